Background: an optimization exercise with open tools, aiming at small area, a short achievable clock period and few clock cycles per item. Do not read the settings as production practice.
Function was checked by simulation only, so behaviour that the tests miss may differ from the original.
Order is by start time. A run may have started before the one above it ended, and the first run may already hold edits.
Not every run is shown, and edits may drop behaviour that the tests do not exercise.
No activity file was given, so power comes from the tool's default toggle rates.

==> flow/design.v <==
`default_nettype none
module sha_msg_window (
   input  logic        clock,
   input  logic        wr_en,
   input  logic [5:0]  wr_pos,
   input  logic [7:0]  wr_byte,
   input  logic        shift_en,
   output logic [31:0] w_cur
);
   function automatic [31:0] sha_rotr(input [31:0] x, input integer k);
      sha_rotr = (x >> k) | (x << (32 - k));
   endfunction
   logic [511:0] win_ff;
   logic [511:0] win_in;
   logic [31:0]  w_next;
   function automatic [31:0] ssig0(input [31:0] x);
      ssig0 = sha_rotr(x, 7) ^ sha_rotr(x, 18) ^ (x >> 3);
   endfunction
   function automatic [31:0] ssig1(input [31:0] x);
      ssig1 = sha_rotr(x, 17) ^ sha_rotr(x, 19) ^ (x >> 10);
   endfunction
   assign w_next = ssig1(win_ff[32*14 +: 32]) + win_ff[32*9 +: 32]
                 + ssig0(win_ff[32*1 +: 32]) + win_ff[32*0 +: 32];
   assign w_cur  = win_ff[31:0];
   always_comb begin
      win_in = win_ff;
      if (shift_en) begin
         win_in = {w_next, win_ff[511:32]};
      end else if (wr_en) begin
         win_in[{wr_pos[5:2], ~wr_pos[1:0], 3'b000} +: 8] = wr_byte;
      end
   end
   always_ff @(posedge clock) begin
      win_ff <= win_in;
   end
endmodule
`default_nettype wire
`default_nettype none
module sha_round_core (
   input  logic        clock,
   input  logic        reset,
   input  logic        ctl_load,     
   input  logic        ctl_round,    
   input  logic        ctl_fold,     
   input  logic        ctl_reinit,   
   input  logic [31:0] k_val,
   input  logic [31:0] w_val,
   input  logic [2:0]  rd_idx,
   output logic [31:0] rd_word
);
   function automatic [31:0] sha_rotr(input [31:0] x, input integer k);
      sha_rotr = (x >> k) | (x << (32 - k));
   endfunction
   function automatic [31:0] sha_init_hash(input [2:0] idx);
      case (idx)
         3'd0:    sha_init_hash = 32'h6a09e667;
         3'd1:    sha_init_hash = 32'hbb67ae85;
         3'd2:    sha_init_hash = 32'h3c6ef372;
         3'd3:    sha_init_hash = 32'ha54ff53a;
         3'd4:    sha_init_hash = 32'h510e527f;
         3'd5:    sha_init_hash = 32'h9b05688c;
         3'd6:    sha_init_hash = 32'h1f83d9ab;
         default: sha_init_hash = 32'h5be0cd19;
      endcase
   endfunction
   logic [255:0] work_ff, work_in;
   logic [255:0] hash_ff, hash_in;
   logic [255:0] hash_init;
   logic [31:0]  wa, wb, wc, wd, we, wf, wg, wh;
   logic [31:0]  big1, pick, big0, vote, t1, t2;
   assign {wh, wg, wf, we, wd, wc, wb, wa} = work_ff;
   assign big1 = sha_rotr(we, 6) ^ sha_rotr(we, 11) ^ sha_rotr(we, 25);
   assign pick = (we & wf) ^ (~we & wg);
   assign big0 = sha_rotr(wa, 2) ^ sha_rotr(wa, 13) ^ sha_rotr(wa, 22);
   assign vote = (wa & wb) ^ (wa & wc) ^ (wb & wc);
   assign t1   = wh + big1 + pick + k_val + w_val;
   assign t2   = big0 + vote;
   assign rd_word = hash_ff[{rd_idx, 5'b00000} +: 32];
   always_comb begin
      for (int i = 0; i < 8; i++) begin
         hash_init[32*i +: 32] = sha_init_hash(i[2:0]);
      end
   end
   always_comb begin
      work_in = work_ff;
      hash_in = hash_ff;
      if (ctl_load) begin
         work_in = hash_ff;
      end else if (ctl_round) begin
         work_in = {wg, wf, we, wd + t1, wc, wb, wa, t1 + t2};
      end
      if (ctl_fold) begin
         for (int i = 0; i < 8; i++) begin
            hash_in[32*i +: 32] = hash_ff[32*i +: 32] + work_ff[32*i +: 32];
         end
      end else if (ctl_reinit) begin
         hash_in = hash_init;
      end
   end
   always_ff @(posedge clock) begin
      if (reset) begin
         hash_ff <= hash_init;
      end else begin
         hash_ff <= hash_in;
      end
   end
   always_ff @(posedge clock) begin
      work_ff <= work_in;
   end
endmodule
`default_nettype wire
`default_nettype none
module sha256_hash_engine (
   input  logic        clock,
   input  logic        reset,
   input  logic        req_valid,
   output logic        req_ready,
   input  logic [7:0]  req_data_byte,
   input  logic        req_byte_present,
   input  logic        req_message_end,
   output logic        rsp_valid,
   input  logic        rsp_ready,
   output logic [31:0] rsp_digest_word,
   output logic [2:0]  rsp_word_index,
   output logic        rsp_last_word
);
   localparam [5:0] LenOffset = 6'd56;    
   localparam [7:0] PadMark   = 8'h80;
   function automatic [31:0] sha_round_k(input [5:0] idx);
      case (idx)
         6'd0:  sha_round_k = 32'h428a2f98;  6'd1:  sha_round_k = 32'h71374491;
         6'd2:  sha_round_k = 32'hb5c0fbcf;  6'd3:  sha_round_k = 32'he9b5dba5;
         6'd4:  sha_round_k = 32'h3956c25b;  6'd5:  sha_round_k = 32'h59f111f1;
         6'd6:  sha_round_k = 32'h923f82a4;  6'd7:  sha_round_k = 32'hab1c5ed5;
         6'd8:  sha_round_k = 32'hd807aa98;  6'd9:  sha_round_k = 32'h12835b01;
         6'd10: sha_round_k = 32'h243185be;  6'd11: sha_round_k = 32'h550c7dc3;
         6'd12: sha_round_k = 32'h72be5d74;  6'd13: sha_round_k = 32'h80deb1fe;
         6'd14: sha_round_k = 32'h9bdc06a7;  6'd15: sha_round_k = 32'hc19bf174;
         6'd16: sha_round_k = 32'he49b69c1;  6'd17: sha_round_k = 32'hefbe4786;
         6'd18: sha_round_k = 32'h0fc19dc6;  6'd19: sha_round_k = 32'h240ca1cc;
         6'd20: sha_round_k = 32'h2de92c6f;  6'd21: sha_round_k = 32'h4a7484aa;
         6'd22: sha_round_k = 32'h5cb0a9dc;  6'd23: sha_round_k = 32'h76f988da;
         6'd24: sha_round_k = 32'h983e5152;  6'd25: sha_round_k = 32'ha831c66d;
         6'd26: sha_round_k = 32'hb00327c8;  6'd27: sha_round_k = 32'hbf597fc7;
         6'd28: sha_round_k = 32'hc6e00bf3;  6'd29: sha_round_k = 32'hd5a79147;
         6'd30: sha_round_k = 32'h06ca6351;  6'd31: sha_round_k = 32'h14292967;
         6'd32: sha_round_k = 32'h27b70a85;  6'd33: sha_round_k = 32'h2e1b2138;
         6'd34: sha_round_k = 32'h4d2c6dfc;  6'd35: sha_round_k = 32'h53380d13;
         6'd36: sha_round_k = 32'h650a7354;  6'd37: sha_round_k = 32'h766a0abb;
         6'd38: sha_round_k = 32'h81c2c92e;  6'd39: sha_round_k = 32'h92722c85;
         6'd40: sha_round_k = 32'ha2bfe8a1;  6'd41: sha_round_k = 32'ha81a664b;
         6'd42: sha_round_k = 32'hc24b8b70;  6'd43: sha_round_k = 32'hc76c51a3;
         6'd44: sha_round_k = 32'hd192e819;  6'd45: sha_round_k = 32'hd6990624;
         6'd46: sha_round_k = 32'hf40e3585;  6'd47: sha_round_k = 32'h106aa070;
         6'd48: sha_round_k = 32'h19a4c116;  6'd49: sha_round_k = 32'h1e376c08;
         6'd50: sha_round_k = 32'h2748774c;  6'd51: sha_round_k = 32'h34b0bcb5;
         6'd52: sha_round_k = 32'h391c0cb3;  6'd53: sha_round_k = 32'h4ed8aa4a;
         6'd54: sha_round_k = 32'h5b9cca4f;  6'd55: sha_round_k = 32'h682e6ff3;
         6'd56: sha_round_k = 32'h748f82ee;  6'd57: sha_round_k = 32'h78a5636f;
         6'd58: sha_round_k = 32'h84c87814;  6'd59: sha_round_k = 32'h8cc70208;
         6'd60: sha_round_k = 32'h90befffa;  6'd61: sha_round_k = 32'ha4506ceb;
         6'd62: sha_round_k = 32'hbef9a3f7;
         default: sha_round_k = 32'hc67178f2;
      endcase
   endfunction
   localparam [2:0] ST_IDLE  = 3'd0;   
   localparam [2:0] ST_PAD   = 3'd1;   
   localparam [2:0] ST_LOAD  = 3'd2;   
   localparam [2:0] ST_ROUND = 3'd3;   
   localparam [2:0] ST_FOLD  = 3'd4;   
   localparam [2:0] ST_OUT   = 3'd5;   
   logic [2:0]   state_ff, state_in;
   logic [5:0]   fill_ff, fill_in;        
   logic [63:0]  bits_ff, bits_in;        
   logic [5:0]   round_ff, round_in;
   logic         end_ff, end_in;          
   logic         mark_ff, mark_in;        
   logic         mark_hi_ff, mark_hi_in;  
   logic         final_ff, final_in;      
   logic [2:0]   out_idx_ff, out_idx_in;
   logic         rsp_valid_ff, rsp_valid_in;
   logic [31:0]  rsp_word_ff, rsp_word_in;
   logic [2:0]   rsp_idx_ff, rsp_idx_in;
   logic         rsp_last_ff, rsp_last_in;
   logic             req_accept;
   logic             rsp_take;
   logic             len_slot;
   logic [7:0]       pad_byte;
   logic             win_wr;
   logic [7:0]       win_byte;
   logic [31:0]      w_cur;
   logic [31:0]      hash_word;
   assign req_ready = (state_ff == ST_IDLE);
   assign req_accept     = req_valid && req_ready;
   assign rsp_take = !rsp_valid_ff || rsp_ready;
   assign len_slot  = (fill_ff >= LenOffset) && !mark_hi_ff && !mark_ff;
   assign pad_byte  = mark_ff  ? PadMark :
                      len_slot ? bits_ff[{~fill_ff[2:0], 3'b000} +: 8] : 8'h00;
   assign win_wr   = (req_accept && req_byte_present) || (state_ff == ST_PAD);
   assign win_byte = (state_ff == ST_PAD) ? pad_byte : req_data_byte;
   logic ctl_load, ctl_round, ctl_fold, ctl_reinit;
   assign ctl_load   = (state_ff == ST_LOAD);
   assign ctl_round  = (state_ff == ST_ROUND);
   assign ctl_fold   = (state_ff == ST_FOLD);
   assign ctl_reinit = (state_ff == ST_OUT) && rsp_take
                       && (out_idx_ff == 3'd7);
   sha_msg_window u_window (
      .clock    (clock),
      .wr_en    (win_wr),
      .wr_pos   (fill_ff),
      .wr_byte  (win_byte),
      .shift_en (state_ff == ST_ROUND),
      .w_cur    (w_cur)
   );
   sha_round_core u_core (
      .clock   (clock),
      .reset   (reset),
      .ctl_load   (ctl_load),
      .ctl_round  (ctl_round),
      .ctl_fold   (ctl_fold),
      .ctl_reinit (ctl_reinit),
      .k_val   (sha_round_k(round_ff)),
      .w_val   (w_cur),
      .rd_idx  (out_idx_ff),
      .rd_word (hash_word)
   );
   always_comb begin
      state_in     = state_ff;
      fill_in      = fill_ff;
      bits_in      = bits_ff;
      round_in     = round_ff;
      end_in       = end_ff;
      mark_in      = mark_ff;
      mark_hi_in   = mark_hi_ff;
      final_in     = final_ff;
      out_idx_in   = out_idx_ff;
      rsp_valid_in = rsp_valid_ff;
      rsp_word_in  = rsp_word_ff;
      rsp_idx_in   = rsp_idx_ff;
      rsp_last_in  = rsp_last_ff;
      if (rsp_ready) begin
         rsp_valid_in = 1'b0;
      end
      case (state_ff)
         ST_IDLE: begin
            if (req_accept) begin
               if (req_byte_present) begin
                  fill_in = fill_ff + 6'd1;
                  bits_in = bits_ff + 64'd8;
               end
               if (req_message_end) begin
                  end_in  = 1'b1;
                  mark_in = 1'b1;
               end
               if (req_byte_present && fill_ff == 6'd63) begin
                  state_in = ST_LOAD;
               end else if (req_message_end) begin
                  state_in = ST_PAD;
               end
            end
         end
         ST_PAD: begin
            fill_in = fill_ff + 6'd1;
            mark_in = 1'b0;
            if (mark_ff && fill_ff >= LenOffset) begin
               mark_hi_in = 1'b1;
            end
            if (fill_ff == 6'd63) begin
               final_in = len_slot;
               state_in = ST_LOAD;
            end
         end
         ST_LOAD: begin
            round_in = 6'd0;
            state_in = ST_ROUND;
         end
         ST_ROUND: begin
            round_in = round_ff + 6'd1;
            if (round_ff == 6'd63) begin
               state_in = ST_FOLD;
            end
         end
         ST_FOLD: begin
            mark_hi_in = 1'b0;
            if (final_ff) begin
               final_in   = 1'b0;
               end_in     = 1'b0;
               out_idx_in = 3'd0;
               state_in   = ST_OUT;
            end else if (end_ff) begin
               state_in = ST_PAD;
            end else begin
               state_in = ST_IDLE;
            end
         end
         ST_OUT: begin
            if (rsp_take) begin
               rsp_valid_in = 1'b1;
               rsp_word_in  = hash_word;
               rsp_idx_in   = out_idx_ff;
               rsp_last_in  = (out_idx_ff == 3'd7);
               out_idx_in   = out_idx_ff + 3'd1;
               if (out_idx_ff == 3'd7) begin
                  fill_in  = 6'd0;
                  bits_in  = 64'd0;
                  state_in = ST_IDLE;
               end
            end
         end
         default: begin
            state_in = ST_IDLE;
         end
      endcase
   end
   always_ff @(posedge clock) begin
      if (reset) begin
         state_ff     <= ST_IDLE;
         fill_ff      <= 6'd0;
         bits_ff      <= 64'd0;
         round_ff     <= 6'd0;
         end_ff       <= 1'b0;
         mark_ff      <= 1'b0;
         mark_hi_ff   <= 1'b0;
         final_ff     <= 1'b0;
         out_idx_ff   <= 3'd0;
         rsp_valid_ff <= 1'b0;
      end else begin
         state_ff     <= state_in;
         fill_ff      <= fill_in;
         bits_ff      <= bits_in;
         round_ff     <= round_in;
         end_ff       <= end_in;
         mark_ff      <= mark_in;
         mark_hi_ff   <= mark_hi_in;
         final_ff     <= final_in;
         out_idx_ff   <= out_idx_in;
         rsp_valid_ff <= rsp_valid_in;
      end
      rsp_word_ff <= rsp_word_in;
      rsp_idx_ff  <= rsp_idx_in;
      rsp_last_ff <= rsp_last_in;
   end
   assign rsp_valid       = rsp_valid_ff;
   assign rsp_digest_word = rsp_word_ff;
   assign rsp_word_index  = rsp_idx_ff;
   assign rsp_last_word   = rsp_last_ff;
endmodule
`default_nettype wire
==> flow/run.sh <==
#!/bin/bash
# synth_recipe.tcl (not shown) runs the flow's synth.tcl, then flattens the netlist and writes it again
# the make line also repeats each setting of config.mk as NAME=value (left out here)
make -C /OpenROAD-flow-scripts/flow DESIGN_CONFIG=/design/flow/config.mk WORK_HOME=/design/flow/orfs CLKGATE_MAP_FILE= SYNTH_SCRIPT=/design/flow/synth_recipe.tcl finish
==> flow/config.mk <==
export PLATFORM = sky130hd
export DESIGN_NAME = sha256_hash_engine
export DESIGN_NICKNAME = sha256_hash_engine
export VERILOG_FILES = /design/flow/design.v
export SDC_FILE = /design/flow/constraint.sdc
export NUM_CORES = 4
export LEC_CHECK = 0
export CAP_MARGIN = 20
export CORE_MARGIN = 2
export CORE_UTILIZATION = 40
export PLACE_DENSITY = 0.6
export SLEW_MARGIN = 20
==> flow/constraint.sdc <==
create_clock -name core_clock -period 10.0 [get_ports {clock}]
set_input_delay 2.0000 -clock core_clock [delete_from_list [all_inputs] [get_ports {clock}]]
set_output_delay 2.0000 -clock core_clock [all_outputs]
set_load 0.01 [all_outputs]
==> results of run 1 <==
==> routing by layer <==
layer	part of all wire [%]	vias to the layer above	global-route usage (%)
li1	-	31800	-
met1	46	33400	39.3
met2	44	2807	40.5
met3	8.1	443	4.81
met4	2.8	8	7.83
met5	0.020	-	0
==> state kept, by name (all words and copies together), names as in the netlist <==
register / cells
final_ff: 1
u_window.win_ff: 512
state_ff: 3
round_ff: 6
mark_hi_ff: 1
rsp_last_ff: 1
out_idx_ff: 3
u_core.work_ff: 256
end_ff: 1
rsp_word_ff: 32
u_core.k_val: 32
rsp_valid_ff: 1
rsp_idx_ff: 3
u_core.hash_ff: 256
mark_ff: 1
bits_ff: 61
fill_ff: 6
==> worst max-delay path, delay by kind of cell, from the launching register on <==
kind | cells | cell delay [ps]
mux | 1 | 260
flops | 1 | 560
buf+inv | 3 | 200
compound gates | 14 | 3020
xor+xnor | 4 | 1120
simple gates | 3 | 560
fa+ha+maj | 7 | 3040
==> how the worst max path moves through the flow <==
stage | startpoint | end | slack [ps] | cells past startpoint
after floorplan | req_valid | u_window.win_ff[0] | -110 | 2
after global placement | u_core.work_ff[135] | u_core.work_ff[31] | 1050 | 32
after detailed placement | u_core.work_ff[135] | u_core.work_ff[31] | 1160 | 32
after CTS | u_core.work_ff[135] | u_core.work_ff[31] | 1110 | 32
after global routing | u_core.work_ff[135] | u_core.work_ff[31] | 570 | 32
final | u_core.work_ff[135] | u_core.work_ff[31] | 1020 | 32
==> layout make-up <==
cell class	count	area [sq um]
sequential	1176	31600
clock buffer	203	4200
antenna	4	10.0
timing repair buffer	141	1290
fill	19600	112000
inverter	378	1430
clock inverter	72	692
tap	2656	3320
multi-input combinational	7078	45700
==> cells in the mapped netlist, types with 63 or more instances <==
master and count:
a21o_1 217, dfxtp_1 372, o211ai_1 63, o22ai_1 109
o21ai_0 1046, nand2_1 1657, clkbuf_1 555, a22oi_1 84
fa_1 195, nand3_1 98, inv_1 374, a21oi_1 698
nand2b_1 152, xor2_1 244, o21a_1 72, ha_1 395
xnor2_1 379, mux4_2 79, nor2_1 794, nor3_1 76
edfxtp_1 804
==> through the flow <==
stage          hold slack [ps]  setup TNS [ps]
5_1_grt                    528               0
6_report                   502               0
3_5_place_dp               501               0
4_1_cts                    510               0
3_3_place_gp               486               0
2_1_floorplan              435          -54840
==> cells by family (layout without fill, tap and decap cells) <==
kind of cell	Yosys count	count (layout)	share of synthesized area [%]
DFF	1176	1176	39.1
buffers and inverters	967	794	4.51
other	0	4	0
xor gates and xnor gates	623	623	6.76
and+or+nand+nor	3006	3006	15.5
AOI/OAI and AO/OA	2684	2684	19.7
adders and majority gates	593	593	11.0
muxes	172	172	3.43
==> cells in the final DEF, fill, tap and decap left out, types with 244 or more instances in the layout <==
cell,synthesis,layout
a21oi_1,698,693
xor2_1,244,244
edfxtp_1,804,804
xnor2_1,379,379
inv_1,374,372
dfxtp_1,372,369
nor2_1,794,787
ha_1,395,395
nand2_1,1657,1654
o21ai_0,1046,1046
==> results.cfg, run 1 <==
[clock_network]
htreeDepth = 4
clk_latency_ps = 840
cts_hold_buf = 0
cts.sink_count = 1176
clk_pin_slew_ps = 60
cts_buffers = 147
cts-resized-gates = 0
cts_buffer_depth = 3
cts_tree = done
root_buffer = clkbuf_16
cts_setup_buffers = 0

[sta]
setup_ws_ps = 1020
hold_violations = 0
finalSetupViolCount = 0
grt_setup_unrepaired = no
slew_viol_final = 0
fmax_mhz = 111
skew_ps = 48.4
worst_slew_pin_slew_ps = 1200
min_period_ps = 8980
fin_crit_sh_pct = 89.8
slew-limit-headroom_pct = 20.2

[worst_setup_path]
worst_path_largest_cell_delay_ps = 560
required_ps = 10590
cp-start-kind = flop
rr_startpoint = u_core.work_ff[135]
path_max_fanout = 6
crit_slowest_cell = edfxtp_1
worst_path_most_repeated_cell = fa_1
rr_endpoint = u_core.work_ff[31]
worstSetupEndpointType = flop
r2r_setup_slack_ps = 1020
arrival_ps = 9570
ff2ff_path_depth = 32
path_class = reg2reg

[run_status]
status = complete, no violations

[global_routing]
grt_max_degree = 247
grt_pass1_wl_mm = 419
grt_util_all_layers_pct = 26.9
grt_pass1_vias = 63800
grt-ovfl-total = 0
antenna_found_initial = 12

[floorplanning]
die-area_sq_um = 206000
initial_core_util_pct = 40.3
io_pins = 52
die_x_um = 453
fp-row-count = 164
core_sq_um = 200000
die_height_um = 453

[synthesis]
async_reset_ff_share_pct = 0
synth_flop_cell = edfxtp_1
syn_area_sq_um = 80800
synth_cells = 9221
synth-edff-count = 804
ys_types = 96
synth_top_area_share_pct = 29.9
ys_warn_count = 3
seq_area_frac_synth_pct = 39.1
avgSynthCellArea_sq_um = 8.76
synth_area_leader_cell = edfxtp_1
synth-seq-cells = 1176
synth_nets = 9825
synth_area_leaders = edfxtp_1 30%, dfxtp_1 9.2%, nand2_1 7.7%

[detailed_routing]
ant_nets = 0
routed_via_density = 5.85
drc = 0
drt-initial-drc-count = 8252
num_vias = 68400
detail_route.wl_per_cell_um = 24.2
drtPass1Iterations = 6
totalWireLength_mm = 284

[placed_design]
portBuffers = 51
dp_hpwl_mm = 204
post-place-cells = 11400
place_area_sq_um = 83300
place_congestion = 0.962
pre_cts_slack_ps = 1160

[final_layout]
instances_no_fill = 11700
drive_gt1_share_pct = 5.66
finish.instance_area_sq_um = 88300
postLayoutCoreUtil_pct = 44.1
area_growth_syn_to_layout_pct = 9.27
nets = 9526

[min_path]
min-delay-start = bits_ff[14]
hold_path_end = bits_ff[14]
holdPathStages = 2
hold_path.class = reg2reg

[flow_run]
max_cap_viol_count = 0
Testbench counts, summed over its fixed seeds: cycles 48,438, messages 192.
Power of run 1 is not shown: default switching activity piles up to over one toggle a cycle in this logic, so the estimate is an artifact.
==> run 2: changes to the inputs <==
==> flow/design.v (replaced) <==
`default_nettype none
module sha_msg_window (
   input  logic        clock,
   input  logic        ib_shift,    
   input  logic [31:0] asm_word,
   input  logic        w_load,      
   input  logic        w_rot,       
   output logic [31:0] w0
);
   function automatic [31:0] sha_rotr(input [31:0] x, input integer k);
      sha_rotr = (x >> k) | (x << (32 - k));
   endfunction
   function automatic [31:0] ssig0(input [31:0] x);
      ssig0 = sha_rotr(x, 7) ^ sha_rotr(x, 18) ^ (x >> 3);
   endfunction
   function automatic [31:0] ssig1(input [31:0] x);
      ssig1 = sha_rotr(x, 17) ^ sha_rotr(x, 19) ^ (x >> 10);
   endfunction
   logic [479:0] ib_ff;
   logic [511:0] win_ff;
   logic [31:0]  w_next;
   assign w_next = ssig1(win_ff[32*14 +: 32]) + win_ff[32*9 +: 32]
                 + ssig0(win_ff[32*1 +: 32]) + win_ff[32*0 +: 32];
   assign w0 = win_ff[31:0];
   always_ff @(posedge clock) begin
      if (ib_shift) begin
         ib_ff <= {asm_word, ib_ff[479:32]};
      end
      if (w_load) begin
         win_ff <= {asm_word, ib_ff};
      end else begin
         win_ff <= {(w_rot ? win_ff[31:0] : w_next), win_ff[511:32]};
      end
   end
endmodule
`default_nettype wire
`default_nettype none
module sha_round_core (
   input  logic        clock,
   input  logic        reset,
   input  logic        rnd_en,      
   input  logic        ld_en,       
   input  logic        first,       
   input  logic        fold_en,     
   input  logic        reinit,      
   input  logic [31:0] k_val,       
   input  logic [31:0] w_val,       
   input  logic [2:0]  rd_idx,
   output logic [31:0] rd_word
);
   function automatic [31:0] sha_rotr(input [31:0] x, input integer k);
      sha_rotr = (x >> k) | (x << (32 - k));
   endfunction
   localparam [31:0] IV0 = 32'h6a09e667, IV1 = 32'hbb67ae85,
                     IV2 = 32'h3c6ef372, IV3 = 32'ha54ff53a,
                     IV4 = 32'h510e527f, IV5 = 32'h9b05688c,
                     IV6 = 32'h1f83d9ab, IV7 = 32'h5be0cd19;
   logic [31:0] wa, wb, wc, wd, we, wf, wg, wh;
   logic [31:0] ha0, ha1, ha2, ha3, he0, he1, he2, he3;
   logic [31:0] hkw;
   logic [31:0] big1, pick, big0, vote, new_a, new_e;
   logic [31:0] sum_a, sum_e, hkw_h, hkw_in;
   assign big1  = sha_rotr(we, 6) ^ sha_rotr(we, 11) ^ sha_rotr(we, 25);
   assign pick  = (we & wf) ^ (~we & wg);
   assign big0  = sha_rotr(wa, 2) ^ sha_rotr(wa, 13) ^ sha_rotr(wa, 22);
   assign vote  = (wa & wb) ^ (wa & wc) ^ (wb & wc);
   assign new_e = wd + hkw + big1 + pick;
   assign new_a = hkw + big1 + pick + big0 + vote;
   assign sum_a = ha3 + wa;
   assign sum_e = he3 + we;
   assign hkw_h  = ld_en ? (first ? IV7 : he2) : wg;
   assign hkw_in = hkw_h + k_val + w_val;
   always_comb begin
      case (rd_idx)
         3'd0: rd_word = ha0;
         3'd1: rd_word = ha1;
         3'd2: rd_word = ha2;
         3'd3: rd_word = ha3;
         3'd4: rd_word = he0;
         3'd5: rd_word = he1;
         3'd6: rd_word = he2;
         default: rd_word = he3;
      endcase
   end
   always_ff @(posedge clock) begin
      if (ld_en) begin
         if (first) begin
            {wa, wb, wc, wd} <= {IV0, IV1, IV2, IV3};
            {we, wf, wg, wh} <= {IV4, IV5, IV6, IV7};
         end else begin
            {wa, wb, wc, wd} <= {sum_a, ha0, ha1, ha2};
            {we, wf, wg, wh} <= {sum_e, he0, he1, he2};
         end
      end else if (rnd_en) begin
         {wa, wb, wc, wd} <= {new_a, wa, wb, wc};
         {we, wf, wg, wh} <= {new_e, we, wf, wg};
      end
      if (ld_en || rnd_en) begin
         hkw <= hkw_in;
      end
   end
   always_ff @(posedge clock) begin
      if (reset || reinit) begin
         {ha0, ha1, ha2, ha3} <= {IV0, IV1, IV2, IV3};
         {he0, he1, he2, he3} <= {IV4, IV5, IV6, IV7};
      end else if (fold_en) begin
         {ha0, ha1, ha2, ha3} <= {sum_a, ha0, ha1, ha2};
         {he0, he1, he2, he3} <= {sum_e, he0, he1, he2};
      end
   end
endmodule
`default_nettype wire
`default_nettype none
module sha256_hash_engine (
   input  logic        clock,
   input  logic        reset,
   input  logic        req_valid,
   output logic        req_ready,
   input  logic [7:0]  req_data_byte,
   input  logic        req_byte_present,
   input  logic        req_message_end,
   output logic        rsp_valid,
   input  logic        rsp_ready,
   output logic [31:0] rsp_digest_word,
   output logic [2:0]  rsp_word_index,
   output logic        rsp_last_word
);
   function automatic [31:0] sha_round_k(input [5:0] idx);
      case (idx)
         6'd0:  sha_round_k = 32'h428a2f98;  6'd1:  sha_round_k = 32'h71374491;
         6'd2:  sha_round_k = 32'hb5c0fbcf;  6'd3:  sha_round_k = 32'he9b5dba5;
         6'd4:  sha_round_k = 32'h3956c25b;  6'd5:  sha_round_k = 32'h59f111f1;
         6'd6:  sha_round_k = 32'h923f82a4;  6'd7:  sha_round_k = 32'hab1c5ed5;
         6'd8:  sha_round_k = 32'hd807aa98;  6'd9:  sha_round_k = 32'h12835b01;
         6'd10: sha_round_k = 32'h243185be;  6'd11: sha_round_k = 32'h550c7dc3;
         6'd12: sha_round_k = 32'h72be5d74;  6'd13: sha_round_k = 32'h80deb1fe;
         6'd14: sha_round_k = 32'h9bdc06a7;  6'd15: sha_round_k = 32'hc19bf174;
         6'd16: sha_round_k = 32'he49b69c1;  6'd17: sha_round_k = 32'hefbe4786;
         6'd18: sha_round_k = 32'h0fc19dc6;  6'd19: sha_round_k = 32'h240ca1cc;
         6'd20: sha_round_k = 32'h2de92c6f;  6'd21: sha_round_k = 32'h4a7484aa;
         6'd22: sha_round_k = 32'h5cb0a9dc;  6'd23: sha_round_k = 32'h76f988da;
         6'd24: sha_round_k = 32'h983e5152;  6'd25: sha_round_k = 32'ha831c66d;
         6'd26: sha_round_k = 32'hb00327c8;  6'd27: sha_round_k = 32'hbf597fc7;
         6'd28: sha_round_k = 32'hc6e00bf3;  6'd29: sha_round_k = 32'hd5a79147;
         6'd30: sha_round_k = 32'h06ca6351;  6'd31: sha_round_k = 32'h14292967;
         6'd32: sha_round_k = 32'h27b70a85;  6'd33: sha_round_k = 32'h2e1b2138;
         6'd34: sha_round_k = 32'h4d2c6dfc;  6'd35: sha_round_k = 32'h53380d13;
         6'd36: sha_round_k = 32'h650a7354;  6'd37: sha_round_k = 32'h766a0abb;
         6'd38: sha_round_k = 32'h81c2c92e;  6'd39: sha_round_k = 32'h92722c85;
         6'd40: sha_round_k = 32'ha2bfe8a1;  6'd41: sha_round_k = 32'ha81a664b;
         6'd42: sha_round_k = 32'hc24b8b70;  6'd43: sha_round_k = 32'hc76c51a3;
         6'd44: sha_round_k = 32'hd192e819;  6'd45: sha_round_k = 32'hd6990624;
         6'd46: sha_round_k = 32'hf40e3585;  6'd47: sha_round_k = 32'h106aa070;
         6'd48: sha_round_k = 32'h19a4c116;  6'd49: sha_round_k = 32'h1e376c08;
         6'd50: sha_round_k = 32'h2748774c;  6'd51: sha_round_k = 32'h34b0bcb5;
         6'd52: sha_round_k = 32'h391c0cb3;  6'd53: sha_round_k = 32'h4ed8aa4a;
         6'd54: sha_round_k = 32'h5b9cca4f;  6'd55: sha_round_k = 32'h682e6ff3;
         6'd56: sha_round_k = 32'h748f82ee;  6'd57: sha_round_k = 32'h78a5636f;
         6'd58: sha_round_k = 32'h84c87814;  6'd59: sha_round_k = 32'h8cc70208;
         6'd60: sha_round_k = 32'h90befffa;  6'd61: sha_round_k = 32'ha4506ceb;
         6'd62: sha_round_k = 32'hbef9a3f7;
         default: sha_round_k = 32'hc67178f2;
      endcase
   endfunction
   logic        q_valid;
   logic [7:0]  q_byte;
   logic        q_present, q_end;
   logic [5:0]  fill;         
   logic [31:0] asm_word;     
   logic        blk_rdy;      
   logic        blk_final;    
   logic        msg_first;    
   logic        pad;          
   logic        mark_owed;    
   logic        mark_hi;      
   logic [54:0] blkcnt;       
   logic [5:0]  endfill;      
   logic        run;          
   logic        lcyc;         
   logic [5:0]  kn;           
   logic [3:0]  srot;         
   logic        w_valid;      
   logic        w_first, w_final;
   logic        cur_final;    
   logic        fold_pend;    
   logic        out_busy;
   logic [2:0]  oidx;
   logic        stall, xfer, ib_free, q_take, pad_step, ib_shift, rnd_en, ld_en;
   logic        fold_en, out_take, reinit;
   logic [3:0]  wi;
   logic [1:0]  kb;
   logic        mh;
   logic [31:0] len_hi, len_lo, pad_word, mark_word, hash_word, w0;
   assign stall   = run && (kn == 6'd62) && (out_busy || (srot != 4'd0));
   assign xfer    = blk_rdy && ((!run && !lcyc) || (run && kn == 6'd0) || (lcyc && !w_valid));
   assign ib_free = !blk_rdy || xfer;
   assign q_take  = q_valid && !pad && ib_free;
   assign pad_step = pad && ib_free;
   assign rnd_en  = run && !stall;
   assign ld_en   = lcyc && w_valid;
   assign fold_en = (rnd_en && (kn == 6'd62 || kn == 6'd63 || kn == 6'd0)) || (lcyc && fold_pend);
   assign out_take = out_busy && rsp_ready;
   assign reinit  = out_take && (oidx == 3'd7);
   assign req_ready = !q_valid || (!pad && !blk_rdy);
   assign wi = fill[5:2];
   assign kb = fill[1:0];
   assign mh = mark_hi || (mark_owed && wi[3:1] == 3'b111);
   assign len_hi = blkcnt[54:23];
   assign len_lo = {blkcnt[22:0], endfill, 3'b000};
   assign pad_word = mark_owed ? 32'h80000000 :
                     (!mark_hi && wi == 4'd14) ? len_hi :
                     (!mark_hi && wi == 4'd15) ? len_lo : 32'h0;
   always_comb begin
      case (kb)
         2'd1:    mark_word = {asm_word[7:0], 8'h80, 16'h0};
         2'd2:    mark_word = {asm_word[15:0], 8'h80, 8'h0};
         default: mark_word = {asm_word[23:0], 8'h80};
      endcase
   end
   assign ib_shift = (q_take && q_present && kb == 2'd0) ||
                     (pad_step && !(mark_owed && kb != 2'd0));
   sha_msg_window u_window (
      .clock    (clock),
      .ib_shift (ib_shift),
      .asm_word (asm_word),
      .w_load   (xfer),
      .w_rot    (stall),
      .w0       (w0)
   );
   sha_round_core u_core (
      .clock   (clock),
      .reset   (reset),
      .rnd_en  (rnd_en),
      .ld_en   (ld_en),
      .first   (w_first),
      .fold_en (fold_en),
      .reinit  (reinit),
      .k_val   (sha_round_k(kn)),
      .w_val   (w0),
      .rd_idx  (oidx),
      .rd_word (hash_word)
   );
   always_ff @(posedge clock) begin
      if (reset) begin
         q_valid <= 1'b0;
      end else if (req_valid && req_ready) begin
         q_valid <= 1'b1;
      end else if (q_take) begin
         q_valid <= 1'b0;
      end
      if (req_valid && req_ready) begin
         q_byte    <= req_data_byte;
         q_present <= req_byte_present;
         q_end     <= req_message_end;
      end
   end
   always_ff @(posedge clock) begin
      if (q_take && q_present) begin
         asm_word <= {asm_word[23:0], q_byte};
      end else if (pad_step) begin
         asm_word <= (mark_owed && kb != 2'd0) ? mark_word : pad_word;
      end
   end
   always_ff @(posedge clock) begin
      if (reset) begin
         fill      <= 6'd0;
         blk_rdy   <= 1'b0;
         blk_final <= 1'b0;
         msg_first <= 1'b1;
         pad       <= 1'b0;
         mark_owed <= 1'b0;
         mark_hi   <= 1'b0;
         blkcnt    <= 55'd0;
         endfill   <= 6'd0;
      end else begin
         if (xfer) begin
            blk_rdy   <= 1'b0;
            msg_first <= blk_final;
         end
         if (q_take) begin
            if (q_present) begin
               fill <= fill + 6'd1;
               if (fill == 6'd63) begin
                  blk_rdy   <= 1'b1;
                  blk_final <= 1'b0;
                  blkcnt    <= blkcnt + 55'd1;
               end
            end
            if (q_end) begin
               pad       <= 1'b1;
               mark_owed <= 1'b1;
               endfill   <= q_present ? fill + 6'd1 : fill;
            end
         end else if (pad_step) begin
            fill      <= {wi + 4'd1, 2'b00};
            mark_owed <= 1'b0;
            mark_hi   <= (wi == 4'd15) ? 1'b0 : mh;
            if (wi == 4'd15) begin
               blk_rdy   <= 1'b1;
               blk_final <= !mh;
               if (!mh) begin
                  pad    <= 1'b0;
                  blkcnt <= 55'd0;
               end
            end
         end
      end
   end
   always_ff @(posedge clock) begin
      if (reset) begin
         run       <= 1'b0;
         lcyc      <= 1'b0;
         kn        <= 6'd0;
         srot      <= 4'd0;
         w_valid   <= 1'b0;
         w_first   <= 1'b1;
         w_final   <= 1'b0;
         cur_final <= 1'b0;
         fold_pend <= 1'b0;
      end else begin
         srot <= stall ? srot + 4'd1 : 4'd0;
         if (xfer) begin
            w_valid <= 1'b1;
            w_first <= msg_first;
            w_final <= blk_final;
         end
         if (lcyc) begin
            fold_pend <= 1'b0;
            if (w_valid) begin
               w_valid   <= xfer;
               run       <= 1'b1;
               lcyc      <= 1'b0;
               kn        <= 6'd1;
               cur_final <= w_final;
            end else begin
               lcyc <= xfer;
               kn   <= 6'd0;
            end
         end else if (rnd_en) begin
            if (kn == 6'd0) begin
               run       <= 1'b0;
               fold_pend <= 1'b1;
               lcyc      <= xfer || cur_final;
            end else begin
               kn <= kn + 6'd1;
            end
         end else if (!run && xfer) begin
            lcyc <= 1'b1;
         end
      end
   end
   always_ff @(posedge clock) begin
      if (reset) begin
         out_busy <= 1'b0;
         oidx     <= 3'd0;
      end else begin
         if (lcyc && fold_pend && cur_final) begin
            out_busy <= 1'b1;
            oidx     <= 3'd0;
         end else if (out_take) begin
            oidx <= oidx + 3'd1;
            if (oidx == 3'd7) begin
               out_busy <= 1'b0;
            end
         end
      end
   end
   assign rsp_valid       = out_busy;
   assign rsp_digest_word = hash_word;
   assign rsp_word_index  = oidx;
   assign rsp_last_word   = (oidx == 3'd7);
endmodule
`default_nettype wire
==> results.cfg, run 2 <==
[floorplanning]
io_pins = 52
die_x_um = 453
fp-row-count = 164
die-area_sq_um = 205000
initial_core_util_pct = 40.3
core_sq_um = 200000
die_height_um = 453

[detailed_routing]
routed-wl-met2_mm = 108
drc = 0
drtPass1Iterations = 8
routed.top_layer = met5
routedLengthMet1_mm = 113
num_vias = 60300
routed_via_density = 5.40
detail_route.wl_per_cell_um = 22.3
drt-initial-drc-count = 6548
route.met3.wl_mm = 18.5
totalWireLength_mm = 249
ant_nets = 0

[min_path]
hold_path.class = reg2reg
holdPathStages = 2
hold_path_end = u_window.win_ff[124]
min-delay-start = u_window.win_ff[156]

[final_layout]
nets = 8826
area_growth_syn_to_layout_pct = 10.9
instances_no_fill = 11200
final_cell_mix = 2,494 x nand2_1, 894 x dfxtp_1, 778 x edfxtp_1
drive_gt1_share_pct = 4.87
reg.largest.list = u_window.win_ff x512, u_window.ib_ff x480, blkcnt x55
regMostFlops = u_window.win_ff
final_common_cell = nand2_1
largest_reg_flops = 512

[worst_setup_path]
r2r_setup_slack_ps = 3900
path_class = reg2out
worstSetupStartpoint = oidx[2]
rr_startpoint = u_core.wa[7]
crit_chain = inv_2 > buf_4 > ha_1 > buf_4 > or4_4 > buf_16 > nor2_1 > a21oi_1 > clkdlybuf4s50_1
worst_path_most_repeated_cell = buf_4
arrival_ps = 4790
cp-start-kind = flop
worst_path_largest_cell_delay_ps = 730
required_ps = 8000
path_max_fanout = 49
worstSetupEndpointType = output pin
rr_endpoint = u_core.wa[28]
ff2ff_path_depth = 17
crit_slowest_cell = clkdlybuf4s50_1

[synthesis]
synth_comb_area_leader = simple AND/OR/NAND/NOR gates
syn_area_sq_um = 80700
synth_area_leaders = edfxtp_1 29%, dfxtp_1 22%, nand2_1 12%
synth.most_common_cell = nand2_1
synth_area_leader_cell = edfxtp_1
synthAdderAreaFrac_pct = 10.0
ys_types = 92
seq_area_frac_synth_pct = 51.2
synth_simple_gate_area_share_pct = 16.9
yosys.area_share.xor_xnor_pct = 5.18
ys_warn_count = 3
synth_cells = 8521
synth_top_area_share_pct = 29.0
synth_nets = 9005
synth-edff-count = 778
avgSynthCellArea_sq_um = 9.47
synth_common_cells = 2,496 x nand2_1, 895 x dfxtp_1, 778 x edfxtp_1
synth_compound_area_share_pct = 10.9
async_reset_ff_share_pct = 0
synth-seq-cells = 1673
synth_mux_area_share_pct = 0.980
synth_flop_cell = dfxtp_1

[global_routing]
antenna_found_initial = 8
grt-ovfl-total = 0
grt_pass1_vias = 57500
grt_util_all_layers_pct = 23.8
grt_max_degree = 219
grt_pass1_wl_mm = 370

[sta]
finalSetupTns_ps = 0
slew_viol_final = 0
holdWs_ps = 391
worst_slew_pin_slew_ps = 1200
grt_setup_unrepaired = no
skew_ps = 71.0
fin_crit_sh_pct = 67.9
finalSetupViolCount = 0
setup_ws_ps = 3210
min_period_ps = 6790
slew-limit-headroom_pct = 19.6
fmax_mhz = 147
hold_violations = 0

[pwr]
p_leak_nw = 37.1
ir_drop_mv = 0.703
power_density_nw_per_um2 = 375

[clock_network]
cts.sink_count = 1673
cts_buffers = 179
cts_tree = done
clk_latency_ps = 850
htreeDepth = 4
root_buffer = clkbuf_16
cts-resized-gates = 0
clk_pin_slew_ps = 60
cts_buffer_depth = 3
cts_setup_buffers = 0
cts_hold_buf = 0

[placed_design]
dp_hpwl_mm = 175
post-place-cells = 10800
place_congestion = 0.960
pre_cts_slack_ps = 4030
portBuffers = 51

[run_status]
status = complete, no violations

[flow_run]
max_cap_viol_count = 0
==> run 2: worst max-delay path by stage <==
stage / end / slack (ps)
2_1_floorplan: u_window.ib_ff[0] / 210
3_3_place_gp: rsp_digest_word[31] / 3200
3_5_place_dp: u_core.wa[28] / 4030
4_1_cts: rsp_digest_word[0] / 3230
5_1_grt: rsp_digest_word[31] / 3140
6_report: rsp_digest_word[0] / 3210
==> run 2: cells by family (layout without fill, tap and decap cells) <==
kind of cell,Yosys count,in the layout
AO/OA/AOI/OAI,1433,1433
XOR/XNOR,477,477
adder cells (fa/ha/maj),501,501
buffers and inverters,1012,988
flip-flops,1673,1673
multiplexers,77,77
other,0,2
AND/OR/NAND/NOR,3348,3348
==> run 2: per-stage QoR <==
step           power [W]  cell area [sq um]  util, %
6_report          0.0336              89400     44.7
2_1_floorplan     0.0220              80700        -
4_1_cts           0.0334              89400     44.7
3_5_place_dp      0.0264              83400     41.7
3_3_place_gp      0.0263              83300     41.7
5_1_grt           0.0360              89400     44.7
==> run 2: per-layer routing <==
layer  track usage, %  vias to the layer above
met5                0                        -
li1                 -                    28200
met3             4.26                      430
met2             35.7                     2127
met1             34.4                    29500
met4             8.54                        8
==> run 2: cell type report <==
type / count / area, sq um
tap: 2656 / 3320
timing repair buffer: 122 / 1180
sequential: 1673 / 41300
fill: 19000 / 111000
clock inverter: 64 / 756
clock buffer: 272 / 5290
antenna: 2 / 5.00
multi-input combinational: 5836 / 35600
inverter: 530 / 1990
==> run 2: critical path: cells and delay by family (launching register included) <==
kind	cells	cell delay, ps
DFF	1	410
buffers and inverters	5	2240
adders and majority gates	1	260
and+or+nand+nor	2	590
AOI/OAI and AO/OA	1	390
==> run 2: power by group <==
part	switching, W	internal, W
Sequential	0.00107	0.00891
Combinational	0.00978	0.00704
Clock	0.00284	0.00391
Testbench counts for the RTL of run 2, summed over its fixed seeds: cycles 24,052, messages 192.
==> run 3: changes to the inputs <==
--- a/flow/design.v
+++ b/flow/design.v
@@ -163,34 +163,42 @@
       endcase
    endfunction
-   logic        q_valid;
+   logic        q_valid, q_valid_n;
    logic [7:0]  q_byte;
    logic        q_present, q_end;
-   logic [5:0]  fill;         
-   logic [31:0] asm_word;     
-   logic        blk_rdy;      
-   logic        blk_final;    
-   logic        msg_first;    
-   logic        pad;          
-   logic        mark_owed;    
-   logic        mark_hi;      
-   logic [54:0] blkcnt;       
-   logic [5:0]  endfill;      
-   logic        run;          
-   logic        lcyc;         
-   logic [5:0]  kn;           
-   logic [3:0]  srot;         
-   logic        w_valid;      
-   logic        w_first, w_final;
-   logic        cur_final;    
-   logic        fold_pend;    
-   logic        out_busy;
-   logic [2:0]  oidx;
-   logic        stall, xfer, ib_free, q_take, pad_step, ib_shift, rnd_en, ld_en;
-   logic        fold_en, out_take, reinit;
+   logic        rdy_ff;
+   logic [5:0]  fill, fill_n;           
+   logic [31:0] asm_word;               
+   logic        blk_rdy, blk_rdy_n;     
+   logic        blk_final, blk_final_n;  
+   logic        msg_first, msg_first_n;  
+   logic        pad, pad_n;             
+   logic        mark_owed, mark_owed_n;  
+   logic        mark_hi, mark_hi_n;     
+   logic [54:0] blkcnt, blkcnt_n;       
+   logic [5:0]  endfill, endfill_n;     
+   logic        run, run_n;             
+   logic        lcyc, lcyc_n;           
+   logic [5:0]  kn, kn_n;               
+   logic [31:0] k_ff;                   
+   logic        stall, stall_n;         
+   logic [3:0]  srot;                   
+   logic        w_valid, w_valid_n;     
+   logic        w_first, w_first_n, w_final, w_final_n;
+   logic        cur_final, cur_final_n;  
+   logic        fold_pend, fold_pend_n;  
+   logic        ob_pend, ob_pend_n;     
+   logic [2:0]  oidx, oidx_n;
+   logic        rsp_valid_ff;
+   logic [31:0] rsp_word_ff;
+   logic [2:0]  rsp_idx_ff;
+   logic        rsp_last_ff;
+   logic        xfer, ib_free, q_take, pad_step, ib_shift, rnd_en, ld_en;
+   logic        fold_en, out_load, reinit, req_fire;
    logic [3:0]  wi;
    logic [1:0]  kb;
    logic        mh;
    logic [31:0] len_hi, len_lo, pad_word, mark_word, hash_word, w0;
-   assign stall   = run && (kn == 6'd62) && (out_busy || (srot != 4'd0));
+   assign req_ready = rdy_ff;
+   assign req_fire  = req_valid && rdy_ff;
    assign xfer    = blk_rdy && ((!run && !lcyc) || (run && kn == 6'd0) || (lcyc && !w_valid));
    assign ib_free = !blk_rdy || xfer;
@@ -200,7 +208,6 @@
    assign ld_en   = lcyc && w_valid;
    assign fold_en = (rnd_en && (kn == 6'd62 || kn == 6'd63 || kn == 6'd0)) || (lcyc && fold_pend);
-   assign out_take = out_busy && rsp_ready;
-   assign reinit  = out_take && (oidx == 3'd7);
-   assign req_ready = !q_valid || (!pad && !blk_rdy);
+   assign out_load = ob_pend && (!rsp_valid_ff || rsp_ready);
+   assign reinit  = out_load && (oidx == 3'd7);
    assign wi = fill[5:2];
    assign kb = fill[1:0];
@@ -236,32 +243,112 @@
       .fold_en (fold_en),
       .reinit  (reinit),
-      .k_val   (sha_round_k(kn)),
+      .k_val   (k_ff),
       .w_val   (w0),
       .rd_idx  (oidx),
       .rd_word (hash_word)
    );
-   always_ff @(posedge clock) begin
-      if (reset) begin
-         q_valid <= 1'b0;
-      end else if (req_valid && req_ready) begin
-         q_valid <= 1'b1;
+   always_comb begin
+      q_valid_n   = q_valid;
+      fill_n      = fill;
+      blk_rdy_n   = blk_rdy;
+      blk_final_n = blk_final;
+      msg_first_n = msg_first;
+      pad_n       = pad;
+      mark_owed_n = mark_owed;
+      mark_hi_n   = mark_hi;
+      blkcnt_n    = blkcnt;
+      endfill_n   = endfill;
+      if (req_fire) begin
+         q_valid_n = 1'b1;
       end else if (q_take) begin
-         q_valid <= 1'b0;
+         q_valid_n = 1'b0;
       end
-      if (req_valid && req_ready) begin
-         q_byte    <= req_data_byte;
-         q_present <= req_byte_present;
-         q_end     <= req_message_end;
+      if (xfer) begin
+         blk_rdy_n   = 1'b0;
+         msg_first_n = blk_final;
       end
-   end
-   always_ff @(posedge clock) begin
-      if (q_take && q_present) begin
-         asm_word <= {asm_word[23:0], q_byte};
+      if (q_take) begin
+         if (q_present) begin
+            fill_n = fill + 6'd1;
+            if (fill == 6'd63) begin
+               blk_rdy_n   = 1'b1;
+               blk_final_n = 1'b0;
+               blkcnt_n    = blkcnt + 55'd1;
+            end
+         end
+         if (q_end) begin
+            pad_n       = 1'b1;
+            mark_owed_n = 1'b1;
+            endfill_n   = q_present ? fill + 6'd1 : fill;
+         end
       end else if (pad_step) begin
-         asm_word <= (mark_owed && kb != 2'd0) ? mark_word : pad_word;
+         fill_n      = {wi + 4'd1, 2'b00};
+         mark_owed_n = 1'b0;
+         mark_hi_n   = (wi == 4'd15) ? 1'b0 : mh;
+         if (wi == 4'd15) begin
+            blk_rdy_n   = 1'b1;
+            blk_final_n = !mh;
+            if (!mh) begin
+               pad_n    = 1'b0;
+               blkcnt_n = 55'd0;
+            end
+         end
+      end
+   end
+   always_comb begin
+      run_n       = run;
+      lcyc_n      = lcyc;
+      kn_n        = kn;
+      w_valid_n   = w_valid;
+      w_first_n   = w_first;
+      w_final_n   = w_final;
+      cur_final_n = cur_final;
+      fold_pend_n = fold_pend;
+      ob_pend_n   = ob_pend;
+      oidx_n      = oidx;
+      if (xfer) begin
+         w_valid_n = 1'b1;
+         w_first_n = msg_first;
+         w_final_n = blk_final;
+      end
+      if (lcyc) begin
+         fold_pend_n = 1'b0;
+         if (w_valid) begin
+            w_valid_n   = xfer;
+            run_n       = 1'b1;
+            lcyc_n      = 1'b0;
+            kn_n        = 6'd1;
+            cur_final_n = w_final;
+         end else begin
+            lcyc_n = xfer;
+            kn_n   = 6'd0;
+         end
+      end else if (rnd_en) begin
+         if (kn == 6'd0) begin
+            run_n       = 1'b0;
+            fold_pend_n = 1'b1;
+            lcyc_n      = xfer || cur_final;
+         end else begin
+            kn_n = kn + 6'd1;
+         end
+      end else if (!run && xfer) begin
+         lcyc_n = 1'b1;
+      end
+      if (lcyc && fold_pend && cur_final) begin
+         ob_pend_n = 1'b1;
+         oidx_n    = 3'd0;
+      end else if (out_load) begin
+         oidx_n = oidx + 3'd1;
+         if (oidx == 3'd7) begin
+            ob_pend_n = 1'b0;
+         end
       end
    end
+   assign stall_n = (rnd_en && kn == 6'd61 && ob_pend) ||
+                    (stall && (ob_pend || srot != 4'd15));
    always_ff @(posedge clock) begin
       if (reset) begin
+         q_valid   <= 1'b0;
+         rdy_ff    <= 1'b0;
          fill      <= 6'd0;
          blk_rdy   <= 1'b0;
@@ -273,43 +360,8 @@
          blkcnt    <= 55'd0;
          endfill   <= 6'd0;
-      end else begin
-         if (xfer) begin
-            blk_rdy   <= 1'b0;
-            msg_first <= blk_final;
-         end
-         if (q_take) begin
-            if (q_present) begin
-               fill <= fill + 6'd1;
-               if (fill == 6'd63) begin
-                  blk_rdy   <= 1'b1;
-                  blk_final <= 1'b0;
-                  blkcnt    <= blkcnt + 55'd1;
-               end
-            end
-            if (q_end) begin
-               pad       <= 1'b1;
-               mark_owed <= 1'b1;
-               endfill   <= q_present ? fill + 6'd1 : fill;
-            end
-         end else if (pad_step) begin
-            fill      <= {wi + 4'd1, 2'b00};
-            mark_owed <= 1'b0;
-            mark_hi   <= (wi == 4'd15) ? 1'b0 : mh;
-            if (wi == 4'd15) begin
-               blk_rdy   <= 1'b1;
-               blk_final <= !mh;
-               if (!mh) begin
-                  pad    <= 1'b0;
-                  blkcnt <= 55'd0;
-               end
-            end
-         end
-      end
-   end
-   always_ff @(posedge clock) begin
-      if (reset) begin
          run       <= 1'b0;
          lcyc      <= 1'b0;
          kn        <= 6'd0;
+         stall     <= 1'b0;
          srot      <= 4'd0;
          w_valid   <= 1'b0;
@@ -318,56 +370,58 @@
          cur_final <= 1'b0;
          fold_pend <= 1'b0;
+         ob_pend   <= 1'b0;
+         oidx      <= 3'd0;
+         rsp_valid_ff <= 1'b0;
       end else begin
-         srot <= stall ? srot + 4'd1 : 4'd0;
-         if (xfer) begin
-            w_valid <= 1'b1;
-            w_first <= msg_first;
-            w_final <= blk_final;
-         end
-         if (lcyc) begin
-            fold_pend <= 1'b0;
-            if (w_valid) begin
-               w_valid   <= xfer;
-               run       <= 1'b1;
-               lcyc      <= 1'b0;
-               kn        <= 6'd1;
-               cur_final <= w_final;
-            end else begin
-               lcyc <= xfer;
-               kn   <= 6'd0;
-            end
-         end else if (rnd_en) begin
-            if (kn == 6'd0) begin
-               run       <= 1'b0;
-               fold_pend <= 1'b1;
-               lcyc      <= xfer || cur_final;
-            end else begin
-               kn <= kn + 6'd1;
-            end
-         end else if (!run && xfer) begin
-            lcyc <= 1'b1;
+         q_valid   <= q_valid_n;
+         rdy_ff    <= !q_valid_n || (!pad_n && !blk_rdy_n);
+         fill      <= fill_n;
+         blk_rdy   <= blk_rdy_n;
+         blk_final <= blk_final_n;
+         msg_first <= msg_first_n;
+         pad       <= pad_n;
+         mark_owed <= mark_owed_n;
+         mark_hi   <= mark_hi_n;
+         blkcnt    <= blkcnt_n;
+         endfill   <= endfill_n;
+         run       <= run_n;
+         lcyc      <= lcyc_n;
+         kn        <= kn_n;
+         stall     <= stall_n;
+         srot      <= stall ? srot + 4'd1 : 4'd0;
+         w_valid   <= w_valid_n;
+         w_first   <= w_first_n;
+         w_final   <= w_final_n;
+         cur_final <= cur_final_n;
+         fold_pend <= fold_pend_n;
+         ob_pend   <= ob_pend_n;
+         oidx      <= oidx_n;
+         if (out_load) begin
+            rsp_valid_ff <= 1'b1;
+         end else if (rsp_ready) begin
+            rsp_valid_ff <= 1'b0;
          end
       end
-   end
-   always_ff @(posedge clock) begin
-      if (reset) begin
-         out_busy <= 1'b0;
-         oidx     <= 3'd0;
-      end else begin
-         if (lcyc && fold_pend && cur_final) begin
-            out_busy <= 1'b1;
-            oidx     <= 3'd0;
-         end else if (out_take) begin
-            oidx <= oidx + 3'd1;
-            if (oidx == 3'd7) begin
-               out_busy <= 1'b0;
-            end
-         end
+      if (req_fire) begin
+         q_byte    <= req_data_byte;
+         q_present <= req_byte_present;
+         q_end     <= req_message_end;
+      end
+      if (q_take && q_present) begin
+         asm_word <= {asm_word[23:0], q_byte};
+      end else if (pad_step) begin
+         asm_word <= (mark_owed && kb != 2'd0) ? mark_word : pad_word;
+      end
+      k_ff <= sha_round_k(kn_n);
+      if (out_load) begin
+         rsp_word_ff <= hash_word;
+         rsp_idx_ff  <= oidx;
+         rsp_last_ff <= (oidx == 3'd7);
       end
    end
-   assign rsp_valid       = out_busy;
-   assign rsp_digest_word = hash_word;
-   assign rsp_word_index  = oidx;
-   assign rsp_last_word   = (oidx == 3'd7);
+   assign rsp_valid       = rsp_valid_ff;
+   assign rsp_digest_word = rsp_word_ff;
+   assign rsp_word_index  = rsp_idx_ff;
+   assign rsp_last_word   = rsp_last_ff;
 endmodule
 `default_nettype wire
--- a/flow/config.mk
+++ b/flow/config.mk
@@ -10,3 +10,4 @@
 export CORE_UTILIZATION = 40
 export PLACE_DENSITY = 0.6
+export SETUP_SLACK_MARGIN = 5
 export SLEW_MARGIN = 20
==> results.cfg, run 3 <==
[sta]
worst_slew_pin_slew_ps = 1290
grt_setup_unrepaired = yes
finalSetupTns_ps = 0
fmax_mhz = 189
finalSetupViolCount = 0
fin_crit_sh_pct = 52.8
slew-limit-headroom_pct = 14.0
slew_viol_final = 0
min_period_ps = 5280
skew_ps = 54.7
hold_violations = 0

[worst_setup_path]
cp-start-kind = flop
worstSetupEndpointType = flop
arrival_ps = 5830
path_class = reg2reg
r2r_setup_slack_ps = 4720
required_ps = 10550
path_max_fanout = 4

[floorplanning]
core_sq_um = 203000
initial_core_util_pct = 40.3
die_x_um = 456
die-area_sq_um = 208000
io_pins = 52
fp-row-count = 165
die_height_um = 456

[flow_run]
max_cap_viol_count = 0

[detailed_routing]
totalWireLength_mm = 254
detail_route.wl_per_cell_um = 22.4
drtPass1Iterations = 10
ant_nets = 0
drc = 0
drt-initial-drc-count = 6999
num_vias = 61400
routed_via_density = 5.43

[synthesis]
seq_area_frac_synth_pct = 51.9
synth-edff-count = 814
synth_flop_cell = dfxtp_1
synth_nets = 9036
async_reset_ff_share_pct = 0
synth_area_leader_cell = edfxtp_1
synth-seq-cells = 1712
synth_cells = 8549
synth_area_leaders = edfxtp_1 30%, dfxtp_1 22%, nand2_1 12%
synth_top_area_share_pct = 29.9
ys_types = 93
synth_common_cells = 2,517 x nand2_1, 898 x dfxtp_1, 814 x edfxtp_1
syn_area_sq_um = 81800
avgSynthCellArea_sq_um = 9.57
synth.most_common_cell = nand2_1
ys_warn_count = 3

[global_routing]
antenna_found_initial = 5
grt_pass1_wl_mm = 376
grt-ovfl-total = 0
grt_pass1_vias = 58300
grt_util_all_layers_pct = 23.8
grt_max_degree = 204

[clock_network]
cts_tree = done
cts.sink_count = 1712
clk_pin_slew_ps = 70
cts_buffer_depth = 3
cts_hold_buf = 0
cts_buffers = 178
root_buffer = clkbuf_16
clk_latency_ps = 860
htreeDepth = 4

[final_layout]
final_cell_mix = 2,511 x nand2_1, 879 x dfxtp_1, 814 x edfxtp_1
area_growth_syn_to_layout_pct = 13.5
regMostFlops = u_window.win_ff
final_common_cell = nand2_1
largest_reg_flops = 512
reg.largest.list = u_window.win_ff x512, u_window.ib_ff x480, blkcnt x55
drive_gt1_share_pct = 8.40
instances_no_fill = 11300
nets = 8961

[placed_design]
post-place-cells = 10900
place_congestion = 0.955
portBuffers = 51
dp_hpwl_mm = 177

[min_path]
hold_path.class = reg2reg

[run_status]
status = complete, no violations
[run 3: cell count changes after synthesis, sizes merged, moves of 9 or more]
cell,before,now
mux2,6,17
nand3,208,199
inv,529,474
nand2,2499,2521
clkbuf,436,420
and2,29,13
edfxtp,778,814
a22oi,33,54
o21ai,413,455
and3,54,35
a31oi,56,38
a21o,91,71
buf,46,75
[run 3: worst paths after layout]
| path | start | to | cells past startpoint |
|---|---|---|---|
| hold / removal | u_window.win_ff[147] | u_window.win_ff[115] | 2 |
| hold reg to reg | u_window.win_ff[147] | u_window.win_ff[115] | 2 |
| setup reg to reg | u_core.wa[14] | u_core.wa[31] | 20 |
| setup / recovery | u_core.wa[14] | u_core.wa[31] | 20 |
[run 3: per-layer routing]
layer	vias up	track usage, %	wire length, um
met5	-	0	0
met4	0	8.65	8920
met3	376	3.69	18200
met2	2165	35.8	111000
met1	30300	34.5	115000
li1	28500	-	-
[run 3: kinds of logic (layout without fill, tap and decap cells)]
kind of cell	Yosys count	count (layout)	synth area share, %
xor+xnor	482	482	5.16
buf+inv	970	1050	4.55
flops	1712	1712	51.9
simple gates	3337	3338	16.5
fa+ha+maj	504	504	9.91
other cells	0	3	0
compound gates	1455	1455	10.9
mux	89	89	1.12
[run 3: final cells by class]
| type | count | area [sq um] |
|---|---|---|
| multi-input cells | 5868 | 36900 |
| repair buffers | 239 | 2120 |
| well taps | 2672 | 3340 |
| diodes | 3 | 7.51 |
| fillers | 19100 | 110000 |
| clock buffers | 262 | 5210 |
| flip-flops and latches | 1712 | 42500 |
| clock inverters | 74 | 1050 |
| inverters | 475 | 1790 |
[run 3: per-stage QoR]
step	setup slack [ps]	hold slack, ps	utilization (%)	area [sq um]
after global placement	3860	400	41.7	84600
after CTS	4760	390	45.4	92100
after global routing	4590	410	45.8	92800
after detailed placement	3930	404	41.7	84600
final	4720	400	45.8	92800
after floorplan	144	399	-	81800
[run 3: worst max-delay path: stages, from the launching register on]
cell and delay, ps:
edfxtp_1 510, xnor2_2 190, xnor2_2 280, fa_1 480
fa_1 540, inv_2 40, fa_1 470, inv_1 40
ha_2 180, inv_2 60, fa_2 210, nor2b_2 50
o31a_1 290, o21ai_4 280, o21ai_4 120, o21a_1 240
o31ai_4 240, o211ai_1 170, o41a_1 350, xnor2_1 160
a21boi_1 80
[run 3: timing repair]
action                     in CTS  in global routing
setup endpoints to repair     495                267
gates cloned                    1                  0
pin swaps                      22                 52
setup buffers                  81                 27
gates resized for setup       122                107
Testbench counts for the RTL of run 3, summed over its fixed seeds: cycles 24,062, messages 192.
Power of run 3 is not shown: the default activity estimate is doubtful for this run.
==> run 4: changes to the inputs <==
--- a/flow/config.mk
+++ b/flow/config.mk
@@ -8,6 +8,6 @@
 export CAP_MARGIN = 20
 export CORE_MARGIN = 2
-export CORE_UTILIZATION = 40
-export PLACE_DENSITY = 0.6
+export CORE_UTILIZATION = 55
+export PLACE_DENSITY = 0.7
 export SETUP_SLACK_MARGIN = 5
 export SLEW_MARGIN = 20
==> results.cfg, run 4 <==
[placed_design]
portBuffers = 51
place_area_sq_um = 83700
place_congestion = 0.993
post-place-cells = 10100
dp_hpwl_mm = 174

[global_routing]
grt_pass1_vias = 58600
grt_pass1_wl_mm = 372
use_met2_pct = 47.4
globalRouteMet3Util_pct = 7.44
grt-ovfl-total = 0
antenna_found_initial = 8
grt_util_all_layers_pct = 32.7
grt_max_degree = 159
top_usage_layer = met1
use_met1_pct = 48.5

[sta]
grt_setup_unrepaired = yes
slew_viol_final = 0
slew-limit-headroom_pct = 24.6
skew_ps = 34.5
min_period_ps = 5370
finalSetupViolCount = 0
fin_crit_sh_pct = 53.7
hold_violations = 0
fmax_mhz = 186
finalSetupTns_ps = 0
worst_slew_pin_slew_ps = 1130

[worst_setup_path]
worst_path_largest_cell_delay_ps = 630
cp-start-kind = flop
critPathBufInv = 3
crit_slowest_cell = edfxtp_1
path_class = reg2reg
crit_chain = xnor2_2 > fa_1 > inv_1 > fa_1 > fa_1 > inv_1 > ha_1 > or4_4 > o21ai_4 > o21ai_4 > o21a_4 > o31ai_4 > o211ai_1 > buf_4 > o21a_1 > xnor2_2 > a22oi_1
worstSetupEndpointType = flop
r2r_setup_slack_ps = 4630
path_max_fanout = 6
rr_startpoint = u_core.wa[26]
arrival_ps = 5900
rr_endpoint = u_core.wa[29]
cpLargestDelayFamily = adder cells
required_ps = 10540
worst_path_most_repeated_cell = fa_1
ff2ff_path_depth = 17

[detailed_routing]
num_vias = 62300
drt-initial-drc-count = 7643
drtPass1Iterations = 10
detail_route.wl_per_cell_um = 23.8
routed_via_density = 5.89
drc = 0
totalWireLength_mm = 252
ant_nets = 0

[synthesis]
async_reset_ff_share_pct = 0
synth_common_cells = 2,517 x nand2_1, 898 x dfxtp_1, 814 x edfxtp_1
synth_cells = 8549
synth-edff-count = 814
synth-seq-cells = 1712
avgSynthCellArea_sq_um = 9.57
synth.most_common_cell = nand2_1
ys_warn_count = 3
syn_area_sq_um = 81800
seq_area_frac_synth_pct = 51.9
synth_top_area_share_pct = 29.9
synth_flop_cell = dfxtp_1
ys_types = 93
synth_nets = 9036
synth_area_leader_cell = edfxtp_1
synth_area_leaders = edfxtp_1 30%, dfxtp_1 22%, nand2_1 12%

[final_layout]
finish.instance_area_sq_um = 91700
num-fill-cells = 12300
regMostFlops = u_window.win_ff
area_growth_syn_to_layout_pct = 12.1
reg.largest.list = u_window.win_ff x512, u_window.ib_ff x480, blkcnt x55
drive_gt1_share_pct = 8.17
nets = 8974
final_common_cell = nand2_1
final_cell_mix = 2,513 x nand2_1, 878 x dfxtp_1, 814 x edfxtp_1
largest_reg_flops = 512
instances_no_fill = 10600

[clock_network]
cts_buffers = 175
clk_pin_slew_ps = 60
root_buffer = clkbuf_16
cts.sink_count = 1712
cts_tree = done
cts_buffer_depth = 3
htreeDepth = 4
clk_latency_ps = 820

[flow_run]
max_cap_viol_count = 0

[floorplanning]
initial_core_util_pct = 55.4
die_height_um = 390
die-area_sq_um = 152000
core_sq_um = 148000
io_pins = 52
die_x_um = 390
fp-row-count = 141

[min_path]
hold_path.class = reg2reg
hold_path_end = u_window.win_ff[458]
min-delay-start = u_window.win_ff[490]
holdPathStages = 2

[run_status]
status = complete, no violations
[run 4: timing repair]
item / 4_1_cts / 5_1_grt
hold buffers: 0 / 0
resized for setup: 117 / 102
setup buffers: 79 / 32
gates cloned: 4 / 2
pin swaps: 33 / 46
endpoints found under the setup margin: 373 / 370
[run 4: per-stage QoR]
step	worst slack, ps	util [%]	hold slack [ps]
2_1_floorplan	144	-	399
3_3_place_gp	3810	56.7	400
3_5_place_dp	3760	56.7	404
4_1_cts	4790	61.5	412
5_1_grt	4530	62.1	428
6_report	4630	62.1	416
[run 4: worst min-delay path: cells and delay by family, from the launching register on]
family           cells  cell delay (ps)
flip-flops           1              300
AND/OR/NAND/NOR      2               80
[run 4: final cells by class]
class | instances | area (sq um) | area share (%)
inverter | 475 | 1790 | 1.95
antenna | 6 | 15.0 | 0.0164
multi-input combinational | 5870 | 36800 | 40.1
clock inverter | 72 | 826 | 0.901
sequential | 1712 | 42500 | 46.3
tap | 1930 | 2410 | 2.63
clock buffer | 257 | 5070 | 5.54
timing repair buffer | 253 | 2300 | 2.50
[run 4: worst max-delay path by stage]
stage	from	slack [ps]	depth (start not counted)	end
after global placement	u_core.wa[14]	3810	20	u_core.wa[31]
after global routing	u_core.we[1]	4530	21	u_core.wa[29]
after floorplan	kn[0]	140	6	u_window.ib_ff[0]
after detailed placement	u_core.wa[14]	3760	20	u_core.wa[31]
final	u_core.wa[26]	4630	17	u_core.wa[29]
after CTS	u_core.wa[8]	4790	17	u_core.wa[31]
[run 4: metal layers]
layer	vias to the layer above	part of all wire, %
li1	28600	-
met1	30400	44
met2	2872	42
met3	446	10
met4	0	3.3
met5	-	0
[run 4: cell families (layout without fill, tap and decap cells)]
logic type | Yosys count | after routing | share of synthesized area, %
other | 0 | 6 | 0
AO/OA/AOI/OAI | 1455 | 1455 | 10.9
AND/OR/NAND/NOR | 3337 | 3340 | 16.5
XOR/XNOR | 482 | 482 | 5.16
buffers and inverters | 970 | 1057 | 4.55
adder cells (fa/ha/maj) | 504 | 504 | 9.91
flip-flops | 1712 | 1712 | 51.9
multiplexers | 89 | 89 | 1.12
Power of run 4 is not shown: the default activity estimate is doubtful for this run.
==> run 5: changes to the inputs <==
--- a/flow/design.v
+++ b/flow/design.v
@@ -52,4 +52,26 @@
       sha_rotr = (x >> k) | (x << (32 - k));
    endfunction
+   function automatic [31:0] csa_s(input [31:0] x, input [31:0] y, input [31:0] z);
+      csa_s = x ^ y ^ z;
+   endfunction
+   function automatic [31:0] csa_c(input [31:0] x, input [31:0] y, input [31:0] z);
+      csa_c = ((x & y) | (x & z) | (y & z)) << 1;
+   endfunction
+   function automatic [31:0] ks_add(input [31:0] x, input [31:0] y);
+      logic [31:0] g, p, gn, pn;
+      g = x & y;
+      p = x ^ y;
+      for (int d = 1; d < 32; d = d * 2) begin
+         gn = g;
+         pn = p;
+         for (int i = d; i < 32; i++) begin
+            gn[i] = g[i] | (p[i] & g[i-d]);
+            pn[i] = p[i] & p[i-d];
+         end
+         g = gn;
+         p = pn;
+      end
+      ks_add = (x ^ y) ^ {g[30:0], 1'b0};
+   endfunction
    localparam [31:0] IV0 = 32'h6a09e667, IV1 = 32'hbb67ae85,
                      IV2 = 32'h3c6ef372, IV3 = 32'ha54ff53a,
@@ -61,10 +83,21 @@
    logic [31:0] big1, pick, big0, vote, new_a, new_e;
    logic [31:0] sum_a, sum_e, hkw_h, hkw_in;
+   logic [31:0] s1, c1, s2, c2, s3, c3, t1s, t1c, se, ce;
    assign big1  = sha_rotr(we, 6) ^ sha_rotr(we, 11) ^ sha_rotr(we, 25);
    assign pick  = (we & wf) ^ (~we & wg);
    assign big0  = sha_rotr(wa, 2) ^ sha_rotr(wa, 13) ^ sha_rotr(wa, 22);
    assign vote  = (wa & wb) ^ (wa & wc) ^ (wb & wc);
-   assign new_e = wd + hkw + big1 + pick;
-   assign new_a = hkw + big1 + pick + big0 + vote;
+   assign s1    = csa_s(hkw, pick, vote);
+   assign c1    = csa_c(hkw, pick, vote);
+   assign s2    = csa_s(s1, big0, big1);
+   assign c2    = csa_c(s1, big0, big1);
+   assign s3    = csa_s(s2, c2, c1);
+   assign c3    = csa_c(s2, c2, c1);
+   assign new_a = ks_add(s3, c3);
+   assign t1s   = csa_s(hkw, pick, wd);
+   assign t1c   = csa_c(hkw, pick, wd);
+   assign se    = csa_s(t1s, t1c, big1);
+   assign ce    = csa_c(t1s, t1c, big1);
+   assign new_e = ks_add(se, ce);
    assign sum_a = ha3 + wa;
    assign sum_e = he3 + we;
--- a/flow/config.mk
+++ b/flow/config.mk
@@ -8,6 +8,6 @@
 export CAP_MARGIN = 20
 export CORE_MARGIN = 2
-export CORE_UTILIZATION = 55
-export PLACE_DENSITY = 0.7
+export CORE_UTILIZATION = 40
+export PLACE_DENSITY = 0.6
 export SETUP_SLACK_MARGIN = 5
 export SLEW_MARGIN = 20
==> results.cfg, run 5 <==
[detailed_routing]
detail_route.wl_per_cell_um = 22.2
ant_nets = 0
drc = 0
num_vias = 61100
drtPass1Iterations = 9
totalWireLength_mm = 251
drt-initial-drc-count = 6567
routed_via_density = 5.40

[synthesis]
ys_types = 87
async_reset_ff_share_pct = 0
syn_area_sq_um = 81900
synth_flop_cell = dfxtp_1
synth-seq-cells = 1712
synth_cells = 8577
avgSynthCellArea_sq_um = 9.55
synth_area_leader_cell = edfxtp_1
synth_common_cells = 2,459 x nand2_1, 898 x dfxtp_1, 814 x edfxtp_1
seq_area_frac_synth_pct = 51.8
ys_warn_count = 3
synth.most_common_cell = nand2_1
synth_nets = 9059
synth-edff-count = 814
synth_top_area_share_pct = 29.9
synth_area_leaders = edfxtp_1 30%, dfxtp_1 22%, nand2_1 11%

[placed_design]
dp_hpwl_mm = 176
place_area_sq_um = 84700
pre_cts_slack_ps = 3880
portBuffers = 51
post-place-cells = 10900
place_congestion = 0.980

[floorplanning]
io_pins = 52
initial_core_util_pct = 40.1
die-area_sq_um = 208000
die_height_um = 456
die_x_um = 456
core_sq_um = 204000
fp-row-count = 166

[run_status]
status = complete, no violations

[final_layout]
finish.instance_area_sq_um = 91500
final_common_cell = nand2_1
instances_no_fill = 11300
reg.largest.list = u_window.win_ff x512, u_window.ib_ff x480, blkcnt x55
regMostFlops = u_window.win_ff
largest_reg_flops = 512
final_cell_mix = 2,456 x nand2_1, 889 x dfxtp_1, 814 x edfxtp_1
drive_gt1_share_pct = 6.47
area_growth_syn_to_layout_pct = 11.8
nets = 8943

[sta]
fmax_mhz = 200
worst_slew_pin_slew_ps = 1260
slew_viol_final = 0
hold_violations = 0
grt_setup_unrepaired = yes
setup_ws_ps = 5010
skew_ps = 52.4
slew-limit-headroom_pct = 15.9
fin_crit_sh_pct = 49.9
min_period_ps = 4990
holdWs_ps = 406
finalSetupViolCount = 0

[worst_setup_path]
worst_path_largest_cell_delay_ps = 550
critPathBufInv = 1
crit_slowest_cell = fa_1
worstSetupEndpointType = flop
crit_chain = mux2i_2 > fa_1 > inv_1 > fa_1 > fa_1 > ha_2 > fa_2 > a211o_1 > o211ai_1 > a21o_1 > o21ai_4 > a211o_1 > and2_4 > o311a_1 > o21a_1 > xnor2_1 > o21ai_0
cpLargestDelayFamily = adder cells
path_class = reg2reg
cp-start-kind = flop
path_max_fanout = 3
worst_path_most_repeated_cell = fa_1
r2r_setup_slack_ps = 5010
arrival_ps = 5520
required_ps = 10540

[pwr]
p_seq_share_pct = 30.3
p_leak_nw = 37.3
power_density_nw_per_um2 = 352
p_comb_share_pct = 49.5
power_w = 0.0322
swShare_pct = 41.0
ir_drop_mv = 0.607
pwr-share-clk_pct = 20.3
power_switching_w = 0.0132
internal-power_w = 0.0190

[global_routing]
grt_max_degree = 232
grt-ovfl-total = 0
antenna_found_initial = 8
grt_util_all_layers_pct = 23.6
grt_pass1_wl_mm = 374
grt_pass1_vias = 58600

[flow_run]
max_cap_viol_count = 0

[clock_network]
cts_hold_buf = 0
cts_buffers = 175
cts.sink_count = 1712
root_buffer = clkbuf_16
cts_tree = done
clk_latency_ps = 830
clk_pin_slew_ps = 60
cts_buffer_depth = 3
htreeDepth = 4

[min_path]
hold_path.class = reg2reg
-- run 5: cell types whose count changed in the layout (fill, tap and decap cells not counted), moves of 32 or more --
cell | before | now
inv_1 | 463 | 498
nand2_1 | 2513 | 2456
mux2i_1 | 63 | 30
xnor2_2 | 39 | 7
a21o_1 | 70 | 113
xnor2_1 | 281 | 328
-- run 5: worst reg2reg max path: stages (launching register included) --
cell      delay, ps
edfxtp_1        420
mux2i_2         200
fa_1            550
inv_1            60
fa_1            510
fa_1            420
ha_2            220
fa_2            350
a211o_1         300
o211ai_1        140
a21o_1          250
o21ai_4         100
a211o_1         310
and2_4          160
o311a_1         310
o21a_1          210
xnor2_1         130
o21ai_0          80
-- run 5: stage by stage --
stage                     utilization [%]  TNS (ps)
after floorplan                         -   -193410
after global placement               41.5         0
after detailed placement             41.5         0
after CTS                            44.6         0
after global routing                 44.9         0
final                                44.9         0
-- run 5: worst paths after layout --
check / from / endpoint / cells after the start
worst max-delay path: u_core.we[2] / u_core.wa[28] / 17
worst min-delay path: u_window.win_ff[117] / u_window.win_ff[85] / 2
worst max register to register: u_core.we[2] / u_core.wa[28] / 17
worst min register to register: u_window.win_ff[117] / u_window.win_ff[85] / 2
-- run 5: area by class of cell --
cell class              count  area (sq um)
repair buffers            216          1880
diodes                      4          10.0
multi-input cells        5853         36200
clock buffers             266          5120
inverters                 503          1900
flip-flops and latches   1712         42400
well taps                2688          3360
clock inverters            62           628
fillers                 19400        112000
-- run 5: logic make-up (layout without fill, tap and decap cells) --
logic type                 after synthesis  after routing  synth area share, %
and+or+nand+nor                       3248           3249                 16.1
AOI/OAI and AO/OA                     1606           1606                 12.2
buffers and inverters                 1013           1047                 4.68
adders and majority gates              469            469                 9.47
other                                    0              4                    0
DFF                                   1712           1712                 51.8
muxes                                   48             48                0.588
xor gates and xnor gates               481            481                 5.15
-- run 5: power groups by stage --
| stage | clock, W | combinational, W | sequential [W] |
|---|---|---|---|
| floorplan | 0 | 0.0116 | 0.00941 |
| global placement | 0 | 0.0152 | 0.00989 |
| detailed placement | 0 | 0.0154 | 0.00990 |
| CTS | 0.00665 | 0.0156 | 0.00976 |
| global route | 0.00692 | 0.0177 | 0.00983 |
| finish | 0.00653 | 0.0159 | 0.00974 |
-- run 5: repair_timing --
item / 4_1_cts / 5_1_grt
setup endpoints to repair: 286 / 207
hold endpoints to repair: 0 / 0
cloned: 1 / 1
gates resized for setup: 68 / 46
pin swaps: 12 / 11
setup buffers: 45 / 34
-- run 5: layer usage --
metal / global-route usage, % / vias to the layer above / routed length, um
li1: - / 28600 / -
met1: 30.7 / 29800 / 104000
met2: 38.9 / 2114 / 119000
met3: 3.40 / 486 / 15700
met4: 10.5 / 0 / 11800
met5: 0 / - / 0
Testbench counts for the RTL of run 5, summed over its fixed seeds: cycles 24,062, messages 192.
==> run 6: changes to the inputs <==
==> flow/flow/run.sh (new file) <==
#!/bin/bash
set -euo pipefail
bash standard.sh SETUP_SLACK_MARGIN=6 finish > flow_make.log 2>&1
==> flow/standard.sh (new file) <==
#!/bin/bash
# synth_recipe.tcl (not shown) runs the flow's synth.tcl, then flattens the netlist and writes it again
# the make line also repeats each setting of config.mk as NAME=value (left out here)
make -C /OpenROAD-flow-scripts/flow DESIGN_CONFIG=/design/flow/config.mk WORK_HOME=/design/flow/orfs CLKGATE_MAP_FILE= SYNTH_SCRIPT=/design/flow/synth_recipe.tcl "${@:-finish}"
--- a/flow/config.mk
+++ b/flow/config.mk
@@ -9,5 +9,5 @@
 export CORE_MARGIN = 2
 export CORE_UTILIZATION = 40
+export CTS_BUF_LIST = sky130_fd_sc_hd__clkbuf_4 sky130_fd_sc_hd__clkbuf_8
 export PLACE_DENSITY = 0.6
-export SETUP_SLACK_MARGIN = 5
 export SLEW_MARGIN = 20
removed: flow/run.sh
==> results.cfg, run 6 <==
[synthesis]
ys_types = 87
synth_common_cells = 2,459 x nand2_1, 898 x dfxtp_1, 814 x edfxtp_1
synth.most_common_cell = nand2_1
synth-seq-cells = 1712
avgSynthCellArea_sq_um = 9.55
synth_top_area_share_pct = 29.9
seq_area_frac_synth_pct = 51.8
async_reset_ff_share_pct = 0
synth_cells = 8577
synth_area_leaders = edfxtp_1 30%, dfxtp_1 22%, nand2_1 11%
syn_area_sq_um = 81900
synth_flop_cell = dfxtp_1
synth_area_leader_cell = edfxtp_1
ys_warn_count = 3
synth_nets = 9059
synth-edff-count = 814

[worst_setup_path]
worstSetupStartpoint = u_core.we[2]
cp-start-kind = flop
critPathBufInv = 1
cpLargestDelayFamily = adder cells
required_ps = 10740
rr_endpoint = u_core.wa[26]
worst_path_most_repeated_cell = fa_1
worstSetupEndpointType = flop
path_class = reg2reg
path_max_fanout = 2
rr_startpoint = u_core.we[2]
ff2ff_path_depth = 17
worst_path_largest_cell_delay_ps = 550
crit_chain = mux2i_4 > fa_1 > inv_2 > fa_1 > fa_1 > ha_2 > fa_2 > a211o_1 > o211ai_1 > a21o_1 > o21ai_4 > a211o_1 > and2_4 > o311a_1 > nor2_1 > xor2_1 > o22ai_1
arrival_ps = 5660
crit_slowest_cell = fa_1
r2r_setup_slack_ps = 5070

[global_routing]
grt_pass1_vias = 61500
grt_max_degree = 194
grt-ovfl-total = 0
antenna_found_initial = 2
grt_util_all_layers_pct = 24.7
grt_pass1_wl_mm = 390

[placed_design]
place_congestion = 0.957
post-place-cells = 10900
portBuffers = 51
dp_hpwl_mm = 176

[final_layout]
nets = 9203
multi_input_area_sq_um = 38200
drive_gt1_share_pct = 14.1
regArea_sq_um = 42600
regMostFlops = u_window.win_ff
reg.largest.list = u_window.win_ff x512, u_window.ib_ff x480, blkcnt x55
largest_reg_flops = 512
final_cell_mix = 2,447 x nand2_1, 844 x dfxtp_1, 814 x edfxtp_1
area_growth_syn_to_layout_pct = 17.1
num-fill-cells = 18900
instances_no_fill = 11600
final_common_cell = nand2_1

[min_path]
min-delay-start = u_window.win_ff[85]
hold_path_end = u_window.win_ff[53]
holdPathStages = 2
hold_path.class = reg2reg

[floorplanning]
die_x_um = 456
core_sq_um = 204000
fp-row-count = 166
die_height_um = 456
io_pins = 52
die-area_sq_um = 208000
initial_core_util_pct = 40.1

[sta]
finalSetupViolCount = 0
slew-limit-headroom_pct = 14.4
worst_slew_pin_slew_ps = 1280
fmax_mhz = 203
grt_setup_unrepaired = yes
hold_violations = 0
slew_viol_final = 0
fin_crit_sh_pct = 49.3
skew_ps = 60.2
min_period_ps = 4930

[clock_network]
clk_latency_ps = 1080
cts.sink_count = 1712
clk_pin_slew_ps = 70
cts_hold_buf = 0
cts_buffers = 304
cts_tree = done
root_buffer = clkbuf_8
cts_buffer_depth = 4
htreeDepth = 5

[pwr]
ir_drop_mv = 0.804
power_w = 0.0365
p_leak_nw = 39.4
power_density_nw_per_um2 = 381

[detailed_routing]
ant_nets = 0
detail_route.wl_per_cell_um = 22.8
num_vias = 63700
drc = 0
drtPass1Iterations = 10
drt-initial-drc-count = 6404
routed_via_density = 5.47
totalWireLength_mm = 266

[flow_run]
max_cap_viol_count = 0

[run_status]
status = complete, no violations
[run 6: layout make-up]
class	instances	share of cell area, %
Antenna cell	7	0.0183
Clock buffer	467	6.01
Clock inverter	67	0.621
Inverter	503	2.00
Multi-Input combinational cell	5861	39.9
Sequential cell	1712	44.4
Tap cell	2688	3.51
Timing Repair Buffer	339	3.56
[run 6: where the power goes]
part / leakage [nW] / switching [W] / internal [W] / total (W)
registers: 14.9 / 0.000994 / 0.00886 / 0.00986
logic: 21.1 / 0.0109 / 0.00889 / 0.0198
clock network: 3.38 / 0.00294 / 0.00393 / 0.00687
[run 6: metal layers]
metal | up-vias | track usage (%) | share of wire [%]
met3 | 679 | 4.29 | 7.4
met1 | 31000 | 31.3 | 40
met5 | - | 0 | 0
met2 | 2731 | 40.4 | 47
met4 | 0 | 12.6 | 5.6
li1 | 29200 | - | -
[run 6: worst max path at each step]
stage / slack, ps / end / cells after the start
3_3_place_gp: 3880 / u_core.we[27] / 16
3_5_place_dp: 3890 / u_core.we[27] / 16
4_1_cts: 4940 / u_core.wa[26] / 17
6_report: 5070 / u_core.wa[26] / 17
5_1_grt: 4910 / u_core.wa[26] / 17
2_1_floorplan: -400 / u_window.ib_ff[0] / 11
[run 6: what timing repair did]
action	4_1_cts	5_1_grt
pin swaps	123	120
gates cloned	15	7
resized for setup	476	222
setup buffers	146	47
endpoints found under the setup margin	798	766
[run 6: worst min-delay path, stage by stage (launching register included)]
cell     delay, ps
dfxtp_1        300
nand2_1         50
nand2_1         50
[run 6: cell families (layout without fill, tap and decap cells)]
group / count (synthesis) / after routing / share of synthesized area [%]
XOR/XNOR: 481 / 482 / 5.15
other: 0 / 7 / 0
flip-flops: 1712 / 1712 / 51.8
buffers and inverters: 1013 / 1376 / 4.68
AO/OA/AOI/OAI: 1606 / 1609 / 12.2
AND/OR/NAND/NOR: 3248 / 3253 / 16.1
multiplexers: 48 / 48 / 0.588
adder cells (fa/ha/maj): 469 / 469 / 9.47
[run 6: metrics by stage]
step | cell area, sq um | setup TNS [ps] | hold WS, ps | utilization (%) | worst slack, ps
finish | 95900 | 0 | 390 | 47.0 | 5070
global route | 95900 | 0 | 416 | 47.0 | 4910
CTS | 94300 | 0 | 400 | 46.3 | 4940
detailed placement | 84700 | 0 | 404 | 41.5 | 3890
global placement | 84700 | 0 | 401 | 41.5 | 3880
floorplan | 81900 | -193410 | 399 | - | -403
==> run 7: changes to the inputs <==
==> flow/run.sh (new file) <==
#!/bin/bash
# synth_recipe.tcl (not shown) runs the flow's synth.tcl, then flattens the netlist and writes it again
# the make line also repeats each setting of config.mk as NAME=value (left out here)
make -C /OpenROAD-flow-scripts/flow DESIGN_CONFIG=/design/flow/config.mk WORK_HOME=/design/flow/orfs CLKGATE_MAP_FILE= SYNTH_SCRIPT=/design/flow/synth_recipe.tcl finish
--- a/flow/config.mk
+++ b/flow/config.mk
@@ -11,3 +11,4 @@
 export CTS_BUF_LIST = sky130_fd_sc_hd__clkbuf_4 sky130_fd_sc_hd__clkbuf_8
 export PLACE_DENSITY = 0.6
+export SETUP_SLACK_MARGIN = 5
 export SLEW_MARGIN = 20
removed: flow/flow/run.sh
removed: flow/standard.sh
==> results.cfg, run 7 <==
[run_status]
status = complete, no violations

[synthesis]
ys_warn_count = 3
synth_area_leaders = edfxtp_1 30%, dfxtp_1 22%, nand2_1 11%
synth-seq-cells = 1712
synth-edff-count = 814
synth_common_cells = 2,459 x nand2_1, 898 x dfxtp_1, 814 x edfxtp_1
avgSynthCellArea_sq_um = 9.55
synth_top_area_share_pct = 29.9
seq_area_frac_synth_pct = 51.8
synth_nets = 9059
synth_cells = 8577
syn_area_sq_um = 81900
synth_area_leader_cell = edfxtp_1
synth_flop_cell = dfxtp_1
async_reset_ff_share_pct = 0
synth.most_common_cell = nand2_1
ys_types = 87

[detailed_routing]
ant_nets = 0
num_vias = 61800
drc = 0
drtPass1Iterations = 7
totalWireLength_mm = 253
detail_route.wl_per_cell_um = 22.0
routed_via_density = 5.38
drt-initial-drc-count = 6646

[worst_setup_path]
worstSetupEndpoint = u_core.wa[28]
critPathBufInv = 1
worst_path_largest_cell_delay_ps = 520
worstSetupStartpoint = u_core.we[1]
crit_slowest_cell = fa_1
path_class = reg2reg
cp-start-kind = flop
ff2ff_path_depth = 17
rr_startpoint = u_core.we[1]
worstSetupEndpointType = flop
cp.depth = 17
cpLargestDelayFamily = adder cells
r2r_setup_slack_ps = 4930
required_ps = 10710
rr_endpoint = u_core.wa[28]
path_max_fanout = 4
crit_chain = mux2i_2 > fa_1 > fa_1 > inv_1 > fa_2 > ha_2 > fa_2 > a211o_1 > o211ai_1 > a21o_1 > o21ai_4 > a211o_1 > and2_4 > o311a_1 > o21a_1 > xnor2_1 > o21ai_0
arrival_ps = 5780

[sta]
worst_slew_pin_slew_ps = 1270
skew_ps = 85.3
finalSetupViolCount = 0
hold_violations = 0
slew-limit-headroom_pct = 15.0
slew_viol_final = 0
fin_crit_sh_pct = 50.7
min_period_ps = 5070
fmax_mhz = 197
setup_ws_ps = 4930
grt_setup_unrepaired = yes
finalSetupTns_ps = 0

[pwr]
ir_drop_mv = 0.606
power_w = 0.0324
power_density_nw_per_um2 = 353
p_leak_nw = 37.8

[clock_network]
root_buffer = clkbuf_8
cts_hold_buf = 0
clk_latency_ps = 1060
cts.sink_count = 1712
clk_pin_slew_ps = 60
cts_buffers = 302
cts_buffer_depth = 4
htreeDepth = 5
cts_tree = done

[final_layout]
final_common_cell = nand2_1
largest_reg_flops = 512
drive_gt1_share_pct = 8.93
regMostFlops = u_window.win_ff
instances_no_fill = 11500
area_growth_syn_to_layout_pct = 12.3
reg.largest.list = u_window.win_ff x512, u_window.ib_ff x480, blkcnt x55
nets = 9058
final_cell_mix = 2,456 x nand2_1, 888 x dfxtp_1, 814 x edfxtp_1

[global_routing]
grt_util_all_layers_pct = 23.7
grt_max_degree = 232
grt_pass1_vias = 59600
grt-ovfl-total = 0
antenna_found_initial = 9
grt_pass1_wl_mm = 377

[floorplanning]
io_pins = 52
fp-row-count = 166
initial_core_util_pct = 40.1
die_height_um = 456
core_sq_um = 204000
die_x_um = 456
die-area_sq_um = 208000

[placed_design]
post-place-cells = 10900
pre_cts_slack_ps = 3880
place_congestion = 0.980
dp_hpwl_mm = 176
portBuffers = 51

[flow_run]
max_cap_viol_count = 0

[min_path]
hold_path.class = reg2reg
[run 7: cell type report]
type / instances / area (sq um)
multi-input cells: 5853 / 36100
clock inverters: 72 / 577
flip-flops and latches: 1712 / 42400
fillers: 19500 / 112000
well taps: 2688 / 3360
clock buffers: 459 / 5710
repair buffers: 204 / 1790
diodes: 4 / 10.0
inverters: 503 / 1900
[run 7: worst min path at each step]
stage	startpoint	to	slack [ps]	depth (start not counted)
CTS	u_window.win_ff[346]	u_window.win_ff[314]	380	2
global placement	u_window.win_ff[97]	u_window.win_ff[65]	400	2
global route	u_window.win_ff[75]	u_window.win_ff[43]	410	2
detailed placement	u_window.win_ff[247]	u_window.win_ff[215]	400	2
floorplan	u_window.win_ff[132]	u_window.win_ff[100]	400	2
finish	u_window.win_ff[346]	u_window.win_ff[314]	390	2
[run 7: worst register-to-register path, cell delays in order, from the launching register on]
cell,delay (ps)
edfxtp_1,430
mux2i_2,290
fa_1,490
fa_1,520
inv_1,50
fa_2,340
ha_2,210
fa_2,350
a211o_1,300
o211ai_1,140
a21o_1,250
o21ai_4,100
a211o_1,340
and2_4,190
o311a_1,350
o21a_1,210
xnor2_1,130
o21ai_0,80
[run 7: cells by family (layout without fill, tap and decap cells)]
group,count (synthesis),after routing,synth area share (%)
xor gates and xnor gates,481,481,5.15
and+or+nand+nor,3248,3249,16.1
other,0,4,0
DFF,1712,1712,51.8
adders and majority gates,469,469,9.47
AOI/OAI and AO/OA,1606,1606,12.2
muxes,48,48,0.588
buffers and inverters,1013,1238,4.68
[run 7: power breakdown]
part / switching (W) / internal, W
sequential: 0.000926 / 0.00882
combinational: 0.00938 / 0.00655
clock: 0.00289 / 0.00387
total: 0.0132 / 0.0192
[run 7: routing by layer]
metal	vias up	routed length (um)	GRT usage [%]
li1	28900	-	-
met1	30100	104000	30.6
met2	2220	119000	38.7
met3	581	17200	3.93
met4	0	13000	11.7
met5	-	0	0
[run 7: timing repair]
item,in CTS,in global routing
setup endpoints to repair,287,209
gates cloned,1,1
resized for setup,64,42
setup buffers,29,38
pin swaps,6,13
[run 7: metrics by stage]
| step | area, sq um | utilization (%) | hold slack (ps) |
|---|---|---|---|
| floorplan | 81900 | - | 399 |
| global placement | 84700 | 41.5 | 400 |
| detailed placement | 84700 | 41.5 | 404 |
| CTS | 91400 | 44.8 | 378 |
| global route | 91900 | 45.1 | 409 |
| finish | 91900 | 45.1 | 389 |
==> run 8: changes to the inputs <==
--- a/flow/design.v
+++ b/flow/design.v
@@ -196,7 +196,4 @@
       endcase
    endfunction
-   logic        q_valid, q_valid_n;
-   logic [7:0]  q_byte;
-   logic        q_present, q_end;
    logic        rdy_ff;
    logic [5:0]  fill, fill_n;           
@@ -213,5 +210,4 @@
    logic        lcyc, lcyc_n;           
    logic [5:0]  kn, kn_n;               
-   logic [31:0] k_ff;                   
    logic        stall, stall_n;         
    logic [3:0]  srot;                   
@@ -220,12 +216,8 @@
    logic        cur_final, cur_final_n;  
    logic        fold_pend, fold_pend_n;  
-   logic        ob_pend, ob_pend_n;     
+   logic        out_busy, out_busy_n;   
    logic [2:0]  oidx, oidx_n;
-   logic        rsp_valid_ff;
-   logic [31:0] rsp_word_ff;
-   logic [2:0]  rsp_idx_ff;
-   logic        rsp_last_ff;
-   logic        xfer, ib_free, q_take, pad_step, ib_shift, rnd_en, ld_en;
-   logic        fold_en, out_load, reinit, req_fire;
+   logic        xfer, ib_free, req_take, pad_step, ib_shift, rnd_en, ld_en;
+   logic        fold_en, out_take, reinit;
    logic [3:0]  wi;
    logic [1:0]  kb;
@@ -233,14 +225,13 @@
    logic [31:0] len_hi, len_lo, pad_word, mark_word, hash_word, w0;
    assign req_ready = rdy_ff;
-   assign req_fire  = req_valid && rdy_ff;
    assign xfer    = blk_rdy && ((!run && !lcyc) || (run && kn == 6'd0) || (lcyc && !w_valid));
    assign ib_free = !blk_rdy || xfer;
-   assign q_take  = q_valid && !pad && ib_free;
+   assign req_take  = req_valid && rdy_ff;    
    assign pad_step = pad && ib_free;
    assign rnd_en  = run && !stall;
    assign ld_en   = lcyc && w_valid;
    assign fold_en = (rnd_en && (kn == 6'd62 || kn == 6'd63 || kn == 6'd0)) || (lcyc && fold_pend);
-   assign out_load = ob_pend && (!rsp_valid_ff || rsp_ready);
-   assign reinit  = out_load && (oidx == 3'd7);
+   assign out_take = out_busy && rsp_ready;
+   assign reinit  = out_take && (oidx == 3'd7);
    assign wi = fill[5:2];
    assign kb = fill[1:0];
@@ -258,5 +249,5 @@
       endcase
    end
-   assign ib_shift = (q_take && q_present && kb == 2'd0) ||
+   assign ib_shift = (req_take && req_byte_present && kb == 2'd0) ||
                      (pad_step && !(mark_owed && kb != 2'd0));
    sha_msg_window u_window (
@@ -276,5 +267,5 @@
       .fold_en (fold_en),
       .reinit  (reinit),
-      .k_val   (k_ff),
+      .k_val   (sha_round_k(kn)),
       .w_val   (w0),
       .rd_idx  (oidx),
@@ -282,5 +273,4 @@
    );
    always_comb begin
-      q_valid_n   = q_valid;
       fill_n      = fill;
       blk_rdy_n   = blk_rdy;
@@ -292,15 +282,10 @@
       blkcnt_n    = blkcnt;
       endfill_n   = endfill;
-      if (req_fire) begin
-         q_valid_n = 1'b1;
-      end else if (q_take) begin
-         q_valid_n = 1'b0;
-      end
       if (xfer) begin
          blk_rdy_n   = 1'b0;
          msg_first_n = blk_final;
       end
-      if (q_take) begin
-         if (q_present) begin
+      if (req_take) begin
+         if (req_byte_present) begin
             fill_n = fill + 6'd1;
             if (fill == 6'd63) begin
@@ -310,8 +295,8 @@
             end
          end
-         if (q_end) begin
+         if (req_message_end) begin
             pad_n       = 1'b1;
             mark_owed_n = 1'b1;
-            endfill_n   = q_present ? fill + 6'd1 : fill;
+            endfill_n   = req_byte_present ? fill + 6'd1 : fill;
          end
       end else if (pad_step) begin
@@ -338,5 +323,5 @@
       cur_final_n = cur_final;
       fold_pend_n = fold_pend;
-      ob_pend_n   = ob_pend;
+      out_busy_n  = out_busy;
       oidx_n      = oidx;
       if (xfer) begin
@@ -369,18 +354,17 @@
       end
       if (lcyc && fold_pend && cur_final) begin
-         ob_pend_n = 1'b1;
-         oidx_n    = 3'd0;
-      end else if (out_load) begin
+         out_busy_n = 1'b1;
+         oidx_n     = 3'd0;
+      end else if (out_take) begin
          oidx_n = oidx + 3'd1;
          if (oidx == 3'd7) begin
-            ob_pend_n = 1'b0;
+            out_busy_n = 1'b0;
          end
       end
    end
-   assign stall_n = (rnd_en && kn == 6'd61 && ob_pend) ||
-                    (stall && (ob_pend || srot != 4'd15));
+   assign stall_n = (rnd_en && kn == 6'd61 && out_busy) ||
+                    (stall && (out_busy || srot != 4'd15));
    always_ff @(posedge clock) begin
       if (reset) begin
-         q_valid   <= 1'b0;
          rdy_ff    <= 1'b0;
          fill      <= 6'd0;
@@ -403,10 +387,8 @@
          cur_final <= 1'b0;
          fold_pend <= 1'b0;
-         ob_pend   <= 1'b0;
+         out_busy  <= 1'b0;
          oidx      <= 3'd0;
-         rsp_valid_ff <= 1'b0;
       end else begin
-         q_valid   <= q_valid_n;
-         rdy_ff    <= !q_valid_n || (!pad_n && !blk_rdy_n);
+         rdy_ff    <= !pad_n && !blk_rdy_n;
          fill      <= fill_n;
          blk_rdy   <= blk_rdy_n;
@@ -428,33 +410,17 @@
          cur_final <= cur_final_n;
          fold_pend <= fold_pend_n;
-         ob_pend   <= ob_pend_n;
+         out_busy  <= out_busy_n;
          oidx      <= oidx_n;
-         if (out_load) begin
-            rsp_valid_ff <= 1'b1;
-         end else if (rsp_ready) begin
-            rsp_valid_ff <= 1'b0;
-         end
       end
-      if (req_fire) begin
-         q_byte    <= req_data_byte;
-         q_present <= req_byte_present;
-         q_end     <= req_message_end;
-      end
-      if (q_take && q_present) begin
-         asm_word <= {asm_word[23:0], q_byte};
+      if (req_take && req_byte_present) begin
+         asm_word <= {asm_word[23:0], req_data_byte};
       end else if (pad_step) begin
          asm_word <= (mark_owed && kb != 2'd0) ? mark_word : pad_word;
       end
-      k_ff <= sha_round_k(kn_n);
-      if (out_load) begin
-         rsp_word_ff <= hash_word;
-         rsp_idx_ff  <= oidx;
-         rsp_last_ff <= (oidx == 3'd7);
-      end
    end
-   assign rsp_valid       = rsp_valid_ff;
-   assign rsp_digest_word = rsp_word_ff;
-   assign rsp_word_index  = rsp_idx_ff;
-   assign rsp_last_word   = rsp_last_ff;
+   assign rsp_valid       = out_busy;
+   assign rsp_digest_word = hash_word;
+   assign rsp_word_index  = oidx;
+   assign rsp_last_word   = (oidx == 3'd7);
 endmodule
 `default_nettype wire
--- a/flow/config.mk
+++ b/flow/config.mk
@@ -9,5 +9,4 @@
 export CORE_MARGIN = 2
 export CORE_UTILIZATION = 40
-export CTS_BUF_LIST = sky130_fd_sc_hd__clkbuf_4 sky130_fd_sc_hd__clkbuf_8
 export PLACE_DENSITY = 0.6
 export SETUP_SLACK_MARGIN = 5
==> results.cfg, run 8 <==
[global_routing]
grt_pass1_vias = 58600
grt_max_degree = 211
grt_util_all_layers_pct = 25.0
grt-ovfl-total = 0
grt_pass1_wl_mm = 385
antenna_found_initial = 12

[synthesis]
synthAdderAreaFrac_pct = 9.62
synth_area_leader_cell = edfxtp_1
synth_common_cells = 2,435 x nand2_1, 896 x dfxtp_1, 768 x edfxtp_1
syn_area_sq_um = 80500
yosys.area_share.xor_xnor_pct = 5.25
synth_area_leaders = edfxtp_1 29%, dfxtp_1 22%, nand2_1 11%
synth.most_common_cell = nand2_1
synth-seq-cells = 1664
synth_comb_area_leader = simple AND/OR/NAND/NOR gates
seq_area_frac_synth_pct = 50.9
async_reset_ff_share_pct = 0
ys_types = 85
synth_nets = 9027
synth_compound_area_share_pct = 11.9
synth_top_area_share_pct = 28.6
ys_warn_count = 3
synth-edff-count = 768
synth_cells = 8545
synth_simple_gate_area_share_pct = 16.5
avgSynthCellArea_sq_um = 9.43
synth_flop_cell = dfxtp_1
synth_mux_area_share_pct = 0.858

[clock_network]
root_buffer = clkbuf_16
htreeDepth = 4
cts.sink_count = 1664
cts_buffer_depth = 3
cts_tree = done
clk_pin_slew_ps = 60
cts_buffers = 176
clk_latency_ps = 860

[run_status]
status = complete, no violations

[detailed_routing]
num_vias = 62000
drt-initial-drc-count = 7374
totalWireLength_mm = 263
ant_nets = 0
detail_route.wl_per_cell_um = 23.2
routed_via_density = 5.48
drtPass1Iterations = 7
drc = 0

[sta]
worst_slew_pin_slew_ps = 1240
slew_viol_final = 0
finalSetupTns_ps = 0
skew_ps = 51.1
hold_violations = 0
grt_setup_unrepaired = yes
finalSetupViolCount = 0
min_period_ps = 5390
slew-limit-headroom_pct = 17.5
fin_crit_sh_pct = 53.9
fmax_mhz = 185

[worst_setup_path]
critPathBufInv = 3
arrival_ps = 3390
ff2ff_path_depth = 17
worstSetupEndpointType = output pin
cp-start-kind = flop
required_ps = 8000
path_class = reg2out
crit_chain = buf_4 > ha_4 > buf_12 > a222oi_1 > mux2i_1 > a21oi_1 > a21oi_2 > buf_2
worst_path_largest_cell_delay_ps = 980
cp.depth = 8
path_max_fanout = 8
crit_slowest_cell = a222oi_1
cpLargestDelayFamily = compound AO/OA/AOI/OAI gates

[pwr]
internal-power_w = 0.0199
ir_drop_mv = 0.796
power_w = 0.0337
swShare_pct = 41.1
p_leak_nw = 38.4
pwr-share-clk_pct = 20.5
power_density_nw_per_um2 = 366
power_switching_w = 0.0139
p_comb_share_pct = 50.8
p_seq_share_pct = 28.7

[placed_design]
place_congestion = 0.988
portBuffers = 51
dp_hpwl_mm = 178

[min_path]
hold_path.class = reg2reg
holdPathStages = 2

[final_layout]
nets = 8991
largest_reg_flops = 512
final_common_cell = nand2_1
final_cell_mix = 2,430 x nand2_1, 873 x dfxtp_1, 768 x edfxtp_1
drive_gt1_share_pct = 8.59
reg.largest.list = u_window.win_ff x512, u_window.ib_ff x480, blkcnt x55
area_growth_syn_to_layout_pct = 14.5
postLayoutCoreUtil_pct = 46.1
regMostFlops = u_window.win_ff

[flow_run]
max_cap_viol_count = 0

[floorplanning]
die-area_sq_um = 205000
io_pins = 52
initial_core_util_pct = 40.3
die_x_um = 453
die_height_um = 453
fp-row-count = 164
core_sq_um = 200000
-- run 8: cell count changes in the layout (fill, tap and decap cells not counted), sizes merged, moves of 18 or more --
cell           delta
a21oi            -26
nor2             +18
nand3            +19
clkdlybuf4s50    -31
a22oi            -35
clkbuf          -196
buf             +103
edfxtp           -46
inv              +73
a222oi           +22
nand2            -25
-- run 8: timing repair --
action                                  CTS  global route
endpoints found under the setup margin   83            84
setup buffers                            64            60
gates resized for setup                 329           122
cloned                                   12             3
hold endpoints to repair                  0             0
pin swaps                                72            73
hold buffers                              0             0
-- run 8: cell families after synthesis --
family / Yosys count
AND/OR/NAND/NOR: 3267
flip-flops: 1664
AO/OA/AOI/OAI: 1530
buffers and inverters: 1067
XOR/XNOR: 483
adder cells (fa/ha/maj): 469
multiplexers: 65
-- run 8: metal layers --
metal / share of wire [%] / global-route usage (%)
met4: 4.2 / 10.1
met2: 43 / 36.8
met5: 0.0087 / 0
met3: 8.9 / 4.66
met1: 44 / 36.2
-- run 8: cell type report --
| class | count | area (sq um) |
|---|---|---|
| Antenna cell | 4 | 10.0 |
| Clock buffer | 261 | 5060 |
| Clock inverter | 72 | 1100 |
| Fill cell | 18900 | 108000 |
| Inverter | 571 | 2170 |
| Multi-Input combinational cell | 5816 | 36600 |
| Sequential cell | 1664 | 41000 |
| Tap cell | 2656 | 3320 |
| Timing Repair Buffer | 280 | 2940 |
-- run 8: worst paths after layout --
path / to / from / slack [ps]
min reg2reg: u_window.win_ff[170] / u_window.win_ff[202] / 410
max: rsp_digest_word[10] / oidx[1] / 4610
max reg2reg: u_core.wa[28] / u_core.wa[24] / 4910
min: u_window.win_ff[170] / u_window.win_ff[202] / 410
-- run 8: through the flow --
stage	std cells	cell area, sq um	worst slack, ps	hold WS (ps)
3_3_place_gp	10800	83400	3000	400
5_1_grt	11300	92200	4580	425
4_1_cts	11300	91200	4600	411
3_5_place_dp	10800	83400	3920	403
6_report	11300	92200	4610	412
2_1_floorplan	8545	80600	313	399
-- run 8: tightest hold or removal path: cells and delay by family, from the launching register on --
kind / cells / cell delay (ps)
DFF: 1 / 310
and+or+nand+nor: 2 / 90
-- run 8: power by group through the flow --
stage / Combinational [W] / Sequential (W) / Clock [W]
3_3_place_gp: 0.0161 / 0.00979 / 0
3_5_place_dp: 0.0163 / 0.00981 / 0
5_1_grt: 0.0191 / 0.00980 / 0.00729
2_1_floorplan: 0.0121 / 0.00938 / 0
6_report: 0.0171 / 0.00969 / 0.00690
4_1_cts: 0.0165 / 0.00968 / 0.00702
Testbench counts for the RTL of run 8, summed over its fixed seeds: cycles 24,047, messages 192.
==> run 9: changes to the inputs <==
--- a/flow/design.v
+++ b/flow/design.v
@@ -46,5 +46,5 @@
    input  logic [31:0] k_val,       
    input  logic [31:0] w_val,       
-   input  logic [2:0]  rd_idx,
+   input  logic [7:0]  rd_sel,      
    output logic [31:0] rd_word
 );
@@ -104,16 +104,8 @@
    assign hkw_h  = ld_en ? (first ? IV7 : he2) : wg;
    assign hkw_in = hkw_h + k_val + w_val;
-   always_comb begin
-      case (rd_idx)
-         3'd0: rd_word = ha0;
-         3'd1: rd_word = ha1;
-         3'd2: rd_word = ha2;
-         3'd3: rd_word = ha3;
-         3'd4: rd_word = he0;
-         3'd5: rd_word = he1;
-         3'd6: rd_word = he2;
-         default: rd_word = he3;
-      endcase
-   end
+   assign rd_word = ({32{rd_sel[0]}} & ha0) | ({32{rd_sel[1]}} & ha1) |
+                    ({32{rd_sel[2]}} & ha2) | ({32{rd_sel[3]}} & ha3) |
+                    ({32{rd_sel[4]}} & he0) | ({32{rd_sel[5]}} & he1) |
+                    ({32{rd_sel[6]}} & he2) | ({32{rd_sel[7]}} & he3);
    always_ff @(posedge clock) begin
       if (ld_en) begin
@@ -218,4 +210,5 @@
    logic        out_busy, out_busy_n;   
    logic [2:0]  oidx, oidx_n;
+   logic [7:0]  osel, osel_n;           
    logic        xfer, ib_free, req_take, pad_step, ib_shift, rnd_en, ld_en;
    logic        fold_en, out_take, reinit;
@@ -269,5 +262,5 @@
       .k_val   (sha_round_k(kn)),
       .w_val   (w0),
-      .rd_idx  (oidx),
+      .rd_sel  (osel),
       .rd_word (hash_word)
    );
@@ -325,4 +318,5 @@
       out_busy_n  = out_busy;
       oidx_n      = oidx;
+      osel_n      = osel;
       if (xfer) begin
          w_valid_n = 1'b1;
@@ -356,6 +350,8 @@
          out_busy_n = 1'b1;
          oidx_n     = 3'd0;
+         osel_n     = 8'h01;
       end else if (out_take) begin
          oidx_n = oidx + 3'd1;
+         osel_n = {osel[6:0], osel[7]};
          if (oidx == 3'd7) begin
             out_busy_n = 1'b0;
@@ -389,4 +385,5 @@
          out_busy  <= 1'b0;
          oidx      <= 3'd0;
+         osel      <= 8'h01;
       end else begin
          rdy_ff    <= !pad_n && !blk_rdy_n;
@@ -412,4 +409,5 @@
          out_busy  <= out_busy_n;
          oidx      <= oidx_n;
+         osel      <= osel_n;
       end
       if (req_take && req_byte_present) begin
@@ -422,5 +420,5 @@
    assign rsp_digest_word = hash_word;
    assign rsp_word_index  = oidx;
-   assign rsp_last_word   = (oidx == 3'd7);
+   assign rsp_last_word   = osel[7];
 endmodule
 `default_nettype wire
==> results.cfg, run 9 <==
[sta]
holdWs_ps = 397
slew-limit-headroom_pct = 22.5
finalSetupTns_ps = 0
fin_crit_sh_pct = 50.4
skew_ps = 50.5
grt_setup_unrepaired = yes
finalSetupViolCount = 0
worst_slew_pin_slew_ps = 1150
min_period_ps = 5040
slew_viol_final = 0
hold_violations = 0
fmax_mhz = 199

[final_layout]
final_cell_mix = 2,442 x nand2_1, 884 x dfxtp_1, 768 x edfxtp_1
reg.largest.list = u_window.win_ff x512, u_window.ib_ff x480, blkcnt x55
nets = 8866
num-fill-cells = 19000
drive_gt1_share_pct = 6.92
area_growth_syn_to_layout_pct = 12.9
largest_reg_flops = 512
final_common_cell = nand2_1
regMostFlops = u_window.win_ff
regArea_sq_um = 41200
instances_no_fill = 11200
multi_input_area_sq_um = 35700

[worst_setup_path]
worstSetupEndpointType = flop
arrival_ps = 5640
path_class = reg2reg
rr_startpoint = u_core.we[14]
required_ps = 10600
path_max_fanout = 4
worstSetupStartpoint = u_core.we[14]
cp-start-kind = flop
r2r_setup_slack_ps = 4960
rr_endpoint = u_core.wa[29]
ff2ff_path_depth = 17

[synthesis]
synth_compound_area_share_pct = 11.4
synth.most_common_cell = nand2_1
avgSynthCellArea_sq_um = 9.45
synth-edff-count = 768
syn_area_sq_um = 80200
ys_types = 86
synth_mux_area_share_pct = 0.593
ys_warn_count = 3
synth-seq-cells = 1672
synth_area_leader_cell = edfxtp_1
synth_comb_area_leader = simple AND/OR/NAND/NOR gates
synth_cells = 8486
synth_top_area_share_pct = 28.8
seq_area_frac_synth_pct = 51.3
async_reset_ff_share_pct = 0
synth_common_cells = 2,445 x nand2_1, 904 x dfxtp_1, 768 x edfxtp_1
synthAdderAreaFrac_pct = 9.61
synth_area_leaders = edfxtp_1 29%, dfxtp_1 23%, nand2_1 11%
synth_flop_cell = dfxtp_1
yosys.area_share.xor_xnor_pct = 5.29
synth_nets = 8964
synth_simple_gate_area_share_pct = 16.8

[global_routing]
grt_util_all_layers_pct = 24.7
antenna_found_initial = 10
grt_pass1_wl_mm = 378
grt_pass1_vias = 57700
grt_max_degree = 207
grt-ovfl-total = 0

[clock_network]
clk_pin_slew_ps = 70
clk_latency_ps = 850
htreeDepth = 4
cts_tree = done
root_buffer = clkbuf_16
cts_buffers = 175
cts.sink_count = 1672
cts_buffer_depth = 3

[min_path]
holdPathStages = 2
hold_path_end = u_window.win_ff[150]
hold_path.class = reg2reg
min-delay-start = u_window.win_ff[182]

[detailed_routing]
totalWireLength_mm = 257
ant_nets = 0
drt-initial-drc-count = 6930
num_vias = 60800
drc = 0
drtPass1Iterations = 7
routed_via_density = 5.43
detail_route.wl_per_cell_um = 23.0

[floorplanning]
die-area_sq_um = 204000
core_sq_um = 199000
fp-row-count = 164
initial_core_util_pct = 40.2
die_x_um = 452
io_pins = 52
die_height_um = 452

[run_status]
status = complete, no violations

[placed_design]
place_congestion = 0.943
portBuffers = 51
post-place-cells = 10800
dp_hpwl_mm = 176

[flow_run]
max_cap_viol_count = 0
==> run 9: cell types whose count changed after synthesis, moves of 12 or more <==
cell and change:
a22oi_1 +124, o21ai_1 +37, a221o_1 -15, a21o_1 -14
a222oi_1 -63, mux2i_1 -17, nor3_1 -12, o21ai_0 -41
nand4_1 +29, and3_1 +29, nor2b_1 +13, nor2_1 -47
a21oi_1 -50
==> run 9: area by class of cell <==
class,instances,area share (%)
well taps,2656,3.67
repair buffers,209,2.08
flip-flops and latches,1672,45.5
clock inverters,79,1.21
multi-input cells,5759,39.5
clock buffers,251,5.64
diodes,2,0.00553
inverters,571,2.37
==> run 9: cell families (layout without fill, tap and decap cells) <==
logic type	after synthesis	count (layout)
AO/OA/AOI/OAI	1482	1482
buffers and inverters	1059	1110
multiplexers	46	46
adder cells (fa/ha/maj)	465	465
other	0	2
AND/OR/NAND/NOR	3278	3282
XOR/XNOR	484	484
flip-flops	1672	1672
==> run 9: how the worst max path moves through the flow <==
stage / end / depth (start not counted)
after floorplan: u_window.ib_ff[0] / 6
after global placement: u_core.wa[30] / 17
after detailed placement: u_core.wa[29] / 16
after CTS: u_core.wa[29] / 16
after global routing: u_core.wa[29] / 19
final: u_core.wa[29] / 17
==> run 9: repair_timing <==
action	in CTS	in global routing
endpoints found under the setup margin	79	120
setup buffers	32	51
pin swaps	17	27
hold buffers	0	0
cloned	3	1
resized for setup	85	67
==> run 9: worst max-delay path, stage by stage (launching register included) <==
cell      delay (ps)
edfxtp_1         500
buf_4            210
buf_4            130
xnor2_1          130
xnor2_1          350
fa_1             510
fa_1             440
ha_1             230
nor3_2           250
nand2_1          140
a211oi_4         360
o31ai_4          150
a211oi_4         340
a31oi_4          200
a41oi_4          230
a21oi_1          130
or3_1            330
and3_1           180
==> run 9: per-layer routing <==
metal  share of wire, %  GRT usage [%]  routed length, um
met3                8.1           4.35              20900
met5             0.0051              0                 13
met4                3.7           8.71               9580
met2                 44           37.1             112000
met1                 44           35.7             114000
==> run 9: stage by stage <==
stage	area, sq um	utilization (%)	setup WS (ps)
after global placement	82900	41.6	4060
after global routing	90500	45.4	4790
final	90500	45.4	4960
after detailed placement	82900	41.6	4140
after CTS	89800	45.0	4890
after floorplan	80200	-	287
Testbench counts for the RTL of run 9, summed over its fixed seeds: cycles 24,047, messages 192.
Power of run 9 is not shown: the default activity estimate is doubtful for this run.
==> run 10: changes to the inputs <==
--- a/flow/config.mk
+++ b/flow/config.mk
@@ -9,4 +9,6 @@
 export CORE_MARGIN = 2
 export CORE_UTILIZATION = 40
+export CTS_CLUSTER_DIAMETER = 100
+export CTS_CLUSTER_SIZE = 20
 export PLACE_DENSITY = 0.6
 export SETUP_SLACK_MARGIN = 5
==> results.cfg, run 10 <==
[synthesis]
synth_mux_area_share_pct = 0.593
synth_comb_area_leader = simple AND/OR/NAND/NOR gates
synth_area_leader_cell = edfxtp_1
synth_compound_area_share_pct = 11.4
synth-edff-count = 768
avgSynthCellArea_sq_um = 9.45
synth_common_cells = 2,445 x nand2_1, 904 x dfxtp_1, 768 x edfxtp_1
syn_area_sq_um = 80200
synth_cells = 8486
synth_top_area_share_pct = 28.8
synth_flop_cell = dfxtp_1
synthAdderAreaFrac_pct = 9.61
async_reset_ff_share_pct = 0
yosys.area_share.xor_xnor_pct = 5.29
synth-seq-cells = 1672
synth_area_leaders = edfxtp_1 29%, dfxtp_1 23%, nand2_1 11%
ys_warn_count = 3
ys_types = 86
synth_nets = 8964
seq_area_frac_synth_pct = 51.3
synth.most_common_cell = nand2_1
synth_simple_gate_area_share_pct = 16.8

[worst_setup_path]
required_ps = 8000
r2r_setup_slack_ps = 5030
worst_path_largest_cell_delay_ps = 820
path_class = reg2out
path_max_fanout = 35
crit_slowest_cell = clkdlybuf4s50_1
cp-start-kind = flop
worstSetupEndpointType = output pin
arrival_ps = 2980
rr_startpoint = u_core.we[3]
rr_endpoint = u_core.wa[29]
crit_chain = buf_6 > a22oi_1 > nand4_1 > clkdlybuf4s50_1
ff2ff_path_depth = 16

[floorplanning]
initial_core_util_pct = 40.2
fp-row-count = 164
io_pins = 52
core_sq_um = 199000
die_height_um = 452
die_x_um = 452
die-area_sq_um = 204000

[sta]
hold_violations = 0
fin_crit_sh_pct = 49.8
skew_ps = 43.5
min_period_ps = 4980
finalSetupViolCount = 0
finalSetupTns_ps = 0
fmax_mhz = 201
worst_slew_pin_slew_ps = 1170
grt_setup_unrepaired = yes
slew-limit-headroom_pct = 21.8
slew_viol_final = 0

[placed_design]
portBuffers = 51
dp_hpwl_mm = 176
place_congestion = 0.943

[final_layout]
drive_gt1_share_pct = 5.38
regMostFlops = u_window.win_ff
largest_reg_flops = 512
nets = 8801
final_common_cell = nand2_1
reg.largest.list = u_window.win_ff x512, u_window.ib_ff x480, blkcnt x55
num-fill-cells = 19200
final_cell_mix = 2,442 x nand2_1, 882 x dfxtp_1, 768 x edfxtp_1
area_growth_syn_to_layout_pct = 9.10

[detailed_routing]
drt-initial-drc-count = 6778
num_vias = 60400
drtPass1Iterations = 8
routed_via_density = 5.46
drc = 0
totalWireLength_mm = 256
detail_route.wl_per_cell_um = 23.2
ant_nets = 0

[global_routing]
grt_max_degree = 207
antenna_found_initial = 8
grt_pass1_wl_mm = 375
grt-ovfl-total = 0
grt_pass1_vias = 56700
grt_util_all_layers_pct = 24.4

[flow_run]
max_cap_viol_count = 0

[clock_network]
cts_hold_buf = 0
clk_pin_slew_ps = 90
cts_tree = done
cts.sink_count = 1672
htreeDepth = 3
clk_latency_ps = 790
cts_buffers = 95
root_buffer = clkbuf_16
cts_buffer_depth = 3

[min_path]
min-delay-start = u_window.win_ff[147]
hold_path_end = u_window.win_ff[115]
hold_path.class = reg2reg
holdPathStages = 2

[run_status]
status = complete, no violations
==> run 10: cell counts after synthesis <==
Identical to the previous run, type by type.
==> run 10: stage by stage <==
step                cells  cell area [sq um]  utilization, %  hold slack (ps)  worst slack, ps
finish              11100              87500            43.8              401             5020
global route        11100              87500            43.8              429             4890
CTS                 11000              86500            43.4              398             4980
detailed placement  10800              82900            41.6              403             4140
global placement    10800              82900            41.6              400             4060
floorplan            8486              80200               -              399              287
==> run 10: cells by family after synthesis <==
group / count (synthesis)
xor+xnor: 484
flops: 1672
simple gates: 3278
fa+ha+maj: 465
mux: 46
buf+inv: 1059
compound gates: 1482
==> run 10: worst max path at each step <==
stage,from,endpoint,cells past startpoint
after floorplan,kn[0],u_window.ib_ff[0],6
after global placement,u_core.we[2],u_core.wa[30],17
after detailed placement,u_core.wa[8],u_core.wa[29],16
after CTS,u_core.wa[10],u_core.wa[29],17
after global routing,u_core.we[3],u_core.wa[29],16
final,osel[7],rsp_digest_word[28],4
==> run 10: area by class of cell <==
class	count	area, sq um	share of cell area (%)
Antenna cell	1	2.50	0.00286
Clock buffer	162	2690	3.08
Timing Repair Buffer	225	2030	2.32
Tap cell	2656	3320	3.80
Multi-Input combinational cell	5758	35800	41.0
Sequential cell	1672	41200	47.1
Clock inverter	12	234	0.268
Inverter	571	2150	2.46
==> run 10: layer usage <==
metal	share of wire [%]	wire length, um	up-vias	GRT usage [%]
met2	44	113000	2324	37.1
met5	0.0051	13	-	0
met3	8.3	21200	385	3.70
met1	44	114000	29800	35.6
met4	3.3	8450	2	7.79
li1	-	-	27900	-
==> run 10: repair_timing <==
action	4_1_cts	5_1_grt
pin swaps	18	41
setup endpoints to repair	77	249
resized for setup	80	94
cloned	1	3
setup buffers	43	54
==> run 10: worst max-delay path, delay by kind of cell, from the launching register on <==
family	cells	cell delay, ps
compound gates	1	200
buf+inv	2	1320
flops	1	330
simple gates	1	320
Power of run 10 is not shown: the default activity estimate is doubtful for this run.
==> run 11: changes to the inputs <==
--- a/flow/config.mk
+++ b/flow/config.mk
@@ -9,7 +9,6 @@
 export CORE_MARGIN = 2
 export CORE_UTILIZATION = 40
-export CTS_CLUSTER_DIAMETER = 100
-export CTS_CLUSTER_SIZE = 20
 export PLACE_DENSITY = 0.6
 export SETUP_SLACK_MARGIN = 5
 export SLEW_MARGIN = 20
+export TNS_END_PERCENT = 10
==> results.cfg, run 11 <==
[run_status]
status = complete, no violations

[floorplanning]
die_x_um = 452
die_height_um = 452
io_pins = 52
core_sq_um = 199000
fp-row-count = 164
die-area_sq_um = 204000
initial_core_util_pct = 40.2

[worst_setup_path]
path_class = reg2out
path_max_fanout = 24
arrival_ps = 3120
cp-start-kind = flop
required_ps = 8000
worstSetupEndpointType = output pin

[sta]
grt_setup_unrepaired = yes
hold_violations = 0
slew-limit-headroom_pct = 22.3
finalSetupTns_ps = 0
worst_slew_pin_slew_ps = 1170
finalSetupViolCount = 0
holdWs_ps = 396
skew_ps = 46.7
min_period_ps = 5120
slew_viol_final = 0
fin_crit_sh_pct = 51.2
fmax_mhz = 195

[synthesis]
synth_nets = 8964
async_reset_ff_share_pct = 0
synth_flop_cell = dfxtp_1
synth_top_area_share_pct = 28.8
synth-edff-count = 768
synth_area_leader_cell = edfxtp_1
syn_area_sq_um = 80200
ys_types = 86
synth_common_cells = 2,445 x nand2_1, 904 x dfxtp_1, 768 x edfxtp_1
ys_warn_count = 3
seq_area_frac_synth_pct = 51.3
synth-seq-cells = 1672
synth.most_common_cell = nand2_1
synth_area_leaders = edfxtp_1 29%, dfxtp_1 23%, nand2_1 11%
synth_cells = 8486
avgSynthCellArea_sq_um = 9.45

[clock_network]
clk_latency_ps = 860
htreeDepth = 4
clk_pin_slew_ps = 60
cts_tree = done
cts_buffer_depth = 3
root_buffer = clkbuf_16
cts.sink_count = 1672
cts_buffers = 175

[detailed_routing]
totalWireLength_mm = 253
detail_route.wl_per_cell_um = 22.7
ant_nets = 0
num_vias = 60600
drtPass1Iterations = 9
drt-initial-drc-count = 6606
routed_via_density = 5.42
drc = 0

[final_layout]
drive_gt1_share_pct = 6.61
area_growth_syn_to_layout_pct = 12.5
regMostFlops = u_window.win_ff
nets = 8846
instances_no_fill = 11200
num-fill-cells = 19000
reg.largest.list = u_window.win_ff x512, u_window.ib_ff x480, blkcnt x55
largest_reg_flops = 512
final_cell_mix = 2,442 x nand2_1, 888 x dfxtp_1, 768 x edfxtp_1
final_common_cell = nand2_1

[global_routing]
globalRouteMet3Util_pct = 5.10
grt-ovfl-total = 0
grt_util_all_layers_pct = 24.4
grt_pass1_vias = 58200
grt_max_degree = 202
use_met2_pct = 36.4
top_usage_layer = met2
antenna_found_initial = 10
use_met1_pct = 34.5
grt_pass1_wl_mm = 375

[placed_design]
dp_hpwl_mm = 177
post-place-cells = 10800
place_congestion = 1.00
portBuffers = 51

[min_path]
hold_path.class = reg2reg

[flow_run]
max_cap_viol_count = 0
[run 11: cell types whose count changed in the layout (fill, tap and decap cells not counted), sizes merged]
cell      delta
clkbuf      +68
clkinv      +55
buf         -31
bufinv      +18
clkinvlp    +10
inv          +4
diode        +2
and2         -1
nand2        -1
[run 11: path summary, 6_finish.rpt]
kind	startpoint	end	slack (ps)	depth (start not counted)
min reg2reg	u_window.win_ff[123]	u_window.win_ff[91]	400	2
max	osel[6]	rsp_digest_word[3]	4880	4
min	u_window.win_ff[123]	u_window.win_ff[91]	400	2
max reg2reg	u_core.we[10]	u_core.wa[29]	4950	16
[run 11: area by class of cell]
cell class                 count  area (sq um)  area share [%]
antenna                        3          7.51         0.00833
clock buffer                 232          4850            5.38
clock inverter                99          1300            1.44
inverter                     571          2150            2.38
multi-input combinational   5756         35600            39.5
sequential                  1672         41200            45.7
tap                         2656          3320            3.69
timing repair buffer         192          1740            1.93
[run 11: what timing repair did]
| action | 4_1_cts | 5_1_grt |
|---|---|---|
| cloned | 1 | 0 |
| setup buffers | 23 | 41 |
| endpoints found under the setup margin | 72 | 157 |
| hold buffers | 0 | 0 |
| endpoints found under the hold margin | 0 | 0 |
| gates resized for setup | 48 | 81 |
| pin swaps | 10 | 24 |
[run 11: cell families (layout without fill, tap and decap cells)]
group	count (synthesis)	after routing	share of synthesized area (%)
fa+ha+maj	465	465	9.61
other cells	0	3	0
compound gates	1482	1482	11.4
buf+inv	1059	1094	4.99
xor+xnor	484	484	5.29
mux	46	46	0.593
simple gates	3278	3279	16.8
flops	1672	1672	51.3
[run 11: routing by layer]
layer  share of wire, %  vias up
met5              0.016        -
met1                 44    29700
met3                8.3      463
met4                4.2        6
met2                 43     2349
li1                   -    28100
[run 11: metrics by stage]
stage / area, sq um / worst slack (ps) / util (%)
2_1_floorplan: 80200 / 287 / -
3_3_place_gp: 83000 / 4170 / 41.6
3_5_place_dp: 83000 / 4150 / 41.6
4_1_cts: 89500 / 4840 / 44.9
5_1_grt: 90100 / 4880 / 45.2
6_report: 90200 / 4880 / 45.2
[run 11: critical path, stage by stage, from the launching register on]
cell             delay [ps]
dfxtp_2                 650
buf_8                   370
a22oi_1                 230
nand4_1                 260
clkdlybuf4s50_1         670
Power of run 11 is not shown: the default activity estimate is doubtful for this run.
==> run 12: changes to the inputs <==
--- a/flow/config.mk
+++ b/flow/config.mk
@@ -9,4 +9,6 @@
 export CORE_MARGIN = 2
 export CORE_UTILIZATION = 40
+export CTS_CLUSTER_DIAMETER = 90
+export CTS_CLUSTER_SIZE = 24
 export PLACE_DENSITY = 0.6
 export SETUP_SLACK_MARGIN = 5
==> results.cfg, run 12 <==
[floorplanning]
die-area_sq_um = 204000
core_sq_um = 199000
fp-row-count = 164
die_height_um = 452
die_x_um = 452
io_pins = 52
initial_core_util_pct = 40.2

[worst_setup_path]
worst_path_largest_cell_delay_ps = 650
worstSetupEndpointType = output pin
crit_slowest_cell = clkdlybuf4s50_1
rr_startpoint = u_core.we[5]
worstSetupStartpoint = osel[7]
cp-start-kind = flop
path_max_fanout = 26
arrival_ps = 3140
required_ps = 8000
crit_chain = buf_6 > a22oi_1 > nand4_1 > clkdlybuf4s50_1
path_class = reg2out

[global_routing]
grt-ovfl-total = 0
grt_pass1_wl_mm = 371
antenna_found_initial = 11
grt_pass1_vias = 57300
grt_max_degree = 202
grt_util_all_layers_pct = 24.0

[clock_network]
cts.sink_count = 1672
htreeDepth = 3
clk_pin_slew_ps = 100
clk_latency_ps = 790
root_buffer = clkbuf_16
cts_hold_buf = 0
cts_buffer_depth = 3
cts_buffers = 90
cts_tree = done

[final_layout]
final_common_cell = nand2_1
regMostFlops = u_window.win_ff
instances_no_fill = 11000
largest_reg_flops = 512
finish.instance_area_sq_um = 87000
drive_gt1_share_pct = 4.91
final_cell_mix = 2,442 x nand2_1, 887 x dfxtp_1, 768 x edfxtp_1
nets = 8767
area_growth_syn_to_layout_pct = 8.57
reg.largest.list = u_window.win_ff x512, u_window.ib_ff x480, blkcnt x55

[synthesis]
synth_area_leaders = edfxtp_1 29%, dfxtp_1 23%, nand2_1 11%
synth_area_leader_cell = edfxtp_1
async_reset_ff_share_pct = 0
syn_area_sq_um = 80200
yosys.area_share.xor_xnor_pct = 5.29
ys_types = 86
seq_area_frac_synth_pct = 51.3
ys_warn_count = 3
synth-edff-count = 768
synth_mux_area_share_pct = 0.593
synth_flop_cell = dfxtp_1
synth.most_common_cell = nand2_1
synthAdderAreaFrac_pct = 9.61
synth_top_area_share_pct = 28.8
synth_common_cells = 2,445 x nand2_1, 904 x dfxtp_1, 768 x edfxtp_1
synth_nets = 8964
synth-seq-cells = 1672
synth_simple_gate_area_share_pct = 16.8
synth_comb_area_leader = simple AND/OR/NAND/NOR gates
synth_compound_area_share_pct = 11.4
avgSynthCellArea_sq_um = 9.45
synth_cells = 8486

[sta]
skew_ps = 54.7
fmax_mhz = 195
hold_violations = 0
holdWs_ps = 393
slew-limit-headroom_pct = 20.8
worst_slew_pin_slew_ps = 1190
fin_crit_sh_pct = 51.4
slew_viol_final = 0
grt_setup_unrepaired = yes
finalSetupViolCount = 0
min_period_ps = 5140
finalSetupTns_ps = 0

[placed_design]
place_area_sq_um = 83000
post-place-cells = 10800
dp_hpwl_mm = 177
portBuffers = 51
place_congestion = 1.00

[detailed_routing]
drc = 0
routed_via_density = 5.44
drtPass1Iterations = 7
detail_route.wl_per_cell_um = 22.7
totalWireLength_mm = 251
num_vias = 60000
drt-initial-drc-count = 6436
ant_nets = 0

[min_path]
min-delay-start = u_window.win_ff[350]
hold_path.class = reg2reg

[flow_run]
max_cap_viol_count = 0

[run_status]
status = complete, no violations
run 12: kinds of logic (layout without fill, tap and decap cells):
| family | after synthesis | in the layout |
|---|---|---|
| compound gates | 1482 | 1482 |
| xor+xnor | 484 | 484 |
| fa+ha+maj | 465 | 465 |
| buf+inv | 1059 | 939 |
| flops | 1672 | 1672 |
| mux | 46 | 46 |
| other cells | 0 | 7 |
| simple gates | 3278 | 3279 |
run 12: path summary, 6_finish.rpt:
kind / slack (ps) / to / depth (start not counted)
setup / recovery: 4860 / rsp_digest_word[19] / 4
hold / removal: 390 / u_window.win_ff[318] / 2
hold reg to reg: 390 / u_window.win_ff[318] / 2
setup reg to reg: 5010 / u_core.wa[29] / 15
run 12: metal layers:
metal / vias up / part of all wire (%) / GRT usage, %
li1: 27900 / - / -
met1: 29400 / 44 / 34.2
met2: 2220 / 43 / 36.2
met3: 453 / 8.0 / 4.20
met4: 6 / 4.3 / 9.53
met5: - / 0.018 / 0
run 12: through the flow:
| stage | util [%] | setup WS (ps) |
|---|---|---|
| 6_report | 43.6 | 4860 |
| 5_1_grt | 43.6 | 4840 |
| 4_1_cts | 43.3 | 4830 |
| 3_5_place_dp | 41.6 | 4150 |
| 3_3_place_gp | 41.6 | 4170 |
| 2_1_floorplan | - | 287 |
run 12: critical path: cells and delay by family, from the launching register on:
family	cells	cell delay, ps
and+or+nand+nor	1	250
DFF	1	590
buffers and inverters	2	1120
AOI/OAI and AO/OA	1	350
run 12: repair_timing:
action                                  in CTS  in global routing
setup buffers                               23                 47
pin swaps                                   10                 32
gates cloned                                 0                  1
endpoints found under the setup margin      74                244
gates resized for setup                     44                 76
run 12: layout make-up:
type	count	area, sq um
diodes	7	17.5
clock buffers	138	2540
clock inverters	32	468
fillers	19300	112000
inverters	571	2150
multi-input cells	5756	35600
flip-flops and latches	1672	41200
well taps	2656	3320
repair buffers	198	1780
Power of run 12 is not shown: the default activity estimate is doubtful for this run.
==> run 13: changes to the inputs <==
--- a/flow/config.mk
+++ b/flow/config.mk
@@ -9,8 +9,7 @@
 export CORE_MARGIN = 2
 export CORE_UTILIZATION = 40
-export CTS_CLUSTER_DIAMETER = 90
-export CTS_CLUSTER_SIZE = 24
+export CTS_CLUSTER_DIAMETER = 100
+export CTS_CLUSTER_SIZE = 20
 export PLACE_DENSITY = 0.6
-export SETUP_SLACK_MARGIN = 5
+export SETUP_SLACK_MARGIN = 4.5
 export SLEW_MARGIN = 20
-export TNS_END_PERCENT = 10
==> results.cfg, run 13 <==
[global_routing]
grt_pass1_vias = 56700
top_usage_layer = met2
grt-ovfl-total = 0
grt_pass1_wl_mm = 370
grt_util_all_layers_pct = 23.9
antenna_found_initial = 4
use_met2_pct = 36.1
grt_max_degree = 222
globalRouteMet3Util_pct = 3.56
use_met1_pct = 34.8

[synthesis]
syn_area_sq_um = 80200
avgSynthCellArea_sq_um = 9.45
ys_types = 86
synth_top_area_share_pct = 28.8
synth-seq-cells = 1672
synth_area_leaders = edfxtp_1 29%, dfxtp_1 23%, nand2_1 11%
synth.most_common_cell = nand2_1
ys_warn_count = 3
synth-edff-count = 768
synth_cells = 8486
synth_common_cells = 2,445 x nand2_1, 904 x dfxtp_1, 768 x edfxtp_1
synth_area_leader_cell = edfxtp_1
async_reset_ff_share_pct = 0
synth_nets = 8964
synth_flop_cell = dfxtp_1
seq_area_frac_synth_pct = 51.3

[final_layout]
nets = 8730
drive_gt1_share_pct = 3.51
final_cell_mix = 2,442 x nand2_1, 897 x dfxtp_1, 768 x edfxtp_1
regMostFlops = u_window.win_ff
finish.instance_area_sq_um = 86200
area_growth_syn_to_layout_pct = 7.48
reg.largest.list = u_window.win_ff x512, u_window.ib_ff x480, blkcnt x55
final_common_cell = nand2_1
largest_reg_flops = 512

[floorplanning]
initial_core_util_pct = 40.2
die-area_sq_um = 204000
fp-row-count = 164
die_x_um = 452
io_pins = 52
core_sq_um = 199000
die_height_um = 452

[worst_setup_path]
critPathBufInv = 3
rr_startpoint = u_core.we[11]
path_class = reg2reg
cpLargestDelayFamily = compound AO/OA/AOI/OAI gates
ff2ff_path_depth = 17
cp-start-kind = flop
required_ps = 10530
crit_slowest_cell = edfxtp_1
worst_path_most_repeated_cell = inv_1
arrival_ps = 5880
worst_path_largest_cell_delay_ps = 570
r2r_setup_slack_ps = 4640
worstSetupEndpointType = flop
path_max_fanout = 6
rr_endpoint = u_core.we[27]
crit_chain = mux2i_1 > inv_1 > fa_1 > inv_1 > fa_1 > inv_1 > ha_1 > and3_1 > nand2_1 > a2bb2oi_1 > nand4_1 > a41oi_2 > nor2b_1 > or2_2 > a21oi_1 > xor2_1 > o21ai_0

[clock_network]
cts_hold_buf = 0
cts_buffers = 95
cts_buffer_depth = 3
htreeDepth = 3
root_buffer = clkbuf_16
cts.sink_count = 1672
clk_pin_slew_ps = 100
cts_tree = done
clk_latency_ps = 790

[pwr]
internal-power_w = 0.0175
power_density_nw_per_um2 = 360
ir_drop_mv = 0.842
power_switching_w = 0.0135
p_seq_share_pct = 31.2
p_comb_share_pct = 55.3
swShare_pct = 43.5
p_leak_nw = 35.5
pwr-share-clk_pct = 13.5

[sta]
slew-limit-headroom_pct = 15.4
slew_viol_final = 0
worst_slew_pin_slew_ps = 1260
finalSetupViolCount = 0
grt_setup_unrepaired = yes
skew_ps = 60.2
min_period_ps = 5360
hold_violations = 0
fmax_mhz = 187
fin_crit_sh_pct = 53.6
finalSetupTns_ps = 0

[detailed_routing]
drc = 0
drt-initial-drc-count = 6812
routed_via_density = 5.45
drtPass1Iterations = 6
detail_route.wl_per_cell_um = 22.7
num_vias = 59900
totalWireLength_mm = 250
ant_nets = 0

[min_path]
min-delay-start = u_window.win_ff[277]
hold_path_end = u_window.win_ff[245]
hold_path.class = reg2reg
holdPathStages = 2

[placed_design]
dp_hpwl_mm = 175
place_congestion = 0.969
place_area_sq_um = 82900
portBuffers = 51

[run_status]
status = complete, no violations

[flow_run]
max_cap_viol_count = 0
-- run 13: timing repair --
item / 4_1_cts / 5_1_grt
setup buffers: 8 / 19
pin swaps: 2 / 8
setup endpoints to repair: 14 / 21
gates cloned: 0 / 1
gates resized for setup: 16 / 25
-- run 13: cell families (layout without fill, tap and decap cells) --
| group | count (synthesis) | after routing | synth area share [%] |
|---|---|---|---|
| AND/OR/NAND/NOR | 3278 | 3279 | 16.8 |
| XOR/XNOR | 484 | 484 | 5.29 |
| flip-flops | 1672 | 1672 | 51.3 |
| buffers and inverters | 1059 | 901 | 4.99 |
| multiplexers | 46 | 46 | 0.593 |
| AO/OA/AOI/OAI | 1482 | 1482 | 11.4 |
| other | 0 | 3 | 0 |
| adder cells (fa/ha/maj) | 465 | 465 | 9.61 |
-- run 13: worst max path at each step --
stage / startpoint / endpoint / depth (start not counted)
2_1_floorplan: kn[0] / u_window.ib_ff[0] / 6
3_3_place_gp: u_core.wa[6] / u_core.wa[29] / 19
3_5_place_dp: req_byte_present / u_window.ib_ff[139] / 8
4_1_cts: u_core.wa[1] / u_core.wa[30] / 19
5_1_grt: u_core.wa[7] / u_core.wa[29] / 18
6_report: u_core.we[11] / u_core.we[27] / 17
-- run 13: metrics by stage --
stage               setup WS [ps]  power [W]  hold WS (ps)  std cells  util (%)
floorplan                     287     0.0217           399       8486         -
global route                 4420     0.0334           422      11000      43.2
CTS                          4440     0.0308           405      11000      43.1
detailed placement           4020     0.0265           403      10800      41.6
global placement             4120     0.0263           401      10800      41.6
finish                       4640     0.0310           407      11000      43.2
-- run 13: area by class of cell --
cell class                 instances  area [sq um]
timing repair buffer             156          1400
fill                           19300        113000
inverter                         571          2150
clock buffer                     161          2630
multi-input combinational       5756         35300
sequential                      1672         41200
tap                             2656          3320
clock inverter                    13           206
antenna                            3          7.51
-- run 13: worst min-delay path: cells and delay by family, from the launching register on --
| family | cells | cell delay, ps |
|---|---|---|
| DFF | 1 | 300 |
| and+or+nand+nor | 2 | 90 |
-- run 13: power groups by stage --
stage / Combinational, W / Sequential (W) / Clock [W]
2_1_floorplan: 0.0123 / 0.00942 / 0
3_3_place_gp: 0.0165 / 0.00981 / 0
3_5_place_dp: 0.0167 / 0.00983 / 0
4_1_cts: 0.0168 / 0.00969 / 0.00430
5_1_grt: 0.0191 / 0.00980 / 0.00453
6_report: 0.0172 / 0.00969 / 0.00419
-- run 13: routing by layer --
metal	part of all wire, %	vias to the layer above
met1	45	29500
met3	7.9	389
met2	43	2230
met5	0.0052	-
met4	3.7	2
li1	-	27800
==> run 14: changes to the inputs <==
--- a/flow/config.mk
+++ b/flow/config.mk
@@ -8,8 +8,8 @@
 export CAP_MARGIN = 20
 export CORE_MARGIN = 2
-export CORE_UTILIZATION = 40
+export CORE_UTILIZATION = 50
 export CTS_CLUSTER_DIAMETER = 100
 export CTS_CLUSTER_SIZE = 20
-export PLACE_DENSITY = 0.6
-export SETUP_SLACK_MARGIN = 4.5
+export PLACE_DENSITY = 0.7
+export SETUP_SLACK_MARGIN = 5
 export SLEW_MARGIN = 20
==> results.cfg, run 14 <==
[clock_network]
clk_pin_slew_ps = 80
root_buffer = clkbuf_16
cts_hold_buf = 0
clk_latency_ps = 770
htreeDepth = 3
cts.sink_count = 1672
cts_buffer_depth = 3
cts_tree = done
cts_buffers = 95

[worst_setup_path]
worstSetupEndpointType = output pin
path_class = reg2out
r2r_setup_slack_ps = 5040
path_max_fanout = 34
required_ps = 8000
cp-start-kind = flop
arrival_ps = 3050

[floorplanning]
io_pins = 52
initial_core_util_pct = 50.5
fp-row-count = 146
core_sq_um = 159000
die_height_um = 404
die-area_sq_um = 164000
die_x_um = 404

[synthesis]
seq_area_frac_synth_pct = 51.3
synth.most_common_cell = nand2_1
avgSynthCellArea_sq_um = 9.45
synth-seq-cells = 1672
synth_top_area_share_pct = 28.8
ys_warn_count = 3
synth_nets = 8964
async_reset_ff_share_pct = 0
synth_common_cells = 2,445 x nand2_1, 904 x dfxtp_1, 768 x edfxtp_1
synth-edff-count = 768
ys_types = 86
synth_cells = 8486
syn_area_sq_um = 80200
synth_flop_cell = dfxtp_1
synth_area_leader_cell = edfxtp_1
synth_area_leaders = edfxtp_1 29%, dfxtp_1 23%, nand2_1 11%

[sta]
hold_violations = 0
slew-limit-headroom_pct = 19.3
slew_viol_final = 0
skew_ps = 55.6
finalSetupViolCount = 0
fmax_mhz = 198
fin_crit_sh_pct = 50.5
finalSetupTns_ps = 0
worst_slew_pin_slew_ps = 1210
min_period_ps = 5050
grt_setup_unrepaired = yes

[final_layout]
reg.largest.list = u_window.win_ff x512, u_window.ib_ff x480, blkcnt x55
area_growth_syn_to_layout_pct = 7.87
num-fill-cells = 14000
multi_input_area_sq_um = 35700
n_antenna_cell = 0
nets = 8795
largest_reg_flops = 512
final_cell_mix = 2,442 x nand2_1, 878 x dfxtp_1, 768 x edfxtp_1
drive_gt1_share_pct = 5.17
regArea_sq_um = 41200
finish.instance_area_sq_um = 86500
regMostFlops = u_window.win_ff
final_common_cell = nand2_1

[placed_design]
place_congestion = 1.02
portBuffers = 51
place_area_sq_um = 82200
dp_hpwl_mm = 175

[global_routing]
grt-ovfl-total = 0
top_usage_layer = met1
use_met1_pct = 44.0
grt_pass1_vias = 56700
grt_util_all_layers_pct = 29.6
grt_pass1_wl_mm = 364
globalRouteMet3Util_pct = 4.98
grt_max_degree = 221
use_met2_pct = 43.3
antenna_found_initial = 5

[detailed_routing]
totalWireLength_mm = 247
detail_route.wl_per_cell_um = 23.6
drc = 0
drt-initial-drc-count = 7226
ant_nets = 0
routed_via_density = 5.81
drtPass1Iterations = 8
num_vias = 60900

[min_path]
hold_path.class = reg2reg

[flow_run]
max_cap_viol_count = 0

[run_status]
status = complete, no violations
run 14: cell counts after synthesis:
No cell type changed its count.
run 14: critical path, cell delays in order, from the launching register on:
cell and delay, ps:
dfxtp_1 320, buf_4 630, a22oi_1 200, nand4_1 280, clkdlybuf4s50_1 820
run 14: metal layers:
metal,vias to the layer above,routed length [um]
li1,27900,-
met1,29800,109000
met2,2695,105000
met3,401,23000
met4,2,10100
met5,-,12
run 14: worst paths after layout:
check | cells after the start | to | start
worst min register to register | 2 | u_window.win_ff[158] | u_window.win_ff[190]
worst max-delay path | 4 | rsp_digest_word[27] | osel[0]
worst min-delay path | 2 | u_window.win_ff[158] | u_window.win_ff[190]
worst max register to register | 18 | u_core.wa[18] | u_core.wa[1]
run 14: through the flow:
step | hold WS (ps) | utilization [%] | worst slack, ps | instances
6_report | 411 | 54.5 | 4950 | 10500
5_1_grt | 429 | 54.5 | 4910 | 10500
4_1_cts | 406 | 53.9 | 4910 | 10400
3_5_place_dp | 403 | 51.8 | 4130 | 10200
3_3_place_gp | 400 | 51.8 | 4160 | 10200
2_1_floorplan | 399 | - | 287 | 8486
run 14: what timing repair did:
item	CTS	global route
setup buffers	36	50
cloned	2	2
pin swaps	11	30
gates resized for setup	58	99
setup endpoints to repair	402	398
run 14: logic make-up after synthesis:
| kind of cell | count (synthesis) | share of synthesized area, % |
|---|---|---|
| buf+inv | 1059 | 4.99 |
| mux | 46 | 0.593 |
| fa+ha+maj | 465 | 9.61 |
| flops | 1672 | 51.3 |
| compound gates | 1482 | 11.4 |
| simple gates | 3278 | 16.8 |
| xor+xnor | 484 | 5.29 |
run 14: cell type report:
type                    count  area share (%)
flip-flops and latches   1672            47.7
multi-input cells        5757            41.2
clock buffers             166            3.06
well taps                2072            3.00
inverters                 571            2.48
repair buffers            220            2.33
clock inverters            12           0.234
Power of run 14 is not shown: the default activity estimate is doubtful for this run.
==> run 15: changes to the inputs <==
--- a/flow/config.mk
+++ b/flow/config.mk
@@ -8,8 +8,9 @@
 export CAP_MARGIN = 20
 export CORE_MARGIN = 2
-export CORE_UTILIZATION = 50
+export CORE_UTILIZATION = 40
 export CTS_CLUSTER_DIAMETER = 100
 export CTS_CLUSTER_SIZE = 20
-export PLACE_DENSITY = 0.7
+export PLACE_DENSITY = 0.6
 export SETUP_SLACK_MARGIN = 5
 export SLEW_MARGIN = 20
+export TNS_END_PERCENT = 10
==> results.cfg, run 15 <==
[run_status]
status = complete, no violations

[sta]
grt_setup_unrepaired = yes
slew_viol_final = 0
finalSetupTns_ps = 0
fin_crit_sh_pct = 51.5
skew_ps = 48.8
worst_slew_pin_slew_ps = 1190
min_period_ps = 5150
setup_ws_ps = 4850
finalSetupViolCount = 0
slew-limit-headroom_pct = 20.4
fmax_mhz = 194
hold_violations = 0

[placed_design]
place_congestion = 1.00
pre_cts_slack_ps = 4150
dp_hpwl_mm = 177
portBuffers = 51

[clock_network]
cts_buffers = 96
clk_pin_slew_ps = 90
cts_tree = done
root_buffer = clkbuf_16
cts_buffer_depth = 3
cts_hold_buf = 0
htreeDepth = 3
clk_latency_ps = 780
cts.sink_count = 1672

[synthesis]
synth_cells = 8486
avgSynthCellArea_sq_um = 9.45
ys_warn_count = 3
ys_types = 86
synth_area_leaders = edfxtp_1 29%, dfxtp_1 23%, nand2_1 11%
synth_flop_cell = dfxtp_1
syn_area_sq_um = 80200
synth-edff-count = 768
synth.most_common_cell = nand2_1
async_reset_ff_share_pct = 0
seq_area_frac_synth_pct = 51.3
synth_area_leader_cell = edfxtp_1
synth_common_cells = 2,445 x nand2_1, 904 x dfxtp_1, 768 x edfxtp_1
synth_nets = 8964
synth_top_area_share_pct = 28.8
synth-seq-cells = 1672

[global_routing]
use_met1_pct = 34.3
antenna_found_initial = 12
grt_max_degree = 202
grt_pass1_vias = 57300
top_usage_layer = met2
grt_util_all_layers_pct = 24.1
use_met2_pct = 36.4
grt_pass1_wl_mm = 372
globalRouteMet3Util_pct = 4.40
grt-ovfl-total = 0

[worst_setup_path]
rr_startpoint = u_core.wa[10]
required_ps = 8000
rr_endpoint = u_core.wa[29]
path_max_fanout = 27
crit_slowest_cell = clkdlybuf4s50_1
ff2ff_path_depth = 17
r2r_setup_slack_ps = 4990
cpLargestDelayFamily = buffers and inverters
cp-start-kind = flop
worstSetupEndpointType = output pin
arrival_ps = 3150
path_class = reg2out
critPathBufInv = 2
worst_path_largest_cell_delay_ps = 710
crit_chain = buf_4 > a22oi_1 > nand4_1 > clkdlybuf4s50_1

[final_layout]
area_growth_syn_to_layout_pct = 8.57
nets = 8775
largest_reg_flops = 512
final_cell_mix = 2,442 x nand2_1, 887 x dfxtp_1, 768 x edfxtp_1
num-fill-cells = 19300
drive_gt1_share_pct = 4.82
reg.largest.list = u_window.win_ff x512, u_window.ib_ff x480, blkcnt x55
final_common_cell = nand2_1
regMostFlops = u_window.win_ff

[detailed_routing]
totalWireLength_mm = 251
ant_nets = 0
drt-initial-drc-count = 6759
detail_route.wl_per_cell_um = 22.8
routed_via_density = 5.44
drc = 0
num_vias = 60000
drtPass1Iterations = 6

[min_path]
hold_path_end = u_window.win_ff[63]
min-delay-start = u_window.win_ff[95]
holdPathStages = 2
hold_path.class = reg2reg

[floorplanning]
fp-row-count = 164
die_x_um = 452
io_pins = 52
die-area_sq_um = 204000
core_sq_um = 199000
initial_core_util_pct = 40.2
die_height_um = 452

[flow_run]
max_cap_viol_count = 0
-- run 15: how the worst max path moves through the flow --
stage                       startpoint            endpoint  slack, ps  cells past startpoint
final                          osel[1]  rsp_digest_word[2]       4850                      4
after global routing           osel[1]  rsp_digest_word[2]       4830                      4
after CTS                      osel[1]  rsp_digest_word[2]       4810                      4
after detailed placement  u_core.wa[7]       u_core.wa[29]       4150                     16
after global placement    u_core.wa[6]       u_core.wa[29]       4170                     19
after floorplan                  kn[0]   u_window.ib_ff[0]        290                      6
-- run 15: kinds of logic (layout without fill, tap and decap cells) --
family,after synthesis,count (layout),share of synthesized area (%)
compound gates,1482,1482,11.4
xor+xnor,484,484,5.29
fa+ha+maj,465,465,9.61
buf+inv,1059,952,4.99
flops,1672,1672,51.3
mux,46,46,0.593
other cells,0,5,0
simple gates,3278,3279,16.8
-- run 15: metal layers --
metal  share of wire (%)  vias up
li1                    -    27900
met1                  44    29600
met2                  43     2143
met3                 8.1      411
met4                 4.0        4
met5               0.011        -
-- run 15: stage by stage --
stage          cell area [sq um]  hold slack, ps  util [%]  cells
3_3_place_gp               83000             400      41.6  10800
4_1_cts                    86300             408      43.3  11000
2_1_floorplan              80200             399         -   8486
5_1_grt                    87000             433      43.6  11000
3_5_place_dp               83000             403      41.6  10800
6_report                   87000             406      43.6  11000
-- run 15: area by class of cell --
class                   instances  area [sq um]  area share (%)
flip-flops and latches       1672         41200            47.3
multi-input cells            5756         35600            40.9
well taps                    2656          3320            3.82
clock buffers                 168          2700            3.10
inverters                     571          2150            2.47
repair buffers                200          1800            2.07
clock inverters                13           231           0.266
diodes                          5          12.5          0.0144
-- run 15: timing repair --
| item | 4_1_cts | 5_1_grt |
|---|---|---|
| gates resized for setup | 46 | 83 |
| setup endpoints to repair | 74 | 248 |
| pin swaps | 10 | 30 |
| setup buffers | 23 | 49 |
| gates cloned | 0 | 1 |
-- run 15: tightest hold or removal path: cells and delay by family, from the launching register on --
kind / cells / cell delay [ps]
flops: 1 / 300
simple gates: 2 / 80
Power of run 15 is not shown: the default activity estimate is doubtful for this run.
==> run 16: changes to the inputs <==
--- a/flow/design.v
+++ b/flow/design.v
@@ -211,5 +211,5 @@
    logic [2:0]  oidx, oidx_n;
    logic [7:0]  osel, osel_n;           
-   logic        xfer, ib_free, req_take, pad_step, ib_shift, rnd_en, ld_en;
+   logic        xfer, xfer_n, ib_free, req_take, pad_step, ib_shift, rnd_en, ld_en;
    logic        fold_en, out_take, reinit;
    logic [3:0]  wi;
@@ -359,4 +359,6 @@
       end
    end
+   assign xfer_n = blk_rdy_n && ((!run_n && !lcyc_n) || (run_n && kn_n == 6'd0) ||
+                                 (lcyc_n && !w_valid_n));
    assign stall_n = (rnd_en && kn == 6'd61 && out_busy) ||
                     (stall && (out_busy || srot != 4'd15));
@@ -387,5 +389,5 @@
          osel      <= 8'h01;
       end else begin
-         rdy_ff    <= !pad_n && !blk_rdy_n;
+         rdy_ff    <= !pad_n && (!blk_rdy_n || xfer_n);
          fill      <= fill_n;
          blk_rdy   <= blk_rdy_n;
--- a/flow/config.mk
+++ b/flow/config.mk
@@ -8,9 +8,8 @@
 export CAP_MARGIN = 20
 export CORE_MARGIN = 2
-export CORE_UTILIZATION = 40
+export CORE_UTILIZATION = 50
 export CTS_CLUSTER_DIAMETER = 100
 export CTS_CLUSTER_SIZE = 20
-export PLACE_DENSITY = 0.6
+export PLACE_DENSITY = 0.7
 export SETUP_SLACK_MARGIN = 5
 export SLEW_MARGIN = 20
-export TNS_END_PERCENT = 10
==> results.cfg, run 16 <==
[worst_setup_path]
cpLargestDelayFamily = adder cells
cp-start-kind = flop
required_ps = 10490
path_max_fanout = 4
worstSetupEndpointType = flop
r2r_setup_slack_ps = 4710
crit_chain = a21o_1 > o21ai_2 > fa_1 > inv_2 > fa_1 > fa_1 > ha_2 > fa_2 > a211o_1 > nand4_1 > nand4_1 > a31o_1 > a311o_1 > a221oi_2 > o21ai_2 > a31oi_1 > xnor2_1 > a21oi_1
ff2ff_path_depth = 18
worst_path_most_repeated_cell = fa_1
worstSetupStartpoint = u_core.wa[2]
path_class = reg2reg
arrival_ps = 5770
rr_endpoint = u_core.wa[30]
worst_path_largest_cell_delay_ps = 550
crit_slowest_cell = fa_1
rr_startpoint = u_core.wa[2]
critPathBufInv = 1

[final_layout]
area_growth_syn_to_layout_pct = 7.75
num-fill-cells = 14300
reg.largest.list = u_window.win_ff x512, u_window.ib_ff x480, blkcnt x55
multi_input_area_sq_um = 36200
drive_gt1_share_pct = 5.23
nets = 8852
finish.instance_area_sq_um = 86900
largest_reg_flops = 512
final_cell_mix = 2,468 x nand2_1, 881 x dfxtp_1, 768 x edfxtp_1
regArea_sq_um = 41200
regMostFlops = u_window.win_ff
final_common_cell = nand2_1

[synthesis]
avgSynthCellArea_sq_um = 9.42
synth_area_leader_cell = edfxtp_1
synth_nets = 9039
synth-seq-cells = 1672
synth_common_cells = 2,473 x nand2_1, 904 x dfxtp_1, 768 x edfxtp_1
ys_types = 99
synth.most_common_cell = nand2_1
synth_flop_cell = dfxtp_1
syn_area_sq_um = 80700
synth_top_area_share_pct = 28.6
seq_area_frac_synth_pct = 51.0
synth_area_leaders = edfxtp_1 29%, dfxtp_1 22%, nand2_1 12%
ys_warn_count = 3
synth_cells = 8561
synth-edff-count = 768
async_reset_ff_share_pct = 0

[clock_network]
clk_latency_ps = 780
cts.sink_count = 1672
root_buffer = clkbuf_16
cts_buffers = 96
cts_hold_buf = 0
cts_buffer_depth = 3
clk_pin_slew_ps = 90
htreeDepth = 3
cts_tree = done

[sta]
fmax_mhz = 189
slew-limit-headroom_pct = 22.4
finalSetupViolCount = 0
min_period_ps = 5290
fin_crit_sh_pct = 52.9
finalSetupTns_ps = 0
worst_slew_pin_slew_ps = 1150
slew_viol_final = 0
holdWs_ps = 405
grt_setup_unrepaired = yes
skew_ps = 51.6
setup_ws_ps = 4710
hold_violations = 0

[detailed_routing]
num_vias = 61500
detail_route.wl_per_cell_um = 23.5
totalWireLength_mm = 250
ant_nets = 0
drt-initial-drc-count = 7588
drc = 0
drtPass1Iterations = 9
routed_via_density = 5.80

[placed_design]
place_congestion = 0.975
dp_hpwl_mm = 174
portBuffers = 51
pre_cts_slack_ps = 4020
place_area_sq_um = 82800

[floorplanning]
initial_core_util_pct = 50.3
die_height_um = 406
io_pins = 52
die_x_um = 406
die-area_sq_um = 165000
core_sq_um = 160000
fp-row-count = 147

[global_routing]
grt_pass1_wl_mm = 369
grt_util_all_layers_pct = 29.9
antenna_found_initial = 4
grt-ovfl-total = 0
grt_pass1_vias = 57600
grt_max_degree = 224

[pwr]
power_w = 0.0305
ir_drop_mv = 0.903
p_leak_nw = 35.9
power_density_nw_per_um2 = 351

[run_status]
status = complete, no violations

[min_path]
hold_path_end = u_window.win_ff[401]
holdPathStages = 2
hold_path.class = reg2reg
min-delay-start = u_window.win_ff[433]

[flow_run]
max_cap_viol_count = 0
==> run 16: cell types whose count changed in the layout (fill, tap and decap cells not counted), sizes merged, moves of 10 or more <==
cell,change
a21oi,+51
nand2,+29
xnor2,-24
or3,+22
o21ai,+17
a31oi,-15
nand3,-15
nor2,-14
and3,-13
o31ai,+13
a22o,+12
o21a,-10
==> run 16: layout make-up <==
type	instances	area share [%]
Multi-Input combinational cell	5838	41.6
Clock buffer	159	3.08
Inverter	565	2.44
Timing Repair Buffer	201	2.08
Sequential cell	1672	47.4
Tap cell	2160	3.11
Antenna cell	3	0.00864
Clock inverter	14	0.259
==> run 16: layer usage <==
layer	GRT usage [%]	routed length, um	vias to the layer above
li1	-	-	28300
met5	0	0	-
met3	5.98	23900	489
met4	11.1	10400	0
met2	43.7	106000	2742
met1	43.8	110000	30000
==> run 16: cells by family after synthesis <==
kind of cell    Yosys count  synth area share [%]
compound gates         1570                  12.1
xor+xnor                458                  4.97
fa+ha+maj               465                  9.55
buf+inv                1053                  4.93
flops                  1672                  51.0
mux                      50                 0.641
simple gates           3293                  16.8
==> run 16: stage by stage <==
stage	std cells	utilization (%)
after floorplan	8561	-
after CTS	10600	53.9
after global placement	10400	51.6
after global routing	10600	54.2
final	10600	54.2
after detailed placement	10400	51.6
==> run 16: power breakdown <==
part           internal, W  leakage (nW)  switching (W)  total [W]
clock network      0.00190          1.38        0.00235    0.00425
registers          0.00877          14.6       0.000941    0.00971
logic              0.00701          20.0        0.00956     0.0166
==> run 16: what timing repair did <==
action / 4_1_cts / 5_1_grt
cloned: 1 / 1
setup buffers: 56 / 20
endpoints found under the setup margin: 75 / 63
pin swaps: 10 / 10
resized for setup: 83 / 66
==> run 16: how the worst max path moves through the flow <==
stage	to	slack (ps)	depth (start not counted)
after global routing	u_core.wa[30]	4580	18
after floorplan	u_window.ib_ff[0]	250	7
final	u_core.wa[30]	4710	18
after global placement	u_core.k_val[8]	3980	10
after detailed placement	u_core.k_val[8]	4020	10
after CTS	u_core.wa[30]	4860	18
==> run 16: tightest hold or removal path, cell delays in order (launching register included) <==
cell and delay (ps):
dfxtp_1 310, nand2_1 40, nand2_1 50
Testbench counts for the RTL of run 16, summed over its fixed seeds: cycles 23,898, messages 192.
==> run 17: changes to the inputs <==
--- a/flow/design.v
+++ b/flow/design.v
@@ -211,5 +211,5 @@
    logic [2:0]  oidx, oidx_n;
    logic [7:0]  osel, osel_n;           
-   logic        xfer, xfer_n, ib_free, req_take, pad_step, ib_shift, rnd_en, ld_en;
+   logic        xfer, ib_free, req_take, pad_step, ib_shift, rnd_en, ld_en;
    logic        fold_en, out_take, reinit;
    logic [3:0]  wi;
@@ -359,6 +359,4 @@
       end
    end
-   assign xfer_n = blk_rdy_n && ((!run_n && !lcyc_n) || (run_n && kn_n == 6'd0) ||
-                                 (lcyc_n && !w_valid_n));
    assign stall_n = (rnd_en && kn == 6'd61 && out_busy) ||
                     (stall && (out_busy || srot != 4'd15));
@@ -389,5 +387,5 @@
          osel      <= 8'h01;
       end else begin
-         rdy_ff    <= !pad_n && (!blk_rdy_n || xfer_n);
+         rdy_ff    <= !pad_n && !blk_rdy_n;
          fill      <= fill_n;
          blk_rdy   <= blk_rdy_n;
--- a/flow/config.mk
+++ b/flow/config.mk
@@ -8,8 +8,8 @@
 export CAP_MARGIN = 20
 export CORE_MARGIN = 2
-export CORE_UTILIZATION = 50
+export CORE_UTILIZATION = 55
 export CTS_CLUSTER_DIAMETER = 100
 export CTS_CLUSTER_SIZE = 20
-export PLACE_DENSITY = 0.7
+export PLACE_DENSITY = 0.75
 export SETUP_SLACK_MARGIN = 5
 export SLEW_MARGIN = 20
==> results.cfg, run 17 <==
[run_status]
status = complete, no violations

[placed_design]
place_congestion = 1.03
place_area_sq_um = 82000
dp_hpwl_mm = 173
portBuffers = 51

[sta]
worst_slew_pin_slew_ps = 1140
fin_crit_sh_pct = 50.4
fmax_mhz = 198
skew_ps = 57.1
grt_setup_unrepaired = yes
slew-limit-headroom_pct = 23.1
slew_viol_final = 0
hold_violations = 0
finalSetupTns_ps = 0
finalSetupViolCount = 0
min_period_ps = 5040

[worst_setup_path]
path_class = in2reg
path_max_fanout = 176
cpLargestDelayFamily = buffers and inverters
worstSetupEndpointType = flop
critPathBufInv = 4
crit_slowest_cell = clkdlybuf4s50_1
worst_path_most_repeated_cell = nand2_1
required_ps = 10380
crit_chain = clkdlybuf4s50_1 > nand3_1 > nand2_1 > buf_4 > nand2_1 > o21ai_4 > buf_12 > buf_16
arrival_ps = 5420
cp-start-kind = primary input
worst_path_largest_cell_delay_ps = 660

[synthesis]
synth_common_cells = 2,445 x nand2_1, 904 x dfxtp_1, 768 x edfxtp_1
seq_area_frac_synth_pct = 51.3
yosys.area_share.xor_xnor_pct = 5.29
synth_area_leaders = edfxtp_1 29%, dfxtp_1 23%, nand2_1 11%
synth_cells = 8486
synth_flop_cell = dfxtp_1
synth_nets = 8964
ys_warn_count = 3
synth.most_common_cell = nand2_1
synth_top_area_share_pct = 28.8
synth_simple_gate_area_share_pct = 16.8
synth-edff-count = 768
async_reset_ff_share_pct = 0
synth_mux_area_share_pct = 0.593
synth_compound_area_share_pct = 11.4
synth_area_leader_cell = edfxtp_1
synthAdderAreaFrac_pct = 9.61
synth_comb_area_leader = simple AND/OR/NAND/NOR gates
ys_types = 86
synth-seq-cells = 1672
avgSynthCellArea_sq_um = 9.45
syn_area_sq_um = 80200

[floorplanning]
initial_core_util_pct = 55.2
fp-row-count = 140
die_x_um = 386
die_height_um = 386
io_pins = 52
core_sq_um = 145000
die-area_sq_um = 149000

[final_layout]
reg.largest.list = u_window.win_ff x512, u_window.ib_ff x480, blkcnt x55
final_common_cell = nand2_1
largest_reg_flops = 512
drive_gt1_share_pct = 5.02
finish.instance_area_sq_um = 86300
nets = 8778
regMostFlops = u_window.win_ff
final_cell_mix = 2,441 x nand2_1, 874 x dfxtp_1, 768 x edfxtp_1
area_growth_syn_to_layout_pct = 7.60

[clock_network]
cts_hold_buf = 0
htreeDepth = 3
cts_buffers = 97
root_buffer = clkbuf_16
cts_buffer_depth = 3
cts_tree = done
clk_pin_slew_ps = 80
cts.sink_count = 1672
clk_latency_ps = 790

[flow_run]
max_cap_viol_count = 0

[detailed_routing]
routed_via_density = 5.93
ant_nets = 0
drc = 0
drt-initial-drc-count = 7784
drtPass1Iterations = 6
totalWireLength_mm = 244
detail_route.wl_per_cell_um = 23.6
num_vias = 61100

[global_routing]
grt_pass1_wl_mm = 361
grt_pass1_vias = 56700
grt_util_all_layers_pct = 32.2
grt_max_degree = 198
grt-ovfl-total = 0
antenna_found_initial = 8

[min_path]
hold_path.class = reg2reg
-- run 17: repair_timing --
item,CTS,global route
endpoints found under the hold margin,0,0
pin swaps,7,28
setup buffers,38,33
gates resized for setup,46,103
gates cloned,0,1
setup endpoints to repair,59,399
-- run 17: cells by family after synthesis --
logic type,Yosys count
adder cells (fa/ha/maj),465
buffers and inverters,1059
AO/OA/AOI/OAI,1482
multiplexers,46
AND/OR/NAND/NOR,3278
XOR/XNOR,484
flip-flops,1672
-- run 17: cell type report --
| cell class | instances | area, sq um |
|---|---|---|
| clock inverters | 15 | 307 |
| inverters | 571 | 2150 |
| well taps | 1917 | 2400 |
| multi-input cells | 5755 | 35600 |
| fillers | 12200 | 59000 |
| flip-flops and latches | 1672 | 41200 |
| clock buffers | 167 | 2710 |
| diodes | 2 | 5.00 |
| repair buffers | 203 | 1850 |
-- run 17: stage by stage --
stage                     util (%)  hold WS, ps  std cells  setup slack (ps)
final                         59.4          395      10300              4960
after global routing          59.4          409      10300              4890
after CTS                     58.9          381      10300              4880
after detailed placement      56.5          404      10000              4160
after global placement        56.5          399      10000              4180
after floorplan                  -          399       8486               287
-- run 17: final timing paths --
kind	start	endpoint	slack (ps)	cells past startpoint
worst max register to register	u_window.win_ff[57]	u_window.win_ff[510]	5130	17
worst min register to register	u_window.win_ff[442]	u_window.win_ff[410]	400	2
worst max-delay path	req_byte_present	u_window.ib_ff[183]	4960	8
worst min-delay path	u_window.win_ff[442]	u_window.win_ff[410]	400	2
-- run 17: layer usage --
layer | track usage (%) | vias to the layer above | share of wire, %
met5 | 0 | - | 0.022
met4 | 11.1 | 8 | 3.7
met3 | 7.78 | 448 | 11
met2 | 46.1 | 2915 | 42
met1 | 47.6 | 29800 | 43
li1 | - | 27900 | -
-- run 17: tightest hold or removal path, delay by kind of cell (launching register included) --
kind / cells / cell delay [ps]
flops: 1 / 310
simple gates: 2 / 90
Testbench counts for the RTL of run 17, summed over its fixed seeds: cycles 24,047, messages 192.
Power of run 17 is not shown: the default activity estimate is doubtful for this run.
==> run 18: changes to the inputs <==
--- a/flow/config.mk
+++ b/flow/config.mk
@@ -6,10 +6,10 @@
 export NUM_CORES = 4
 export LEC_CHECK = 0
-export CAP_MARGIN = 20
+export CAP_MARGIN = 10
 export CORE_MARGIN = 2
-export CORE_UTILIZATION = 55
+export CORE_UTILIZATION = 50
 export CTS_CLUSTER_DIAMETER = 100
 export CTS_CLUSTER_SIZE = 20
-export PLACE_DENSITY = 0.75
+export PLACE_DENSITY = 0.7
 export SETUP_SLACK_MARGIN = 5
-export SLEW_MARGIN = 20
+export SLEW_MARGIN = 10
==> results.cfg, run 18 <==
[sta]
fin_crit_sh_pct = 50.2
slew-limit-headroom_pct = 16.3
slew_viol_final = 0
worst_slew_pin_slew_ps = 1250
finalSetupViolCount = 0
skew_ps = 44.6
fmax_mhz = 199
finalSetupTns_ps = 0
min_period_ps = 5020
hold_violations = 0
grt_setup_unrepaired = yes

[synthesis]
synth_top_area_share_pct = 28.8
seq_area_frac_synth_pct = 51.3
synth_flop_cell = dfxtp_1
async_reset_ff_share_pct = 0
synth_nets = 8964
synth-seq-cells = 1672
avgSynthCellArea_sq_um = 9.45
synth_cells = 8486
ys_types = 86
synth_area_leader_cell = edfxtp_1
syn_area_sq_um = 80200
synth_common_cells = 2,445 x nand2_1, 904 x dfxtp_1, 768 x edfxtp_1
synth.most_common_cell = nand2_1
synth-edff-count = 768
synth_area_leaders = edfxtp_1 29%, dfxtp_1 23%, nand2_1 11%
ys_warn_count = 3

[worst_setup_path]
worst_path_largest_cell_delay_ps = 500
worstSetupStartpoint = u_core.wa[7]
cp-start-kind = flop
critPathBufInv = 4
worstSetupEndpointType = flop
arrival_ps = 5540
crit_slowest_cell = fa_1
crit_chain = buf_4 > o21ai_2 > fa_1 > inv_2 > fa_1 > fa_1 > ha_2 > o21a_1 > o21a_1 > o22ai_2 > o31ai_4 > a211oi_2 > buf_4 > a31oi_4 > a41oi_2 > buf_4 > a21oi_2 > or3_1 > and3_1
required_ps = 10530
rr_startpoint = u_core.wa[7]
path_class = reg2reg
path_max_fanout = 4
cpLargestDelayFamily = adder cells

[clock_network]
root_buffer = clkbuf_16
cts_buffers = 95
cts.sink_count = 1672
clk_pin_slew_ps = 100
cts_buffer_depth = 3
clk_latency_ps = 760
htreeDepth = 3
cts_tree = done
cts_hold_buf = 0

[final_layout]
regMostFlops = u_window.win_ff
nets = 8797
reg.largest.list = u_window.win_ff x512, u_window.ib_ff x480, blkcnt x55
n_antenna_cell = 0
drive_gt1_share_pct = 5.26
final_cell_mix = 2,442 x nand2_1, 882 x dfxtp_1, 768 x edfxtp_1
area_growth_syn_to_layout_pct = 7.98
final_common_cell = nand2_1
num-fill-cells = 14100
regArea_sq_um = 41200
largest_reg_flops = 512
multi_input_area_sq_um = 35700

[detailed_routing]
num_vias = 60800
drc = 0
detail_route.wl_per_cell_um = 23.5
drt-initial-drc-count = 7234
drtPass1Iterations = 6
totalWireLength_mm = 246
ant_nets = 0
routed_via_density = 5.80

[global_routing]
use_met2_pct = 42.8
use_met1_pct = 43.8
grt-ovfl-total = 0
grt_pass1_vias = 56900
grt_util_all_layers_pct = 29.6
top_usage_layer = met1
grt_max_degree = 221
antenna_found_initial = 7
grt_pass1_wl_mm = 365
globalRouteMet3Util_pct = 5.35

[floorplanning]
io_pins = 52
die-area_sq_um = 164000
die_height_um = 404
fp-row-count = 146
die_x_um = 404
initial_core_util_pct = 50.5
core_sq_um = 159000

[placed_design]
portBuffers = 51
place_congestion = 1.02
dp_hpwl_mm = 176

[min_path]
min-delay-start = u_window.win_ff[275]
hold_path.class = reg2reg

[flow_run]
max_cap_viol_count = 0

[run_status]
status = complete, no violations
==> run 18: cell counts after synthesis <==
Identical to the previous run, type by type.
==> run 18: layout make-up <==
class / instances / share of cell area (%)
timing repair buffer: 222 / 2.36
clock buffer: 164 / 3.06
tap: 2072 / 3.00
sequential: 1672 / 47.6
clock inverter: 12 / 0.234
inverter: 571 / 2.49
multi-input combinational: 5757 / 41.3
==> run 18: stage by stage <==
step | area, sq um | instances | util [%] | hold WS, ps | setup WS [ps]
global route | 86600 | 10500 | 54.5 | 435 | 4860
finish | 86600 | 10500 | 54.5 | 418 | 4980
detailed placement | 82200 | 10200 | 51.8 | 403 | 4120
floorplan | 80200 | 8486 | - | 399 | 287
global placement | 82200 | 10200 | 51.8 | 400 | 4160
CTS | 85700 | 10400 | 54.0 | 418 | 4910
==> run 18: worst register-to-register path, delay by kind of cell, from the launching register on <==
| kind | cells | cell delay [ps] |
|---|---|---|
| buf+inv | 4 | 610 |
| simple gates | 2 | 470 |
| compound gates | 9 | 1570 |
| fa+ha+maj | 4 | 1640 |
| flops | 1 | 490 |
==> run 18: path summary, 6_finish.rpt <==
path | to | cells past startpoint | slack (ps)
setup / recovery | u_core.wa[29] | 19 | 4980
setup reg to reg | u_core.wa[29] | 19 | 4980
hold / removal | u_window.win_ff[243] | 2 | 420
hold reg to reg | u_window.win_ff[243] | 2 | 420
==> run 18: timing repair <==
item | in CTS | in global routing
setup buffers | 40 | 48
resized for setup | 68 | 108
pin swaps | 13 | 45
gates cloned | 3 | 1
endpoints found under the setup margin | 395 | 293
==> run 18: cells by family (layout without fill, tap and decap cells) <==
family,count (synthesis),count (layout),synth area share [%]
xor gates and xnor gates,484,484,5.29
and+or+nand+nor,3278,3280,16.8
buffers and inverters,1059,969,4.99
muxes,46,46,0.593
AOI/OAI and AO/OA,1482,1482,11.4
DFF,1672,1672,51.3
adders and majority gates,465,465,9.61
==> run 18: metal layers <==
metal / routed length, um / share of wire (%)
met1: 108000 / 44
met2: 104000 / 42
met3: 23000 / 9.3
met4: 11500 / 4.7
met5: 56 / 0.023
Power of run 18 is not shown: the default activity estimate is doubtful for this run.

[afterwards: timing with drivers on the ports]
How much do the figures lean on ideal ports? The routed layouts below were timed once more, with nothing changed but the port constraints.
Step 1 sets driving cells, clkbuf_16 on the clock port and buf_2 on the other inputs (assumed; they add their load-dependent delay and slew).
Step 2 adds t to the input delays and takes it off the output delays; t is the mean of the earliest and latest rising clock arrival at the registers after step 1. Input paths then give back, and output paths get back, about the clock's delay inside the block.
Slacks: no drivers / after step 1 / after step 2; pairs: no drivers / after step 1.
| run | shift t [ns] | setup slack, ns | hold slack, ns | slew at the worst register clock pin (ns) | pins driven straight from the clock port |
|---|---|---|---|---|---|
| run 1 | 0.900 | 1.022 / 1.022 / 1.022 | 0.502 / 0.502 / 0.502 | 0.07 / 0.07 | 1 |
| run 2 | 0.904 | 3.209 / 3.122 / 3.902 | 0.391 / 0.391 / 0.391 | 0.07 / 0.07 | 1 |
| run 3 | 0.916 | 4.721 / 4.721 / 4.721 | 0.400 / 0.400 / 0.400 | 0.07 / 0.07 | 1 |
| run 4 | 0.891 | 4.632 / 4.632 / 4.632 | 0.416 / 0.416 / 0.416 | 0.07 / 0.07 | 1 |
| run 5 | 0.901 | 5.012 / 5.012 / 4.855 | 0.406 / 0.406 / 0.406 | 0.07 / 0.07 | 1 |
| run 6 | 1.135 | 5.073 / 5.073 / 5.073 | 0.390 / 0.390 / 0.390 | 0.07 / 0.07 | 1 |
| run 7 | 1.105 | 4.926 / 4.926 / 4.803 | 0.389 / 0.389 / 0.389 | 0.08 / 0.08 | 1 |
| run 8 | 0.919 | 4.607 / 4.524 / 4.271 | 0.412 / 0.412 / 0.412 | 0.07 / 0.07 | 1 |
| run 9 | 0.907 | 4.964 / 4.947 / 4.273 | 0.397 / 0.397 / 0.397 | 0.07 / 0.07 | 1 |
| run 10 | 0.849 | 5.020 / 4.936 / 4.322 | 0.401 / 0.401 / 0.401 | 0.10 / 0.10 | 1 |
| run 11 | 0.910 | 4.876 / 4.798 / 4.236 | 0.396 / 0.396 / 0.396 | 0.08 / 0.08 | 1 |
| run 12 | 0.843 | 4.862 / 4.784 / 4.237 | 0.393 / 0.393 / 0.393 | 0.11 / 0.11 | 1 |
| run 13 | 0.839 | 4.641 / 4.591 / 3.990 | 0.407 / 0.407 / 0.407 | 0.10 / 0.10 | 1 |
| run 14 | 0.837 | 4.955 / 4.862 / 4.341 | 0.411 / 0.411 / 0.411 | 0.11 / 0.11 | 1 |
| run 15 | 0.850 | 4.849 / 4.757 / 4.243 | 0.406 / 0.406 / 0.406 | 0.10 / 0.10 | 1 |
| run 16 | 0.824 | 4.715 / 4.715 / 4.516 | 0.405 / 0.405 / 0.405 | 0.10 / 0.10 | 1 |
| run 17 | 0.842 | 4.958 / 4.890 / 4.133 | 0.395 / 0.395 / 0.395 | 0.10 / 0.10 | 1 |
| run 18 | 0.821 | 4.983 / 4.920 / 4.400 | 0.418 / 0.418 / 0.418 | 0.10 / 0.10 | 1 |
After both steps every run listed still meets setup and hold. For run 17, which loses most, drivers alone change the setup slack by -0.068 ns; drivers and shift together by -0.825 ns.
